This design comes from an exercise in tuning for small area, a short achievable clock period and few clock cycles per item on the open sky130 flow, not from production work.
Where RTL was checked, it was by simulation tests only, not by an equivalence proof against the original.
The runs stand in the order in which they began. Some may have run side by side, so a run need not build on the results above it, and the first need not be the original design.
The series may have gaps, and a smaller design here may also do less where the tests do not look.
The RTL of runs 2 to 6, 8 and 9 was laid out without a check of its function.

<file path="flow/run.sh">
#!/bin/bash
# synth_recipe.tcl (not shown) runs the flow's synth.tcl, then flattens the netlist and writes it again
# the make line also repeats each setting of config.mk as NAME=value (left out here)
make -C /OpenROAD-flow-scripts/flow DESIGN_CONFIG=/design/flow/config.mk WORK_HOME=/design/flow/orfs CLKGATE_MAP_FILE= SYNTH_SCRIPT=/design/flow/synth_recipe.tcl finish
</file>
<file path="flow/config.mk">
export PLATFORM = sky130hd
export DESIGN_NAME = unsigned_to_radix_digits
export DESIGN_NICKNAME = unsigned_to_radix_digits
export VERILOG_FILES = /design/flow/design.v
export SDC_FILE = /design/flow/constraint.sdc
export NUM_CORES = 4
export LEC_CHECK = 0
export CAP_MARGIN = 20
export CORE_MARGIN = 2
export CORE_UTILIZATION = 40
export SLEW_MARGIN = 20
</file>
<file path="flow/constraint.sdc">
create_clock -name core_clock -period 16.0 [get_ports {clk}]
set_input_delay 3.2000 -clock core_clock [delete_from_list [all_inputs] [get_ports {clk}]]
set_output_delay 3.2000 -clock core_clock [all_outputs]
set_load 0.01 [all_outputs]
</file>
<file path="flow/design.v">
package urd_pkg;
  localparam int VALUE_W        = 64;
  localparam int RADIX_W        = 6;
  localparam int CHAR_W         = 7;
  localparam int COUNT_W        = 7;
  localparam int CHUNK_W        = 8;
  localparam int QUEUE_DEPTH    = 2;
  localparam int OUT_DEPTH      = 2;
  localparam int VALUE_BITS_DEF = 64;
  localparam int MAX_DIGITS_DEF = 64;
  localparam logic [RADIX_W-1:0] RADIX_RESET = 6'd10;
  localparam logic [RADIX_W-1:0] RADIX_MIN   = 6'd2;
  localparam logic [RADIX_W-1:0] RADIX_MAX   = 6'd36;
  localparam logic [RADIX_W-1:0] DEC_LIMIT   = 6'd10;
  localparam logic [CHAR_W-1:0]  CHAR_ZERO   = 7'h30;
  localparam logic [CHAR_W-1:0]  CHAR_A      = 7'h41;
  typedef struct packed {
    logic go;
    logic load;
  } div_ctrl_t;
  typedef struct packed {
    logic done;
    logic quo_zero;
  } div_stat_t;
endpackage
import urd_pkg::*;
module urd_front #(
  parameter int VALUE_BITS = VALUE_BITS_DEF
) (
  input  logic                  clk,
  input  logic                  rst_n,
  input  logic                  in_push,
  output logic                  in_full,
  input  logic [VALUE_W-1:0]    in_value,
  input  logic                  cfg_valid,
  output logic                  cfg_ready,
  input  logic [RADIX_W-1:0]    cfg_data,
  output logic                  q_valid,
  output logic [VALUE_BITS-1:0] q_value,
  output logic [RADIX_W-1:0]    q_radix,
  input  logic                  q_take
);
  localparam int PTR_W = $clog2(QUEUE_DEPTH);
  localparam int CNT_W = $clog2(QUEUE_DEPTH + 1);
  logic [RADIX_W-1:0]    radix_r;
  logic [RADIX_W-1:0]    radix_eff;
  logic [VALUE_BITS-1:0] val_q_r [QUEUE_DEPTH];
  logic [RADIX_W-1:0]    rad_q_r [QUEUE_DEPTH];
  logic [PTR_W-1:0]      wr_ptr_r, wr_ptr_nxt;
  logic [PTR_W-1:0]      rd_ptr_r, rd_ptr_nxt;
  logic [CNT_W-1:0]      cnt_r, cnt_nxt;
  logic                  push;
  assign cfg_ready = 1'b1;
  always_ff @(posedge clk) begin
    if (!rst_n) begin
      radix_r <= RADIX_RESET;
    end else if (cfg_valid && cfg_ready) begin
      radix_r <= cfg_data;
    end
  end
  always_comb begin
    if (radix_r < RADIX_MIN) begin
      radix_eff = RADIX_MIN;
    end else if (radix_r > RADIX_MAX) begin
      radix_eff = RADIX_MAX;
    end else begin
      radix_eff = radix_r;
    end
  end
  assign in_full = (cnt_r == CNT_W'(QUEUE_DEPTH));
  assign push    = in_push && !in_full;
  assign q_valid = (cnt_r != '0);
  assign q_value = val_q_r[rd_ptr_r];
  assign q_radix = rad_q_r[rd_ptr_r];
  always_comb begin
    wr_ptr_nxt = wr_ptr_r;
    rd_ptr_nxt = rd_ptr_r;
    cnt_nxt    = cnt_r;
    if (push) begin
      wr_ptr_nxt = (wr_ptr_r == PTR_W'(QUEUE_DEPTH - 1)) ? '0 : wr_ptr_r + PTR_W'(1);
    end
    if (q_take) begin
      rd_ptr_nxt = (rd_ptr_r == PTR_W'(QUEUE_DEPTH - 1)) ? '0 : rd_ptr_r + PTR_W'(1);
    end
    if (push && !q_take) begin
      cnt_nxt = cnt_r + CNT_W'(1);
    end else if (!push && q_take) begin
      cnt_nxt = cnt_r - CNT_W'(1);
    end
  end
  always_ff @(posedge clk) begin
    if (!rst_n) begin
      wr_ptr_r <= '0;
      rd_ptr_r <= '0;
      cnt_r    <= '0;
    end else begin
      wr_ptr_r <= wr_ptr_nxt;
      rd_ptr_r <= rd_ptr_nxt;
      cnt_r    <= cnt_nxt;
    end
  end
  always_ff @(posedge clk) begin
    if (push) begin
      val_q_r[wr_ptr_r] <= in_value[VALUE_BITS-1:0];
      rad_q_r[wr_ptr_r] <= radix_eff;
    end
  end
endmodule
import urd_pkg::*;
module urd_div #(
  parameter int VALUE_BITS = VALUE_BITS_DEF
) (
  input  logic                  clk,
  input  logic                  rst_n,
  input  urd_pkg::div_ctrl_t             ctrl,
  input  logic [VALUE_BITS-1:0] value_in,
  input  logic [RADIX_W-1:0]    radix_in,
  output urd_pkg::div_stat_t             stat,
  output logic [RADIX_W-1:0]    digit
);
  localparam int CHUNKS = (VALUE_BITS + CHUNK_W - 1) / CHUNK_W;
  localparam int PAD_W  = CHUNKS * CHUNK_W;
  localparam int IDX_W  = (CHUNKS > 1) ? $clog2(CHUNKS) : 1;
  logic [PAD_W-1:0]   val_r, val_nxt;
  logic [RADIX_W-1:0] rem_r, rem_nxt;
  logic [RADIX_W-1:0] radix_r, radix_nxt;
  logic [IDX_W-1:0]   idx_r, idx_nxt;
  logic               busy_r, busy_nxt;
  logic               done_r, done_nxt;
  logic [PAD_W-1:0]   src;
  logic [IDX_W-1:0]   top;
  logic [CHUNK_W-1:0] chunk_in;
  logic [CHUNK_W-1:0] chunk_q;
  logic [RADIX_W-1:0] rem_step;
  assign src = ctrl.load ? PAD_W'(value_in) : val_r;
  always_comb begin
    top = '0;
    for (int c = 0; c < CHUNKS; c++) begin
      if (src[c*CHUNK_W +: CHUNK_W] != '0) begin
        top = IDX_W'(c);
      end
    end
  end
  always_comb begin
    logic [RADIX_W:0]   t;
    logic [RADIX_W-1:0] r;
    chunk_in = val_r[idx_r*CHUNK_W +: CHUNK_W];
    r        = rem_r;
    chunk_q  = '0;
    for (int b = CHUNK_W - 1; b >= 0; b--) begin
      t = {r, chunk_in[b]};
      if (t >= {1'b0, radix_r}) begin
        chunk_q[b] = 1'b1;
        r          = RADIX_W'(t - {1'b0, radix_r});
      end else begin
        r = t[RADIX_W-1:0];
      end
    end
    rem_step = r;
  end
  always_comb begin
    val_nxt   = val_r;
    rem_nxt   = rem_r;
    radix_nxt = radix_r;
    idx_nxt   = idx_r;
    busy_nxt  = busy_r;
    done_nxt  = 1'b0;
    if (ctrl.go) begin
      val_nxt  = src;
      rem_nxt  = '0;
      idx_nxt  = top;
      busy_nxt = 1'b1;
      if (ctrl.load) begin
        radix_nxt = radix_in;
      end
    end else if (busy_r) begin
      val_nxt[idx_r*CHUNK_W +: CHUNK_W] = chunk_q;
      rem_nxt = rem_step;
      if (idx_r == '0) begin
        busy_nxt = 1'b0;
        done_nxt = 1'b1;
      end else begin
        idx_nxt = idx_r - IDX_W'(1);
      end
    end
  end
  always_ff @(posedge clk) begin
    if (!rst_n) begin
      busy_r <= 1'b0;
      done_r <= 1'b0;
    end else begin
      busy_r <= busy_nxt;
      done_r <= done_nxt;
    end
  end
  always_ff @(posedge clk) begin
    val_r   <= val_nxt;
    rem_r   <= rem_nxt;
    radix_r <= radix_nxt;
    idx_r   <= idx_nxt;
  end
  assign stat.done     = done_r;
  assign stat.quo_zero = (val_r == '0);
  assign digit         = rem_r;
endmodule
import urd_pkg::*;
module urd_back #(
  parameter int MAX_DIGITS = MAX_DIGITS_DEF
) (
  input  logic               clk,
  input  logic               rst_n,
  input  logic               q_valid,
  output logic               q_take,
  output urd_pkg::div_ctrl_t          div_ctrl,
  input  urd_pkg::div_stat_t          div_stat,
  input  logic [RADIX_W-1:0] div_digit,
  output logic               out_empty,
  input  logic               out_pop,
  output logic [CHAR_W-1:0]  out_digit_char,
  output logic               out_last_digit,
  output logic [COUNT_W-1:0] out_digit_count
);
  localparam int AW    = $clog2(MAX_DIGITS);
  localparam int CW    = $clog2(MAX_DIGITS + 1);
  localparam int OPW   = $clog2(OUT_DEPTH);
  localparam int OCW   = $clog2(OUT_DEPTH + 1);
  typedef enum logic [2:0] {
    ST_IDLE = 3'b001,
    ST_DIV  = 3'b010,
    ST_EMIT = 3'b100
  } back_state_t;
  back_state_t        state_r, state_nxt;
  logic [CW-1:0]      n_r, n_nxt;
  logic [CW-1:0]      rd_left_r, rd_left_nxt;
  logic [CW-1:0]      rd_idx;
  logic [CW-1:0]      n_inc;
  logic               wr_en;
  logic               issue;
  logic               can_issue;
  logic [RADIX_W-1:0] store [MAX_DIGITS];
  logic [RADIX_W-1:0] rd_data_r;
  logic               rd_valid_r;
  logic               rd_last_r;
  logic [CW-1:0]      rd_cnt_r;
  logic [CHAR_W-1:0]  oq_char_r  [OUT_DEPTH];
  logic               oq_last_r  [OUT_DEPTH];
  logic [COUNT_W-1:0] oq_count_r [OUT_DEPTH];
  logic [OPW-1:0]     oq_wr_r, oq_wr_nxt;
  logic [OPW-1:0]     oq_rd_r, oq_rd_nxt;
  logic [OCW-1:0]     oq_cnt_r, oq_cnt_nxt;
  logic               pop;
  logic [OCW:0]       occ;
  logic [CHAR_W-1:0]  rd_char;
  assign n_inc  = n_r + CW'(1);
  assign rd_idx = rd_left_r - CW'(1);
  assign pop    = out_pop && !out_empty;
  assign occ       = (OCW+1)'(oq_cnt_r) + (OCW+1)'(rd_valid_r) - (OCW+1)'(pop);
  assign can_issue = (occ < (OCW+1)'(OUT_DEPTH));
  always_comb begin
    state_nxt     = state_r;
    n_nxt         = n_r;
    rd_left_nxt   = rd_left_r;
    q_take        = 1'b0;
    div_ctrl.go   = 1'b0;
    div_ctrl.load = 1'b0;
    wr_en         = 1'b0;
    issue         = 1'b0;
    case (state_r)
      ST_IDLE: begin
        if (q_valid) begin
          q_take        = 1'b1;
          div_ctrl.go   = 1'b1;
          div_ctrl.load = 1'b1;
          n_nxt         = '0;
          state_nxt     = ST_DIV;
        end
      end
      ST_DIV: begin
        if (div_stat.done) begin
          wr_en = 1'b1;
          n_nxt = n_inc;
          if (div_stat.quo_zero || n_inc == CW'(MAX_DIGITS)) begin
            rd_left_nxt = n_inc;
            state_nxt   = ST_EMIT;
          end else begin
            div_ctrl.go = 1'b1;
          end
        end
      end
      ST_EMIT: begin
        if (can_issue) begin
          issue       = 1'b1;
          rd_left_nxt = rd_idx;
          if (rd_left_r == CW'(1)) begin
            state_nxt = ST_IDLE;
          end
        end
      end
      default: begin
        state_nxt = ST_IDLE;
      end
    endcase
  end
  always_ff @(posedge clk) begin
    if (!rst_n) begin
      state_r    <= ST_IDLE;
      n_r        <= '0;
      rd_left_r  <= '0;
      rd_valid_r <= 1'b0;
    end else begin
      state_r    <= state_nxt;
      n_r        <= n_nxt;
      rd_left_r  <= rd_left_nxt;
      rd_valid_r <= issue;
    end
  end
  always_ff @(posedge clk) begin
    if (wr_en) begin
      store[n_r[AW-1:0]] <= div_digit;
    end
    if (issue) begin
      rd_data_r <= store[rd_idx[AW-1:0]];
      rd_last_r <= (rd_left_r == CW'(1));
      rd_cnt_r  <= n_r;
    end
  end
  always_comb begin
    if (rd_data_r < DEC_LIMIT) begin
      rd_char = CHAR_ZERO + CHAR_W'(rd_data_r);
    end else begin
      rd_char = CHAR_A + CHAR_W'(rd_data_r - DEC_LIMIT);
    end
  end
  always_comb begin
    oq_wr_nxt  = oq_wr_r;
    oq_rd_nxt  = oq_rd_r;
    oq_cnt_nxt = oq_cnt_r;
    if (rd_valid_r) begin
      oq_wr_nxt = (oq_wr_r == OPW'(OUT_DEPTH - 1)) ? '0 : oq_wr_r + OPW'(1);
    end
    if (pop) begin
      oq_rd_nxt = (oq_rd_r == OPW'(OUT_DEPTH - 1)) ? '0 : oq_rd_r + OPW'(1);
    end
    if (rd_valid_r && !pop) begin
      oq_cnt_nxt = oq_cnt_r + OCW'(1);
    end else if (!rd_valid_r && pop) begin
      oq_cnt_nxt = oq_cnt_r - OCW'(1);
    end
  end
  always_ff @(posedge clk) begin
    if (!rst_n) begin
      oq_wr_r  <= '0;
      oq_rd_r  <= '0;
      oq_cnt_r <= '0;
    end else begin
      oq_wr_r  <= oq_wr_nxt;
      oq_rd_r  <= oq_rd_nxt;
      oq_cnt_r <= oq_cnt_nxt;
    end
  end
  always_ff @(posedge clk) begin
    if (rd_valid_r) begin
      oq_char_r[oq_wr_r]  <= rd_char;
      oq_last_r[oq_wr_r]  <= rd_last_r;
      oq_count_r[oq_wr_r] <= COUNT_W'(rd_cnt_r);
    end
  end
  assign out_empty       = (oq_cnt_r == '0);
  assign out_digit_char  = oq_char_r[oq_rd_r];
  assign out_last_digit  = oq_last_r[oq_rd_r];
  assign out_digit_count = oq_count_r[oq_rd_r];
endmodule
import urd_pkg::*;
module unsigned_to_radix_digits #(
  parameter int VALUE_BITS = VALUE_BITS_DEF,
  parameter int MAX_DIGITS = MAX_DIGITS_DEF
) (
  input  logic               clk,
  input  logic               rst_n,
  input  logic               in_push,
  output logic               in_full,
  input  logic [VALUE_W-1:0] in_value,
  output logic               out_empty,
  input  logic               out_pop,
  output logic [CHAR_W-1:0]  out_digit_char,
  output logic               out_last_digit,
  output logic [COUNT_W-1:0] out_digit_count,
  input  logic               cfg_valid,
  output logic               cfg_ready,
  input  logic [RADIX_W-1:0] cfg_data
);
  logic                  q_valid;
  logic                  q_take;
  logic [VALUE_BITS-1:0] q_value;
  logic [RADIX_W-1:0]    q_radix;
  urd_pkg::div_ctrl_t             div_ctrl;
  urd_pkg::div_stat_t             div_stat;
  logic [RADIX_W-1:0]    div_digit;
  urd_front #(
    .VALUE_BITS(VALUE_BITS)
  ) u_front (
    .clk      (clk),
    .rst_n    (rst_n),
    .in_push  (in_push),
    .in_full  (in_full),
    .in_value (in_value),
    .cfg_valid(cfg_valid),
    .cfg_ready(cfg_ready),
    .cfg_data (cfg_data),
    .q_valid  (q_valid),
    .q_value  (q_value),
    .q_radix  (q_radix),
    .q_take   (q_take)
  );
  urd_div #(
    .VALUE_BITS(VALUE_BITS)
  ) u_div (
    .clk     (clk),
    .rst_n   (rst_n),
    .ctrl    (div_ctrl),
    .value_in(q_value),
    .radix_in(q_radix),
    .stat    (div_stat),
    .digit   (div_digit)
  );
  urd_back #(
    .MAX_DIGITS(MAX_DIGITS)
  ) u_back (
    .clk            (clk),
    .rst_n          (rst_n),
    .q_valid        (q_valid),
    .q_take         (q_take),
    .div_ctrl       (div_ctrl),
    .div_stat       (div_stat),
    .div_digit      (div_digit),
    .out_empty      (out_empty),
    .out_pop        (out_pop),
    .out_digit_char (out_digit_char),
    .out_last_digit (out_last_digit),
    .out_digit_count(out_digit_count)
  );
endmodule
</file>
==> impl_metrics.env, run 1 <==
export IMPL_ant_nets=0
export IMPL_synth_seq_area_share_pct=65.0
export IMPL_drtPass1Iterations=5
export IMPL_tritoncts="done"
export IMPL_grt_max_degree=99
export IMPL_grt_pass1_vias=18500
export IMPL_hold_class="reg2reg"
export IMPL_crit_top_cell="ha_1"
export IMPL_hp_start="u_back.rd_cnt_r[3]$_DFFE_PP_"
export IMPL_end_kind="register"
export IMPL_critPathBufInv=9
export IMPL_core_mm2=0.0762
export IMPL_arrival_ns=15.50
export IMPL_setup_worst_path_class="reg2reg"
export IMPL_cts_sinks=683
export IMPL_antenna_found_initial=0
export IMPL_netlist_area_mm2=0.0309
export IMPL_slowest_delay_ns=0.55
export IMPL_nets=2300
export IMPL_hold_path_depth=0
export IMPL_ff2ff_path_depth=78
export IMPL_cts_inserted_buffers=74
export IMPL_fp_dieArea_mm2=0.0795
export IMPL_final_hold_viol_count=0
export IMPL_fmax_mhz=65.9
export IMPL_synth_async_reset_ratio_pct=0
export IMPL_die_w_um=282
export IMPL_syn_area_per_cell_um2=15.3
export IMPL_vias_per_cell=5.68
export IMPL_final_max_slew_viol_count=0
export IMPL_worst_r2r_endpoint="u_div.val_r[0]$_DFFE_PP_"
export IMPL_drt_iter0_markers=1694
export IMPL_routedWlPerCell_um=23.0
export IMPL_place_congestion=0.953
export IMPL_cts_htree_levels=3
export IMPL_fp_dieH_um=282
export IMPL_relSlewSlack_pct=28.8
export IMPL_rr_startpoint="u_div.idx_r[0]$_DFFE_PP_"
export IMPL_grt_overflow=0
export IMPL_antenna_cells=0
export IMPL_wl_met3_um=4330
export IMPL_ys_seq_elements=683
export IMPL_cts_buffer_depth=3
export IMPL_synth_flop_cell="edfxtp_1"
export IMPL_worst_clock_skew_ns=0.0350
export IMPL_synth_warnings=3
export IMPL_met1Wirelength_um=31000
export IMPL_worst_pin_slew_ns=1.06
export IMPL_finalSetupViolCount=0
export IMPL_startpoint_type="register"
export IMPL_io_pin_count=93
export IMPL_pre_cts_ws_ns=-0.476
export IMPL_grt_pass1_wl_um=113000
export IMPL_required_ns=16.33
export IMPL_areaGrowthSynthToFinish_pct=16.2
export IMPL_critPathMaxFanout=8
export IMPL_numPortBuffers=91
export IMPL_wl_met2_um=36600
export IMPL_status="complete, no violations"
export IMPL_clkSlewWorstSetupHoldPaths_ns=0.06
export IMPL_maxCapViolCount=0
export IMPL_setup_ws_ns=0.834
export IMPL_root_buffer="clkbuf_16"
export IMPL_period_needed_ns=15.17
export IMPL_fp_row_count=101
export IMPL_dr_max_layer_used="met4"
export IMPL_synthDistinctLibCells=75
export IMPL_drive_gt1_share_pct=19.6
export IMPL_finalWirelength_um=74600
export IMPL_min_to="u_back.oq_count_r[1][3]$_DFFE_PP_"
export IMPL_reg2reg_slack_ns=0.83
export IMPL_grt_util_all_layers_pct=18.7
export IMPL_clock_latency_ns=0.63
export IMPL_crit_slowest_cell="mux4_2"
export IMPL_synth_edf_count=641
export IMPL_num_vias=18400
export IMPL_synthCells=2015
export IMPL_hpwl_um=49300
export IMPL_initial_core_util_pct=40.5
export IMPL_drc=0
export IMPL_timing_final_crit_share_pct=94.8
export IMPL_critical_path_top_delay_family="compound AO/OA/AOI/OAI gates"
==> placed cells by master, fill, tap and decap left out, drive strengths merged, types with 12 or more instances in the layout <==
master and instances:
xnor2 33, inv 54, nand2 94, nor2 181, nor4 21, and2 16
o21ai 57, nand2b 16, clkinv 37, nor2b 26, clkbuf 88, nand4 17
a22oi 14, xor2 13, mux2i 96, nor3 15, nand3 26, a21o 12
mux4 142, clkdlybuf4s50 91, mux2 42, buf 71, a221oi 43, ha 61
edfxtp 641, a21oi 145, dfxtp 42
==> worst register-to-register path: cells and delay by family, from the launching register on <==
kind | cells | cell delay [ns]
compound gates | 40 | 6.75
buf+inv | 9 | 1.05
flops | 1 | 0.47
mux | 10 | 2.75
simple gates | 11 | 1.56
fa+ha+maj | 8 | 2.28
==> sequential cells by signal, indices dropped and copies added (netlist names), 3 cells and up, named ones only <==
signal,flops
u_back.rd_left_r,7
u_back.oq_char_r,14
u_back.state_r,3
u_back.rd_data_r,6
u_front.val_q_r,128
u_front.rad_q_r,12
u_back.store,384
u_back.n_r,7
u_back.oq_count_r,14
u_div.rem_r,6
u_front.radix_r,6
u_back.rd_cnt_r,7
u_div.radix_r,6
u_div.idx_r,3
u_div.val_r,64
==> kinds of logic after synthesis <==
| family | after synthesis | synth area share (%) |
|---|---|---|
| flip-flops | 683 | 65.0 |
| AND/OR/NAND/NOR | 443 | 6.72 |
| adder cells (fa/ha/maj) | 71 | 3.09 |
| multiplexers | 280 | 15.0 |
| buffers and inverters | 152 | 1.91 |
| AO/OA/AOI/OAI | 339 | 6.96 |
| XOR/XNOR | 46 | 1.30 |
| other | 1 | 0.0121 |
==> layout make-up <==
| cell class | count | area, um^2 |
|---|---|---|
| clock buffers | 88 | 1940 |
| multi-input cells | 1181 | 10500 |
| flip-flops and latches | 683 | 20100 |
| fillers | 6620 | 40300 |
| repair buffers | 162 | 1450 |
| well taps | 1030 | 1290 |
| clock inverters | 44 | 435 |
| inverters | 53 | 200 |
==> how the worst max path moves through the flow <==
stage | startpoint | to | slack [ns] | cells past startpoint
2_1_floorplan | u_div.rem_r[3]$_SDFFE_PP0P_ | u_div.val_r[16]$_DFFE_PP_ | 0.47 | 76
3_3_place_gp | u_div.idx_r[0]$_DFFE_PP_ | u_div.val_r[48]$_DFFE_PP_ | 0.26 | 74
6_report | u_div.idx_r[0]$_DFFE_PP_ | u_div.val_r[0]$_DFFE_PP_ | 0.83 | 78
5_1_grt | u_div.idx_r[0]$_DFFE_PP_ | u_div.val_r[16]$_DFFE_PP_ | -0.10 | 80
3_5_place_dp | u_div.idx_r[0]$_DFFE_PP_ | u_div.val_r[32]$_DFFE_PP_ | -0.48 | 74
4_1_cts | u_div.idx_r[0]$_DFFE_PP_ | u_div.val_r[32]$_DFFE_PP_ | 0.03 | 78
==> stage by stage <==
stage | utilization (%) | area, um^2 | setup TNS (ns) | cells | hold slack, ns
finish | 47.1 | 35900 | 0 | 3241 | 0.445
detailed placement | 43.5 | 33100 | -4.69 | 3084 | 0.434
floorplan | - | 30900 | 0 | 2015 | 0.406
global route | 47.1 | 35900 | -0.608 | 3241 | 0.452
CTS | 46.7 | 35600 | 0 | 3223 | 0.447
global placement | 43.5 | 33100 | 0 | 3084 | 0.422
==> repair_timing <==
| item | CTS | global route |
|---|---|---|
| gates cloned | 1 | 0 |
| pin swaps | 4 | 8 |
| setup endpoints to repair | 14 | 14 |
| setup buffers | 6 | 18 |
| gates resized for setup | 6 | 43 |
| hold buffers | 0 | 0 |
==> routing by layer <==
metal | vias up | track usage (%)
met5 | - | 0
met3 | 168 | 2.86
li1 | 8251 | -
met1 | 9325 | 24.9
met4 | 0 | 7.13
met2 | 671 | 31.1
==> synthesized netlist by cell type, types with 3 or more instances <==
cell type / count / share of area, %
edfxtp_1: 641 / 62
nor2_1: 181 / 2.2
a21oi_1: 145 / 2.3
mux4_2: 142 / 10
mux2i_1: 95 / 3.1
nand2_1: 93 / 1.1
clkbuf_1: 75 / 0.91
ha_1: 61 / 2.5
o21ai_0: 52 / 0.84
inv_1: 51 / 0.62
a221oi_1: 43 / 1.2
dfxtp_1: 42 / 2.7
mux2_2: 42 / 1.5
xnor2_1: 33 / 0.94
nor2b_1: 26 / 0.53
nand3_1: 25 / 0.40
nor4_1: 21 / 0.43
buf_1: 18 / 0.22
nand4_1: 17 / 0.34
and2_1: 16 / 0.32
nand2b_1: 16 / 0.32
nor3_1: 14 / 0.23
a22oi_1: 13 / 0.32
xor2_1: 13 / 0.37
a21o_1: 11 / 0.27
a31oi_1: 9 / 0.18
fa_1: 9 / 0.58
o22ai_1: 9 / 0.18
and3_1: 8 / 0.16
o21a_1: 8 / 0.19
or3_1: 7 / 0.14
a211oi_1: 5 / 0.12
a21boi_0: 5 / 0.12
o21ai_1: 5 / 0.081
o211ai_1: 4 / 0.097
a211o_1: 3 / 0.085
buf_2: 3 / 0.049
nand3b_1: 3 / 0.073
o21bai_1: 3 / 0.073
or2_2: 3 / 0.061
or3b_2: 3 / 0.085
Testbench counts, summed over its fixed seeds: cycles 75,580, items 928.
Power of run 1 is left out: the tool's default activity adds up to more than one toggle a clock period on the data nets, which glitch-free logic cannot reach.
==> inputs of run 2 (changes only) <==
==> flow/design.v (replaced) <==
package urd_pkg;
  localparam int VALUE_W  = 64;
  localparam int RADIX_W  = 6;
  localparam int CHAR_W   = 7;
  localparam int COUNT_W  = 7;
  localparam int DW_W     = 3;    
  localparam int CHUNK_W  = 8;    
  localparam int CHUNKS   = (VALUE_W + CHUNK_W - 1) / CHUNK_W;
  localparam int IDX_W    = $clog2(CHUNKS);
  localparam int STACK_W  = 84;   
  localparam logic [RADIX_W-1:0] RADIX_RESET = 6'd10;
  localparam logic [RADIX_W-1:0] RADIX_MIN   = 6'd2;
  localparam logic [RADIX_W-1:0] RADIX_MAX   = 6'd36;
endpackage
import urd_pkg::*;
module urd_front (
  input  logic               clk,
  input  logic               rst_n,
  input  logic               in_push,
  output logic               in_full,
  input  logic [VALUE_W-1:0] in_value,
  input  logic               cfg_valid,
  output logic               cfg_ready,
  input  logic [RADIX_W-1:0] cfg_data,
  output logic               cv_done,
  output logic [STACK_W-1:0] cv_stack,
  output logic [COUNT_W-1:0] cv_count,
  output logic [DW_W-1:0]    cv_dw,
  input  logic               cv_take
);
  logic [RADIX_W-1:0] radix_r;
  logic [RADIX_W-1:0] radix_eff;
  logic [DW_W-1:0]    dw_eff;
  logic               free_r;
  logic               busy_r;
  logic               done_r;
  logic [CHUNK_W-1:0] vch_r [CHUNKS];
  logic [IDX_W-1:0]   idx_r;
  logic [IDX_W-1:0]   top_r;
  logic [RADIX_W-1:0] rem_r;
  logic               qnz_r;
  logic               qtz_r;
  logic [RADIX_W-1:0] bc_r;
  logic [DW_W-1:0]    dw_r;
  logic [STACK_W-1:0] stk_r;
  logic [COUNT_W-1:0] cnt_r;
  logic [IDX_W-1:0]   in_top;
  logic [CHUNK_W-1:0] chunk;
  logic [CHUNK_W-1:0] quo;
  logic [RADIX_W-1:0] rem_nxt;
  logic               first;
  logic               qnz_cur;
  logic               qtz_cur;
  logic [IDX_W-1:0]   ntop;
  logic [STACK_W-1:0] stk_push;
  assign cfg_ready = 1'b1;
  assign in_full   = !free_r;
  always_ff @(posedge clk) begin
    if (!rst_n) begin
      radix_r <= RADIX_RESET;
    end else if (cfg_valid) begin
      radix_r <= cfg_data;
    end
  end
  always_comb begin
    if (radix_r < RADIX_MIN) begin
      radix_eff = RADIX_MIN;
    end else if (radix_r > RADIX_MAX) begin
      radix_eff = RADIX_MAX;
    end else begin
      radix_eff = radix_r;
    end
    if (radix_eff > 6'd32)      dw_eff = 3'd6;
    else if (radix_eff > 6'd16) dw_eff = 3'd5;
    else if (radix_eff > 6'd8)  dw_eff = 3'd4;
    else if (radix_eff > 6'd4)  dw_eff = 3'd3;
    else if (radix_eff > 6'd2)  dw_eff = 3'd2;
    else                        dw_eff = 3'd1;
  end
  always_comb begin
    in_top = '0;
    for (int c = 0; c < CHUNKS; c++) begin
      if (in_value[c*CHUNK_W +: CHUNK_W] != '0) begin
        in_top = IDX_W'(c);
      end
    end
  end
  assign chunk = vch_r[idx_r];
  urd_div u_div (
    .rem_in (rem_r),
    .chunk  (chunk),
    .radix  (bc_r),
    .quo    (quo),
    .rem_out(rem_nxt)
  );
  assign first   = (idx_r == top_r);
  assign qnz_cur = (!first && qnz_r) || (quo != '0);
  assign qtz_cur = first ? (quo == '0) : qtz_r;
  assign ntop    = (qtz_cur && top_r != '0) ? top_r - IDX_W'(1) : top_r;
  always_comb begin
    stk_push = stk_r;
    case (dw_r)
      3'd1:    stk_push = {stk_r[STACK_W-2:0], rem_nxt[0]};
      3'd2:    stk_push = {stk_r[STACK_W-3:0], rem_nxt[1:0]};
      3'd3:    stk_push = {stk_r[STACK_W-4:0], rem_nxt[2:0]};
      3'd4:    stk_push = {stk_r[STACK_W-5:0], rem_nxt[3:0]};
      3'd5:    stk_push = {stk_r[STACK_W-6:0], rem_nxt[4:0]};
      default: stk_push = {stk_r[STACK_W-7:0], rem_nxt[5:0]};
    endcase
  end
  always_ff @(posedge clk) begin
    if (!rst_n) begin
      free_r <= 1'b1;
      busy_r <= 1'b0;
      done_r <= 1'b0;
    end else if (free_r) begin
      if (in_push) begin
        free_r <= 1'b0;
        busy_r <= 1'b1;
      end
    end else if (busy_r) begin
      if (idx_r == '0 && !qnz_cur) begin
        busy_r <= 1'b0;
        done_r <= 1'b1;
      end
    end else if (done_r) begin
      if (cv_take) begin
        done_r <= 1'b0;
        free_r <= 1'b1;
      end
    end
  end
  always_ff @(posedge clk) begin
    if (free_r) begin
      for (int c = 0; c < CHUNKS; c++) begin
        vch_r[c] <= CHUNK_W'(in_value >> (c * CHUNK_W));
      end
      idx_r <= in_top;
      top_r <= in_top;
      rem_r <= '0;
      cnt_r <= '0;
      bc_r  <= radix_eff;
      dw_r  <= dw_eff;
    end else if (busy_r) begin
      vch_r[idx_r] <= quo;
      if (idx_r != '0) begin
        idx_r <= idx_r - IDX_W'(1);
        rem_r <= rem_nxt;
        qnz_r <= qnz_cur;
        qtz_r <= qtz_cur;
      end else begin
        stk_r <= stk_push;
        cnt_r <= cnt_r + COUNT_W'(1);
        rem_r <= '0;
        idx_r <= ntop;
        top_r <= ntop;
      end
    end
  end
  assign cv_done  = done_r;
  assign cv_stack = stk_r;
  assign cv_count = cnt_r;
  assign cv_dw    = dw_r;
endmodule
import urd_pkg::*;
module urd_div (
  input  logic [RADIX_W-1:0] rem_in,     
  input  logic [CHUNK_W-1:0] chunk,      
  input  logic [RADIX_W-1:0] radix,
  output logic [CHUNK_W-1:0] quo,
  output logic [RADIX_W-1:0] rem_out
);
  always_comb begin
    logic [RADIX_W:0]   t;
    logic [RADIX_W-1:0] r;
    r   = rem_in;
    quo = '0;
    for (int b = CHUNK_W - 1; b >= 0; b--) begin
      t = {r, chunk[b]};
      if (t >= {1'b0, radix}) begin
        quo[b] = 1'b1;
        r      = RADIX_W'(t - {1'b0, radix});
      end else begin
        r = t[RADIX_W-1:0];
      end
    end
    rem_out = r;
  end
endmodule
import urd_pkg::*;
module urd_back (
  input  logic               clk,
  input  logic               rst_n,
  input  logic               cv_done,
  input  logic [STACK_W-1:0] cv_stack,
  input  logic [COUNT_W-1:0] cv_count,
  input  logic [DW_W-1:0]    cv_dw,
  output logic               cv_take,
  output logic               out_empty,
  input  logic               out_pop,
  output logic [CHAR_W-1:0]  out_digit_char,
  output logic               out_last_digit,
  output logic [COUNT_W-1:0] out_digit_count
);
  logic [STACK_W-1:0] es_r;
  logic [COUNT_W-1:0] left_r;      
  logic [COUNT_W-1:0] total_r;
  logic [DW_W-1:0]    dw_r;
  logic [CHAR_W-1:0]  oq_char_r  [2];
  logic               oq_last_r  [2];
  logic [COUNT_W-1:0] oq_count_r [2];
  logic               oq_wr_r;
  logic               oq_rd_r;
  logic [1:0]         oq_cnt_r;
  logic               issue;
  logic               pop;
  logic [5:0]         digit;
  logic [CHAR_W-1:0]  dchar;
  logic [STACK_W-1:0] es_pop;
  assign issue   = (left_r != '0) && (oq_cnt_r != 2'd2);
  assign cv_take = cv_done && (left_r == '0 || (left_r == COUNT_W'(1) && issue));
  assign pop     = out_pop && (oq_cnt_r != 2'd0);
  always_comb begin
    case (dw_r)
      3'd1:    begin digit = {5'd0, es_r[0]};   es_pop = {1'd0, es_r[STACK_W-1:1]}; end
      3'd2:    begin digit = {4'd0, es_r[1:0]}; es_pop = {2'd0, es_r[STACK_W-1:2]}; end
      3'd3:    begin digit = {3'd0, es_r[2:0]}; es_pop = {3'd0, es_r[STACK_W-1:3]}; end
      3'd4:    begin digit = {2'd0, es_r[3:0]}; es_pop = {4'd0, es_r[STACK_W-1:4]}; end
      3'd5:    begin digit = {1'd0, es_r[4:0]}; es_pop = {5'd0, es_r[STACK_W-1:5]}; end
      default: begin digit = es_r[5:0];         es_pop = {6'd0, es_r[STACK_W-1:6]}; end
    endcase
    if (digit < 6'd10) begin
      dchar = 7'h30 + CHAR_W'(digit);
    end else begin
      dchar = 7'h37 + CHAR_W'(digit);
    end
  end
  always_ff @(posedge clk) begin
    if (!rst_n) begin
      left_r <= '0;
    end else if (cv_take) begin
      left_r <= cv_count;
    end else if (issue) begin
      left_r <= left_r - COUNT_W'(1);
    end
  end
  always_ff @(posedge clk) begin
    if (cv_take) begin
      es_r    <= cv_stack;
      total_r <= cv_count;
      dw_r    <= cv_dw;
    end else if (issue) begin
      es_r <= es_pop;
    end
  end
  always_ff @(posedge clk) begin
    if (!rst_n) begin
      oq_wr_r  <= 1'b0;
      oq_rd_r  <= 1'b0;
      oq_cnt_r <= 2'd0;
    end else begin
      if (issue) oq_wr_r <= !oq_wr_r;
      if (pop)   oq_rd_r <= !oq_rd_r;
      oq_cnt_r <= oq_cnt_r + 2'(issue) - 2'(pop);
    end
  end
  always_ff @(posedge clk) begin
    if (issue) begin
      oq_char_r[oq_wr_r]  <= dchar;
      oq_last_r[oq_wr_r]  <= (left_r == COUNT_W'(1));
      oq_count_r[oq_wr_r] <= total_r;
    end
  end
  assign out_empty       = (oq_cnt_r == 2'd0);
  assign out_digit_char  = oq_char_r[oq_rd_r];
  assign out_last_digit  = oq_last_r[oq_rd_r];
  assign out_digit_count = oq_count_r[oq_rd_r];
endmodule
import urd_pkg::*;
module unsigned_to_radix_digits (
  input  logic               clk,
  input  logic               rst_n,
  input  logic               in_push,
  output logic               in_full,
  input  logic [VALUE_W-1:0] in_value,
  output logic               out_empty,
  input  logic               out_pop,
  output logic [CHAR_W-1:0]  out_digit_char,
  output logic               out_last_digit,
  output logic [COUNT_W-1:0] out_digit_count,
  input  logic               cfg_valid,
  output logic               cfg_ready,
  input  logic [RADIX_W-1:0] cfg_data
);
  logic               cv_done;
  logic [STACK_W-1:0] cv_stack;
  logic [COUNT_W-1:0] cv_count;
  logic [DW_W-1:0]    cv_dw;
  logic               cv_take;
  urd_front u_front (
    .clk      (clk),
    .rst_n    (rst_n),
    .in_push  (in_push),
    .in_full  (in_full),
    .in_value (in_value),
    .cfg_valid(cfg_valid),
    .cfg_ready(cfg_ready),
    .cfg_data (cfg_data),
    .cv_done  (cv_done),
    .cv_stack (cv_stack),
    .cv_count (cv_count),
    .cv_dw    (cv_dw),
    .cv_take  (cv_take)
  );
  urd_back u_back (
    .clk            (clk),
    .rst_n          (rst_n),
    .cv_done        (cv_done),
    .cv_stack       (cv_stack),
    .cv_count       (cv_count),
    .cv_dw          (cv_dw),
    .cv_take        (cv_take),
    .out_empty      (out_empty),
    .out_pop        (out_pop),
    .out_digit_char (out_digit_char),
    .out_last_digit (out_last_digit),
    .out_digit_count(out_digit_count)
  );
endmodule
==> impl_metrics.env, run 2 <==
export IMPL_status="complete, no violations"
export IMPL_final_max_slew_viol_count=0
export IMPL_synth_top_cell_by_area="edfxtp_1"
export IMPL_place_congestion=0.907
export IMPL_end_kind="register"
export IMPL_hold_path_depth=0
export IMPL_period_needed_ns=15.26
export IMPL_grt_pass1_vias=20900
export IMPL_final_hold_viol_count=0
export IMPL_grt_util_all_layers_pct=23.7
export IMPL_mostFrequentLayoutCells="a21oi_1 (297), edfxtp_1 (289), o21ai_0 (265), nand2_1 (251), nor2_1 (219)"
export IMPL_worst_r2r_endpoint="u_front.idx_r[2]$_DFFE_PN_"
export IMPL_cts_htree_levels=2
export IMPL_fp_row_count=88
export IMPL_die_w_um=247
export IMPL_synth_top_cell_area_share_pct=36.8
export IMPL_ctsHoldBuffers=0
export IMPL_final_cell_area_mm2=0.0269
export IMPL_synth_seq_area_share_pct=40.0
export IMPL_min_to="u_back.oq_count_r[0][3]$_DFFE_PP_"
export IMPL_initial_core_util_pct=40.7
export IMPL_vias_per_cell=6.30
export IMPL_pre_cts_ws_ns=-0.921
export IMPL_fmax_mhz=65.5
export IMPL_nets=2833
export IMPL_stdcell_count=3484
export IMPL_hp_start="u_back.total_r[3]$_DFFE_PP_"
export IMPL_ant_nets=0
export IMPL_required_ns=16.44
export IMPL_drive_gt1_share_pct=11.8
export IMPL_maxCapViolCount=0
export IMPL_cts_buffer_depth=3
export IMPL_timing_final_crit_share_pct=95.4
export IMPL_arrival_ns=15.70
export IMPL_synth_async_reset_ratio_pct=0
export IMPL_synthDistinctLibCells=92
export IMPL_worst_pin_slew_ns=1.13
export IMPL_root_buffer="clkbuf_16"
export IMPL_ff2ff_path_depth=75
export IMPL_synthCells=2685
export IMPL_grt_pass1_wl_um=117000
export IMPL_cts_sinks=326
export IMPL_hold_class="reg2reg"
export IMPL_ys_top_cells_by_area="edfxtp_1 (37%), a21oi_1 (6.5%), o21ai_0 (5.8%)"
export IMPL_relSlewSlack_pct=24.5
export IMPL_cts_inserted_buffers=40
export IMPL_setup_worst_path_class="reg2reg"
export IMPL_clock_latency_ns=0.60
export IMPL_drt_iter0_markers=2381
export IMPL_critPathMaxFanout=7
export IMPL_place_area_mm2=0.0253
export IMPL_fp_dieArea_mm2=0.0608
export IMPL_finalWirelength_um=73200
export IMPL_ys_seq_elements=326
export IMPL_worst_clock_skew_ns=0.0334
export IMPL_fin_hold_ws_ns=0.444
export IMPL_io_pin_count=93
export IMPL_final_common_cell="a21oi_1"
export IMPL_num_vias=21900
export IMPL_hpwl_um=48500
export IMPL_synth_common_cells="a21oi_1 (305), edfxtp_1 (289), o21ai_0 (275), nand2_1 (254), nor2_1 (222)"
export IMPL_grt_max_degree=160
export IMPL_fp_dieH_um=247
export IMPL_crit_top_cell="ha_1"
export IMPL_grt_overflow=0
export IMPL_numPortBuffers=91
export IMPL_routedWlPerCell_um=21.0
export IMPL_finalSetupViolCount=0
export IMPL_tritoncts="done"
export IMPL_drc=0
export IMPL_synth_warnings=3
export IMPL_antenna_found_initial=0
export IMPL_synth_flop_cell="edfxtp_1"
export IMPL_crit_slowest_cell="mux4_2"
export IMPL_placed_cells=3398
export IMPL_antenna_cells=0
export IMPL_synth_most_common_cell="a21oi_1"
export IMPL_synth_edf_count=289
export IMPL_drtPass1Iterations=7
export IMPL_syn_area_per_cell_um2=8.77
export IMPL_areaGrowthSynthToFinish_pct=14.4
export IMPL_core_mm2=0.0579
export IMPL_clkSlewWorstSetupHoldPaths_ns=0.06
export IMPL_setup_ws_ns=0.740
export IMPL_slowest_delay_ns=0.52
export IMPL_reg2reg_slack_ns=0.74
export IMPL_netlist_area_mm2=0.0236
export IMPL_startpoint_type="register"
## run 2: worst max-delay path by stage
stage	start	to	slack, ns
floorplan	register	u_front.stk_r[5]$_DFFE_PP_	0.03
global placement	register	register	-0.17
global route	register	u_front.idx_r[2]$_DFFE_PN_	-0.22
detailed placement	register	register	-0.92
finish	register	u_front.idx_r[2]$_DFFE_PN_	0.74
CTS	register	register	0.03
## run 2: logic make-up (layout without fill, tap and decap cells)
logic type	after synthesis	in the layout	synth area share, %
flops	326	326	40.0
xor+xnor	44	44	1.64
simple gates	645	645	12.0
compound gates	1127	1127	30.2
mux	122	122	6.44
buf+inv	349	383	5.67
fa+ha+maj	71	71	4.02
other cells	1	1	0.0159
## run 2: what timing repair did
| action | 4_1_cts | 5_1_grt |
|---|---|---|
| pin swaps | 1 | 14 |
| gates resized for setup | 17 | 40 |
| setup buffers | 0 | 13 |
| setup endpoints to repair | 33 | 33 |
## run 2: routing by layer
layer  routed length [um]  GRT usage, %
met2                34700          39.1
met4                 2430          8.40
met3                 5280          2.97
met1                30800          31.8
met5                    0             0
## run 2: final cells by class
| cell class | instances | area, um^2 |
|---|---|---|
| clock buffers | 51 | 1110 |
| clock inverters | 22 | 208 |
| fillers | 5580 | 31000 |
| inverters | 120 | 452 |
| multi-input cells | 2010 | 13100 |
| flip-flops and latches | 326 | 9420 |
| well taps | 765 | 957 |
| repair buffers | 190 | 1670 |
## run 2: worst max-delay path: cells and delay by family (launching register included)
family,cells,cell delay [ns]
compound gates,30,5.47
mux,11,2.94
simple gates,19,2.88
fa+ha+maj,8,2.37
buf+inv,7,1.04
flops,1,0.37
## run 2: metrics by stage
| step | TNS (ns) | utilization (%) |
|---|---|---|
| 3_3_place_gp | -0.174 | 43.6 |
| 2_1_floorplan | 0 | - |
| 3_5_place_dp | -19.70 | 43.6 |
| 5_1_grt | -2.24 | 46.5 |
| 6_report | 0 | 46.5 |
| 4_1_cts | 0 | 46.0 |
Power of run 2 is left out for the same reason.
==> inputs of run 3 (changes only) <==
--- a/flow/design.v
+++ b/flow/design.v
@@ -171,16 +171,30 @@
   output logic [RADIX_W-1:0] rem_out
 );
+  logic [RADIX_W+1:0] m1, m2, m3;
+  assign m1 = {2'b00, radix};
+  assign m2 = {1'b0, radix, 1'b0};
+  assign m3 = m1 + m2;
   always_comb begin
-    logic [RADIX_W:0]   t;
+    logic [RADIX_W+2:0] t, d1, d2, d3;
     logic [RADIX_W-1:0] r;
     r   = rem_in;
     quo = '0;
-    for (int b = CHUNK_W - 1; b >= 0; b--) begin
-      t = {r, chunk[b]};
-      if (t >= {1'b0, radix}) begin
-        quo[b] = 1'b1;
-        r      = RADIX_W'(t - {1'b0, radix});
+    for (int b = CHUNK_W - 2; b >= 0; b -= 2) begin
+      t  = {1'b0, r, chunk[b+1], chunk[b]};
+      d1 = t - {1'b0, m1};
+      d2 = t - {1'b0, m2};
+      d3 = t - {1'b0, m3};
+      if (!d3[RADIX_W+2]) begin
+        quo[b +: 2] = 2'd3;
+        r           = d3[RADIX_W-1:0];
+      end else if (!d2[RADIX_W+2]) begin
+        quo[b +: 2] = 2'd2;
+        r           = d2[RADIX_W-1:0];
+      end else if (!d1[RADIX_W+2]) begin
+        quo[b +: 2] = 2'd1;
+        r           = d1[RADIX_W-1:0];
       end else begin
-        r = t[RADIX_W-1:0];
+        quo[b +: 2] = 2'd0;
+        r           = t[RADIX_W-1:0];
       end
     end
==> impl_metrics.env, run 3 <==
export IMPL_syn_area_per_cell_um2=8.45
export IMPL_finalSetupViolCount=0
export IMPL_synth_top_cell_area_share_pct=34.1
export IMPL_critPathBufInv=3
export IMPL_synth_flop_cell="edfxtp_1"
export IMPL_fp_dieH_um=256
export IMPL_ys_seq_elements=326
export IMPL_grt_pass1_vias=22400
export IMPL_ff2ff_path_depth=50
export IMPL_synth_async_reset_ratio_pct=0
export IMPL_cts_setup_buffers=0
export IMPL_cp_depth=50
export IMPL_cts_buffer_depth=3
export IMPL_fmax_mhz=76.0
export IMPL_routedWlPerCell_um=20.5
export IMPL_nets=3143
export IMPL_final_hold_viol_count=0
export IMPL_critical_path_top_delay_family="compound AO/OA/AOI/OAI gates"
export IMPL_finalWirelength_um=78700
export IMPL_io_pin_count=93
export IMPL_final_common_cell="a21oi_1"
export IMPL_synth_common_cells="a21oi_1 (427), nand2_1 (299), o21ai_0 (294), edfxtp_1 (289), nor2_1 (238)"
export IMPL_synth_edf_count=289
export IMPL_ctsHoldBuffers=0
export IMPL_cts_inserted_buffers=40
export IMPL_die_w_um=256
export IMPL_cts_sinks=326
export IMPL_worst_pin_slew_ns=1.05
export IMPL_antenna_found_initial=0
export IMPL_drive_gt1_share_pct=8.12
export IMPL_fp_dieArea_mm2=0.0657
export IMPL_ys_top_cells_by_area="edfxtp_1 (34%), a21oi_1 (8.4%), o21ai_0 (5.8%)"
export IMPL_relSlewSlack_pct=30.0
export IMPL_post_cts_resized=0
export IMPL_clock_latency_ns=0.60
export IMPL_final_fill_count=6091
export IMPL_drtPass1Iterations=7
export IMPL_setup_worst_path_class="reg2reg"
export IMPL_slowest_delay_ns=0.77
export IMPL_mostFrequentLayoutCells="a21oi_1 (425), nand2_1 (297), o21ai_0 (294), edfxtp_1 (289), nor2_1 (237)"
export IMPL_crit_slowest_cell="dfxtp_1"
export IMPL_critPathMaxFanout=18
export IMPL_netlist_area_mm2=0.0255
export IMPL_drt_iter0_markers=2534
export IMPL_arrival_ns=13.49
export IMPL_antenna_cells=0
export IMPL_core_mm2=0.0630
export IMPL_synth_warnings=3
export IMPL_synth_top_cell_by_area="edfxtp_1"
export IMPL_initial_core_util_pct=40.5
export IMPL_place_congestion=0.923
export IMPL_timing_final_crit_share_pct=82.2
export IMPL_vias_per_cell=6.16
export IMPL_hold_class="reg2reg"
export IMPL_hp_start="u_back.total_r[6]$_DFFE_PP_"
export IMPL_status="complete, no violations"
export IMPL_rsz0062_at_grt="false"
export IMPL_period_needed_ns=13.15
export IMPL_hpwl_um=53800
export IMPL_grt_max_degree=158
export IMPL_clkSlewWorstSetupHoldPaths_ns=0.06
export IMPL_synth_seq_area_share_pct=37.0
export IMPL_root_buffer="clkbuf_16"
export IMPL_grt_util_all_layers_pct=23.3
export IMPL_required_ns=16.34
export IMPL_tritoncts="done"
export IMPL_cts_htree_levels=2
export IMPL_numPortBuffers=91
export IMPL_worst_clock_skew_ns=0.0266
export IMPL_fp_row_count=92
export IMPL_worst_r2r_endpoint="u_front.idx_r[2]$_DFFE_PN_"
export IMPL_synth_most_common_cell="a21oi_1"
export IMPL_grt_overflow=0
export IMPL_startpoint_type="register"
export IMPL_drc=0
export IMPL_reg2reg_slack_ns=2.85
export IMPL_crit_end="u_front.idx_r[2]$_DFFE_PN_"
export IMPL_crit_top_cell="a21o_1"
export IMPL_setup_tns_final_ns=0
export IMPL_grt_pass1_wl_um=126000
export IMPL_num_vias=23700
export IMPL_end_kind="register"
export IMPL_synthDistinctLibCells=105
export IMPL_areaGrowthSynthToFinish_pct=11.4
export IMPL_ant_nets=0
export IMPL_maxCapViolCount=0
export IMPL_synthCells=3013
export IMPL_final_max_slew_viol_count=0
[run 3: routing by layer]
layer / part of all wire [%] / vias to the layer above / track usage, %
met5: 0 / - / 0
met1: 43 / 11400 / 32.0
met2: 47 / 1032 / 38.5
met3: 7.1 / 114 / 3.08
met4: 2.1 / 0 / 6.43
li1: - / 11100 / -
[run 3: layout make-up]
type                       instances  area [um^2]  share of cell area (%)
clock buffer                      48         1060                    3.74
tap                              846         1060                    3.73
sequential                       326         9420                    33.2
timing repair buffer             140         1290                    4.55
clock inverter                    23          308                    1.08
inverter                         171          644                    2.27
multi-input combinational       2286        14600                    51.4
[run 3: per-stage QoR]
stage	hold slack [ns]	setup slack [ns]	area, um^2	instances	utilization [%]
2_1_floorplan	0.421	4.67	25500	3013	-
3_3_place_gp	0.428	3.15	27000	3769	42.9
3_5_place_dp	0.432	2.94	27000	3769	42.9
4_1_cts	0.446	2.85	28400	3840	45.1
5_1_grt	0.449	1.82	28400	3840	45.1
6_report	0.445	2.85	28400	3840	45.1
[run 3: kinds of logic (layout without fill, tap and decap cells)]
family                   after synthesis  in the layout  synth area share, %
AO/OA/AOI/OAI                       1265           1265                 31.2
multiplexers                          86             86                 4.43
XOR/XNOR                              59             59                 2.11
AND/OR/NAND/NOR                      770            770                 13.8
adder cells (fa/ha/maj)              105            105                 5.53
buffers and inverters                401            382                 5.96
flip-flops                           326            326                 37.0
other                                  1              1               0.0147
[run 3: worst min-delay path by stage]
stage | to | slack, ns | cells past startpoint
after global routing | u_back.oq_count_r[0][6]$_DFFE_PP_ | 0.45 | 0
after global placement | u_back.oq_count_r[0][1]$_DFFE_PP_ | 0.43 | 0
after floorplan | u_back.oq_count_r[0][0]$_DFFE_PP_ | 0.42 | 0
final | u_back.oq_count_r[0][6]$_DFFE_PP_ | 0.45 | 0
after detailed placement | u_back.oq_count_r[1][6]$_DFFE_PP_ | 0.43 | 0
after CTS | u_back.oq_count_r[1][6]$_DFFE_PP_ | 0.45 | 0
Power of run 3 is not shown: the default activity estimate is doubtful for this run.
==> inputs of run 4 (changes only) <==
--- a/flow/design.v
+++ b/flow/design.v
@@ -5,7 +5,8 @@
   localparam int COUNT_W  = 7;
   localparam int DW_W     = 3;    
-  localparam int CHUNK_W  = 8;    
+  localparam int CHUNK_W  = 4;    
   localparam int CHUNKS   = (VALUE_W + CHUNK_W - 1) / CHUNK_W;
   localparam int IDX_W    = $clog2(CHUNKS);
+  localparam int STAGES   = 4;    
   localparam int STACK_W  = 84;   
   localparam logic [RADIX_W-1:0] RADIX_RESET = 6'd10;
@@ -29,28 +30,48 @@
   input  logic               cv_take
 );
+  localparam int L = STAGES - 1;
   logic [RADIX_W-1:0] radix_r;
   logic [RADIX_W-1:0] radix_eff;
   logic [DW_W-1:0]    dw_eff;
-  logic               free_r;
-  logic               busy_r;
-  logic               done_r;
+  logic               free_r;      
+  logic               done_r;      
   logic [CHUNK_W-1:0] vch_r [CHUNKS];
-  logic [IDX_W-1:0]   idx_r;
-  logic [IDX_W-1:0]   top_r;
-  logic [RADIX_W-1:0] rem_r;
-  logic               qnz_r;
-  logic               qtz_r;
   logic [RADIX_W-1:0] bc_r;
   logic [DW_W-1:0]    dw_r;
+  logic               act0_r;
+  logic [IDX_W-1:0]   idx0_r;
+  logic [IDX_W-1:0]   top0_r;
+  logic               tv_r   [STAGES];
+  logic [IDX_W-1:0]   ti_r   [STAGES];
+  logic               tf_r   [STAGES];
+  logic               tl_r   [STAGES];
+  logic [CHUNK_W-1:0] pipe_r [STAGES];
+  logic [RADIX_W-1:0] rem_r  [STAGES];
+  logic               qnz_r  [STAGES];
+  logic               srch_r;
+  logic               found_r;
+  logic [IDX_W-1:0]   tnext_r;
+  logic               push_r;
+  logic [RADIX_W-1:0] pushd_r;
+  logic               fin_r;
   logic [STACK_W-1:0] stk_r;
   logic [COUNT_W-1:0] cnt_r;
   logic [IDX_W-1:0]   in_top;
-  logic [CHUNK_W-1:0] chunk;
-  logic [CHUNK_W-1:0] quo;
-  logic [RADIX_W-1:0] rem_nxt;
-  logic               first;
-  logic               qnz_cur;
-  logic               qtz_cur;
-  logic [IDX_W-1:0]   ntop;
+  logic               tv   [STAGES];
+  logic [IDX_W-1:0]   ti   [STAGES];
+  logic               tf   [STAGES];
+  logic               tl   [STAGES];
+  logic [CHUNK_W-1:0] cin  [STAGES];
+  logic [RADIX_W-1:0] rin  [STAGES];
+  logic [CHUNK_W-1:0] quo  [STAGES];
+  logic [RADIX_W-1:0] rout [STAGES];
+  logic               qnzc [STAGES];
+  logic               term;
+  logic               pushv;
+  logic [RADIX_W-1:0] pushd;
+  logic               srch_cur;
+  logic               setf;
+  logic               found_nx;
+  logic               start;
   logic [STACK_W-1:0] stk_push;
   assign cfg_ready = 1'b1;
@@ -86,79 +107,143 @@
     end
   end
-  assign chunk = vch_r[idx_r];
-  urd_div u_div (
-    .rem_in (rem_r),
-    .chunk  (chunk),
-    .radix  (bc_r),
-    .quo    (quo),
-    .rem_out(rem_nxt)
-  );
-  assign first   = (idx_r == top_r);
-  assign qnz_cur = (!first && qnz_r) || (quo != '0);
-  assign qtz_cur = first ? (quo == '0) : qtz_r;
-  assign ntop    = (qtz_cur && top_r != '0) ? top_r - IDX_W'(1) : top_r;
   always_comb begin
-    stk_push = stk_r;
-    case (dw_r)
-      3'd1:    stk_push = {stk_r[STACK_W-2:0], rem_nxt[0]};
-      3'd2:    stk_push = {stk_r[STACK_W-3:0], rem_nxt[1:0]};
-      3'd3:    stk_push = {stk_r[STACK_W-4:0], rem_nxt[2:0]};
-      3'd4:    stk_push = {stk_r[STACK_W-5:0], rem_nxt[3:0]};
-      3'd5:    stk_push = {stk_r[STACK_W-6:0], rem_nxt[4:0]};
-      default: stk_push = {stk_r[STACK_W-7:0], rem_nxt[5:0]};
-    endcase
+    tv[0]  = act0_r;
+    ti[0]  = idx0_r;
+    tf[0]  = (idx0_r == top0_r);
+    tl[0]  = (idx0_r == '0);
+    cin[0] = vch_r[idx0_r];
+    for (int s = 1; s < STAGES; s++) begin
+      tv[s]  = tv_r[s];
+      ti[s]  = ti_r[s];
+      tf[s]  = tf_r[s];
+      tl[s]  = tl_r[s];
+      cin[s] = pipe_r[s];
+    end
+    for (int s = 0; s < STAGES; s++) begin
+      rin[s] = tf[s] ? '0 : rem_r[s];
+    end
+  end
+  for (genvar s = 0; s < STAGES; s++) begin : g_stage
+    urd_div u_div (
+      .rem_in (rin[s]),
+      .chunk  (cin[s]),
+      .radix  (bc_r),
+      .quo    (quo[s]),
+      .rem_out(rout[s])
+    );
+  end
+  always_comb begin
+    term  = 1'b0;
+    pushv = 1'b0;
+    pushd = '0;
+    for (int s = 0; s < STAGES; s++) begin
+      qnzc[s] = (!tf[s] && qnz_r[s]) || (quo[s] != '0);
+      if (tv[s] && tl[s]) begin
+        pushv = 1'b1;
+        pushd = pushd | rout[s];
+        if (!qnzc[s]) term = 1'b1;
+      end
+    end
+    pushv = pushv && !fin_r;
+    term  = term && !fin_r;
   end
+  assign srch_cur = tf[L] ? 1'b1 : srch_r;
+  assign setf     = tv[L] && srch_cur && (quo[L] != '0);
+  assign found_nx = setf || found_r;
+  assign start    = found_r && (!act0_r || tl[0]);
   always_ff @(posedge clk) begin
     if (!rst_n) begin
-      free_r <= 1'b1;
-      busy_r <= 1'b0;
-      done_r <= 1'b0;
-    end else if (free_r) begin
-      if (in_push) begin
-        free_r <= 1'b0;
-        busy_r <= 1'b1;
-      end
-    end else if (busy_r) begin
-      if (idx_r == '0 && !qnz_cur) begin
-        busy_r <= 1'b0;
-        done_r <= 1'b1;
-      end
-    end else if (done_r) begin
-      if (cv_take) begin
-        done_r <= 1'b0;
-        free_r <= 1'b1;
+      free_r  <= 1'b1;
+      done_r  <= 1'b0;
+      act0_r  <= 1'b0;
+      found_r <= 1'b0;
+      push_r  <= 1'b0;
+      fin_r   <= 1'b0;
+      for (int s = 0; s < STAGES; s++) tv_r[s] <= 1'b0;
+    end else begin
+      push_r <= pushv;
+      fin_r  <= term;
+      for (int s = 1; s < STAGES; s++) tv_r[s] <= tv[s-1] && !fin_r;
+      if (free_r) begin
+        act0_r  <= in_push;
+        free_r  <= !in_push;
+        found_r <= 1'b0;
+      end else begin
+        if (start) begin
+          act0_r <= 1'b1;
+        end else if (act0_r && tl[0]) begin
+          act0_r <= 1'b0;
+        end
+        found_r <= (start || fin_r) ? 1'b0 : found_nx;
+        if (cv_take) begin
+          done_r <= 1'b0;
+          free_r <= 1'b1;
+        end else if (fin_r) begin
+          done_r <= 1'b1;
+        end
       end
     end
   end
   always_ff @(posedge clk) begin
+    pushd_r <= pushd;
+    for (int s = 1; s < STAGES; s++) begin
+      ti_r[s]   <= ti[s-1];
+      tf_r[s]   <= tf[s-1];
+      tl_r[s]   <= tl[s-1];
+      pipe_r[s] <= quo[s-1];
+    end
+    for (int s = 0; s < STAGES; s++) begin
+      if (tv[s]) begin
+        rem_r[s] <= rout[s];
+        qnz_r[s] <= qnzc[s];
+      end
+    end
+    if (tv[L]) begin
+      srch_r <= setf ? 1'b0 : srch_cur;
+    end
+    if (setf) begin
+      tnext_r <= ti[L];
+    end
     if (free_r) begin
       for (int c = 0; c < CHUNKS; c++) begin
         vch_r[c] <= CHUNK_W'(in_value >> (c * CHUNK_W));
       end
-      idx_r <= in_top;
-      top_r <= in_top;
-      rem_r <= '0;
-      cnt_r <= '0;
-      bc_r  <= radix_eff;
-      dw_r  <= dw_eff;
-    end else if (busy_r) begin
-      vch_r[idx_r] <= quo;
-      if (idx_r != '0) begin
-        idx_r <= idx_r - IDX_W'(1);
-        rem_r <= rem_nxt;
-        qnz_r <= qnz_cur;
-        qtz_r <= qtz_cur;
-      end else begin
+      idx0_r <= in_top;
+      top0_r <= in_top;
+      cnt_r  <= '0;
+      bc_r   <= radix_eff;
+      dw_r   <= dw_eff;
+    end else begin
+      if (tv[L]) begin
+        vch_r[ti[L]] <= quo[L];
+      end
+      if (start) begin
+        idx0_r <= tnext_r;
+        top0_r <= tnext_r;
+      end else if (act0_r && !tl[0]) begin
+        idx0_r <= idx0_r - IDX_W'(1);
+      end
+      if (push_r) begin
         stk_r <= stk_push;
         cnt_r <= cnt_r + COUNT_W'(1);
-        rem_r <= '0;
-        idx_r <= ntop;
-        top_r <= ntop;
       end
     end
   end
-  assign cv_done  = done_r;
-  assign cv_stack = stk_r;
-  assign cv_count = cnt_r;
+  always_comb begin
+    stk_push = stk_r;
+    if (push_r) begin
+      case (dw_r)
+        3'd1:    stk_push = {stk_r[STACK_W-2:0], pushd_r[0]};
+        3'd2:    stk_push = {stk_r[STACK_W-3:0], pushd_r[1:0]};
+        3'd3:    stk_push = {stk_r[STACK_W-4:0], pushd_r[2:0]};
+        3'd4:    stk_push = {stk_r[STACK_W-5:0], pushd_r[3:0]};
+        3'd5:    stk_push = {stk_r[STACK_W-6:0], pushd_r[4:0]};
+        default: stk_push = {stk_r[STACK_W-7:0], pushd_r[5:0]};
+      endcase
+    end
+  end
+  assign cv_done  = fin_r || done_r;
+  assign cv_stack = stk_push;
+  assign cv_count = cnt_r + COUNT_W'(push_r);
   assign cv_dw    = dw_r;
 endmodule
@@ -171,30 +256,16 @@
   output logic [RADIX_W-1:0] rem_out
 );
-  logic [RADIX_W+1:0] m1, m2, m3;
-  assign m1 = {2'b00, radix};
-  assign m2 = {1'b0, radix, 1'b0};
-  assign m3 = m1 + m2;
   always_comb begin
-    logic [RADIX_W+2:0] t, d1, d2, d3;
+    logic [RADIX_W:0]   t;
     logic [RADIX_W-1:0] r;
     r   = rem_in;
     quo = '0;
-    for (int b = CHUNK_W - 2; b >= 0; b -= 2) begin
-      t  = {1'b0, r, chunk[b+1], chunk[b]};
-      d1 = t - {1'b0, m1};
-      d2 = t - {1'b0, m2};
-      d3 = t - {1'b0, m3};
-      if (!d3[RADIX_W+2]) begin
-        quo[b +: 2] = 2'd3;
-        r           = d3[RADIX_W-1:0];
-      end else if (!d2[RADIX_W+2]) begin
-        quo[b +: 2] = 2'd2;
-        r           = d2[RADIX_W-1:0];
-      end else if (!d1[RADIX_W+2]) begin
-        quo[b +: 2] = 2'd1;
-        r           = d1[RADIX_W-1:0];
+    for (int b = CHUNK_W - 1; b >= 0; b--) begin
+      t = {r, chunk[b]};
+      if (t >= {1'b0, radix}) begin
+        quo[b] = 1'b1;
+        r      = RADIX_W'(t - {1'b0, radix});
       end else begin
-        quo[b +: 2] = 2'd0;
-        r           = t[RADIX_W-1:0];
+        r = t[RADIX_W-1:0];
       end
     end
==> impl_metrics.env, run 4 <==
export IMPL_status="complete, no violations"
export IMPL_drive_gt1_share_pct=8.54
export IMPL_clkSlewWorstSetupHoldPaths_ns=0.06
export IMPL_fmax_mhz=105
export IMPL_grt_overflow=0
export IMPL_antenna_cells=0
export IMPL_fin_hold_ws_ns=0.327
export IMPL_synth_top_cell_area_share_pct=32.3
export IMPL_post_cts_resized=0
export IMPL_synthDistinctLibCells=93
export IMPL_final_max_slew_viol_count=0
export IMPL_cts_sinks=396
export IMPL_fp_row_count=100
export IMPL_antenna_found_initial=0
export IMPL_period_needed_ns=9.56
export IMPL_mostFrequentLayoutCells="nand2_1 (387), a21oi_1 (373), edfxtp_1 (322), o21ai_0 (303), nor2_1 (289)"
export IMPL_num_vias=26400
export IMPL_die_w_um=278
export IMPL_drtPass1Iterations=6
export IMPL_final_util_pct=44.5
export IMPL_timing_final_crit_share_pct=59.7
export IMPL_root_buffer="clkbuf_16"
export IMPL_fp_dieArea_mm2=0.0771
export IMPL_synthCells=3418
export IMPL_arrival_ns=10.07
export IMPL_grt_pass1_wl_um=143000
export IMPL_cts_setup_buffers=0
export IMPL_hold_path_depth=0
export IMPL_synth_top_cell_by_area="edfxtp_1"
export IMPL_ys_top_cells_by_area="edfxtp_1 (32%), a21oi_1 (6.2%), o21ai_0 (5.1%)"
export IMPL_synth_edf_count=322
export IMPL_regArea_mm2=0.0112
export IMPL_setup_tns_final_ns=0
export IMPL_finalWirelength_um=91200
export IMPL_cts_buffer_depth=3
export IMPL_worst_pin_slew_ns=1.11
export IMPL_initial_core_util_pct=40.3
export IMPL_hpwl_um=62500
export IMPL_drc=0
export IMPL_grt_max_degree=168
export IMPL_cts_htree_levels=2
export IMPL_worst_clock_skew_ns=0.0611
export IMPL_final_fill_count=7229
export IMPL_maxCapViolCount=0
export IMPL_core_mm2=0.0743
export IMPL_end_kind="register"
export IMPL_routedWlPerCell_um=20.9
export IMPL_final_hold_viol_count=0
export IMPL_rsz0062_at_grt="false"
export IMPL_finalSetupViolCount=0
export IMPL_synth_flop_cell="edfxtp_1"
export IMPL_ff2ff_path_depth=34
export IMPL_place_congestion=0.862
export IMPL_tritoncts="done"
export IMPL_relSlewSlack_pct=25.9
export IMPL_startpoint_type="register"
export IMPL_drt_iter0_markers=3008
export IMPL_setup_worst_path_class="reg2reg"
export IMPL_syn_area_per_cell_um2=8.76
export IMPL_io_pin_count=93
export IMPL_synth_most_common_cell="nand2_1"
export IMPL_crit_slowest_cell="o32a_1"
export IMPL_cts_inserted_buffers=46
export IMPL_synth_warnings=33
export IMPL_fp_dieH_um=278
export IMPL_final_common_cell="nand2_1"
export IMPL_required_ns=16.51
export IMPL_ys_seq_elements=396
export IMPL_critPathMaxFanout=22
export IMPL_multiInputGateArea_mm2=0.0173
export IMPL_nets=3557
export IMPL_synth_async_reset_ratio_pct=0
export IMPL_crit_top_cell="ha_1"
export IMPL_areaGrowthSynthToFinish_pct=10.4
export IMPL_vias_per_cell=6.05
export IMPL_synth_common_cells="nand2_1 (389), a21oi_1 (373), edfxtp_1 (322), o21ai_0 (303), nor2_1 (289)"
export IMPL_numPortBuffers=91
export IMPL_slowest_delay_ns=0.82
export IMPL_ctsHoldBuffers=0
export IMPL_ant_nets=0
export IMPL_grt_util_all_layers_pct=22.9
export IMPL_clock_latency_ns=0.62
export IMPL_grt_pass1_vias=24500
export IMPL_synth_seq_area_share_pct=37.2
export IMPL_netlist_area_mm2=0.0300
export IMPL_hold_class="reg2reg"
## run 4: cell types whose count changed in the layout (fill, tap and decap cells not counted), moves of 33 or more
cell / change
a22oi_1: -130
mux2i_1: +90
nand2_1: +90
a21oi_1: -52
nor2_1: +52
mux2_2: +48
o22ai_1: -48
a31oi_1: +45
a221oi_1: +37
dfxtp_1: +36
nor2b_1: +34
edfxtp_1: +33
## run 4: layout make-up
class / count / share of cell area, %
Clock buffer: 60 / 3.83
Timing Repair Buffer: 137 / 3.91
Tap cell: 969 / 3.67
Multi-Input combinational cell: 2612 / 52.2
Sequential cell: 396 / 33.7
Inverter: 166 / 1.90
Clock inverter: 26 / 0.738
## run 4: stage by stage
stage | setup slack [ns] | instances | cell area, um^2
after detailed placement | 6.48 | 4280 | 31600
after CTS | 6.45 | 4366 | 33100
final | 6.44 | 4366 | 33100
after global placement | 6.71 | 4280 | 31600
after global routing | 5.58 | 4366 | 33100
after floorplan | 7.31 | 3418 | 30000
## run 4: cells by family (layout without fill, tap and decap cells)
kind of cell	count (synthesis)	in the layout	share of synthesized area (%)
xor+xnor	78	78	2.28
simple gates	967	967	14.5
mux	245	245	10.1
flops	396	396	37.2
compound gates	1198	1198	25.2
buf+inv	410	389	5.22
fa+ha+maj	123	123	5.54
other cells	1	1	0.0125
## run 4: layer usage
layer,vias up,track usage (%),share of wire (%)
met4,0,7.89,3.3
li1,12600,-,-
met1,12600,32.6,45
met3,154,3.00,6.9
met2,1023,35.8,45
met5,-,0,0
## run 4: critical path, delay by kind of cell (launching register included)
kind / cells / cell delay [ns]
buffers and inverters: 3 / 0.34
DFF: 1 / 0.79
adders and majority gates: 4 / 1.29
and+or+nand+nor: 5 / 0.88
muxes: 3 / 0.89
AOI/OAI and AO/OA: 19 / 5.24
## run 4: worst paths after layout
path	from	to	slack, ns
worst max-delay path	u_front.bc_r[1]$_DFFE_PP_	u_front.pushd_r[2]$_DFF_P_	6.44
worst min-delay path	u_front.ti_r[1][0]$_DFF_P_	u_front.ti_r[2][0]$_DFF_P_	0.33
worst max register to register	u_front.bc_r[1]$_DFFE_PP_	u_front.pushd_r[2]$_DFF_P_	6.44
worst min register to register	u_front.ti_r[1][0]$_DFF_P_	u_front.ti_r[2][0]$_DFF_P_	0.33
Power of run 4 is not shown: the default activity estimate is doubtful for this run.
==> inputs of run 5 (changes only) <==
--- a/flow/config.mk
+++ b/flow/config.mk
@@ -9,3 +9,4 @@
 export CORE_MARGIN = 2
 export CORE_UTILIZATION = 40
+export SETUP_SLACK_MARGIN = 5
 export SLEW_MARGIN = 20
==> impl_metrics.env, run 5 <==
export IMPL_grt_pass1_vias=24500
export IMPL_routedWlPerCell_um=20.9
export IMPL_synth_flop_cell="edfxtp_1"
export IMPL_mostFrequentLayoutCells="nand2_1 (387), a21oi_1 (373), edfxtp_1 (322), o21ai_0 (303), nor2_1 (289)"
export IMPL_critPathMaxFanout=22
export IMPL_root_buffer="clkbuf_16"
export IMPL_post_cts_resized=0
export IMPL_worst_pin_slew_ns=1.11
export IMPL_hold_class="reg2reg"
export IMPL_drtPass1Iterations=6
export IMPL_synth_seq_area_share_pct=37.2
export IMPL_regArea_mm2=0.0112
export IMPL_final_max_slew_viol_count=0
export IMPL_fp_row_count=100
export IMPL_cts_inserted_buffers=46
export IMPL_cts_setup_buffers=0
export IMPL_setup_worst_path_class="reg2reg"
export IMPL_die_w_um=278
export IMPL_grt_overflow=0
export IMPL_finalSetupViolCount=0
export IMPL_end_kind="register"
export IMPL_syn_area_per_cell_um2=8.76
export IMPL_period_needed_ns=9.56
export IMPL_io_pin_count=93
export IMPL_synth_top_cell_area_share_pct=32.3
export IMPL_drc=0
export IMPL_worst_clock_skew_ns=0.0611
export IMPL_synthCells=3418
export IMPL_crit_top_cell="ha_1"
export IMPL_cts_buffer_depth=3
export IMPL_initial_core_util_pct=40.3
export IMPL_ys_top_cells_by_area="edfxtp_1 (32%), a21oi_1 (6.2%), o21ai_0 (5.1%)"
export IMPL_cts_htree_levels=2
export IMPL_fp_dieH_um=278
export IMPL_num_vias=26400
export IMPL_crit_slowest_cell="o32a_1"
export IMPL_synth_most_common_cell="nand2_1"
export IMPL_synth_common_cells="nand2_1 (389), a21oi_1 (373), edfxtp_1 (322), o21ai_0 (303), nor2_1 (289)"
export IMPL_synth_top_cell_by_area="edfxtp_1"
export IMPL_status="complete, no violations"
export IMPL_synth_async_reset_ratio_pct=0
export IMPL_finalWirelength_um=91200
export IMPL_drt_iter0_markers=3008
export IMPL_final_common_cell="nand2_1"
export IMPL_required_ns=16.51
export IMPL_hpwl_um=62500
export IMPL_rsz0062_at_grt="false"
export IMPL_grt_max_degree=168
export IMPL_clkSlewWorstSetupHoldPaths_ns=0.06
export IMPL_final_hold_viol_count=0
export IMPL_maxCapViolCount=0
export IMPL_ys_seq_elements=396
export IMPL_cts_sinks=396
export IMPL_startpoint_type="register"
export IMPL_grt_util_all_layers_pct=22.9
export IMPL_areaGrowthSynthToFinish_pct=10.4
export IMPL_clock_latency_ns=0.62
export IMPL_synth_edf_count=322
export IMPL_multiInputGateArea_mm2=0.0173
export IMPL_ant_nets=0
export IMPL_synthDistinctLibCells=93
export IMPL_drive_gt1_share_pct=8.54
export IMPL_numPortBuffers=91
export IMPL_place_congestion=0.862
export IMPL_fp_dieArea_mm2=0.0771
export IMPL_nets=3557
export IMPL_timing_final_crit_share_pct=59.7
export IMPL_final_fill_count=7229
export IMPL_netlist_area_mm2=0.0300
export IMPL_arrival_ns=10.07
export IMPL_antenna_cells=0
export IMPL_synth_warnings=33
export IMPL_core_mm2=0.0743
export IMPL_slowest_delay_ns=0.82
export IMPL_ctsHoldBuffers=0
export IMPL_grt_pass1_wl_um=143000
export IMPL_fmax_mhz=105
export IMPL_tritoncts="done"
export IMPL_setup_tns_final_ns=0
export IMPL_antenna_found_initial=0
export IMPL_vias_per_cell=6.05
export IMPL_relSlewSlack_pct=25.9
-- run 5: cell type report --
cell class              count  area share [%]
well taps                 969            3.67
repair buffers            137            3.91
inverters                 166            1.90
clock inverters            26           0.738
clock buffers              60            3.83
flip-flops and latches    396            33.7
multi-input cells        2612            52.2
-- run 5: critical path: cells and delay by family (launching register included) --
kind	cells	cell delay [ns]
AOI/OAI and AO/OA	19	5.24
adders and majority gates	4	1.29
buffers and inverters	3	0.34
DFF	1	0.79
muxes	3	0.89
and+or+nand+nor	5	0.88
-- run 5: final timing paths --
path              slack [ns]                         end                        from  cells after the start
setup / recovery        6.44  u_front.pushd_r[2]$_DFF_P_   u_front.bc_r[1]$_DFFE_PP_                     34
hold / removal          0.33  u_front.ti_r[2][0]$_DFF_P_  u_front.ti_r[1][0]$_DFF_P_                      0
setup reg to reg        6.44  u_front.pushd_r[2]$_DFF_P_   u_front.bc_r[1]$_DFFE_PP_                     34
hold reg to reg         0.33  u_front.ti_r[2][0]$_DFF_P_  u_front.ti_r[1][0]$_DFF_P_                      0
-- run 5: cell families (layout without fill, tap and decap cells) --
family,count (synthesis),in the layout,share of synthesized area [%]
AO/OA/AOI/OAI,1198,1198,25.2
AND/OR/NAND/NOR,967,967,14.5
buffers and inverters,410,389,5.22
flip-flops,396,396,37.2
multiplexers,245,245,10.1
adder cells (fa/ha/maj),123,123,5.54
XOR/XNOR,78,78,2.28
other,1,1,0.0125
-- run 5: routing by layer --
layer	track usage (%)	vias up	routed length (um)
met5	0	-	0
met4	7.89	0	3030
met3	3.00	154	6260
met2	35.8	1023	41300
met1	32.6	12600	40600
li1	-	12600	-
-- run 5: metrics by stage --
stage | instance area [um^2] | instances | setup slack (ns) | utilization (%) | hold WS [ns]
floorplan | 30000 | 3418 | 7.31 | - | 0.310
global placement | 31600 | 4280 | 6.71 | 42.5 | 0.310
detailed placement | 31600 | 4280 | 6.48 | 42.5 | 0.312
CTS | 33100 | 4366 | 6.45 | 44.5 | 0.326
global route | 33100 | 4366 | 5.58 | 44.5 | 0.329
finish | 33100 | 4366 | 6.44 | 44.5 | 0.327
Power of run 5 is not shown: the default activity estimate is doubtful for this run.
==> inputs of run 6 (changes only) <==
--- a/flow/design.v
+++ b/flow/design.v
@@ -8,5 +8,6 @@
   localparam int CHUNKS   = (VALUE_W + CHUNK_W - 1) / CHUNK_W;
   localparam int IDX_W    = $clog2(CHUNKS);
-  localparam int STAGES   = 4;    
+  localparam int STAGES   = 6;    
+  localparam int TH_W     = 5;    
   localparam int STACK_W  = 84;   
   localparam logic [RADIX_W-1:0] RADIX_RESET = 6'd10;
@@ -28,5 +29,6 @@
   output logic [COUNT_W-1:0] cv_count,
   output logic [DW_W-1:0]    cv_dw,
-  input  logic               cv_take
+  input  logic               cv_take,
+  input  logic               es_empty    
 );
   localparam int L = STAGES - 1;
@@ -37,9 +39,15 @@
   logic               done_r;      
   logic [CHUNK_W-1:0] vch_r [CHUNKS];
-  logic [RADIX_W-1:0] bc_r;
+  logic [3*TH_W-1:0]  thr_r;       
+  logic [3*TH_W-1:0]  thm_r;
+  logic [5:0]         md4_r;
+  logic [3*TH_W-1:0]  thr_eff;
+  logic [3*TH_W-1:0]  thm_eff;
+  logic [5:0]         md4_eff;
   logic [DW_W-1:0]    dw_r;
   logic               act0_r;
   logic [IDX_W-1:0]   idx0_r;
-  logic [IDX_W-1:0]   top0_r;
+  logic [CHUNKS-1:0]  oh0_r;       
+  logic               first0_r;    
   logic               tv_r   [STAGES];
   logic [IDX_W-1:0]   ti_r   [STAGES];
@@ -58,4 +66,5 @@
   logic [COUNT_W-1:0] cnt_r;
   logic [IDX_W-1:0]   in_top;
+  logic [CHUNKS-1:0]  in_oh;
   logic               tv   [STAGES];
   logic [IDX_W-1:0]   ti   [STAGES];
@@ -100,4 +109,14 @@
   end
   always_comb begin
+    logic [7:0] kb;
+    for (int k = 1; k <= 3; k++) begin
+      kb = 8'(k) * {2'b00, radix_eff};
+      thr_eff[(k-1)*TH_W +: TH_W] = TH_W'((kb + 8'd3) >> 2);
+      thm_eff[(k-1)*TH_W +: TH_W] = TH_W'(((kb + 8'd3) >> 2) - 8'd1);
+      md4_eff[(k-1)*2 +: 2]       = 2'(8'd0 - kb);
+    end
+  end
+  always_comb begin
+    logic above;
     in_top = '0;
     for (int c = 0; c < CHUNKS; c++) begin
@@ -106,11 +125,20 @@
       end
     end
+    above = 1'b0;
+    for (int c = CHUNKS - 1; c > 0; c--) begin
+      in_oh[c] = !above && (in_value[c*CHUNK_W +: CHUNK_W] != '0);
+      above    = above || in_oh[c];
+    end
+    in_oh[0] = !above;
   end
   always_comb begin
     tv[0]  = act0_r;
     ti[0]  = idx0_r;
-    tf[0]  = (idx0_r == top0_r);
-    tl[0]  = (idx0_r == '0);
-    cin[0] = vch_r[idx0_r];
+    tf[0]  = first0_r;
+    tl[0]  = oh0_r[0];
+    cin[0] = '0;
+    for (int c = 0; c < CHUNKS; c++) begin
+      cin[0] = cin[0] | (vch_r[c] & {CHUNK_W{oh0_r[c]}});
+    end
     for (int s = 1; s < STAGES; s++) begin
       tv[s]  = tv_r[s];
@@ -128,5 +156,7 @@
       .rem_in (rin[s]),
       .chunk  (cin[s]),
-      .radix  (bc_r),
+      .thr    (thr_r),
+      .thr_m1 (thm_r),
+      .mod4   (md4_r),
       .quo    (quo[s]),
       .rem_out(rout[s])
@@ -176,5 +206,7 @@
         end
         found_r <= (start || fin_r) ? 1'b0 : found_nx;
-        if (cv_take) begin
+        if (term && es_empty) begin
+          free_r <= 1'b1;
+        end else if (cv_take) begin
           done_r <= 1'b0;
           free_r <= 1'b1;
@@ -209,8 +241,11 @@
         vch_r[c] <= CHUNK_W'(in_value >> (c * CHUNK_W));
       end
-      idx0_r <= in_top;
-      top0_r <= in_top;
+      idx0_r   <= in_top;
+      oh0_r    <= in_oh;
+      first0_r <= 1'b1;
       cnt_r  <= '0;
-      bc_r   <= radix_eff;
+      thr_r  <= thr_eff;
+      thm_r  <= thm_eff;
+      md4_r  <= md4_eff;
       dw_r   <= dw_eff;
     end else begin
@@ -219,8 +254,11 @@
       end
       if (start) begin
-        idx0_r <= tnext_r;
-        top0_r <= tnext_r;
-      end else if (act0_r && !tl[0]) begin
-        idx0_r <= idx0_r - IDX_W'(1);
+        idx0_r   <= tnext_r;
+        first0_r <= 1'b1;
+        for (int c = 0; c < CHUNKS; c++) oh0_r[c] <= (tnext_r == IDX_W'(c));
+      end else if (act0_r) begin
+        idx0_r   <= idx0_r - IDX_W'(1);
+        oh0_r    <= oh0_r >> 1;
+        first0_r <= 1'b0;
       end
       if (push_r) begin
@@ -252,20 +290,42 @@
   input  logic [RADIX_W-1:0] rem_in,     
   input  logic [CHUNK_W-1:0] chunk,      
-  input  logic [RADIX_W-1:0] radix,
+  input  logic [3*TH_W-1:0]  thr,        
+  input  logic [3*TH_W-1:0]  thr_m1,     
+  input  logic [5:0]         mod4,       
   output logic [CHUNK_W-1:0] quo,
   output logic [RADIX_W-1:0] rem_out
 );
   always_comb begin
-    logic [RADIX_W:0]   t;
+    logic [1:0]         y;
+    logic [TH_W-1:0]    t  [3];
+    logic [1:0]         c  [3];
+    logic [3:0]         d  [3];
+    logic [2:0]         ge;
     logic [RADIX_W-1:0] r;
     r   = rem_in;
     quo = '0;
-    for (int b = CHUNK_W - 1; b >= 0; b--) begin
-      t = {r, chunk[b]};
-      if (t >= {1'b0, radix}) begin
-        quo[b] = 1'b1;
-        r      = RADIX_W'(t - {1'b0, radix});
+    for (int s = CHUNK_W - 2; s >= 0; s -= 2) begin
+      y = chunk[s +: 2];
+      for (int k = 0; k < 3; k++) begin
+        {t[k], c[k]} = {thr[k*TH_W +: TH_W], 2'b00};
+        if ({1'b0, y} + {1'b0, mod4[2*k +: 2]} >= 3'd4) begin
+          t[k] = thr_m1[k*TH_W +: TH_W];
+        end
+        c[k] = y + mod4[2*k +: 2];
+        ge[k] = ({1'b0, r} >= {{(RADIX_W+1-TH_W){1'b0}}, t[k]});
+        d[k]  = r[3:0] - t[k][3:0];
+      end
+      if (ge[2]) begin
+        quo[s +: 2] = 2'd3;
+        r = {d[2], c[2]};
+      end else if (ge[1]) begin
+        quo[s +: 2] = 2'd2;
+        r = {d[1], c[1]};
+      end else if (ge[0]) begin
+        quo[s +: 2] = 2'd1;
+        r = {d[0], c[0]};
       end else begin
-        r = t[RADIX_W-1:0];
+        quo[s +: 2] = 2'd0;
+        r = {r[3:0], y};
       end
     end
@@ -282,4 +342,5 @@
   input  logic [DW_W-1:0]    cv_dw,
   output logic               cv_take,
+  output logic               es_empty,
   output logic               out_empty,
   input  logic               out_pop,
@@ -292,18 +353,17 @@
   logic [COUNT_W-1:0] total_r;
   logic [DW_W-1:0]    dw_r;
-  logic [CHAR_W-1:0]  oq_char_r  [2];
-  logic               oq_last_r  [2];
-  logic [COUNT_W-1:0] oq_count_r [2];
-  logic               oq_wr_r;
-  logic               oq_rd_r;
-  logic [1:0]         oq_cnt_r;
+  logic               show_r;
+  logic [CHAR_W-1:0]  char_r;
+  logic               last_r;
+  logic [COUNT_W-1:0] count_r;
+  logic               advance;
   logic               issue;
-  logic               pop;
   logic [5:0]         digit;
   logic [CHAR_W-1:0]  dchar;
   logic [STACK_W-1:0] es_pop;
-  assign issue   = (left_r != '0) && (oq_cnt_r != 2'd2);
-  assign cv_take = cv_done && (left_r == '0 || (left_r == COUNT_W'(1) && issue));
-  assign pop     = out_pop && (oq_cnt_r != 2'd0);
+  assign advance  = !show_r || out_pop;
+  assign issue    = advance && (left_r != '0);
+  assign es_empty = (left_r == '0);
+  assign cv_take  = cv_done && (left_r == '0 || (left_r == COUNT_W'(1) && issue));
   always_comb begin
     case (dw_r)
@@ -324,8 +384,14 @@
     if (!rst_n) begin
       left_r <= '0;
-    end else if (cv_take) begin
-      left_r <= cv_count;
-    end else if (issue) begin
-      left_r <= left_r - COUNT_W'(1);
+      show_r <= 1'b0;
+    end else begin
+      if (cv_take) begin
+        left_r <= cv_count;
+      end else if (issue) begin
+        left_r <= left_r - COUNT_W'(1);
+      end
+      if (advance) begin
+        show_r <= issue;
+      end
     end
   end
@@ -338,27 +404,14 @@
       es_r <= es_pop;
     end
-  end
-  always_ff @(posedge clk) begin
-    if (!rst_n) begin
-      oq_wr_r  <= 1'b0;
-      oq_rd_r  <= 1'b0;
-      oq_cnt_r <= 2'd0;
-    end else begin
-      if (issue) oq_wr_r <= !oq_wr_r;
-      if (pop)   oq_rd_r <= !oq_rd_r;
-      oq_cnt_r <= oq_cnt_r + 2'(issue) - 2'(pop);
-    end
-  end
-  always_ff @(posedge clk) begin
     if (issue) begin
-      oq_char_r[oq_wr_r]  <= dchar;
-      oq_last_r[oq_wr_r]  <= (left_r == COUNT_W'(1));
-      oq_count_r[oq_wr_r] <= total_r;
+      char_r  <= dchar;
+      last_r  <= (left_r == COUNT_W'(1));
+      count_r <= total_r;
     end
   end
-  assign out_empty       = (oq_cnt_r == 2'd0);
-  assign out_digit_char  = oq_char_r[oq_rd_r];
-  assign out_last_digit  = oq_last_r[oq_rd_r];
-  assign out_digit_count = oq_count_r[oq_rd_r];
+  assign out_empty       = !show_r;
+  assign out_digit_char  = char_r;
+  assign out_last_digit  = last_r;
+  assign out_digit_count = count_r;
 endmodule
 import urd_pkg::*;
@@ -383,4 +436,5 @@
   logic [DW_W-1:0]    cv_dw;
   logic               cv_take;
+  logic               es_empty;
   urd_front u_front (
     .clk      (clk),
@@ -396,5 +450,6 @@
     .cv_count (cv_count),
     .cv_dw    (cv_dw),
-    .cv_take  (cv_take)
+    .cv_take  (cv_take),
+    .es_empty (es_empty)
   );
   urd_back u_back (
@@ -406,4 +461,5 @@
     .cv_dw          (cv_dw),
     .cv_take        (cv_take),
+    .es_empty       (es_empty),
     .out_empty      (out_empty),
     .out_pop        (out_pop),
--- a/flow/config.mk
+++ b/flow/config.mk
@@ -9,4 +9,3 @@
 export CORE_MARGIN = 2
 export CORE_UTILIZATION = 40
-export SETUP_SLACK_MARGIN = 5
 export SLEW_MARGIN = 20
==> impl_metrics.env, run 6 <==
export IMPL_synth_async_reset_ratio_pct=0
export IMPL_synth_mux_area_share_pct=11.6
export IMPL_met3_usage_pct=4.12
export IMPL_synth_flop_cell="edfxtp_1"
export IMPL_core_mm2=0.0935
export IMPL_setup_worst_path_class="reg2reg"
export IMPL_grt_util_all_layers_pct=25.6
export IMPL_fp_dieArea_mm2=0.0969
export IMPL_ys_seq_elements=448
export IMPL_relSlewSlack_pct=24.0
export IMPL_clock_latency_ns=0.64
export IMPL_fin_hold_ws_ns=0.324
export IMPL_use_met1_pct=35.6
export IMPL_drive_gt1_share_pct=8.73
export IMPL_synth_warnings=36
export IMPL_cts_inserted_buffers=52
export IMPL_drc=0
export IMPL_grt_pass1_vias=31900
export IMPL_die_w_um=311
export IMPL_synth_xor_area_share_pct=2.20
export IMPL_ys_top_cells_by_area="edfxtp_1 (29%), ha_1 (7.6%), mux2i_1 (6.2%)"
export IMPL_synth_top_cell_by_area="edfxtp_1"
export IMPL_rsz0062_at_grt="false"
export IMPL_end_kind="register"
export IMPL_cts_htree_levels=2
export IMPL_hold_class="reg2reg"
export IMPL_numPortBuffers=91
export IMPL_final_cell_area_mm2=0.0417
export IMPL_maxCapViolCount=0
export IMPL_nets=4551
export IMPL_ant_nets=0
export IMPL_clkSlewWorstSetupHoldPaths_ns=0.06
export IMPL_drt_iter0_markers=4004
export IMPL_cts_buffer_depth=3
export IMPL_mostFrequentLayoutCells="nand2_1 (497), a21oi_1 (428), edfxtp_1 (359), o21ai_0 (298), nor2_1 (297)"
export IMPL_critPathBufInv=2
export IMPL_stdcell_count=5484
export IMPL_arrival_ns=7.79
export IMPL_cts_sinks=448
export IMPL_fp_row_count=112
export IMPL_placed_cells=5385
export IMPL_setup_tns_final_ns=0
export IMPL_num_vias=33600
export IMPL_place_area_mm2=0.0398
export IMPL_areaGrowthSynthToFinish_pct=10.3
export IMPL_period_needed_ns=7.28
export IMPL_synthCells=4248
export IMPL_place_congestion=0.935
export IMPL_finalWirelength_um=128000
export IMPL_gr_usage_met2_pct=39.6
export IMPL_worst_clock_skew_ns=0.0462
export IMPL_worst_pin_slew_ns=1.14
export IMPL_busiest_layer="met2"
export IMPL_tritoncts="done"
export IMPL_final_fill_count=9173
export IMPL_path_cells="a22o_1, a221oi_1, nand4_1, ha_1, inv_1, fa_1, mux2_2, ha_1, fa_1, a21bo_2, a22oi_2, nand2_1, o211ai_1, a22oi_1, ha_1, a21oi_1, o21ai_0, a2111oi_4, buf_4, and3b_1, o2bb2ai_1, or4_1, a221o_1"
export IMPL_cts_setup_buffers=0
export IMPL_yosys_area_share_adder_pct=10.9
export IMPL_synth_edf_count=359
export IMPL_crit_slowest_cell="a22oi_1"
export IMPL_drtPass1Iterations=7
export IMPL_grt_max_degree=158
export IMPL_critical_path_top_delay_family="compound AO/OA/AOI/OAI gates"
export IMPL_post_cts_resized=0
export IMPL_fmax_mhz=137
export IMPL_initial_core_util_pct=40.4
export IMPL_ctsHoldBuffers=0
export IMPL_synth_top_cell_area_share_pct=28.5
export IMPL_timing_final_crit_share_pct=45.5
export IMPL_startpoint_type="register"
export IMPL_root_buffer="clkbuf_16"
export IMPL_synth_most_common_cell="nand2_1"
export IMPL_status="complete, no violations"
export IMPL_synth_simple_area_share_pct=14.5
export IMPL_finalSetupViolCount=0
export IMPL_grt_pass1_wl_um=195000
export IMPL_crit_top_cell="ha_1"
export IMPL_netlist_area_mm2=0.0378
export IMPL_synth_compound_area_share_pct=23.0
export IMPL_routedWlPerCell_um=23.3
export IMPL_required_ns=16.51
export IMPL_critPathMaxFanout=16
export IMPL_synth_seq_area_share_pct=33.3
export IMPL_synth_common_cells="nand2_1 (497), a21oi_1 (431), edfxtp_1 (359), nor2_1 (298), o21ai_0 (298)"
export IMPL_io_pin_count=93
export IMPL_slowest_delay_ns=0.81
export IMPL_final_common_cell="nand2_1"
export IMPL_antenna_found_initial=2
export IMPL_synth_comb_area_leader="compound AO/OA/AOI/OAI gates"
export IMPL_final_hold_viol_count=0
export IMPL_hpwl_um=89700
export IMPL_final_max_slew_viol_count=0
export IMPL_syn_area_per_cell_um2=8.89
export IMPL_vias_per_cell=6.13
export IMPL_fp_dieH_um=311
export IMPL_grt_overflow=0
export IMPL_synthDistinctLibCells=90
run 6: final timing paths:
path                                            startpoint                         end  slack (ns)  cells past startpoint
worst min-delay path            u_front.ti_r[2][1]$_DFF_P_  u_front.ti_r[3][1]$_DFF_P_        0.32                      0
worst max register to register  u_front.oh0_r[3]$_DFFE_PP_  u_front.pushd_r[5]$_DFF_P_        8.72                     23
worst max-delay path            u_front.oh0_r[3]$_DFFE_PP_  u_front.pushd_r[5]$_DFF_P_        8.72                     23
worst min register to register  u_front.ti_r[2][1]$_DFF_P_  u_front.ti_r[3][1]$_DFF_P_        0.32                      0
run 6: stage by stage:
stage | setup WS (ns) | utilization [%]
after detailed placement | 8.86 | 42.6
after global routing | 8.41 | 44.6
final | 8.72 | 44.6
after floorplan | 9.11 | -
after CTS | 8.80 | 44.6
after global placement | 8.99 | 42.6
run 6: cells by family after synthesis:
group / count (synthesis)
AOI/OAI and AO/OA: 1369
and+or+nand+nor: 1199
buffers and inverters: 458
DFF: 448
muxes: 386
adders and majority gates: 291
xor gates and xnor gates: 95
other: 2
run 6: cell type report:
cell class	count	area (um^2)	share of cell area [%]
Antenna cell	1	2.50	0.00601
Tap cell	1254	1570	3.77
Multi-Input combinational cell	3342	23500	56.5
Inverter	173	649	1.56
Clock buffer	65	1500	3.59
Clock inverter	33	315	0.757
Sequential cell	448	12600	30.2
Timing Repair Buffer	168	1510	3.63
run 6: metal layers:
| metal | up-vias | routed length [um] | part of all wire, % |
|---|---|---|---|
| li1 | 15700 | - | - |
| met1 | 16100 | 54700 | 43 |
| met2 | 1607 | 57000 | 45 |
| met3 | 266 | 10800 | 8.5 |
| met4 | 2 | 5420 | 4.2 |
| met5 | - | 13 | 0.010 |
Power of run 6 is left out: the tool's default activity adds up to more than one toggle a clock period on the data nets, which glitch-free logic cannot reach.
==> inputs of run 7 (changes only) <==
--- a/flow/design.v
+++ b/flow/design.v
@@ -8,5 +8,5 @@
   localparam int CHUNKS   = (VALUE_W + CHUNK_W - 1) / CHUNK_W;
   localparam int IDX_W    = $clog2(CHUNKS);
-  localparam int STAGES   = 6;    
+  localparam int STAGES   = 4;    
   localparam int TH_W     = 5;    
   localparam int STACK_W  = 84;   
==> impl_metrics.env, run 7 <==
export IMPL_status="complete, no violations"
export IMPL_place_congestion=0.974
export IMPL_grt_pass1_vias=27000
export IMPL_final_cell_area_mm2=0.0368
export IMPL_period_needed_ns=7.01
export IMPL_drtPass1Iterations=6
export IMPL_synthCells=3659
export IMPL_fp_row_count=106
export IMPL_hold_class="reg2reg"
export IMPL_drive_gt1_share_pct=8.80
export IMPL_path_cells="buf_4, ha_1, fa_1, mux2_2, ha_1, fa_1, a21boi_0, o22ai_1, nor3_2, o21a_1, mux2i_1, ha_1, fa_1, a21bo_2, a21o_1, a21o_1, a21oi_1, nand3_1, a2111oi_1, a31oi_1, o211a_1, o31ai_1"
export IMPL_ys_seq_elements=412
export IMPL_clkSlewWorstSetupHoldPaths_ns=0.07
export IMPL_core_mm2=0.0832
export IMPL_syn_area_per_cell_um2=9.14
export IMPL_synth_edf_count=345
export IMPL_fp_dieH_um=293
export IMPL_end_kind="register"
export IMPL_pre_cts_ws_ns=9.06
export IMPL_relSlewSlack_pct=25.3
export IMPL_setup_ws_ns=8.99
export IMPL_critical_path_top_delay_family="compound AO/OA/AOI/OAI gates"
export IMPL_setup_worst_path_class="reg2reg"
export IMPL_die_w_um=293
export IMPL_startpoint_type="register"
export IMPL_synth_top_cell_by_area="edfxtp_1"
export IMPL_nets=3865
export IMPL_regArea_mm2=0.0117
export IMPL_post_cts_resized=0
export IMPL_cts_htree_levels=2
export IMPL_io_pin_count=93
export IMPL_vias_per_cell=6.07
export IMPL_finalWirelength_um=105000
export IMPL_synthDistinctLibCells=90
export IMPL_rsz0062_at_grt="false"
export IMPL_synth_warnings=36
export IMPL_cts_setup_buffers=0
export IMPL_ys_top_cells_by_area="edfxtp_1 (31%), mux2i_1 (6.3%), ha_1 (6.1%)"
export IMPL_ctsHoldBuffers=0
export IMPL_grt_max_degree=163
export IMPL_worst_clock_skew_ns=0.0263
export IMPL_initial_core_util_pct=40.2
export IMPL_clock_latency_ns=0.61
export IMPL_antenna_found_initial=1
export IMPL_arrival_ns=7.54
export IMPL_synth_most_common_cell="nand2_1"
export IMPL_critPathMaxFanout=17
export IMPL_fmax_mhz=143
export IMPL_critPathBufInv=1
export IMPL_multiInputGateArea_mm2=0.0200
export IMPL_cts_buffer_depth=3
export IMPL_final_hold_viol_count=0
export IMPL_synth_flop_cell="edfxtp_1"
export IMPL_finalSetupViolCount=0
export IMPL_crit_slowest_cell="o21a_1"
export IMPL_tritoncts="done"
export IMPL_routedWlPerCell_um=22.2
export IMPL_grt_overflow=0
export IMPL_areaGrowthSynthToFinish_pct=10.1
export IMPL_maxCapViolCount=0
export IMPL_grt_pass1_wl_um=162000
export IMPL_final_fill_count=8017
export IMPL_root_buffer="clkbuf_16"
export IMPL_timing_final_crit_share_pct=43.8
export IMPL_grt_util_all_layers_pct=23.7
export IMPL_synth_seq_area_share_pct=35.0
export IMPL_required_ns=16.52
export IMPL_hpwl_um=72600
export IMPL_ant_nets=0
export IMPL_mostFrequentLayoutCells="nand2_1 (402), o21ai_0 (386), edfxtp_1 (345), a21oi_1 (328), nor2_1 (255)"
export IMPL_fp_dieArea_mm2=0.0859
export IMPL_synth_common_cells="nand2_1 (402), o21ai_0 (386), edfxtp_1 (345), a21oi_1 (328), nor2_1 (258)"
export IMPL_cts_inserted_buffers=48
export IMPL_numPortBuffers=91
export IMPL_cts_sinks=412
export IMPL_slowest_delay_ns=0.70
export IMPL_final_max_slew_viol_count=0
export IMPL_synth_top_cell_area_share_pct=31.0
export IMPL_setup_tns_final_ns=0
export IMPL_drt_iter0_markers=2959
export IMPL_netlist_area_mm2=0.0334
export IMPL_num_vias=28600
export IMPL_place_area_mm2=0.0351
export IMPL_worst_pin_slew_ns=1.12
export IMPL_final_common_cell="nand2_1"
export IMPL_synth_async_reset_ratio_pct=0
export IMPL_drc=0
run 7: worst paths after layout:
path                              start                     endpoint  slack (ns)  depth (start not counted)
max reg2reg  u_front.md4_r[4]$_DFFE_PP_  u_front.done_r$_SDFFE_PN0P_        8.99                         22
min reg2reg  u_front.ti_r[1][0]$_DFF_P_   u_front.ti_r[2][0]$_DFF_P_        0.32                          0
min          u_front.ti_r[1][0]$_DFF_P_   u_front.ti_r[2][0]$_DFF_P_        0.32                          0
max          u_front.md4_r[4]$_DFFE_PP_  u_front.done_r$_SDFFE_PN0P_        8.99                         22
run 7: cells by family (layout without fill, tap and decap cells):
family / count (synthesis) / in the layout / synth area share (%)
AO/OA/AOI/OAI: 1228 / 1228 / 22.8
XOR/XNOR: 88 / 88 / 2.31
adder cells (fa/ha/maj): 204 / 204 / 8.56
buffers and inverters: 454 / 421 / 5.21
flip-flops: 412 / 412 / 35.0
multiplexers: 354 / 354 / 13.9
other: 1 / 2 / 0.0112
AND/OR/NAND/NOR: 918 / 918 / 12.2
run 7: per-stage QoR:
stage	instances	utilization, %	hold slack, ns
floorplan	3659	-	0.310
global placement	4616	42.3	0.312
detailed placement	4616	42.3	0.316
CTS	4706	44.2	0.328
global route	4706	44.2	0.331
finish	4707	44.2	0.324
run 7: area by class of cell:
type	instances	area share, %
Multi-Input combinational cell	2793	54.4
Antenna cell	1	0.00680
Tap cell	1080	3.67
Timing Repair Buffer	149	3.73
Clock inverter	34	1.07
Sequential cell	412	31.8
Clock buffer	56	3.40
Inverter	182	1.86
run 7: routing by layer:
layer / GRT usage [%] / share of wire, %
met1: 32.5 / 44
met2: 38.5 / 46
met3: 3.35 / 6.2
met4: 7.90 / 3.4
met5: 0 / 0
Testbench counts for the RTL of run 7, summed over its fixed seeds: cycles 34,911, items 928.
Power of run 7 is left out for the same reason.
==> inputs of run 8 (changes only) <==
--- a/flow/design.v
+++ b/flow/design.v
@@ -10,4 +10,6 @@
   localparam int STAGES   = 4;    
   localparam int TH_W     = 5;    
+  localparam int SKID     = 4;    
+  localparam int SKID_W   = $clog2(SKID + 1);
   localparam int STACK_W  = 84;   
   localparam logic [RADIX_W-1:0] RADIX_RESET = 6'd10;
@@ -25,10 +27,10 @@
   output logic               cfg_ready,
   input  logic [RADIX_W-1:0] cfg_data,
-  output logic               cv_done,
-  output logic [STACK_W-1:0] cv_stack,
-  output logic [COUNT_W-1:0] cv_count,
-  output logic [DW_W-1:0]    cv_dw,
-  input  logic               cv_take,
-  input  logic               es_empty    
+  output logic               dg_push,
+  output logic [RADIX_W-1:0] dg_digit,
+  output logic               dg_last,     
+  output logic [DW_W-1:0]    dg_dw,
+  input  logic [SKID_W-1:0]  skid_cnt,    
+  input  logic               emit_idle    
 );
   localparam int L = STAGES - 1;
@@ -37,5 +39,4 @@
   logic [DW_W-1:0]    dw_eff;
   logic               free_r;      
-  logic               done_r;      
   logic [CHUNK_W-1:0] vch_r [CHUNKS];
   logic [3*TH_W-1:0]  thr_r;       
@@ -63,6 +64,4 @@
   logic [RADIX_W-1:0] pushd_r;
   logic               fin_r;
-  logic [STACK_W-1:0] stk_r;
-  logic [COUNT_W-1:0] cnt_r;
   logic [IDX_W-1:0]   in_top;
   logic [CHUNKS-1:0]  in_oh;
@@ -83,11 +82,12 @@
   logic               found_nx;
   logic               start;
-  logic [STACK_W-1:0] stk_push;
-  assign cfg_ready = 1'b1;
+  logic               pushdue;     
+  logic               frz;         
+  assign cfg_ready = free_r && !push_r && (skid_cnt == '0) && emit_idle;
   assign in_full   = !free_r;
   always_ff @(posedge clk) begin
     if (!rst_n) begin
       radix_r <= RADIX_RESET;
-    end else if (cfg_valid) begin
+    end else if (cfg_valid && cfg_ready) begin
       radix_r <= cfg_data;
     end
@@ -182,8 +182,12 @@
   assign found_nx = setf || found_r;
   assign start    = found_r && (!act0_r || tl[0]);
+  always_comb begin
+    pushdue = act0_r && oh0_r[0];
+    for (int s = 1; s < STAGES; s++) pushdue = pushdue || (tv_r[s] && tl_r[s]);
+  end
+  assign frz = pushdue && ({1'b0, skid_cnt} + (SKID_W+1)'(push_r) >= (SKID_W+1)'(SKID));
   always_ff @(posedge clk) begin
     if (!rst_n) begin
       free_r  <= 1'b1;
-      done_r  <= 1'b0;
       act0_r  <= 1'b0;
       found_r <= 1'b0;
@@ -192,7 +196,13 @@
       for (int s = 0; s < STAGES; s++) tv_r[s] <= 1'b0;
     end else begin
-      push_r <= pushv;
-      fin_r  <= term;
-      for (int s = 1; s < STAGES; s++) tv_r[s] <= tv[s-1] && !fin_r;
+      push_r <= pushv && !frz;
+      fin_r  <= term && !frz;
+      for (int s = 1; s < STAGES; s++) begin
+        if (fin_r) begin
+          tv_r[s] <= 1'b0;
+        end else if (!frz) begin
+          tv_r[s] <= tv[s-1];
+        end
+      end
       if (free_r) begin
         act0_r  <= in_push;
@@ -200,17 +210,14 @@
         found_r <= 1'b0;
       end else begin
-        if (start) begin
-          act0_r <= 1'b1;
-        end else if (act0_r && tl[0]) begin
-          act0_r <= 1'b0;
+        if (!frz) begin
+          if (start) begin
+            act0_r <= 1'b1;
+          end else if (act0_r && tl[0]) begin
+            act0_r <= 1'b0;
+          end
+          found_r <= (start || fin_r) ? 1'b0 : found_nx;
         end
-        found_r <= (start || fin_r) ? 1'b0 : found_nx;
-        if (term && es_empty) begin
-          free_r <= 1'b1;
-        end else if (cv_take) begin
-          done_r <= 1'b0;
+        if (term && !frz) begin
           free_r <= 1'b1;
-        end else if (fin_r) begin
-          done_r <= 1'b1;
         end
       end
@@ -219,21 +226,23 @@
   always_ff @(posedge clk) begin
     pushd_r <= pushd;
-    for (int s = 1; s < STAGES; s++) begin
-      ti_r[s]   <= ti[s-1];
-      tf_r[s]   <= tf[s-1];
-      tl_r[s]   <= tl[s-1];
-      pipe_r[s] <= quo[s-1];
-    end
-    for (int s = 0; s < STAGES; s++) begin
-      if (tv[s]) begin
-        rem_r[s] <= rout[s];
-        qnz_r[s] <= qnzc[s];
+    if (!frz) begin
+      for (int s = 1; s < STAGES; s++) begin
+        ti_r[s]   <= ti[s-1];
+        tf_r[s]   <= tf[s-1];
+        tl_r[s]   <= tl[s-1];
+        pipe_r[s] <= quo[s-1];
+      end
+      for (int s = 0; s < STAGES; s++) begin
+        if (tv[s]) begin
+          rem_r[s] <= rout[s];
+          qnz_r[s] <= qnzc[s];
+        end
+      end
+      if (tv[L]) begin
+        srch_r <= setf ? 1'b0 : srch_cur;
+      end
+      if (setf) begin
+        tnext_r <= ti[L];
       end
-    end
-    if (tv[L]) begin
-      srch_r <= setf ? 1'b0 : srch_cur;
-    end
-    if (setf) begin
-      tnext_r <= ti[L];
     end
     if (free_r) begin
@@ -244,10 +253,9 @@
       oh0_r    <= in_oh;
       first0_r <= 1'b1;
-      cnt_r  <= '0;
-      thr_r  <= thr_eff;
-      thm_r  <= thm_eff;
-      md4_r  <= md4_eff;
-      dw_r   <= dw_eff;
-    end else begin
+      thr_r    <= thr_eff;
+      thm_r    <= thm_eff;
+      md4_r    <= md4_eff;
+      dw_r     <= dw_eff;
+    end else if (!frz) begin
       if (tv[L]) begin
         vch_r[ti[L]] <= quo[L];
@@ -262,27 +270,10 @@
         first0_r <= 1'b0;
       end
-      if (push_r) begin
-        stk_r <= stk_push;
-        cnt_r <= cnt_r + COUNT_W'(1);
-      end
     end
   end
-  always_comb begin
-    stk_push = stk_r;
-    if (push_r) begin
-      case (dw_r)
-        3'd1:    stk_push = {stk_r[STACK_W-2:0], pushd_r[0]};
-        3'd2:    stk_push = {stk_r[STACK_W-3:0], pushd_r[1:0]};
-        3'd3:    stk_push = {stk_r[STACK_W-4:0], pushd_r[2:0]};
-        3'd4:    stk_push = {stk_r[STACK_W-5:0], pushd_r[3:0]};
-        3'd5:    stk_push = {stk_r[STACK_W-6:0], pushd_r[4:0]};
-        default: stk_push = {stk_r[STACK_W-7:0], pushd_r[5:0]};
-      endcase
-    end
-  end
-  assign cv_done  = fin_r || done_r;
-  assign cv_stack = stk_push;
-  assign cv_count = cnt_r + COUNT_W'(push_r);
-  assign cv_dw    = dw_r;
+  assign dg_push  = push_r;
+  assign dg_digit = pushd_r;
+  assign dg_last  = fin_r;
+  assign dg_dw    = dw_r;
 endmodule
 import urd_pkg::*;
@@ -298,4 +289,5 @@
   always_comb begin
     logic [1:0]         y;
+    logic [1:0]         m;
     logic [TH_W-1:0]    t  [3];
     logic [1:0]         c  [3];
@@ -308,9 +300,8 @@
       y = chunk[s +: 2];
       for (int k = 0; k < 3; k++) begin
-        {t[k], c[k]} = {thr[k*TH_W +: TH_W], 2'b00};
-        if ({1'b0, y} + {1'b0, mod4[2*k +: 2]} >= 3'd4) begin
-          t[k] = thr_m1[k*TH_W +: TH_W];
-        end
-        c[k] = y + mod4[2*k +: 2];
+        m    = mod4[2*k +: 2];
+        t[k] = ((y[1] & m[1]) | ((y[1] ^ m[1]) & y[0] & m[0])) ? thr_m1[k*TH_W +: TH_W]
+                                                               : thr[k*TH_W +: TH_W];
+        c[k] = {y[1] ^ m[1] ^ (y[0] & m[0]), y[0] ^ m[0]};
         ge[k] = ({1'b0, r} >= {{(RADIX_W+1-TH_W){1'b0}}, t[k]});
         d[k]  = r[3:0] - t[k][3:0];
@@ -337,10 +328,10 @@
   input  logic               clk,
   input  logic               rst_n,
-  input  logic               cv_done,
-  input  logic [STACK_W-1:0] cv_stack,
-  input  logic [COUNT_W-1:0] cv_count,
-  input  logic [DW_W-1:0]    cv_dw,
-  output logic               cv_take,
-  output logic               es_empty,
+  input  logic               dg_push,
+  input  logic [RADIX_W-1:0] dg_digit,
+  input  logic               dg_last,
+  input  logic [DW_W-1:0]    dg_dw,
+  output logic [SKID_W-1:0]  skid_cnt,
+  output logic               emit_idle,
   output logic               out_empty,
   input  logic               out_pop,
@@ -349,29 +340,68 @@
   output logic [COUNT_W-1:0] out_digit_count
 );
-  logic [STACK_W-1:0] es_r;
+  logic [STACK_W-1:0] stk_r;
+  logic [COUNT_W-1:0] cnt_r;       
   logic [COUNT_W-1:0] left_r;      
   logic [COUNT_W-1:0] total_r;
-  logic [DW_W-1:0]    dw_r;
+  logic [DW_W-1:0]    ew_r;        
   logic               show_r;
   logic [CHAR_W-1:0]  char_r;
   logic               last_r;
   logic [COUNT_W-1:0] count_r;
+  localparam int SP_W = (SKID > 1) ? $clog2(SKID) : 1;
+  logic [RADIX_W-1:0] sk_dig_r  [SKID];
+  logic               sk_last_r [SKID];
+  logic [SP_W-1:0]    sk_wr_r;
+  logic [SP_W-1:0]    sk_rd_r;
+  logic [SKID_W-1:0]  sk_cnt_r;
+  logic               drain;
+  logic [RADIX_W-1:0] sk_dig;
+  logic               sk_last;
   logic               advance;
   logic               issue;
   logic [5:0]         digit;
   logic [CHAR_W-1:0]  dchar;
-  logic [STACK_W-1:0] es_pop;
+  logic [STACK_W-1:0] stk_pop;
+  logic [STACK_W-1:0] stk_push;
   assign advance  = !show_r || out_pop;
   assign issue    = advance && (left_r != '0);
-  assign es_empty = (left_r == '0);
-  assign cv_take  = cv_done && (left_r == '0 || (left_r == COUNT_W'(1) && issue));
+  assign skid_cnt  = sk_cnt_r;
+  assign emit_idle = (left_r == '0) && !show_r;
+  assign drain    = (sk_cnt_r != '0) && (left_r == '0);
+  assign sk_dig   = sk_dig_r[sk_rd_r];
+  assign sk_last  = sk_last_r[sk_rd_r];
+  always_ff @(posedge clk) begin
+    if (!rst_n) begin
+      sk_wr_r  <= '0;
+      sk_rd_r  <= '0;
+      sk_cnt_r <= '0;
+    end else begin
+      if (dg_push) sk_wr_r <= (sk_wr_r == SP_W'(SKID - 1)) ? '0 : sk_wr_r + SP_W'(1);
+      if (drain)   sk_rd_r <= (sk_rd_r == SP_W'(SKID - 1)) ? '0 : sk_rd_r + SP_W'(1);
+      sk_cnt_r <= sk_cnt_r + SKID_W'(dg_push) - SKID_W'(drain);
+    end
+  end
+  always_ff @(posedge clk) begin
+    if (dg_push) begin
+      sk_dig_r[sk_wr_r]  <= dg_digit;
+      sk_last_r[sk_wr_r] <= dg_last;
+    end
+  end
   always_comb begin
-    case (dw_r)
-      3'd1:    begin digit = {5'd0, es_r[0]};   es_pop = {1'd0, es_r[STACK_W-1:1]}; end
-      3'd2:    begin digit = {4'd0, es_r[1:0]}; es_pop = {2'd0, es_r[STACK_W-1:2]}; end
-      3'd3:    begin digit = {3'd0, es_r[2:0]}; es_pop = {3'd0, es_r[STACK_W-1:3]}; end
-      3'd4:    begin digit = {2'd0, es_r[3:0]}; es_pop = {4'd0, es_r[STACK_W-1:4]}; end
-      3'd5:    begin digit = {1'd0, es_r[4:0]}; es_pop = {5'd0, es_r[STACK_W-1:5]}; end
-      default: begin digit = es_r[5:0];         es_pop = {6'd0, es_r[STACK_W-1:6]}; end
+    case (ew_r)
+      3'd1:    begin digit = {5'd0, stk_r[0]};   stk_pop = {1'd0, stk_r[STACK_W-1:1]}; end
+      3'd2:    begin digit = {4'd0, stk_r[1:0]}; stk_pop = {2'd0, stk_r[STACK_W-1:2]}; end
+      3'd3:    begin digit = {3'd0, stk_r[2:0]}; stk_pop = {3'd0, stk_r[STACK_W-1:3]}; end
+      3'd4:    begin digit = {2'd0, stk_r[3:0]}; stk_pop = {4'd0, stk_r[STACK_W-1:4]}; end
+      3'd5:    begin digit = {1'd0, stk_r[4:0]}; stk_pop = {5'd0, stk_r[STACK_W-1:5]}; end
+      default: begin digit = stk_r[5:0];         stk_pop = {6'd0, stk_r[STACK_W-1:6]}; end
+    endcase
+    case (dg_dw)
+      3'd1:    stk_push = {stk_r[STACK_W-2:0], sk_dig[0]};
+      3'd2:    stk_push = {stk_r[STACK_W-3:0], sk_dig[1:0]};
+      3'd3:    stk_push = {stk_r[STACK_W-4:0], sk_dig[2:0]};
+      3'd4:    stk_push = {stk_r[STACK_W-5:0], sk_dig[3:0]};
+      3'd5:    stk_push = {stk_r[STACK_W-6:0], sk_dig[4:0]};
+      default: stk_push = {stk_r[STACK_W-7:0], sk_dig[5:0]};
     endcase
     if (digit < 6'd10) begin
@@ -383,11 +413,14 @@
   always_ff @(posedge clk) begin
     if (!rst_n) begin
+      cnt_r  <= '0;
       left_r <= '0;
       show_r <= 1'b0;
     end else begin
-      if (cv_take) begin
-        left_r <= cv_count;
-      end else if (issue) begin
-        left_r <= left_r - COUNT_W'(1);
+      if (drain && sk_last) begin
+        cnt_r  <= '0;
+        left_r <= cnt_r + COUNT_W'(1);
+      end else begin
+        if (drain) cnt_r <= cnt_r + COUNT_W'(1);
+        if (issue) left_r <= left_r - COUNT_W'(1);
       end
       if (advance) begin
@@ -397,10 +430,12 @@
   end
   always_ff @(posedge clk) begin
-    if (cv_take) begin
-      es_r    <= cv_stack;
-      total_r <= cv_count;
-      dw_r    <= cv_dw;
+    if (drain) begin
+      stk_r <= stk_push;
     end else if (issue) begin
-      es_r <= es_pop;
+      stk_r <= stk_pop;
+    end
+    if (drain && sk_last) begin
+      total_r <= cnt_r + COUNT_W'(1);
+      ew_r    <= dg_dw;
     end
     if (issue) begin
@@ -431,10 +466,10 @@
   input  logic [RADIX_W-1:0] cfg_data
 );
-  logic               cv_done;
-  logic [STACK_W-1:0] cv_stack;
-  logic [COUNT_W-1:0] cv_count;
-  logic [DW_W-1:0]    cv_dw;
-  logic               cv_take;
-  logic               es_empty;
+  logic               dg_push;
+  logic [RADIX_W-1:0] dg_digit;
+  logic               dg_last;
+  logic [DW_W-1:0]    dg_dw;
+  logic [SKID_W-1:0]  skid_cnt;
+  logic               emit_idle;
   urd_front u_front (
     .clk      (clk),
@@ -446,20 +481,20 @@
     .cfg_ready(cfg_ready),
     .cfg_data (cfg_data),
-    .cv_done  (cv_done),
-    .cv_stack (cv_stack),
-    .cv_count (cv_count),
-    .cv_dw    (cv_dw),
-    .cv_take  (cv_take),
-    .es_empty (es_empty)
+    .dg_push  (dg_push),
+    .dg_digit (dg_digit),
+    .dg_last  (dg_last),
+    .dg_dw    (dg_dw),
+    .skid_cnt (skid_cnt),
+    .emit_idle(emit_idle)
   );
   urd_back u_back (
     .clk            (clk),
     .rst_n          (rst_n),
-    .cv_done        (cv_done),
-    .cv_stack       (cv_stack),
-    .cv_count       (cv_count),
-    .cv_dw          (cv_dw),
-    .cv_take        (cv_take),
-    .es_empty       (es_empty),
+    .dg_push        (dg_push),
+    .dg_digit       (dg_digit),
+    .dg_last        (dg_last),
+    .dg_dw          (dg_dw),
+    .skid_cnt       (skid_cnt),
+    .emit_idle      (emit_idle),
     .out_empty      (out_empty),
     .out_pop        (out_pop),
==> impl_metrics.env, run 8 <==
export IMPL_areaGrowthSynthToFinish_pct=10.5
export IMPL_critPathMaxFanout=17
export IMPL_ctsHoldBuffers=0
export IMPL_pre_cts_ws_ns=8.76
export IMPL_period_needed_ns=7.45
export IMPL_final_hold_viol_count=0
export IMPL_path_cells="ha_1, a31oi_1, mux2_2, ha_1, fa_1, nand2b_1, a31oi_1, or2_0, a21oi_2, mux2i_1, ha_1, fa_1, a21bo_2, a21oi_1, o21a_1, o311ai_4, or2_4, a21oi_2, mux2_1, a22oi_1, nand2_1"
export IMPL_fp_row_count=102
export IMPL_worst_pin_slew_ns=1.13
export IMPL_grt_pass1_vias=26800
export IMPL_synthDistinctLibCells=97
export IMPL_post_cts_resized=0
export IMPL_setup_ws_ns=8.55
export IMPL_drc=0
export IMPL_final_max_slew_viol_count=0
export IMPL_synth_warnings=36
export IMPL_cts_sinks=364
export IMPL_status="complete, no violations"
export IMPL_arrival_ns=7.94
export IMPL_synth_common_cells="a21oi_1 (366), o21ai_0 (361), edfxtp_1 (319), nand2_1 (309), nor2_1 (232)"
export IMPL_synth_most_common_cell="a21oi_1"
export IMPL_die_w_um=282
export IMPL_regArea_mm2=0.0105
export IMPL_numPortBuffers=92
export IMPL_startpoint_type="register"
export IMPL_finalWirelength_um=106000
export IMPL_synth_edf_count=319
export IMPL_fmax_mhz=134
export IMPL_maxCapViolCount=0
export IMPL_core_mm2=0.0771
export IMPL_clock_latency_ns=0.62
export IMPL_fp_dieArea_mm2=0.0797
export IMPL_slowest_delay_ns=0.82
export IMPL_grt_util_all_layers_pct=25.9
export IMPL_crit_top_cell="ha_1"
export IMPL_synth_seq_area_share_pct=33.8
export IMPL_hold_class="reg2reg"
export IMPL_cts_buffer_depth=3
export IMPL_worst_clock_skew_ns=0.0732
export IMPL_end_kind="register"
export IMPL_cts_htree_levels=2
export IMPL_ys_top_cells_by_area="edfxtp_1 (31%), ha_1 (7.4%), a21oi_1 (5.9%)"
export IMPL_relSlewSlack_pct=24.3
export IMPL_hpwl_um=69300
export IMPL_antenna_cells=0
export IMPL_routedWlPerCell_um=23.4
export IMPL_grt_pass1_wl_um=162000
export IMPL_place_congestion=0.920
export IMPL_final_common_cell="a21oi_1"
export IMPL_largest_reg_flops=84
export IMPL_mostFrequentLayoutCells="a21oi_1 (364), o21ai_0 (359), edfxtp_1 (319), nand2_1 (308), nor2_1 (230)"
export IMPL_netlist_area_mm2=0.0310
export IMPL_vias_per_cell=6.31
export IMPL_num_vias=28400
export IMPL_drtPass1Iterations=7
export IMPL_synth_top_cell_by_area="edfxtp_1"
export IMPL_synth_flop_cell="edfxtp_1"
export IMPL_cts_inserted_buffers=47
export IMPL_synthCells=3528
export IMPL_fp_dieH_um=282
export IMPL_rsz0062_at_grt="false"
export IMPL_root_buffer="clkbuf_16"
export IMPL_tritoncts="done"
export IMPL_reg2reg_slack_ns=8.55
export IMPL_setup_tns_final_ns=0
export IMPL_ant_nets=0
export IMPL_drt_iter0_markers=3499
export IMPL_timing_final_crit_share_pct=46.6
export IMPL_io_pin_count=93
export IMPL_clkSlewWorstSetupHoldPaths_ns=0.07
export IMPL_multiInputGateArea_mm2=0.0187
export IMPL_grt_overflow=0
export IMPL_nets=3705
export IMPL_syn_area_per_cell_um2=8.78
export IMPL_drive_gt1_share_pct=7.92
export IMPL_final_fill_count=7598
export IMPL_synth_top_cell_area_share_pct=30.9
export IMPL_setup_worst_path_class="reg2reg"
export IMPL_cts_setup_buffers=0
export IMPL_grt_max_degree=133
export IMPL_synth_async_reset_ratio_pct=0
export IMPL_ys_seq_elements=364
export IMPL_finalSetupViolCount=0
export IMPL_required_ns=16.49
export IMPL_crit_slowest_cell="a21oi_2"
export IMPL_antenna_found_initial=0
export IMPL_initial_core_util_pct=40.2
==> run 8: cell types whose count changed after synthesis, moves of 25 or more <==
cell | before | now
a21oi_1 | 328 | 366
a221o_1 | 9 | 50
a22oi_1 | 68 | 131
edfxtp_1 | 345 | 319
mux2i_1 | 210 | 141
mux4_2 | 82 | 27
nand2_1 | 402 | 309
nor2_1 | 258 | 232
o211ai_1 | 85 | 50
o21ai_0 | 386 | 361
o221ai_1 | 9 | 37
o22ai_1 | 37 | 71
==> run 8: stage by stage <==
stage                     std cells  utilization [%]  instance area, um^2  hold WS, ns
after floorplan                3528                -                31000        0.400
after detailed placement       4413             42.2                32500        0.405
final                          4501             44.4                34200        0.410
after CTS                      4501             44.4                34200        0.411
after global placement         4413             42.2                32500        0.404
after global routing           4501             44.4                34200        0.425
==> run 8: metal layers <==
layer | global-route usage, % | vias up | routed length [um]
li1 | - | 13000 | -
met5 | 0 | - | 0
met4 | 8.59 | 0 | 3090
met3 | 3.44 | 211 | 8980
met1 | 36.4 | 13600 | 45700
met2 | 41.0 | 1582 | 47800
==> run 8: kinds of logic after synthesis <==
logic type | after synthesis | synth area share (%)
muxes | 223 | 8.53
adders and majority gates | 208 | 9.03
xor gates and xnor gates | 101 | 2.86
buffers and inverters | 480 | 5.94
and+or+nand+nor | 798 | 11.8
AOI/OAI and AO/OA | 1353 | 28.0
DFF | 364 | 33.8
other | 1 | 0.0121
==> run 8: path summary, 6_finish.rpt <==
path                           startpoint                      endpoint  cells past startpoint
max            u_front.md4_r[5]$_DFFE_PP_    u_front.pushd_r[0]$_DFF_P_                     21
min          u_front.ti_r[1][0]$_DFFE_PN_  u_front.ti_r[2][0]$_DFFE_PN_                      0
max reg2reg    u_front.md4_r[5]$_DFFE_PP_    u_front.pushd_r[0]$_DFF_P_                     21
min reg2reg  u_front.ti_r[1][0]$_DFFE_PN_  u_front.ti_r[2][0]$_DFFE_PN_                      0
==> run 8: area by class of cell <==
type | instances | share of cell area, %
Tap cell | 1040 | 3.80
Sequential cell | 364 | 30.6
Inverter | 179 | 1.96
Clock inverter | 30 | 1.33
Clock buffer | 58 | 3.70
Multi-Input combinational cell | 2684 | 54.7
Timing Repair Buffer | 146 | 3.91
==> run 8: critical path: cells and delay by family (launching register included) <==
family                   cells  cell delay [ns]
multiplexers                 3             1.26
AND/OR/NAND/NOR              4             1.15
adder cells (fa/ha/maj)      5             1.47
flip-flops                   1             0.61
AO/OA/AOI/OAI                9             2.84
Power of run 8 is not shown: the default activity estimate is doubtful for this run.
==> inputs of run 9 (changes only) <==
--- a/flow/design.v
+++ b/flow/design.v
@@ -63,5 +63,17 @@
   logic               push_r;
   logic [RADIX_W-1:0] pushd_r;
-  logic               fin_r;
+  logic               fin_r;       
+  logic               last_r;      
+  logic [IDX_W-1:0]   tmax_eff;
+  logic [IDX_W-1:0]   tmax_r;      
+  logic               fpass_r;     
+  logic               pend_r;      
+  logic [IDX_W:0]     dcnt_r;      
+  logic               tfin_r [STAGES];
+  logic               tal_r  [STAGES];   
+  logic               tfin   [STAGES];
+  logic               tal    [STAGES];
+  logic               termd;
+  logic               fin0;
   logic [IDX_W-1:0]   in_top;
   logic [CHUNKS-1:0]  in_oh;
@@ -118,4 +130,12 @@
   end
   always_comb begin
+    logic [DW_W-1:0] fl;
+    int              lim;
+    fl = ((radix_eff & (radix_eff - 6'd1)) == '0) ? dw_eff : dw_eff - DW_W'(1);
+    lim = (STAGES * int'(fl)) / CHUNK_W - 1;
+    if (lim > CHUNKS - 1) lim = CHUNKS - 1;
+    tmax_eff = IDX_W'(lim);
+  end
+  always_comb begin
     logic above;
     in_top = '0;
@@ -137,4 +157,6 @@
     tf[0]  = first0_r;
     tl[0]  = oh0_r[0];
+    tfin[0] = fpass_r;
+    tal[0]  = 1'b1;
     cin[0] = '0;
     for (int c = 0; c < CHUNKS; c++) begin
@@ -146,4 +168,6 @@
       tf[s]  = tf_r[s];
       tl[s]  = tl_r[s];
+      tfin[s] = tfin_r[s];
+      tal[s]  = tal_r[s];
       cin[s] = pipe_r[s];
     end
@@ -165,12 +189,16 @@
   always_comb begin
     term  = 1'b0;
+    termd = 1'b0;
     pushv = 1'b0;
     pushd = '0;
     for (int s = 0; s < STAGES; s++) begin
       qnzc[s] = (!tf[s] && qnz_r[s]) || (quo[s] != '0);
-      if (tv[s] && tl[s]) begin
+      if (tv[s] && tl[s] && tal[s]) begin
         pushv = 1'b1;
         pushd = pushd | rout[s];
-        if (!qnzc[s]) term = 1'b1;
+        if (!qnzc[s]) begin
+          termd = 1'b1;
+          if (!tfin[s]) term = 1'b1;
+        end
       end
     end
@@ -179,5 +207,6 @@
   end
   assign srch_cur = tf[L] ? 1'b1 : srch_r;
-  assign setf     = tv[L] && srch_cur && (quo[L] != '0);
+  assign setf     = tv[L] && !tfin[L] && srch_cur && (quo[L] != '0);
+  assign fin0     = act0_r && tl[0] && fpass_r;
   assign found_nx = setf || found_r;
   assign start    = found_r && (!act0_r || tl[0]);
@@ -194,8 +223,21 @@
       push_r  <= 1'b0;
       fin_r   <= 1'b0;
+      last_r  <= 1'b0;
+      pend_r  <= 1'b0;
+      dcnt_r  <= '0;
       for (int s = 0; s < STAGES; s++) tv_r[s] <= 1'b0;
     end else begin
       push_r <= pushv && !frz;
       fin_r  <= term && !frz;
+      last_r <= termd && !fin_r && !frz;
+      if (fin_r) begin
+        dcnt_r <= '0;
+      end else if (!frz) begin
+        if (fin0) begin
+          dcnt_r <= (IDX_W+1)'(STAGES - 1);
+        end else if (dcnt_r != '0) begin
+          dcnt_r <= dcnt_r - (IDX_W+1)'(1);
+        end
+      end
       for (int s = 1; s < STAGES; s++) begin
         if (fin_r) begin
@@ -206,10 +248,16 @@
       end
       if (free_r) begin
-        act0_r  <= in_push;
+        act0_r  <= in_push && (dcnt_r <= {1'b0, in_top} + (IDX_W+1)'(1));
+        pend_r  <= in_push && (dcnt_r >  {1'b0, in_top} + (IDX_W+1)'(1));
         free_r  <= !in_push;
         found_r <= 1'b0;
       end else begin
         if (!frz) begin
-          if (start) begin
+          if (pend_r) begin
+            if (dcnt_r <= {1'b0, idx0_r} + (IDX_W+1)'(1)) begin
+              act0_r <= 1'b1;
+              pend_r <= 1'b0;
+            end
+          end else if (start) begin
             act0_r <= 1'b1;
           end else if (act0_r && tl[0]) begin
@@ -218,7 +266,10 @@
           found_r <= (start || fin_r) ? 1'b0 : found_nx;
         end
-        if (term && !frz) begin
+        if ((term || fin0) && !frz) begin
           free_r <= 1'b1;
         end
+        if (fin0 && !frz) begin
+          act0_r <= 1'b0;
+        end
       end
     end
@@ -231,4 +282,6 @@
         tf_r[s]   <= tf[s-1];
         tl_r[s]   <= tl[s-1];
+        tfin_r[s] <= tfin[s-1];
+        tal_r[s]  <= tal[s-1] && qnzc[s-1];
         pipe_r[s] <= quo[s-1];
       end
@@ -251,4 +304,6 @@
       end
       idx0_r   <= in_top;
+      tmax_r   <= tmax_eff;
+      fpass_r  <= (in_top <= tmax_eff);
       oh0_r    <= in_oh;
       first0_r <= 1'b1;
@@ -258,9 +313,10 @@
       dw_r     <= dw_eff;
     end else if (!frz) begin
-      if (tv[L]) begin
+      if (tv[L] && !tfin[L]) begin
         vch_r[ti[L]] <= quo[L];
       end
       if (start) begin
         idx0_r   <= tnext_r;
+        fpass_r  <= (tnext_r <= tmax_r);
         first0_r <= 1'b1;
         for (int c = 0; c < CHUNKS; c++) oh0_r[c] <= (tnext_r == IDX_W'(c));
@@ -274,5 +330,5 @@
   assign dg_push  = push_r;
   assign dg_digit = pushd_r;
-  assign dg_last  = fin_r;
+  assign dg_last  = last_r;
   assign dg_dw    = dw_r;
 endmodule
@@ -344,5 +400,4 @@
   logic [COUNT_W-1:0] left_r;      
   logic [COUNT_W-1:0] total_r;
-  logic [DW_W-1:0]    ew_r;        
   logic               show_r;
   logic [CHAR_W-1:0]  char_r;
@@ -362,6 +417,5 @@
   logic [5:0]         digit;
   logic [CHAR_W-1:0]  dchar;
-  logic [STACK_W-1:0] stk_pop;
-  logic [STACK_W-1:0] stk_push;
+  logic [STACK_W-1:0] stk_nxt;
   assign advance  = !show_r || out_pop;
   assign issue    = advance && (left_r != '0);
@@ -389,20 +443,28 @@
   end
   always_comb begin
-    case (ew_r)
-      3'd1:    begin digit = {5'd0, stk_r[0]};   stk_pop = {1'd0, stk_r[STACK_W-1:1]}; end
-      3'd2:    begin digit = {4'd0, stk_r[1:0]}; stk_pop = {2'd0, stk_r[STACK_W-1:2]}; end
-      3'd3:    begin digit = {3'd0, stk_r[2:0]}; stk_pop = {3'd0, stk_r[STACK_W-1:3]}; end
-      3'd4:    begin digit = {2'd0, stk_r[3:0]}; stk_pop = {4'd0, stk_r[STACK_W-1:4]}; end
-      3'd5:    begin digit = {1'd0, stk_r[4:0]}; stk_pop = {5'd0, stk_r[STACK_W-1:5]}; end
-      default: begin digit = stk_r[5:0];         stk_pop = {6'd0, stk_r[STACK_W-1:6]}; end
-    endcase
-    case (dg_dw)
-      3'd1:    stk_push = {stk_r[STACK_W-2:0], sk_dig[0]};
-      3'd2:    stk_push = {stk_r[STACK_W-3:0], sk_dig[1:0]};
-      3'd3:    stk_push = {stk_r[STACK_W-4:0], sk_dig[2:0]};
-      3'd4:    stk_push = {stk_r[STACK_W-5:0], sk_dig[3:0]};
-      3'd5:    stk_push = {stk_r[STACK_W-6:0], sk_dig[4:0]};
-      default: stk_push = {stk_r[STACK_W-7:0], sk_dig[5:0]};
-    endcase
+    logic [5:0] wsel;
+    logic [5:0] selp;
+    logic [5:0] selq;
+    for (int k = 0; k < 6; k++) begin
+      wsel[k] = (dg_dw == DW_W'(k + 1));
+      selp[k] = drain && wsel[k];
+      selq[k] = !drain && wsel[k];
+    end
+    for (int i = 0; i < STACK_W; i++) begin
+      stk_nxt[i] = 1'b0;
+      for (int k = 1; k <= 6; k++) begin
+        if (i >= k) begin
+          stk_nxt[i] = stk_nxt[i] | (selp[k-1] & stk_r[i-k]);
+        end else begin
+          stk_nxt[i] = stk_nxt[i] | (selp[k-1] & sk_dig[i]);
+        end
+        if (i + k < STACK_W) begin
+          stk_nxt[i] = stk_nxt[i] | (selq[k-1] & stk_r[i+k]);
+        end
+      end
+    end
+    for (int i = 0; i < 6; i++) begin
+      digit[i] = stk_r[i] & (dg_dw > DW_W'(i));
+    end
     if (digit < 6'd10) begin
       dchar = 7'h30 + CHAR_W'(digit);
@@ -430,12 +492,9 @@
   end
   always_ff @(posedge clk) begin
-    if (drain) begin
-      stk_r <= stk_push;
-    end else if (issue) begin
-      stk_r <= stk_pop;
+    if (drain || issue) begin
+      stk_r <= stk_nxt;
     end
     if (drain && sk_last) begin
       total_r <= cnt_r + COUNT_W'(1);
-      ew_r    <= dg_dw;
     end
     if (issue) begin
--- a/flow/config.mk
+++ b/flow/config.mk
@@ -6,4 +6,5 @@
 export NUM_CORES = 4
 export LEC_CHECK = 0
+export ABC_AREA = 1
 export CAP_MARGIN = 20
 export CORE_MARGIN = 2
==> impl_metrics.env, run 9 <==
export IMPL_critPathBufInv=5
export IMPL_relSlewSlack_pct=22.0
export IMPL_synth_common_cells="nand2_1 (744), inv_1 (391), o21ai_0 (355), edfxtp_1 (327), a21oi_1 (261)"
export IMPL_final_hold_viol_count=0
export IMPL_worst_clock_skew_ns=0.0534
export IMPL_synth_most_common_cell="nand2_1"
export IMPL_numPortBuffers=92
export IMPL_finalSetupViolCount=0
export IMPL_worst_pin_slew_ns=1.16
export IMPL_hold_class="reg2reg"
export IMPL_cts_sinks=379
export IMPL_antenna_found_initial=1
export IMPL_ys_seq_elements=379
export IMPL_tritoncts="done"
export IMPL_initial_core_util_pct=40.2
export IMPL_required_ns=16.56
export IMPL_grt_pass1_wl_um=155000
export IMPL_drt_iter0_markers=4100
export IMPL_drc=0
export IMPL_critical_path_top_delay_family="simple AND/OR/NAND/NOR gates"
export IMPL_finalWirelength_um=101000
export IMPL_synth_flop_cell="edfxtp_1"
export IMPL_clock_latency_ns=0.63
export IMPL_grt_overflow=0
export IMPL_setup_worst_path_class="reg2reg"
export IMPL_crit_slowest_cell="edfxtp_1"
export IMPL_place_congestion=0.932
export IMPL_critPathMaxFanout=10
export IMPL_num_vias=28300
export IMPL_cts_inserted_buffers=46
export IMPL_startpoint_type="register"
export IMPL_fp_row_count=100
export IMPL_ys_top_cells_by_area="edfxtp_1 (33%), nand2_1 (9.4%), ha_1 (8.9%)"
export IMPL_fmax_mhz=158
export IMPL_fp_dieArea_mm2=0.0767
export IMPL_reg2reg_slack_ns=9.65
export IMPL_cts_buffer_depth=3
export IMPL_grt_max_degree=85
export IMPL_crit_top_cell="nand2_1"
export IMPL_die_w_um=277
export IMPL_synth_warnings=44
export IMPL_synth_edf_count=327
export IMPL_end_kind="register"
export IMPL_clkSlewWorstSetupHoldPaths_ns=0.07
export IMPL_timing_final_crit_share_pct=39.7
export IMPL_maxCapViolCount=0
export IMPL_drtPass1Iterations=8
export IMPL_grt_pass1_vias=26000
export IMPL_synthDistinctLibCells=80
export IMPL_synth_async_reset_ratio_pct=0
export IMPL_slowest_delay_ns=0.48
export IMPL_post_cts_resized=0
export IMPL_drive_gt1_share_pct=5.79
export IMPL_rsz0062_at_grt="false"
export IMPL_synth_top_cell_by_area="edfxtp_1"
export IMPL_ant_nets=0
export IMPL_arrival_ns=6.91
export IMPL_final_max_slew_viol_count=0
export IMPL_fp_dieH_um=277
export IMPL_core_mm2=0.0741
export IMPL_io_pin_count=93
export IMPL_vias_per_cell=5.93
export IMPL_mostFrequentLayoutCells="nand2_1 (742), inv_1 (390), o21ai_0 (355), edfxtp_1 (327), a21oi_1 (261)"
export IMPL_status="complete, no violations"
export IMPL_areaGrowthSynthToFinish_pct=10.7
export IMPL_root_buffer="clkbuf_16"
export IMPL_ctsHoldBuffers=0
export IMPL_netlist_area_mm2=0.0298
export IMPL_final_common_cell="nand2_1"
export IMPL_largest_reg_flops=84
export IMPL_setup_tns_final_ns=0
export IMPL_synth_top_cell_area_share_pct=33.0
export IMPL_cts_htree_levels=2
export IMPL_hpwl_um=69800
export IMPL_synth_seq_area_share_pct=36.5
export IMPL_nets=4079
export IMPL_cts_setup_buffers=0
export IMPL_synthCells=3757
export IMPL_period_needed_ns=6.35
export IMPL_syn_area_per_cell_um2=7.93
export IMPL_routedWlPerCell_um=21.1
export IMPL_grt_util_all_layers_pct=25.4
## run 9: changes by cell type in the layout (fill, tap and decap cells not counted), sizes merged, moves of 83 or more
cell / change
nand2: +458
inv: +237
o22ai: +141
mux2i: -140
a22oi: -126
a21oi: -105
o21ai: +95
nand3: +83
## run 9: final timing paths
path | from | to | cells past startpoint
worst max-delay path | u_front.oh0_r[3]$_DFFE_PP_ | u_front.free_r$_SDFF_PN1_ | 36
worst min-delay path | u_front.ti_r[2][1]$_DFFE_PN_ | u_front.ti_r[3][1]$_DFFE_PN_ | 0
worst max register to register | u_front.oh0_r[3]$_DFFE_PP_ | u_front.free_r$_SDFF_PN1_ | 36
worst min register to register | u_front.ti_r[2][1]$_DFFE_PN_ | u_front.ti_r[3][1]$_DFFE_PN_ | 0
## run 9: cell families after synthesis
family	share of synthesized area (%)
xor gates and xnor gates	2.94
adders and majority gates	10.7
buffers and inverters	8.19
other	0.0126
AOI/OAI and AO/OA	23.0
DFF	36.5
muxes	0.0336
and+or+nand+nor	18.7
## run 9: layout make-up
class,instances,area (um^2)
fillers,7425,41100
multi-input cells,2766,16500
flip-flops and latches,379,10900
inverters,460,1750
clock buffers,59,1250
well taps,969,1210
repair buffers,113,1080
clock inverters,24,334
diodes,1,2.50
## run 9: layer usage
| layer | routed length (um) | up-vias | global-route usage (%) | part of all wire (%) |
|---|---|---|---|---|
| li1 | - | 13400 | - | - |
| met1 | 43800 | 13000 | 36.3 | 43 |
| met2 | 44500 | 1656 | 39.5 | 44 |
| met3 | 9690 | 232 | 4.41 | 9.6 |
| met4 | 2880 | 2 | 7.22 | 2.9 |
| met5 | 13 | - | 0 | 0.013 |
## run 9: metrics by stage
step,util (%),area (um^2),setup WS (ns),instances,hold slack (ns)
finish,44.5,33000,9.65,4771,0.405
global route,44.5,33000,9.09,4770,0.416
CTS,44.5,33000,9.61,4770,0.410
detailed placement,42.4,31400,9.17,4687,0.405
global placement,42.4,31400,9.16,4687,0.401
floorplan,-,29800,10.16,3757,0.400
Power of run 9 is not shown: the default activity estimate is doubtful for this run.
==> inputs of run 10 (changes only) <==
--- a/flow/design.v
+++ b/flow/design.v
@@ -67,4 +67,6 @@
   logic [IDX_W-1:0]   tmax_eff;
   logic [IDX_W-1:0]   tmax_r;      
+  logic               tmv_eff;     
+  logic               tmv_r;
   logic               fpass_r;     
   logic               pend_r;      
@@ -135,5 +137,6 @@
     lim = (STAGES * int'(fl)) / CHUNK_W - 1;
     if (lim > CHUNKS - 1) lim = CHUNKS - 1;
-    tmax_eff = IDX_W'(lim);
+    tmv_eff  = (lim >= 0);
+    tmax_eff = (lim >= 0) ? IDX_W'(lim) : '0;
   end
   always_comb begin
@@ -248,6 +251,6 @@
       end
       if (free_r) begin
-        act0_r  <= in_push && (dcnt_r <= {1'b0, in_top} + (IDX_W+1)'(1));
-        pend_r  <= in_push && (dcnt_r >  {1'b0, in_top} + (IDX_W+1)'(1));
+        act0_r  <= in_push && (dcnt_r + (IDX_W+1)'(frz) <= {1'b0, in_top} + (IDX_W+1)'(1));
+        pend_r  <= in_push && (dcnt_r + (IDX_W+1)'(frz) >  {1'b0, in_top} + (IDX_W+1)'(1));
         free_r  <= !in_push;
         found_r <= 1'b0;
@@ -305,5 +308,6 @@
       idx0_r   <= in_top;
       tmax_r   <= tmax_eff;
-      fpass_r  <= (in_top <= tmax_eff);
+      tmv_r    <= tmv_eff;
+      fpass_r  <= tmv_eff && (in_top <= tmax_eff);
       oh0_r    <= in_oh;
       first0_r <= 1'b1;
@@ -318,5 +322,5 @@
       if (start) begin
         idx0_r   <= tnext_r;
-        fpass_r  <= (tnext_r <= tmax_r);
+        fpass_r  <= tmv_r && (tnext_r <= tmax_r);
         first0_r <= 1'b1;
         for (int c = 0; c < CHUNKS; c++) oh0_r[c] <= (tnext_r == IDX_W'(c));
==> impl_metrics.env, run 10 <==
export IMPL_status="complete, no violations"
export IMPL_antenna_found_initial=0
export IMPL_final_max_slew_viol_count=0
export IMPL_critical_path_top_delay_family="compound AO/OA/AOI/OAI gates"
export IMPL_root_buffer="clkbuf_16"
export IMPL_ys_seq_elements=380
export IMPL_tritoncts="done"
export IMPL_mostFrequentLayoutCells="nand2_1 (694), inv_1 (415), edfxtp_1 (328), o21ai_0 (327), o22ai_1 (243)"
export IMPL_place_area_mm2=0.0314
export IMPL_startpoint_type="register"
export IMPL_synthDistinctLibCells=68
export IMPL_syn_area_per_cell_um2=8.02
export IMPL_grt_pass1_vias=26400
export IMPL_end_kind="register"
export IMPL_io_pin_count=93
export IMPL_cts_buffer_depth=3
export IMPL_cts_setup_buffers=0
export IMPL_fmax_mhz=152
export IMPL_num_vias=28500
export IMPL_cp_depth=24
export IMPL_synth_top_cell_by_area="edfxtp_1"
export IMPL_worst_clock_skew_ns=0.0359
export IMPL_drc=0
export IMPL_vias_per_cell=6.05
export IMPL_final_cell_area_mm2=0.0329
export IMPL_setup_ws_ns=9.44
export IMPL_synth_async_reset_ratio_pct=0
export IMPL_required_ns=16.31
export IMPL_synth_seq_area_share_pct=36.7
export IMPL_clock_latency_ns=0.60
export IMPL_worst_r2r_endpoint="u_front.vch_r[7][1]$_DFFE_PP_"
export IMPL_setup_tns_final_ns=0
export IMPL_nets=4023
export IMPL_cts_inserted_buffers=45
export IMPL_finalWirelength_um=99200
export IMPL_routedWlPerCell_um=21.1
export IMPL_grt_max_degree=79
export IMPL_final_common_cell="nand2_1"
export IMPL_critPathBufInv=5
export IMPL_drtPass1Iterations=10
export IMPL_antenna_cells=0
export IMPL_grt_pass1_wl_um=154000
export IMPL_cts_sinks=380
export IMPL_grt_overflow=0
export IMPL_pre_cts_ws_ns=8.96
export IMPL_core_mm2=0.0732
export IMPL_critPathMaxFanout=17
export IMPL_numPortBuffers=92
export IMPL_timing_final_crit_share_pct=41.0
export IMPL_synth_flop_cell="edfxtp_1"
export IMPL_ant_nets=0
export IMPL_initial_core_util_pct=40.5
export IMPL_largest_reg_flops=84
export IMPL_hpwl_um=67600
export IMPL_worst_pin_slew_ns=1.21
export IMPL_die_w_um=276
export IMPL_cts_htree_levels=2
export IMPL_synth_most_common_cell="nand2_1"
export IMPL_crit_end="u_front.vch_r[7][1]$_DFFE_PP_"
export IMPL_areaGrowthSynthToFinish_pct=11.0
export IMPL_ff2ff_path_depth=24
export IMPL_crit_slowest_cell="edfxtp_1"
export IMPL_synth_warnings=44
export IMPL_synth_top_cell_area_share_pct=33.2
export IMPL_drive_gt1_share_pct=6.14
export IMPL_rr_startpoint="u_front.md4_r[1]$_DFFE_PP_"
export IMPL_crit_top_cell="inv_1"
export IMPL_synthCells=3699
export IMPL_period_needed_ns=6.56
export IMPL_synth_edf_count=328
export IMPL_ys_top_cells_by_area="edfxtp_1 (33%), ha_1 (8.9%), nand2_1 (8.8%)"
export IMPL_reg2reg_slack_ns=9.44
export IMPL_fp_dieArea_mm2=0.0764
export IMPL_path_cells="ha_1, a31o_2, o21ai_0, inv_1, ha_1, nand2_1, nor2_1, nand2_1, nand4_1, inv_1, o21ai_1, inv_1, o21ai_0, ha_1, fa_1, a21oi_1, o21ai_0, nand2_1, nand2_1, inv_1, nor2_1, nand3_1, inv_1, o21ai_0"
export IMPL_place_congestion=0.936
export IMPL_clkSlewWorstSetupHoldPaths_ns=0.06
export IMPL_critPathLaunch="u_front.md4_r[1]$_DFFE_PP_"
export IMPL_relSlewSlack_pct=18.7
export IMPL_fp_row_count=99
export IMPL_rsz0062_at_grt="false"
export IMPL_post_cts_resized=0
export IMPL_synth_common_cells="nand2_1 (696), inv_1 (415), edfxtp_1 (328), o21ai_0 (328), o22ai_1 (243)"
export IMPL_drt_iter0_markers=4101
export IMPL_arrival_ns=6.87
export IMPL_hold_class="reg2reg"
export IMPL_final_hold_viol_count=0
export IMPL_maxCapViolCount=0
export IMPL_slowest_delay_ns=0.78
export IMPL_ctsHoldBuffers=0
export IMPL_setup_worst_path_class="reg2reg"
export IMPL_finalSetupViolCount=0
export IMPL_fp_dieH_um=276
export IMPL_netlist_area_mm2=0.0297
export IMPL_grt_util_all_layers_pct=25.0
-- run 10: cell types whose count changed in the layout (fill, tap and decap cells not counted), sizes merged, moves of 32 or more --
cell and delta:
nor2 +32, o21ai -107, nand2 -55, nor3 -35
a221oi +110, nand3 +34, o221ai -37, a21oi -78
-- run 10: worst register-to-register path: stages (launching register included) --
cell      delay, ns
edfxtp_1       0.78
ha_1           0.37
a31o_2         0.27
o21ai_0        0.37
inv_1          0.09
ha_1           0.32
nand2_1        0.06
nor2_1         0.10
nand2_1        0.06
nand4_1        0.19
inv_1          0.15
o21ai_1        0.27
inv_1          0.40
o21ai_0        0.66
ha_1           0.28
fa_1           0.21
a21oi_1        0.07
o21ai_0        0.17
nand2_1        0.07
nand2_1        0.06
inv_1          0.03
nor2_1         0.22
nand3_1        0.23
inv_1          0.64
o21ai_0        0.22
-- run 10: per-layer routing --
| layer | wire [um] | track usage, % | up-vias |
|---|---|---|---|
| met4 | 3570 | 8.21 | 0 |
| met3 | 10100 | 4.93 | 327 |
| met2 | 44000 | 39.6 | 1714 |
| li1 | - | - | 13300 |
| met5 | 0 | 0 | - |
| met1 | 41600 | 34.2 | 13100 |
-- run 10: cells by family after synthesis --
group                    synth area share [%]
buffers and inverters                    8.54
AO/OA/AOI/OAI                            23.1
flip-flops                               36.7
adder cells (fa/ha/maj)                  10.7
multiplexers                           0.0337
other                                  0.0253
XOR/XNOR                                 2.89
AND/OR/NAND/NOR                          18.0
-- run 10: worst min-delay path by stage --
stage                                             from                           end  cells past startpoint
after floorplan            u_back.total_r[0]$_DFFE_PP_   u_back.count_r[0]$_DFFE_PP_                      0
after global placement     u_back.total_r[3]$_DFFE_PP_   u_back.count_r[3]$_DFFE_PP_                      0
after detailed placement  u_front.ti_r[1][2]$_DFFE_PN_  u_front.ti_r[2][2]$_DFFE_PN_                      0
after CTS                 u_front.ti_r[2][2]$_DFFE_PN_  u_front.ti_r[3][2]$_DFFE_PN_                      0
after global routing       u_back.total_r[0]$_DFFE_PP_   u_back.count_r[0]$_DFFE_PP_                      0
final                     u_front.ti_r[2][2]$_DFFE_PN_  u_front.ti_r[3][2]$_DFFE_PN_                      0
-- run 10: cell type report --
class	count	area (um^2)
clock inverter	32	333
sequential	380	10900
fill	7250	40300
tap	959	1200
multi-input combinational	2681	16300
clock buffer	51	1210
timing repair buffer	135	1240
inverter	467	1760
-- run 10: stage by stage --
stage | std cells | util (%) | hold WS [ns]
detailed placement | 4622 | 42.9 | 0.406
CTS | 4705 | 45.0 | 0.419
global placement | 4622 | 42.9 | 0.403
floorplan | 3700 | - | 0.400
global route | 4705 | 45.0 | 0.429
finish | 4705 | 45.0 | 0.416
Testbench counts for the RTL of run 10, summed over its fixed seeds: cycles 33,987, items 928.
Power of run 10 is not shown: the default activity estimate is doubtful for this run.
==> inputs of run 11 (changes only) <==
--- a/flow/config.mk
+++ b/flow/config.mk
@@ -9,4 +9,4 @@
 export CAP_MARGIN = 20
 export CORE_MARGIN = 2
-export CORE_UTILIZATION = 40
+export CORE_UTILIZATION = 55
 export SLEW_MARGIN = 20
==> impl_metrics.env, run 11 <==
export IMPL_status="complete, no violations"
export IMPL_core_mm2=0.0536
export IMPL_timing_final_crit_share_pct=42.5
export IMPL_ys_seq_elements=380
export IMPL_ff2ff_path_depth=25
export IMPL_finalWirelength_um=102000
export IMPL_arrival_ns=7.32
export IMPL_critPathMaxFanout=4
export IMPL_gr_usage_met2_pct=56.0
export IMPL_final_hold_viol_count=0
export IMPL_rsz0062_at_grt="false"
export IMPL_slowest_delay_ns=0.87
export IMPL_netlist_area_mm2=0.0297
export IMPL_drive_gt1_share_pct=6.16
export IMPL_synth_warnings=44
export IMPL_crit_top_cell="nand2_1"
export IMPL_tritoncts="done"
export IMPL_use_met1_pct=47.1
export IMPL_initial_core_util_pct=55.4
export IMPL_ys_top_cells_by_area="edfxtp_1 (33%), ha_1 (8.9%), nand2_1 (8.8%)"
export IMPL_largest_reg_flops=84
export IMPL_final_common_cell="nand2_1"
export IMPL_drc=0
export IMPL_worst_clock_skew_ns=0.0356
export IMPL_reg2reg_slack_ns=9.42
export IMPL_fp_dieArea_mm2=0.0558
export IMPL_cts_htree_levels=2
export IMPL_die_w_um=236
export IMPL_synth_most_common_cell="nand2_1"
export IMPL_synth_seq_area_share_pct=36.7
export IMPL_antenna_found_initial=0
export IMPL_startpoint_type="input port"
export IMPL_synth_async_reset_ratio_pct=0
export IMPL_crit_slowest_cell="nor4_1"
export IMPL_grt_util_all_layers_pct=35.4
export IMPL_fp_row_count=85
export IMPL_routedWlPerCell_um=22.9
export IMPL_clkSlewWorstSetupHoldPaths_ns=0.06
export IMPL_nets=4029
export IMPL_cts_sinks=380
export IMPL_post_cts_resized=0
export IMPL_maxCapViolCount=0
export IMPL_rr_startpoint="u_front.md4_r[1]$_DFFE_PP_"
export IMPL_grt_pass1_wl_um=157000
export IMPL_io_pin_count=93
export IMPL_grt_max_degree=85
export IMPL_fmax_mhz=147
export IMPL_finalSetupViolCount=0
export IMPL_numPortBuffers=92
export IMPL_worst_pin_slew_ns=1.12
export IMPL_period_needed_ns=6.80
export IMPL_antenna_cells=0
export IMPL_root_buffer="clkbuf_16"
export IMPL_syn_area_per_cell_um2=8.02
export IMPL_setup_tns_final_ns=0
export IMPL_hold_path_depth=0
export IMPL_synthDistinctLibCells=68
export IMPL_cts_setup_buffers=0
export IMPL_grt_pass1_vias=28200
export IMPL_synth_common_cells="nand2_1 (696), inv_1 (415), edfxtp_1 (328), o21ai_0 (328), o22ai_1 (243)"
export IMPL_ctsHoldBuffers=0
export IMPL_synthCells=3699
export IMPL_worst_r2r_endpoint="u_front.vch_r[5][1]$_DFFE_PP_"
export IMPL_areaGrowthSynthToFinish_pct=10.2
export IMPL_vias_per_cell=6.58
export IMPL_path_cells="clkdlybuf4s50_1, nor4_1, o21ai_0, a21oi_1, o21ai_0, nand2_1, nand3_1, o211ai_1, nand2_1, nand2_1, inv_1, ha_1, xor2_1, ha_1, nand2_1, inv_1, o21ai_0, o211ai_1, nand2_1, nand3_1, nand2_1, o21ai_0, a21oi_1"
export IMPL_final_max_slew_viol_count=0
export IMPL_place_congestion=0.976
export IMPL_required_ns=16.52
export IMPL_synth_flop_cell="edfxtp_1"
export IMPL_hp_start="u_front.ti_r[1][1]$_DFFE_PN_"
export IMPL_synth_edf_count=328
export IMPL_relSlewSlack_pct=24.4
export IMPL_synth_top_cell_area_share_pct=33.2
export IMPL_min_to="u_front.ti_r[2][1]$_DFFE_PN_"
export IMPL_met3_usage_pct=7.72
export IMPL_ant_nets=0
export IMPL_hold_class="reg2reg"
export IMPL_end_kind="register"
export IMPL_synth_top_cell_by_area="edfxtp_1"
export IMPL_busiest_layer="met2"
export IMPL_clock_latency_ns=0.61
export IMPL_drt_iter0_markers=4089
export IMPL_cts_buffer_depth=3
export IMPL_setup_worst_path_class="in2reg"
export IMPL_num_vias=29300
export IMPL_fp_dieH_um=236
export IMPL_hpwl_um=70600
export IMPL_grt_overflow=0
export IMPL_cts_inserted_buffers=43
export IMPL_mostFrequentLayoutCells="nand2_1 (694), inv_1 (415), edfxtp_1 (328), o21ai_0 (327), o22ai_1 (243)"
export IMPL_drtPass1Iterations=19
## run 11: cell counts after synthesis
No cell type changed its count.
## run 11: through the flow
step / util, % / hold slack, ns / setup WS [ns] / instance area [um^2] / cells
2_1_floorplan: - / 0.400 / 10.12 / 29700 / 3700
3_3_place_gp: 58.0 / 0.402 / 8.88 / 31100 / 4367
3_5_place_dp: 58.0 / 0.405 / 8.80 / 31100 / 4367
4_1_cts: 61.0 / 0.426 / 9.41 / 32700 / 4447
5_1_grt: 61.0 / 0.429 / 8.92 / 32700 / 4447
6_report: 61.0 / 0.422 / 9.20 / 32700 / 4447
## run 11: worst max-delay path by stage
| stage | start | to | slack [ns] | cells past startpoint |
|---|---|---|---|---|
| 2_1_floorplan | out_pop | u_back.stk_r[0]$_DFFE_PP_ | 10.12 | 3 |
| 3_3_place_gp | in_value[14] | u_front.act0_r$_SDFFE_PN0P_ | 8.88 | 23 |
| 3_5_place_dp | in_value[14] | u_front.act0_r$_SDFFE_PN0P_ | 8.80 | 23 |
| 4_1_cts | in_value[14] | u_front.act0_r$_SDFFE_PN0P_ | 9.41 | 23 |
| 5_1_grt | u_front.oh0_r[11]$_DFFE_PP_ | u_front.pushd_r[2]$_DFF_P_ | 8.92 | 35 |
| 6_report | in_value[14] | u_front.act0_r$_SDFFE_PN0P_ | 9.20 | 23 |
## run 11: kinds of logic (layout without fill, tap and decap cells)
group                      Yosys count  after routing  synth area share (%)
AOI/OAI and AO/OA                 1100           1100                  23.1
adders and majority gates          238            238                  10.7
DFF                                380            380                  36.7
other                                2              3                0.0253
xor gates and xnor gates            98             98                  2.89
muxes                                1              1                0.0337
buffers and inverters              639            690                  8.54
and+or+nand+nor                   1241           1241                  18.0
## run 11: cell type report
cell class	count	area (um^2)
Multi-Input combinational cell	2681	16300
Timing Repair Buffer	143	1300
Inverter	467	1760
Clock inverter	23	322
Clock buffer	57	1260
Sequential cell	380	10900
Fill cell	4776	20900
Tap cell	696	871
## run 11: per-layer routing
layer  vias up  share of wire (%)
met5         -                  0
met3       488                 12
li1      13300                  -
met4         0                4.7
met2      2020                 44
met1     13500                 39
## run 11: worst max-delay path, delay by kind of cell
family	cells	cell delay, ns
compound gates	8	1.28
buf+inv	3	0.51
fa+ha+maj	2	0.53
xor+xnor	1	0.16
simple gates	9	1.63
Power of run 11 is not shown: the default activity estimate is doubtful for this run.
==> inputs of run 12 (changes only) <==
--- a/flow/design.v
+++ b/flow/design.v
@@ -39,4 +39,5 @@
   logic [DW_W-1:0]    dw_eff;
   logic               free_r;      
+  logic               full_r;      
   logic [CHUNK_W-1:0] vch_r [CHUNKS];
   logic [3*TH_W-1:0]  thr_r;       
@@ -80,4 +81,6 @@
   logic [IDX_W-1:0]   in_top;
   logic [CHUNKS-1:0]  in_oh;
+  logic               in_go;       
+  logic               in_fin;      
   logic               tv   [STAGES];
   logic [IDX_W-1:0]   ti   [STAGES];
@@ -98,6 +101,6 @@
   logic               pushdue;     
   logic               frz;         
-  assign cfg_ready = free_r && !push_r && (skid_cnt == '0) && emit_idle;
-  assign in_full   = !free_r;
+  assign cfg_ready = !full_r && !push_r && (skid_cnt == '0) && emit_idle;
+  assign in_full   = full_r;
   always_ff @(posedge clk) begin
     if (!rst_n) begin
@@ -141,17 +144,23 @@
   end
   always_comb begin
-    logic above;
+    logic [CHUNKS-1:0] nz;
+    logic [IDX_W:0]    lo;      
+    for (int c = 0; c < CHUNKS; c++) begin
+      nz[c] = (in_value[c*CHUNK_W +: CHUNK_W] != '0);
+    end
+    for (int c = 0; c < CHUNKS; c++) begin
+      in_oh[c] = (c == 0 || nz[c]) && !(|(nz >> (c + 1)));
+    end
     in_top = '0;
     for (int c = 0; c < CHUNKS; c++) begin
-      if (in_value[c*CHUNK_W +: CHUNK_W] != '0) begin
-        in_top = IDX_W'(c);
-      end
+      in_top = in_top | (IDX_W'(c) & {IDX_W{in_oh[c]}});
     end
-    above = 1'b0;
-    for (int c = CHUNKS - 1; c > 0; c--) begin
-      in_oh[c] = !above && (in_value[c*CHUNK_W +: CHUNK_W] != '0);
-      above    = above || in_oh[c];
+    lo     = dcnt_r + (IDX_W+1)'(frz) - (IDX_W+1)'(1);
+    in_go  = (dcnt_r + (IDX_W+1)'(frz) <= (IDX_W+1)'(1));
+    in_fin = tmv_eff;
+    for (int c = 0; c < CHUNKS; c++) begin
+      if ((IDX_W+1)'(c) >= lo) in_go = in_go | nz[c];
+      if (IDX_W'(c) > tmax_eff) in_fin = in_fin & !nz[c];
     end
-    in_oh[0] = !above;
   end
   always_comb begin
@@ -222,4 +231,5 @@
     if (!rst_n) begin
       free_r  <= 1'b1;
+      full_r  <= 1'b0;
       act0_r  <= 1'b0;
       found_r <= 1'b0;
@@ -251,7 +261,8 @@
       end
       if (free_r) begin
-        act0_r  <= in_push && (dcnt_r + (IDX_W+1)'(frz) <= {1'b0, in_top} + (IDX_W+1)'(1));
-        pend_r  <= in_push && (dcnt_r + (IDX_W+1)'(frz) >  {1'b0, in_top} + (IDX_W+1)'(1));
+        act0_r  <= in_push && in_go;
+        pend_r  <= in_push && !in_go;
         free_r  <= !in_push;
+        full_r  <= in_push;
         found_r <= 1'b0;
       end else begin
@@ -271,4 +282,5 @@
         if ((term || fin0) && !frz) begin
           free_r <= 1'b1;
+          full_r <= 1'b0;
         end
         if (fin0 && !frz) begin
@@ -309,5 +321,5 @@
       tmax_r   <= tmax_eff;
       tmv_r    <= tmv_eff;
-      fpass_r  <= tmv_eff && (in_top <= tmax_eff);
+      fpass_r  <= in_fin;
       oh0_r    <= in_oh;
       first0_r <= 1'b1;
--- a/flow/config.mk
+++ b/flow/config.mk
@@ -9,4 +9,4 @@
 export CAP_MARGIN = 20
 export CORE_MARGIN = 2
-export CORE_UTILIZATION = 55
+export CORE_UTILIZATION = 40
 export SLEW_MARGIN = 20
==> impl_metrics.env, run 12 <==
export IMPL_mostFrequentLayoutCells="nand2_1 (716), inv_1 (398), edfxtp_1 (328), o21ai_0 (326), o22ai_1 (229)"
export IMPL_synth_async_reset_ratio_pct=0
export IMPL_die_w_um=276
export IMPL_ctsHoldBuffers=0
export IMPL_critPathMaxFanout=10
export IMPL_io_pin_count=93
export IMPL_grt_overflow=0
export IMPL_syn_area_per_cell_um2=7.97
export IMPL_largest_reg_flops=84
export IMPL_reg2reg_slack_ns=9.53
export IMPL_tritoncts="done"
export IMPL_final_hold_viol_count=0
export IMPL_grt_pass1_wl_um=157000
export IMPL_ff2ff_path_depth=31
export IMPL_netlist_area_mm2=0.0295
export IMPL_cts_inserted_buffers=47
export IMPL_cts_buffer_depth=3
export IMPL_hold_path_depth=0
export IMPL_drc=0
export IMPL_timing_final_crit_share_pct=40.4
export IMPL_drive_gt1_share_pct=5.65
export IMPL_cts_htree_levels=2
export IMPL_place_congestion=0.934
export IMPL_rsz0062_at_grt="false"
export IMPL_cts_sinks=381
export IMPL_synth_seq_area_share_pct=37.0
export IMPL_crit_slowest_cell="mux2i_1"
export IMPL_grt_util_all_layers_pct=26.2
export IMPL_nets=4037
export IMPL_routedWlPerCell_um=21.4
export IMPL_arrival_ns=6.94
export IMPL_cts_setup_buffers=0
export IMPL_worst_pin_slew_ns=1.14
export IMPL_end_kind="register"
export IMPL_final_common_cell="nand2_1"
export IMPL_setup_worst_path_class="reg2reg"
export IMPL_drt_iter0_markers=4121
export IMPL_ys_top_cells_by_area="edfxtp_1 (33%), nand2_1 (9.1%), ha_1 (8.6%)"
export IMPL_fp_row_count=99
export IMPL_relSlewSlack_pct=24.1
export IMPL_min_to="u_front.ti_r[2][0]$_DFFE_PN_"
export IMPL_num_vias=28600
export IMPL_synthDistinctLibCells=72
export IMPL_post_cts_resized=0
export IMPL_core_mm2=0.0730
export IMPL_worst_r2r_endpoint="u_front.full_r$_SDFFE_PN0P_"
export IMPL_ys_seq_elements=381
export IMPL_worst_clock_skew_ns=0.0387
export IMPL_fmax_mhz=155
export IMPL_synth_edf_count=328
export IMPL_slowest_delay_ns=0.49
export IMPL_grt_max_degree=85
export IMPL_period_needed_ns=6.47
export IMPL_synth_most_common_cell="nand2_1"
export IMPL_critPathLaunch="u_front.oh0_r[5]$_DFFE_PP_"
export IMPL_fp_dieH_um=276
export IMPL_hold_class="reg2reg"
export IMPL_synthCells=3702
export IMPL_synth_common_cells="nand2_1 (719), inv_1 (398), edfxtp_1 (328), o21ai_0 (327), o22ai_1 (229)"
export IMPL_synth_top_cell_by_area="edfxtp_1"
export IMPL_final_max_slew_viol_count=0
export IMPL_hp_start="u_front.ti_r[1][0]$_DFFE_PN_"
export IMPL_drtPass1Iterations=8
export IMPL_antenna_found_initial=0
export IMPL_ant_nets=0
export IMPL_maxCapViolCount=0
export IMPL_areaGrowthSynthToFinish_pct=11.7
export IMPL_synth_top_cell_area_share_pct=33.4
export IMPL_antenna_cells=0
export IMPL_clkSlewWorstSetupHoldPaths_ns=0.06
export IMPL_clock_latency_ns=0.62
export IMPL_initial_core_util_pct=40.4
export IMPL_finalWirelength_um=101000
export IMPL_hpwl_um=69100
export IMPL_final_fill_count=7180
export IMPL_synth_flop_cell="edfxtp_1"
export IMPL_startpoint_type="register"
export IMPL_setup_tns_final_ns=0
export IMPL_status="complete, no violations"
export IMPL_grt_pass1_vias=27000
export IMPL_required_ns=16.47
export IMPL_vias_per_cell=6.06
export IMPL_root_buffer="clkbuf_16"
export IMPL_finalSetupViolCount=0
export IMPL_rr_startpoint="u_front.oh0_r[5]$_DFFE_PP_"
export IMPL_fp_dieArea_mm2=0.0760
export IMPL_numPortBuffers=92
export IMPL_synth_warnings=44
-- run 12: cell types whose count changed in the layout (fill, tap and decap cells not counted), moves of 14 or more --
cell and delta:
o21ai_1 +48, a21oi_1 +29, a221oi_1 -22, nand2_1 +22, nand3_1 +22, nor2_1 -22
inv_1 -17, o22ai_1 -14, xor2_1 -14
-- run 12: area by class of cell --
type                            instances  area [um^2]  share of cell area (%)
Clock buffer                           58         1250                    3.78
Clock inverter                         29          388                    1.18
Timing Repair Buffer                  133         1230                    3.74
Tap cell                              959         1200                    3.64
Multi-Input combinational cell       2720        16300                    49.4
Inverter                              449         1690                    5.12
Sequential cell                       381        10900                    33.1
-- run 12: stage by stage --
step	hold WS, ns	setup slack (ns)	instances	util, %	instance area [um^2]
6_report	0.420	9.53	4729	45.2	33000
5_1_grt	0.429	8.72	4729	45.2	33000
4_1_cts	0.421	9.57	4729	45.2	33000
3_5_place_dp	0.406	9.62	4642	42.9	31300
3_3_place_gp	0.401	9.85	4642	42.9	31300
2_1_floorplan	0.400	10.19	3703	-	29500
-- run 12: per-layer routing --
layer | vias to the layer above | wire (um) | GRT usage (%)
met5 | - | 0 | 0
met4 | 0 | 3270 | 7.95
met3 | 318 | 9600 | 4.37
met2 | 1675 | 46500 | 42.6
met1 | 13300 | 42000 | 35.8
li1 | 13400 | - | -
-- run 12: worst max-delay path: cells and delay by family, from the launching register on --
family	cells	cell delay, ns
compound gates	9	1.54
simple gates	13	1.90
fa+ha+maj	5	1.69
buf+inv	3	0.24
mux	1	0.49
flops	1	0.46
-- run 12: kinds of logic (layout without fill, tap and decap cells) --
group | count (synthesis) | after routing | synth area share [%]
AND/OR/NAND/NOR | 1262 | 1262 | 18.4
AO/OA/AOI/OAI | 1123 | 1123 | 23.2
buffers and inverters | 602 | 669 | 7.94
flip-flops | 381 | 381 | 37.0
adder cells (fa/ha/maj) | 230 | 230 | 10.4
XOR/XNOR | 97 | 97 | 2.88
multiplexers | 6 | 6 | 0.208
other | 1 | 2 | 0.0127
-- run 12: worst max-delay path by stage --
stage                             endpoint  cells past startpoint
2_1_floorplan    u_back.stk_r[0]$_DFFE_PP_                      3
3_3_place_gp   u_front.full_r$_SDFFE_PN0P_                     31
3_5_place_dp   u_front.full_r$_SDFFE_PN0P_                     31
4_1_cts        u_front.full_r$_SDFFE_PN0P_                     31
5_1_grt        u_front.full_r$_SDFFE_PN0P_                     31
6_report       u_front.full_r$_SDFFE_PN0P_                     31
Testbench counts for the RTL of run 12, summed over its fixed seeds: cycles 33,987, items 928.
Power of run 12 is not shown: the default activity estimate is doubtful for this run.
==> inputs of run 13 (changes only) <==
--- a/flow/design.v
+++ b/flow/design.v
@@ -64,6 +64,4 @@
   logic               push_r;
   logic [RADIX_W-1:0] pushd_r;
-  logic               fin_r;       
-  logic               last_r;      
   logic [IDX_W-1:0]   tmax_eff;
   logic [IDX_W-1:0]   tmax_r;      
@@ -77,5 +75,12 @@
   logic               tfin   [STAGES];
   logic               tal    [STAGES];
-  logic               termd;
+  logic               termd;       
+  logic               fin_c;       
+  logic [CHUNK_W-1:0] pq;          
+  logic               pqnz;        
+  logic               pfin;        
+  logic [CHUNK_W-1:0] pq_r;
+  logic               pqnz_r;
+  logic               pfin_r;
   logic               fin0;
   logic [IDX_W-1:0]   in_top;
@@ -92,5 +97,4 @@
   logic [RADIX_W-1:0] rout [STAGES];
   logic               qnzc [STAGES];
-  logic               term;
   logic               pushv;
   logic [RADIX_W-1:0] pushd;
@@ -200,8 +204,9 @@
   end
   always_comb begin
-    term  = 1'b0;
-    termd = 1'b0;
     pushv = 1'b0;
     pushd = '0;
+    pq    = '0;
+    pqnz  = 1'b0;
+    pfin  = 1'b0;
     for (int s = 0; s < STAGES; s++) begin
       qnzc[s] = (!tf[s] && qnz_r[s]) || (quo[s] != '0);
@@ -209,12 +214,12 @@
         pushv = 1'b1;
         pushd = pushd | rout[s];
-        if (!qnzc[s]) begin
-          termd = 1'b1;
-          if (!tfin[s]) term = 1'b1;
-        end
+        pq    = pq | quo[s];
+        pqnz  = pqnz | (!tf[s] && qnz_r[s]);
+        pfin  = pfin | tfin[s];
       end
     end
-    pushv = pushv && !fin_r;
-    term  = term && !fin_r;
+    termd = push_r && !pqnz_r && (pq_r == '0);
+    fin_c = termd && !pfin_r;
+    pushv = pushv && !fin_c;
   end
   assign srch_cur = tf[L] ? 1'b1 : srch_r;
@@ -235,6 +240,4 @@
       found_r <= 1'b0;
       push_r  <= 1'b0;
-      fin_r   <= 1'b0;
-      last_r  <= 1'b0;
       pend_r  <= 1'b0;
       dcnt_r  <= '0;
@@ -242,7 +245,5 @@
     end else begin
       push_r <= pushv && !frz;
-      fin_r  <= term && !frz;
-      last_r <= termd && !fin_r && !frz;
-      if (fin_r) begin
+      if (fin_c) begin
         dcnt_r <= '0;
       end else if (!frz) begin
@@ -254,5 +255,5 @@
       end
       for (int s = 1; s < STAGES; s++) begin
-        if (fin_r) begin
+        if (fin_c) begin
           tv_r[s] <= 1'b0;
         end else if (!frz) begin
@@ -278,7 +279,7 @@
             act0_r <= 1'b0;
           end
-          found_r <= (start || fin_r) ? 1'b0 : found_nx;
+          found_r <= (start || fin_c) ? 1'b0 : found_nx;
         end
-        if ((term || fin0) && !frz) begin
+        if (fin_c || (fin0 && !frz)) begin
           free_r <= 1'b1;
           full_r <= 1'b0;
@@ -292,4 +293,7 @@
   always_ff @(posedge clk) begin
     pushd_r <= pushd;
+    pq_r    <= pq;
+    pqnz_r  <= pqnz;
+    pfin_r  <= pfin;
     if (!frz) begin
       for (int s = 1; s < STAGES; s++) begin
@@ -346,5 +350,5 @@
   assign dg_push  = push_r;
   assign dg_digit = pushd_r;
-  assign dg_last  = last_r;
+  assign dg_last  = termd;
   assign dg_dw    = dw_r;
 endmodule
==> impl_metrics.env, run 13 <==
export IMPL_synth_most_common_cell="nand2_1"
export IMPL_fp_dieArea_mm2=0.0765
export IMPL_cts_buffer_depth=3
export IMPL_ctsHoldBuffers=0
export IMPL_setup_tns_final_ns=0
export IMPL_synth_top_cell_by_area="edfxtp_1"
export IMPL_status="complete, no violations"
export IMPL_synth_comb_area_leader="compound AO/OA/AOI/OAI gates"
export IMPL_hpwl_um=71400
export IMPL_drt_iter0_markers=4230
export IMPL_areaGrowthSynthToFinish_pct=11.1
export IMPL_worst_pin_slew_ns=1.04
export IMPL_crit_slowest_cell="o21ai_0"
export IMPL_grt_max_degree=85
export IMPL_place_area_mm2=0.0315
export IMPL_synth_seq_area_share_pct=37.0
export IMPL_synth_warnings=44
export IMPL_vias_per_cell=5.99
export IMPL_slowest_delay_ns=0.63
export IMPL_synth_async_reset_ratio_pct=0
export IMPL_drive_gt1_share_pct=4.42
export IMPL_cts_inserted_buffers=45
export IMPL_fmax_mhz=140
export IMPL_required_ns=16.34
export IMPL_place_congestion=0.942
export IMPL_rsz0062_at_grt="false"
export IMPL_synth_xor_area_share_pct=2.86
export IMPL_ant_nets=0
export IMPL_maxCapViolCount=0
export IMPL_ys_top_cells_by_area="edfxtp_1 (33%), nand2_1 (10%), ha_1 (8.6%)"
export IMPL_finalSetupViolCount=0
export IMPL_hold_class="reg2reg"
export IMPL_use_met1_pct=35.0
export IMPL_grt_overflow=0
export IMPL_initial_core_util_pct=40.6
export IMPL_met3_usage_pct=3.72
export IMPL_end_kind="register"
export IMPL_synth_flop_cell="edfxtp_1"
export IMPL_ys_seq_elements=385
export IMPL_routedWlPerCell_um=21.3
export IMPL_grt_pass1_vias=27100
export IMPL_final_cell_area_mm2=0.0330
export IMPL_drc=0
export IMPL_synthCells=3814
export IMPL_synth_mux_area_share_pct=0
export IMPL_antenna_found_initial=2
export IMPL_clkSlewWorstSetupHoldPaths_ns=0.06
export IMPL_setup_worst_path_class="reg2reg"
export IMPL_clock_latency_ns=0.60
export IMPL_num_vias=28900
export IMPL_crit_top_cell="nand2_1"
export IMPL_synthDistinctLibCells=67
export IMPL_core_mm2=0.0732
export IMPL_synth_top_cell_area_share_pct=33.1
export IMPL_io_pin_count=93
export IMPL_die_w_um=277
export IMPL_critPathMaxFanout=11
export IMPL_fin_hold_ws_ns=0.418
export IMPL_busiest_layer="met2"
export IMPL_netlist_area_mm2=0.0297
export IMPL_gr_usage_met2_pct=41.9
export IMPL_relSlewSlack_pct=30.6
export IMPL_fp_dieH_um=277
export IMPL_synth_common_cells="nand2_1 (798), inv_1 (403), o21ai_0 (355), edfxtp_1 (328), a21oi_1 (263)"
export IMPL_final_hold_viol_count=0
export IMPL_cts_htree_levels=2
export IMPL_final_util_pct=45.1
export IMPL_root_buffer="clkbuf_16"
export IMPL_synth_simple_area_share_pct=18.7
export IMPL_final_max_slew_viol_count=0
export IMPL_yosys_area_share_adder_pct=10.4
export IMPL_post_cts_resized=0
export IMPL_arrival_ns=7.46
export IMPL_worst_clock_skew_ns=0.0260
export IMPL_mostFrequentLayoutCells="nand2_1 (794), inv_1 (403), o21ai_0 (354), edfxtp_1 (328), a21oi_1 (263)"
export IMPL_synth_compound_area_share_pct=23.1
export IMPL_cts_setup_buffers=0
export IMPL_cts_sinks=385
export IMPL_numPortBuffers=92
export IMPL_syn_area_per_cell_um2=7.79
export IMPL_synth_edf_count=328
export IMPL_final_common_cell="nand2_1"
export IMPL_tritoncts="done"
export IMPL_nets=4139
export IMPL_grt_util_all_layers_pct=25.9
export IMPL_grt_pass1_wl_um=159000
export IMPL_startpoint_type="register"
export IMPL_fp_row_count=99
export IMPL_timing_final_crit_share_pct=44.5
export IMPL_largest_reg_flops=84
export IMPL_drtPass1Iterations=6
export IMPL_finalWirelength_um=103000
export IMPL_period_needed_ns=7.12
export IMPL_final_fill_count=7318
-- run 13: area by class of cell --
cell class                      instances  area (um^2)  share of cell area [%]
Clock inverter                         21          253                   0.766
Tap cell                              959         1200                    3.64
Timing Repair Buffer                  128         1190                    3.62
Clock buffer                           63         1260                    3.81
Antenna cell                            1         2.50                 0.00758
Inverter                              459         1720                    5.22
Multi-Input combinational cell       2814        16400                    49.6
Sequential cell                       385        11000                    33.3
-- run 13: cells by family (layout without fill, tap and decap cells) --
kind of cell             count (synthesis)  after routing
buffers and inverters                  616            671
AO/OA/AOI/OAI                         1166           1166
adder cells (fa/ha/maj)                231            231
AND/OR/NAND/NOR                       1318           1318
other                                    1              3
XOR/XNOR                                97             97
flip-flops                             385            385
-- run 13: worst paths after layout --
check / start / endpoint / slack, ns / cells after the start
setup / recovery: u_front.thr_r[5]$_DFFE_PP_ / u_front.tnext_r[1]$_DFFE_PP_ / 8.88 / 30
setup reg to reg: u_front.thr_r[5]$_DFFE_PP_ / u_front.tnext_r[1]$_DFFE_PP_ / 8.88 / 30
hold reg to reg: u_front.ti_r[1][2]$_DFFE_PN_ / u_front.ti_r[2][2]$_DFFE_PN_ / 0.42 / 0
hold / removal: u_front.ti_r[1][2]$_DFFE_PN_ / u_front.ti_r[2][2]$_DFFE_PN_ / 0.42 / 0
-- run 13: worst max-delay path: cells and delay by family, from the launching register on --
| kind | cells | cell delay (ns) |
|---|---|---|
| AOI/OAI and AO/OA | 7 | 1.95 |
| and+or+nand+nor | 13 | 1.70 |
| adders and majority gates | 5 | 1.51 |
| buffers and inverters | 5 | 1.11 |
| DFF | 1 | 0.59 |
-- run 13: through the flow --
step	setup WS (ns)	std cells
2_1_floorplan	10.17	3815
3_3_place_gp	9.10	4745
3_5_place_dp	8.91	4745
4_1_cts	8.90	4829
5_1_grt	8.24	4829
6_report	8.88	4830
-- run 13: layer usage --
metal  vias to the layer above  share of wire, %
li1                      13600                 -
met1                     13500                42
met2                      1563                45
met3                       281               8.4
met4                         0               4.0
met5                         -                 0
Testbench counts for the RTL of run 13, summed over its fixed seeds: cycles 33,999, items 928.
Power of run 13 is not shown: the default activity estimate is doubtful for this run.
==> inputs of run 14 (changes only) <==
--- a/flow/design.v
+++ b/flow/design.v
@@ -64,4 +64,6 @@
   logic               push_r;
   logic [RADIX_W-1:0] pushd_r;
+  logic               fin_r;       
+  logic               last_r;      
   logic [IDX_W-1:0]   tmax_eff;
   logic [IDX_W-1:0]   tmax_r;      
@@ -75,12 +77,5 @@
   logic               tfin   [STAGES];
   logic               tal    [STAGES];
-  logic               termd;       
-  logic               fin_c;       
-  logic [CHUNK_W-1:0] pq;          
-  logic               pqnz;        
-  logic               pfin;        
-  logic [CHUNK_W-1:0] pq_r;
-  logic               pqnz_r;
-  logic               pfin_r;
+  logic               termd;
   logic               fin0;
   logic [IDX_W-1:0]   in_top;
@@ -97,4 +92,5 @@
   logic [RADIX_W-1:0] rout [STAGES];
   logic               qnzc [STAGES];
+  logic               term;
   logic               pushv;
   logic [RADIX_W-1:0] pushd;
@@ -204,9 +200,8 @@
   end
   always_comb begin
+    term  = 1'b0;
+    termd = 1'b0;
     pushv = 1'b0;
     pushd = '0;
-    pq    = '0;
-    pqnz  = 1'b0;
-    pfin  = 1'b0;
     for (int s = 0; s < STAGES; s++) begin
       qnzc[s] = (!tf[s] && qnz_r[s]) || (quo[s] != '0);
@@ -214,12 +209,12 @@
         pushv = 1'b1;
         pushd = pushd | rout[s];
-        pq    = pq | quo[s];
-        pqnz  = pqnz | (!tf[s] && qnz_r[s]);
-        pfin  = pfin | tfin[s];
+        if (!qnzc[s]) begin
+          termd = 1'b1;
+          if (!tfin[s]) term = 1'b1;
+        end
       end
     end
-    termd = push_r && !pqnz_r && (pq_r == '0);
-    fin_c = termd && !pfin_r;
-    pushv = pushv && !fin_c;
+    pushv = pushv && !fin_r;
+    term  = term && !fin_r;
   end
   assign srch_cur = tf[L] ? 1'b1 : srch_r;
@@ -240,4 +235,6 @@
       found_r <= 1'b0;
       push_r  <= 1'b0;
+      fin_r   <= 1'b0;
+      last_r  <= 1'b0;
       pend_r  <= 1'b0;
       dcnt_r  <= '0;
@@ -245,5 +242,7 @@
     end else begin
       push_r <= pushv && !frz;
-      if (fin_c) begin
+      fin_r  <= term && !frz;
+      last_r <= termd && !fin_r && !frz;
+      if (fin_r) begin
         dcnt_r <= '0;
       end else if (!frz) begin
@@ -255,5 +254,5 @@
       end
       for (int s = 1; s < STAGES; s++) begin
-        if (fin_c) begin
+        if (fin_r) begin
           tv_r[s] <= 1'b0;
         end else if (!frz) begin
@@ -279,7 +278,7 @@
             act0_r <= 1'b0;
           end
-          found_r <= (start || fin_c) ? 1'b0 : found_nx;
+          found_r <= (start || fin_r) ? 1'b0 : found_nx;
         end
-        if (fin_c || (fin0 && !frz)) begin
+        if (fin_r || (fin0 && !frz)) begin
           free_r <= 1'b1;
           full_r <= 1'b0;
@@ -293,7 +292,4 @@
   always_ff @(posedge clk) begin
     pushd_r <= pushd;
-    pq_r    <= pq;
-    pqnz_r  <= pqnz;
-    pfin_r  <= pfin;
     if (!frz) begin
       for (int s = 1; s < STAGES; s++) begin
@@ -350,5 +346,5 @@
   assign dg_push  = push_r;
   assign dg_digit = pushd_r;
-  assign dg_last  = termd;
+  assign dg_last  = last_r;
   assign dg_dw    = dw_r;
 endmodule
==> impl_metrics.env, run 14 <==
export IMPL_grt_pass1_wl_um=157000
export IMPL_numPortBuffers=92
export IMPL_netlist_area_mm2=0.0299
export IMPL_worst_pin_slew_ns=1.18
export IMPL_final_fill_count=7454
export IMPL_ant_nets=0
export IMPL_clkSlewWorstSetupHoldPaths_ns=0.06
export IMPL_synth_edf_count=328
export IMPL_ys_top_cells_by_area="edfxtp_1 (33%), nand2_1 (9.3%), ha_1 (8.5%)"
export IMPL_place_area_mm2=0.0315
export IMPL_final_max_slew_viol_count=0
export IMPL_cts_htree_levels=2
export IMPL_antenna_found_initial=0
export IMPL_synth_most_common_cell="nand2_1"
export IMPL_rsz0062_at_grt="false"
export IMPL_post_cts_resized=0
export IMPL_grt_overflow=0
export IMPL_syn_area_per_cell_um2=7.98
export IMPL_root_buffer="clkbuf_16"
export IMPL_fp_dieArea_mm2=0.0770
export IMPL_final_common_cell="nand2_1"
export IMPL_cts_inserted_buffers=44
export IMPL_synth_warnings=44
export IMPL_cts_sinks=381
export IMPL_grt_pass1_vias=27200
export IMPL_cts_buffer_depth=3
export IMPL_fmax_mhz=157
export IMPL_num_vias=28900
export IMPL_cts_setup_buffers=0
export IMPL_worst_clock_skew_ns=0.0418
export IMPL_fp_dieH_um=277
export IMPL_end_kind="register"
export IMPL_routedWlPerCell_um=21.2
export IMPL_drtPass1Iterations=9
export IMPL_synth_seq_area_share_pct=36.5
export IMPL_tritoncts="done"
export IMPL_arrival_ns=6.83
export IMPL_mostFrequentLayoutCells="nand2_1 (737), inv_1 (423), o21ai_0 (336), edfxtp_1 (328), o22ai_1 (252)"
export IMPL_ys_seq_elements=381
export IMPL_finalWirelength_um=101000
export IMPL_timing_final_crit_share_pct=39.8
export IMPL_fp_row_count=100
export IMPL_setup_tns_final_ns=0
export IMPL_synth_top_cell_by_area="edfxtp_1"
export IMPL_final_cell_area_mm2=0.0330
export IMPL_ctsHoldBuffers=0
export IMPL_drive_gt1_share_pct=5.84
export IMPL_io_pin_count=93
export IMPL_grt_util_all_layers_pct=25.4
export IMPL_grt_max_degree=79
export IMPL_synth_flop_cell="edfxtp_1"
export IMPL_clock_latency_ns=0.61
export IMPL_required_ns=16.46
export IMPL_synth_common_cells="nand2_1 (740), inv_1 (423), o21ai_0 (336), edfxtp_1 (328), o22ai_1 (252)"
export IMPL_crit_top_cell="nand2_1"
export IMPL_die_w_um=277
export IMPL_antenna_cells=0
export IMPL_crit_slowest_cell="edfxtp_1"
export IMPL_drc=0
export IMPL_synthDistinctLibCells=75
export IMPL_setup_worst_path_class="reg2reg"
export IMPL_finalSetupViolCount=0
export IMPL_startpoint_type="register"
export IMPL_synthCells=3748
export IMPL_place_congestion=0.949
export IMPL_drt_iter0_markers=4717
export IMPL_relSlewSlack_pct=20.3
export IMPL_period_needed_ns=6.37
export IMPL_hold_class="reg2reg"
export IMPL_synth_top_cell_area_share_pct=32.9
export IMPL_synth_async_reset_ratio_pct=0
export IMPL_final_hold_viol_count=0
export IMPL_critPathMaxFanout=10
export IMPL_nets=4057
export IMPL_status="complete, no violations"
export IMPL_slowest_delay_ns=0.50
export IMPL_maxCapViolCount=0
export IMPL_core_mm2=0.0742
export IMPL_largest_reg_flops=84
export IMPL_initial_core_util_pct=40.3
export IMPL_areaGrowthSynthToFinish_pct=10.3
export IMPL_vias_per_cell=6.07
export IMPL_final_util_pct=44.5
export IMPL_hpwl_um=69000
run 14: area by class of cell:
type / instances / area (um^2) / share of cell area, %
multi-input combinational: 2742 / 16600 / 50.2
tap: 969 / 1210 / 3.68
timing repair buffer: 115 / 1090 / 3.32
clock inverter: 24 / 253 / 0.766
sequential: 381 / 10900 / 33.1
clock buffer: 57 / 1180 / 3.58
inverter: 468 / 1760 / 5.35
run 14: cells by family after synthesis:
kind of cell / after synthesis / share of synthesized area (%)
AO/OA/AOI/OAI: 1090 / 22.7
XOR/XNOR: 96 / 2.81
adder cells (fa/ha/maj): 230 / 10.3
buffers and inverters: 626 / 8.21
flip-flops: 381 / 36.5
other: 1 / 0.0125
AND/OR/NAND/NOR: 1324 / 19.5
run 14: final timing paths:
path                                                  start                          end  slack [ns]  depth (start not counted)
worst max register to register   u_front.oh0_r[0]$_DFFE_PP_   u_front.pushd_r[5]$_DFF_P_        9.63                         32
worst min register to register  u_back.total_r[1]$_DFFE_PP_  u_back.count_r[1]$_DFFE_PP_        0.41                          0
worst min-delay path            u_back.total_r[1]$_DFFE_PP_  u_back.count_r[1]$_DFFE_PP_        0.41                          0
worst max-delay path             u_front.oh0_r[0]$_DFFE_PP_   u_front.pushd_r[5]$_DFF_P_        9.63                         32
run 14: metrics by stage:
step                instances  setup WS [ns]  hold WS [ns]
floorplan                3749          10.14         0.400
detailed placement       4675           9.71         0.405
global placement         4675           9.89         0.401
finish                   4756           9.63         0.413
global route             4756           9.02         0.419
CTS                      4756           9.66         0.416
run 14: per-layer routing:
layer / GRT usage (%) / vias up / wire length [um]
li1: - / 13500 / -
met1: 34.4 / 13300 / 41400
met2: 41.0 / 1741 / 45600
met3: 4.12 / 335 / 9920
met4: 9.52 / 0 / 4040
met5: 0 / - / 0
run 14: critical path, delay by kind of cell, from the launching register on:
family	cells	cell delay (ns)
buffers and inverters	5	0.51
AO/OA/AOI/OAI	10	2.71
adder cells (fa/ha/maj)	4	1.35
AND/OR/NAND/NOR	13	1.16
flip-flops	1	0.50
Testbench counts for the RTL of run 14, summed over its fixed seeds: cycles 33,999, items 928.
Power of run 14 is not shown: the default activity estimate is doubtful for this run.

==> what the ideal ports hide <==
The results above use ideal ports. As a check the final layouts listed here were re-extracted and re-timed, cells and wires unchanged.
Step 1 assumes that a clkbuf_16 drives the clock port and a buf_2 every other input.
Step 2 also shifts input and output timing later by t, the mid clock arrival at the registers, as if the neighbouring blocks saw the same clock.
Slacks: no drivers / after step 1 / after step 2; pairs: no drivers / after step 1.
| run | t (ns) | slack for setup (ns) | worst setup path after step 2 |
|---|---|---|---|
| run 1 | 0.676 | 0.834 / 0.834 / 0.834 | register to register |
| run 2 | 0.637 | 0.740 / 0.740 / 0.740 | register to register |
| run 3 | 0.647 | 2.850 / 2.850 / 2.850 | register to register |
| run 4 | 0.668 | 6.444 / 6.444 / 6.444 | register to register |
| run 5 | 0.668 | 6.444 / 6.444 / 6.444 | register to register |
| run 6 | 0.683 | 8.716 / 8.716 / 8.716 | register to register |
| run 7 | 0.665 | 8.987 / 8.987 / 8.987 | register to register |
| run 8 | 0.639 | 8.548 / 8.548 / 8.548 | register to register |
| run 9 | 0.668 | 9.653 / 9.635 / 9.188 | input to register |
| run 10 | 0.654 | 9.437 / 9.437 / 8.954 | input to register |
| run 11 | 0.653 | 9.203 / 9.241 / 8.588 | input to register |
| run 12 | 0.665 | 9.529 / 9.529 / 9.529 | register to register |
| run 13 | 0.651 | 8.875 / 8.875 / 8.875 | register to register |
| run 14 | 0.649 | 9.633 / 9.633 / 9.633 | register to register |
After both steps setup and hold are still met in every run listed. For run 11, which loses most, drivers alone change the setup slack by +0.038 ns; drivers and shift together by -0.615 ns.
